Background: an optimization exercise with open tools, aiming at small area and a short achievable clock period. Do not read the settings as production practice.
At most, simulation tests tie the RTL to the original design; equivalence was not proved.
Runs are listed by start time; runs that overlapped did not see each other's results, and the first one shown may already differ from the original design.
The series may have gaps, and a smaller design here may also do less where the tests do not look.
The RTL of runs 3 and 4 was laid out without a check of its function.
Power is estimated from default activity; no workload was simulated.

==> design.v <==
package fifo_pkg;
    localparam int DEF_DATA_W = 8;
    localparam int DEF_ADDR_W = 8;
    localparam int FIFO_STD  = 0;
    localparam int FIFO_FWFT = 1;
    function automatic int clog2(input int value);
        int r;
        r = 0;
        while ((1 << r) < value) begin
            r = r + 1;
        end
        clog2 = r;
    endfunction
endpackage
module sdp_ram
#(
    parameter int DATA_W = fifo_pkg::DEF_DATA_W,
    parameter int DEPTH  = 1 << fifo_pkg::DEF_ADDR_W,
    parameter int REG_RD = 1,
    localparam int AW    = fifo_pkg::clog2(DEPTH)
) (
    input  logic              clk,
    input  logic              rst,
    input  logic              wr_en,
    input  logic [AW-1:0]     wr_addr,
    input  logic [DATA_W-1:0] wr_data,
    input  logic              rd_en,
    input  logic [AW-1:0]     rd_addr,
    output logic [DATA_W-1:0] rd_data
);
    logic [DATA_W-1:0] mem [DEPTH];
    always_ff @(posedge clk) begin
        if (wr_en) begin
            mem[wr_addr] <= wr_data;
        end
    end
    generate
        if (REG_RD != 0) begin : g_reg_rd
            logic [DATA_W-1:0] q;
            always_ff @(posedge clk or posedge rst) begin
                if (rst) begin
                    q <= '0;
                end else if (rd_en) begin
                    q <= mem[rd_addr];
                end
            end
            assign rd_data = q;
        end else begin : g_async_rd
            logic unused_rd_ctl;
            assign unused_rd_ctl = rst ^ rd_en;
            assign rd_data       = mem[rd_addr];
        end
    endgenerate
endmodule
module sync_fifo_param
#(
    parameter int DATA_W    = fifo_pkg::DEF_DATA_W,
    parameter int ADDR_W    = fifo_pkg::DEF_ADDR_W,
    parameter int AF_THRESH = (1 << ADDR_W) - 2,
    parameter int AE_THRESH = 2,
    parameter int FWFT      = fifo_pkg::FIFO_STD
) (
    input  logic              sys_clk,
    input  logic              sys_rst,
    input  logic              wr_en,
    input  logic [DATA_W-1:0] din,
    input  logic              rd_en,
    output logic [DATA_W-1:0] dout,
    output logic              full,
    output logic              empty,
    output logic              almost_full,
    output logic              almost_empty,
    output logic [ADDR_W:0]   data_count,
    output logic              overflow,
    output logic              underflow
);
    localparam int CW    = ADDR_W + 1;
    localparam int DEPTH = 1 << ADDR_W;
    localparam logic [ADDR_W:0] DEPTH_C = CW'(DEPTH);
    localparam logic [ADDR_W:0] AF_C    = CW'(AF_THRESH);
    localparam logic [ADDR_W:0] AE_C    = CW'(AE_THRESH);
    logic [ADDR_W-1:0] wr_ptr;
    logic [ADDR_W-1:0] rd_ptr;
    logic              wr_acc;
    logic              rd_acc;
    logic [ADDR_W:0]   count_next;
    assign wr_acc = wr_en & ~full;
    assign rd_acc = rd_en & ~empty;
    assign count_next = data_count
                      + CW'(wr_acc)
                      - CW'(rd_acc);
    always_ff @(posedge sys_clk or posedge sys_rst) begin
        if (sys_rst) begin
            wr_ptr       <= '0;
            rd_ptr       <= '0;
            data_count   <= '0;
            full         <= 1'b0;
            empty        <= 1'b1;
            almost_full  <= 1'b0;
            almost_empty <= 1'b1;
            overflow     <= 1'b0;
            underflow    <= 1'b0;
        end else begin
            if (wr_acc) begin
                wr_ptr <= wr_ptr + ADDR_W'(1);
            end
            if (rd_acc) begin
                rd_ptr <= rd_ptr + ADDR_W'(1);
            end
            data_count   <= count_next;
            full         <= (count_next == DEPTH_C);
            empty        <= (count_next == '0);
            almost_full  <= (count_next >= AF_C);
            almost_empty <= (count_next <= AE_C);
            overflow     <= wr_en & full;
            underflow    <= rd_en & empty;
        end
    end
    sdp_ram #(
        .DATA_W (DATA_W),
        .DEPTH  (DEPTH),
        .REG_RD ((FWFT == fifo_pkg::FIFO_FWFT) ? 0 : 1)
    ) u_ram (
        .clk     (sys_clk),
        .rst     (sys_rst),
        .wr_en   (wr_acc),
        .wr_addr (wr_ptr),
        .wr_data (din),
        .rd_en   (rd_acc),
        .rd_addr (rd_ptr),
        .rd_data (dout)
    );
endmodule
==> run.sh <==
#!/bin/bash
# synth_recipe.tcl (not shown) runs the flow's synth.tcl, then flattens the netlist and writes it again
# the make line also repeats each setting of config.mk as NAME=value (left out here)
make -C /OpenROAD-flow-scripts/flow DESIGN_CONFIG=/design/flow/config.mk WORK_HOME=/design/flow/orfs CLKGATE_MAP_FILE= SYNTH_SCRIPT=/design/flow/synth_recipe.tcl finish
==> config.mk <==
export PLATFORM = sky130hd
export DESIGN_NAME = sync_fifo_param
export DESIGN_NICKNAME = sync_fifo_param
export VERILOG_FILES = /design/flow/design.v
export SDC_FILE = /design/flow/constraint.sdc
export NUM_CORES = 4
export LEC_CHECK = 0
export CAP_MARGIN = 20
export CORE_MARGIN = 2
export CORE_UTILIZATION = 40
export SLEW_MARGIN = 20
==> constraint.sdc <==
create_clock -name core_clock -period 4.0 [get_ports {sys_clk}]
set_input_delay 0.8000 -clock core_clock [delete_from_list [all_inputs] [get_ports {sys_clk}]]
set_output_delay 0.8000 -clock core_clock [all_outputs]
set_load 0.01 [all_outputs]
==> impl_summary.log, run 1 <==
[metrics] detailed-route wire length: 220,000 microns
[metrics] Yosys top cell area share: around 75%
[metrics] CP endpoint kind: flop
[metrics] global route overflow: 0
[metrics] launching element of the worst setup path: rd_ptr[3]
[metrics] share of synthesized area spent on multiplexers: between 10% and 20%
[metrics] HPWL after DPL: approximately 140,000 microns
[metrics] TritonCTS clock tree: done
[metrics] iteration-0 DRC count of the detailed router: roughly 5,000
[metrics] area share of and/or/nand/nor cells after synthesis: under 10%
[metrics] setup repair after global routing missed its margin: false
[metrics] Setup CP Type: flop to flop
[metrics] initial core utilization: approximately two fifths
[metrics] Nets: between 4,000 and 5,000
[metrics] layout cell share with drive strength beyond 1: about a quarter
[metrics] most area-consuming cells after synthesis: sky130_fd_sc_hd__edfxtp_1 75%, sky130_fd_sc_hd__mux4_2 11%, sky130_fd_sc_hd__mux2i_1 3.4%
[metrics] status: timing/DRC/antenna clean
[metrics] Sequential Power Share: 39.6%
[metrics] core region area: just over 200,000 sq um
[metrics] most common cell after layout, fill and taps aside: sky130_fd_sc_hd__edfxtp_1
[metrics] Reg2Reg Setup Slack: 0.30 ns
[metrics] Placed Instances: about 7,000
[metrics] least setup slack across all paths after layout: between 0.2 and 0.3 ns
[metrics] worst voltage drop across the vdd grid: 0.000428 V
[metrics] most frequent cells in the layout: 2,048 x sky130_fd_sc_hd__edfxtp_1, 457 x sky130_fd_sc_hd__buf_4, 415 x sky130_fd_sc_hd__mux4_2
[metrics] leading register cell type out of synthesis: sky130_fd_sc_hd__edfxtp_1
[metrics] gp weighted congestion: between 0.8 and 0.9
[metrics] Worst Skew: just under 0.04 ns
[metrics] adder-cell share of the synthesized area: less than 1%
[metrics] Hold Path Cell Cnt: 1
[metrics] Worst Hold Class: primary input to flop
[metrics] number of antenna violations at the first check in global routing: 6
[metrics] CP Buf/Inv Count: 2
[metrics] ratio of final minimum period to clock period: 92.6%
[metrics] via count of the first global-routing pass: 42,300
[metrics] final hold vios: 0
[metrics] leading area contributor after synthesis: sky130_fd_sc_hd__edfxtp_1
[metrics] number of pins with negative max-slew slack in the final report: 0
[metrics] register bit total from synthesis: roughly 2,100
[metrics] fraction of the yosys area taken by sequential cells: 76.4%
[metrics] leakage power: a little over 30 nW
[metrics] design internal power: about 0.043 W
[metrics] worst endpoint data arrival time: approximately 4.5 ns
[metrics] cells resized by post-CTS repair: 0
[metrics] buffer type at the clock tree root: sky130_fd_sc_hd__clkbuf_16
[metrics] number of design rule violations left after detail routing: 0
[metrics] worst path required time: about 4.8 ns
[metrics] Distinct cells, synth: 76
[metrics] worst hold start: din[6]
[metrics] FP Rows: about 170
[metrics] CTS Buf Count: between 200 and 250
[metrics] via count normalized by instance count: 5.76
[metrics] post-route non-filler standard cell count: 7,375
[metrics] wire per inst: ~30 microns
[metrics] number of instances in the synthesized netlist: 4,014
[metrics] maximum clock frequency: ~0.27 GHz
[metrics] CP Launch Type: flop
[metrics] sink of the worst hold path: u_ram.mem[128][6]
[metrics] # clock sinks: approximately 2,100
[metrics] die outline area: between 200,000 and 250,000 sq um
[metrics] PD cells: about 660 nW/um^2
[metrics] CP max-delay cell: sky130_fd_sc_hd__dfrtp_4
[metrics] share of synthesized registers carrying an async set or reset: under 10%
[metrics] end of the worst register-to-register path: u_ram.g_reg_rd.q[6]
[metrics] first-pass iteration count of the detailed router: 5
[metrics] startpoint of the worst-slack reg-to-reg timing path: rd_ptr[3]
[metrics] xor/xnor share of the synthesized area: 0.236%
[metrics] antenna-violating nets left: 0
[metrics] clock latency reported for the late side of the worst-skew pair: 0.86 ns
[metrics] number of setup violations in the final report: 0
[metrics] switching fraction of total power: between 30% and 40%
[metrics] dominant combinational cell family by area after synthesis: multiplexers
[metrics] post-CTS clock slew at the launch and capture registers of the worst setup and hold paths: 0.06 ns
[metrics] Slew @ Worst Pin: ~1.0 ns
[metrics] DIE WIDTH: 456 microns
[metrics] wire length of the first global-routing pass: about 310,000 microns
[metrics] final worst path period need: 3.70 ns
[metrics] DP Worst Slack: -0.153 ns
[metrics] buffers from clock root to sink, at most: 3
[metrics] maximum number of pins on one net before global-route repair: 115
[metrics] stage delay of the slowest cell on the critical path: around 0.8 ns
[metrics] worst-path cell chain: inv_4 > nand2_1 > o221ai_1 > a21oi_1 > a211oi_1 > buf_4 > o31ai_1 > a31o_1
[metrics] aggregate global-route resource usage: 20.9%
[metrics] number of levels in the clock H-tree: 4
[metrics] number of enable-type register cells in the synthesized netlist: around 2,000
[metrics] Synth warnings: 2
[metrics] worst reg2reg path depth: 8
[metrics] Syn Area/Cell: around 20 sq um
[metrics] Setup Fix Bufs, Post-CTS: 0
[metrics] cell class contributing the biggest share of worst-path delay: compound AO/OA/AOI/OAI gates
[metrics] clock network fraction of total power: between 20 and 30%
[metrics] detailed-route via count: approximately 43,000
[metrics] logic gate share of total power: a little under a third
[metrics] number of maximum-capacitance violations: 0
[metrics] area overhead of the layout relative to synthesis: 16.3%
[metrics] I/O pins: 35
[metrics] worst slew margin relative to its limit: 31.5%
[metrics] die outline height: 456 microns
[metrics] area of the mapped netlist: 81,700 sq um
[metrics] critical-path maximum fanout: 29
[metrics] number of input and output port buffers inserted: 34
[metrics] P_sw: between 0.02 and 0.025 W
[metrics] share of the synthesized area in compound gates (AO/OA/AOI/OAI): between 3 and 4%
[metrics] CTS Hold Bufs: 0
[worst max-delay path by stage]
stage | to | slack (ns) | depth (start not counted)
4_1_cts | u_ram.g_reg_rd.q[6] | 0.36 | 9
6_report | u_ram.g_reg_rd.q[6] | 0.30 | 8
5_1_grt | almost_empty | 0.30 | 13
2_1_floorplan | almost_empty | 0.32 | 13
3_3_place_gp | almost_empty | -0.17 | 13
3_5_place_dp | almost_empty | -0.15 | 13
[sequential cells by signal (all words and copies together) (netlist names)]
register	flops
almost_empty	1
almost_full	1
data_count	9
empty	1
full	1
overflow	1
rd_ptr	8
u_ram.g_reg_rd.q	8
u_ram.mem	2048
underflow	1
wr_ptr	8
[metrics by stage]
stage | hold WS (ns) | utilization (%) | setup TNS, ns | instance area (sq um) | power [W]
finish | 0.477 | 46.9 | 0 | 95000 | 0.0630
global placement | 0.514 | 43.7 | -0.455 | 88500 | 0.0447
global route | 0.466 | 46.9 | 0 | 95000 | 0.0651
floorplan | 0.491 | - | 0 | 81700 | 0.0369
CTS | 0.444 | 46.9 | 0 | 95000 | 0.0634
detailed placement | 0.516 | 43.7 | -0.280 | 88500 | 0.0448
[cell families after synthesis]
kind of cell	Yosys count
flops	2087
mux	704
simple gates	539
compound gates	390
buf+inv	257
xor+xnor	22
fa+ha+maj	15
[layer usage]
metal	GRT usage (%)	routed length, microns	vias up
li1	-	-	17600
met1	29.7	92300	22800
met2	33.1	105000	1816
met3	3.96	16900	311
met4	6.03	6250	2
met5	0	14	-
[cell type report]
type	count	area, sq um
sequential	2087	62500
tap	2672	3340
fill	16700	108000
antenna	4	10.0
clock buffer	262	5400
timing repair buffer	542	4820
clock inverter	116	1110
inverter	22	87.6
multi-input combinational	1670	17800
[synth_stat cells, drive strengths merged (3+ instances only)]
master   number
o22ai        38
o22a          4
o211ai        7
xnor2        19
edfxtp     2048
nor3         30
nor2        283
a21oi        93
nand3        29
clkinv        3
o311ai        6
ha           14
and3          4
buf         136
or3           5
a21o          5
nand4         4
dfrtp        37
nor4          9
and2          9
xor2          3
o31ai         6
a2111oi      12
a211o         4
mux2i       278
o2111ai       4
mux2         11
nand2b       10
clkbuf       99
nand2       114
or4           5
inv          19
a211oi       24
a31oi        16
a221oi       13
a221o         6
a22o         11
mux4        415
a22oi        44
o21ai        32
o221ai       49
nor2b        24
[worst reg2reg max path, cell delays in order (launching register included)]
cell	delay, ns
sky130_fd_sc_hd__dfrtp_4	0.80
sky130_fd_sc_hd__inv_4	0.37
sky130_fd_sc_hd__nand2_1	0.72
sky130_fd_sc_hd__o221ai_1	0.27
sky130_fd_sc_hd__a21oi_1	0.34
sky130_fd_sc_hd__a211oi_1	0.13
sky130_fd_sc_hd__buf_4	0.17
sky130_fd_sc_hd__o31ai_1	0.66
sky130_fd_sc_hd__a31o_1	0.18
[power groups by stage]
stage	registers, W	logic, W	clock network, W
4_1_cts	0.0250	0.0195	0.0190
5_1_grt	0.0250	0.0203	0.0199
3_5_place_dp	0.0254	0.0194	0
3_3_place_gp	0.0254	0.0193	0
2_1_floorplan	0.0250	0.0119	0
6_report	0.0250	0.0194	0.0187
==> inputs of run 2 (changes only) <==
==> design.v (replaced) <==
package fifo_pkg;
    localparam int DEF_DATA_W = 8;
    localparam int DEF_ADDR_W = 8;
    localparam int FIFO_STD  = 0;
    localparam int FIFO_FWFT = 1;
    function automatic int clog2(input int value);
        int r;
        r = 0;
        while ((1 << r) < value) begin
            r = r + 1;
        end
        clog2 = r;
    endfunction
endpackage
module fifo_slot_mux
#(
    parameter int DATA_W = fifo_pkg::DEF_DATA_W
) (
    input  logic [DATA_W-1:0] hd,
    input  logic [DATA_W-1:0] sh,
    input  logic [DATA_W-1:0] ld,
    input  logic [DATA_W-1:0] q,
    input  logic [DATA_W-1:0] n,
    input  logic [DATA_W-1:0] x,
    output logic [DATA_W-1:0] y
);
    assign y = ~((hd & q) | (sh & n) | (ld & x));
endmodule
module sync_fifo_param
#(
    parameter int DATA_W    = fifo_pkg::DEF_DATA_W,
    parameter int ADDR_W    = fifo_pkg::DEF_ADDR_W,
    parameter int AF_THRESH = (1 << ADDR_W) - 2,
    parameter int AE_THRESH = 2
) (
    input  logic              sys_clk,
    input  logic              sys_rst,
    input  logic              wr_en,
    input  logic [DATA_W-1:0] din,
    input  logic              rd_en,
    output logic [DATA_W-1:0] dout,
    output logic              full,
    output logic              empty,
    output logic              almost_full,
    output logic              almost_empty,
    output logic [ADDR_W:0]   data_count,
    output logic              overflow,
    output logic              underflow
);
    localparam int CW    = ADDR_W + 1;
    localparam int DEPTH = 1 << ADDR_W;
    localparam logic [ADDR_W:0] DEPTH_C = CW'(DEPTH);
    localparam logic [ADDR_W:0] AF_C    = CW'(AF_THRESH);
    localparam logic [ADDR_W:0] AE_C    = CW'(AE_THRESH);
    logic              wr_acc;
    logic              rd_acc;
    logic [ADDR_W:0]   count_next;
    logic [ADDR_W:0]   keep;          
    logic              phase;         
    assign wr_acc = wr_en & ~full;
    assign rd_acc = rd_en & ~empty;
    assign count_next = data_count
                      + CW'(wr_acc)
                      - CW'(rd_acc);
    assign keep = data_count - CW'(rd_acc);
    logic [DATA_W*(DEPTH+1)-1:0] q;
    logic [DATA_W*DEPTH-1:0]     d;
    logic [DATA_W-1:0]           x;
    assign q[DATA_W*(DEPTH+1)-1 -: DATA_W] = '0;
    assign x = din ^ {DATA_W{phase}};
    genvar i;
    generate
        for (i = 0; i < DEPTH; i++) begin : g_slot
            logic occ, hd, sh, ld;
            assign occ = (keep > CW'(i));
            assign ld  = ~occ;
            assign hd  = occ & ~rd_acc;
            assign sh  = occ & rd_acc;
            fifo_slot_mux #(.DATA_W(DATA_W)) u_mux (
                .hd ({DATA_W{hd}}),
                .sh ({DATA_W{sh}}),
                .ld ({DATA_W{ld}}),
                .q  (q[DATA_W*i +: DATA_W]),
                .n  (q[DATA_W*(i+1) +: DATA_W]),
                .x  (x),
                .y  (d[DATA_W*i +: DATA_W])
            );
        end
    endgenerate
    always_ff @(posedge sys_clk) begin
        q[DATA_W*DEPTH-1:0] <= d;
    end
    always_ff @(posedge sys_clk or posedge sys_rst) begin
        if (sys_rst) begin
            phase        <= 1'b0;
            data_count   <= '0;
            full         <= 1'b0;
            empty        <= 1'b1;
            almost_full  <= 1'b0;
            almost_empty <= 1'b1;
            overflow     <= 1'b0;
            underflow    <= 1'b0;
            dout         <= '0;
        end else begin
            phase        <= ~phase;
            data_count   <= count_next;
            full         <= (count_next == DEPTH_C);
            empty        <= (count_next == '0);
            almost_full  <= (count_next >= AF_C);
            almost_empty <= (count_next <= AE_C);
            overflow     <= wr_en & full;
            underflow    <= rd_en & empty;
            if (rd_acc) begin
                dout <= q[DATA_W-1:0] ^ {DATA_W{phase}};
            end
        end
    end
endmodule
--- a/config.mk
+++ b/config.mk
@@ -10,2 +10,3 @@
 export CORE_UTILIZATION = 40
 export SLEW_MARGIN = 20
+export SYNTH_HIERARCHICAL = 1
==> run 2 against run 1 <==
Against the previous run:
- still clean on timing, DRC and antenna
- routed wire length is 3.9% higher
- cell area is 10% lower
- synthesized area is 16% lower
- register-to-register slack worse by 0.22 ns
==> impl_summary.log, run 2 <==
[metrics] status: timing/DRC/antenna clean (unchanged)
[metrics] register bit total from synthesis: 2,072 (was 2,087)
[metrics] worst path required time: 4.74 ns (was 4.79 ns)
[metrics] placed instance area: 78,200 sq um (was 88,500 sq um)
[metrics] via count normalized by instance count: 7.09 (was 5.76)
[metrics] flip-flop count of the largest register after layout: 2,048 (unchanged)
[metrics] cells resized by post-CTS repair: 0 (unchanged)
[metrics] worst endpoint data arrival time: 4.66 ns (was 4.49 ns)
[metrics] Regs by FF count: q x2048, data_count x9, dout x8 (was u_ram.mem x2048, data_count x9)
[metrics] # diodes: 0 (was 4)
[metrics] iteration-0 DRC count of the detailed router: 15,200 (was 5,041)
[metrics] Distinct cells, synth: 80 (was 76)
[metrics] fraction of the yosys area taken by sequential cells: 60.5% (was 76.4%)
[metrics] detailed-route wire length: 229,000 microns (was 220,000 microns)
[metrics] worst slew margin relative to its limit: 31.3% (was 31.5%)
[metrics] Setup CP Type: flop to flop (unchanged)
[metrics] wire length of the first global-routing pass: 350,000 microns (was 315,000 microns)
[metrics] die outline height: 419 microns (was 456 microns)
[metrics] CP max-delay cell: sky130_fd_sc_hd__a21oi_1 (was sky130_fd_sc_hd__dfrtp_4)
[metrics] number of setup violations in the final report: 0 (unchanged)
[metrics] global route overflow: 0 (unchanged)
[metrics] # clock sinks: 2,072 (was 2,087)
[metrics] aggregate global-route resource usage: 24.9% (was 20.9%)
[metrics] post-CTS clock slew at the launch and capture registers of the worst setup and hold paths: 0.06 ns (about the same)
[metrics] number of design rule violations left after detail routing: 0 (unchanged)
[metrics] via count of the first global-routing pass: 58,600 (was 42,300)
[metrics] CTS Hold Bufs: 0 (unchanged)
[metrics] antenna-violating nets left: 0 (unchanged)
[metrics] Worst Skew: 0.0541 ns (was 0.0390 ns)
[metrics] number of antenna violations at the first check in global routing: 0 (was 6)
[metrics] HPWL after DPL: 153,000 microns (was 140,000 microns)
[metrics] I/O pins: 35 (unchanged)
[metrics] CP Launch Type: flop (unchanged)
[metrics] layout cell share with drive strength beyond 1: 18.7% (was 26.7%)
[metrics] clock latency reported for the late side of the worst-skew pair: 0.87 ns (was 0.86 ns)
[metrics] buffer type at the clock tree root: sky130_fd_sc_hd__clkbuf_16 (unchanged)
[metrics] Nets: 6,378 (was 4,556)
[metrics] stage delay of the slowest cell on the critical path: 0.57 ns (was 0.80 ns)
[metrics] ratio of final minimum period to clock period: 98.2% (was 92.6%)
[metrics] number of enable-type register cells in the synthesized netlist: 0 (was 2,048)
[metrics] register name with the most flops: q (was u_ram.mem)
[metrics] number of instances in the synthesized netlist: 5,459 (was 4,014)
[metrics] die outline area: 175,000 sq um (was 208,000 sq um)
[metrics] final worst path period need: 3.93 ns (was 3.70 ns)
[metrics] core region area: 171,000 sq um (was 203,000 sq um)
[metrics] buffers from clock root to sink, at most: 3 (unchanged)
[metrics] final core utilization: 49.8% (was 46.9%)
[metrics] number of input and output port buffers inserted: 34 (unchanged)
[metrics] Setup Fix Bufs, Post-CTS: 0 (unchanged)
[metrics] wire per inst: 26.2 microns (was 29.9 microns)
[metrics] fill count: 15,100 (was 16,700)
[metrics] CTS Buf Count: 200 (was 206)
[metrics] critical-path maximum fanout: 20 (was 29)
[metrics] Yosys top cell area share: 59.6% (was 75.3%)
[metrics] share of synthesized registers carrying an async set or reset: 1.16% (was 1.87%)
[metrics] most frequent cells in the layout: 2,048 x sky130_fd_sc_hd__a222oi_1, 2,048 x sky130_fd_sc_hd__dfxtp_1, 728 x sky130_fd_sc_hd__buf_4 (was 2,048 x sky130_fd_sc_hd__edfxtp_1, 457 x sky130_fd_sc_hd__buf_4, 415 x sky130_fd_sc_hd__mux4_2)
[metrics] Syn Area/Cell: 12.6 sq um (was 20.4 sq um)
[metrics] gp weighted congestion: 0.968 (was 0.840)
[metrics] CP endpoint kind: flop (unchanged)
[metrics] final hold vios: 0 (unchanged)
[metrics] maximum clock frequency: 0.255 GHz (was 0.270 GHz)
[metrics] Worst Hold Class: primary input to asynchronous set/reset pin (was primary input to flop)
[metrics] Synth warnings: 7 (was 2)
[metrics] maximum number of pins on one net before global-route repair: 156 (was 115)
[metrics] first-pass iteration count of the detailed router: 11 (was 5)
[metrics] leading register cell type out of synthesis: sky130_fd_sc_hd__dfxtp_1 (was sky130_fd_sc_hd__edfxtp_1)
[metrics] worst-path cell chain: inv_1 > ha_1 > nand2b_1 > a21boi_0 > buf_4 > o31ai_4 > buf_4 > nand4_1 > buf_4 > buf_12 > a21oi_1 > nor2_1 > a222oi_1 (was inv_4 > nand2_1 > o221ai_1 > a21oi_1 > a211oi_1 > buf_4 > o31ai_1 > a31o_1)
[metrics] TritonCTS clock tree: done (unchanged)
[metrics] most numerous cell on the critical path: sky130_fd_sc_hd__buf_4
[metrics] detailed-route via count: 62,000 (was 42,500)
[metrics] Finished Cell Area: 85,200 sq um (was 95,000 sq um)
[metrics] DIE WIDTH: 419 microns (was 456 microns)
[metrics] number of levels in the clock H-tree: 4 (unchanged)
[metrics] area of the mapped netlist: 68,800 sq um (was 81,700 sq um)
[metrics] FP Rows: 152 (was 165)
[metrics] number of maximum-capacitance violations: 0 (unchanged)
[metrics] most area-consuming cells after synthesis: sky130_fd_sc_hd__dfxtp_1 60%, sky130_fd_sc_hd__a222oi_1 30%, sky130_fd_sc_hd__nor2_1 2.6% (was sky130_fd_sc_hd__edfxtp_1 75%, sky130_fd_sc_hd__mux4_2 11%, sky130_fd_sc_hd__mux2i_1 3.4%)
[metrics] leading area contributor after synthesis: sky130_fd_sc_hd__dfxtp_1 (was sky130_fd_sc_hd__edfxtp_1)
[metrics] Slew @ Worst Pin: 1.03 ns (about the same)
[metrics] commonest cells in the netlist: 2,048 x sky130_fd_sc_hd__a222oi_1, 2,048 x sky130_fd_sc_hd__dfxtp_1, 474 x sky130_fd_sc_hd__nor2_1 (was 2,048 x sky130_fd_sc_hd__edfxtp_1, 415 x sky130_fd_sc_hd__mux4_2, 283 x sky130_fd_sc_hd__nor2_1)
[metrics] initial core utilization: 40.2% (was 40.4%)
[metrics] number of pins with negative max-slew slack in the final report: 0 (unchanged)
[metrics] area overhead of the layout relative to synthesis: 23.8% (was 16.3%)
-- run 2: cell count changes after synthesis, sizes merged, moves of 35 or more --
cell,delta
a22oi,-44
o22ai,-35
nand2,-58
nor3,+58
a21oi,+130
edfxtp,-2048
buf,-93
mux2i,-277
a222oi,+2048
nor2,+193
mux4,-415
dfxtp,+2048
o221ai,-47
-- run 2: critical path: cells and delay by family (launching register included) --
kind | cells | cell delay, ns
AOI/OAI and AO/OA | 4 | 1.54
adders and majority gates | 1 | 0.26
buffers and inverters | 5 | 0.95
DFF | 1 | 0.43
and+or+nand+nor | 3 | 0.59
-- run 2: stage by stage --
step	instances	hold slack (ns)	TNS [ns]	setup slack, ns
floorplan	5466	0.416	-711.76	-0.357
global placement	8376	0.421	-345.45	-0.571
detailed placement	8376	0.426	-392.66	-0.637
CTS	8737	0.405	0	0.00716
global route	8737	0.351	-0.267	-0.0452
finish	8737	0.338	0	0.0727
-- run 2: kinds of logic after synthesis --
kind of cell               after synthesis  synth area share [%]
buffers and inverters                  176                  1.04
xor gates and xnor gates                29                 0.369
AOI/OAI and AO/OA                     2420                  33.0
adders and majority gates               21                 0.393
muxes                                    2                0.0309
and+or+nand+nor                        738                  4.66
other                                    1               0.00545
DFF                                   2072                  60.5
-- run 2: metal layers --
layer	vias up	share of wire (%)	track usage (%)
met1	31100	42	34.1
met4	0	2.7	8.06
met3	327	8.3	3.50
met5	-	0	0
li1	27400	-	-
met2	3122	47	40.4
-- run 2: area by class of cell --
type,instances,area (sq um),share of cell area (%)
multi-input combinational,3218,27000,31.7
clock inverter,68,886,1.04
inverter,35,131,0.154
timing repair buffer,818,6930,8.13
tap,2233,2790,3.28
clock buffer,293,5810,6.81
sequential,2072,41600,48.8
-- run 2: worst paths after layout --
kind / start / to / slack, ns / depth (start not counted)
min: sys_rst / data_count[0] / 0.34 / 2
max in group asynchronous: sys_rst / dout[4] / 3.09 / 3
min in group core_clock: q[1198] / q[1190] / 0.41 / 1
max: data_count[1] / q[459] / 0.07 / 13
max reg2reg: data_count[1] / q[459] / 0.07 / 13
min reg2reg: q[1198] / q[1190] / 0.41 / 1
Power of run 2 is not shown: the default activity estimate is doubtful for this run.
==> inputs of run 3 (changes only) <==
--- a/design.v
+++ b/design.v
@@ -27,4 +27,22 @@
     assign y = ~((hd & q) | (sh & n) | (ld & x));
 endmodule
+module fifo_slot_ctl (
+    input  logic free0,
+    input  logic free1,
+    input  logic rd,
+    input  logic rd_n,
+    output logic hd,
+    output logic sh
+);
+    assign hd = ~(free0 | rd);
+    assign sh = ~(free1 | rd_n);
+endmodule
+module fifo_slot_ld (
+    input  logic hd,
+    input  logic sh,
+    output logic ld
+);
+    assign ld = ~(hd | sh);
+endmodule
 module sync_fifo_param
 #(
@@ -53,28 +71,39 @@
     localparam logic [ADDR_W:0] AF_C    = CW'(AF_THRESH);
     localparam logic [ADDR_W:0] AE_C    = CW'(AE_THRESH);
-    logic              wr_acc;
-    logic              rd_acc;
-    logic [ADDR_W:0]   count_next;
-    logic [ADDR_W:0]   keep;          
-    logic              phase;         
+    logic            wr_acc;
+    logic            rd_acc;
+    logic            inc;
+    logic            dec;
+    logic            phase;          
     assign wr_acc = wr_en & ~full;
     assign rd_acc = rd_en & ~empty;
-    assign count_next = data_count
-                      + CW'(wr_acc)
-                      - CW'(rd_acc);
-    assign keep = data_count - CW'(rd_acc);
+    assign inc    = wr_acc & ~rd_acc;
+    assign dec    = rd_acc & ~wr_acc;
     logic [DATA_W*(DEPTH+1)-1:0] q;
     logic [DATA_W*DEPTH-1:0]     d;
     logic [DATA_W-1:0]           x;
+    logic [DEPTH:0]              free;    
     assign q[DATA_W*(DEPTH+1)-1 -: DATA_W] = '0;
     assign x = din ^ {DATA_W{phase}};
     genvar i;
     generate
+        for (i = 0; i <= DEPTH; i++) begin : g_free
+            assign free[i] = (data_count <= CW'(i));
+        end
         for (i = 0; i < DEPTH; i++) begin : g_slot
-            logic occ, hd, sh, ld;
-            assign occ = (keep > CW'(i));
-            assign ld  = ~occ;
-            assign hd  = occ & ~rd_acc;
-            assign sh  = occ & rd_acc;
+            logic hd, sh, ld;
+            fifo_slot_ctl u_ctl (
+                .free0 (free[i]),
+                .free1 (free[i+1]),
+                .rd    (rd_acc),
+                .rd_n  (~rd_acc),
+                .hd    (hd),
+                .sh    (sh)
+            );
+            fifo_slot_ld u_ld (
+                .hd (hd),
+                .sh (sh),
+                .ld (ld)
+            );
             fifo_slot_mux #(.DATA_W(DATA_W)) u_mux (
                 .hd ({DATA_W{hd}}),
@@ -90,4 +119,29 @@
     always_ff @(posedge sys_clk) begin
         q[DATA_W*DEPTH-1:0] <= d;
+    end
+    logic [ADDR_W:0] count_up, count_dn, count_next;
+    logic            full_next, empty_next, af_next, ae_next;
+    assign count_up = data_count + CW'(1);
+    assign count_dn = data_count - CW'(1);
+    always_comb begin
+        if (inc) begin
+            count_next = count_up;
+            full_next  = (count_up == DEPTH_C);
+            empty_next = 1'b0;
+            af_next    = (count_up >= AF_C);
+            ae_next    = (count_up <= AE_C);
+        end else if (dec) begin
+            count_next = count_dn;
+            full_next  = 1'b0;
+            empty_next = (count_dn == '0);
+            af_next    = (count_dn >= AF_C);
+            ae_next    = (count_dn <= AE_C);
+        end else begin
+            count_next = data_count;
+            full_next  = full;
+            empty_next = empty;
+            af_next    = almost_full;
+            ae_next    = almost_empty;
+        end
     end
     always_ff @(posedge sys_clk or posedge sys_rst) begin
@@ -105,8 +159,8 @@
             phase        <= ~phase;
             data_count   <= count_next;
-            full         <= (count_next == DEPTH_C);
-            empty        <= (count_next == '0);
-            almost_full  <= (count_next >= AF_C);
-            almost_empty <= (count_next <= AE_C);
+            full         <= full_next;
+            empty        <= empty_next;
+            almost_full  <= af_next;
+            almost_empty <= ae_next;
             overflow     <= wr_en & full;
             underflow    <= rd_en & empty;
--- a/config.mk
+++ b/config.mk
@@ -8,5 +8,7 @@
 export CAP_MARGIN = 20
 export CORE_MARGIN = 2
-export CORE_UTILIZATION = 40
+export CORE_UTILIZATION = 65
+export CTS_BUF_LIST = sky130_fd_sc_hd__clkbuf_8
+export SETUP_SLACK_MARGIN = 1.6
 export SLEW_MARGIN = 20
 export SYNTH_HIERARCHICAL = 1
==> run 3 against run 2 <==
Against the previous run:
- the flow now stops in global routing (5_1_grt)
- synthesized cell count up 2.7%
- synthesized area up 0.40%
==> impl_summary.log, run 3 <==
[metrics] Crit. endpoint post-GRT repair: q[1622]$_DFF_P_/D
[metrics] buffers from clock root to sink, at most: 4 (was 3)
[metrics] I/O pins: 35 (unchanged)
[metrics] Yosys top cell area share: 59.4% (was 59.6%)
[metrics] FP Rows: 119 (was 152)
[metrics] register bit total from synthesis: 2,072 (unchanged)
[metrics] global route overflow: a little over 300
[metrics] status: stopped before the end (was timing/DRC/antenna clean)
[metrics] number of levels in the clock H-tree: 5 (was 4)
[metrics] number of input and output port buffers inserted: 34 (unchanged)
[metrics] area of the mapped netlist: 69,100 sq um (was 68,800 sq um)
[metrics] CTS Hold Bufs: 0 (unchanged)
[metrics] commonest cells in the netlist: 2,048 x sky130_fd_sc_hd__a222oi_1, 2,048 x sky130_fd_sc_hd__dfxtp_1, 856 x sky130_fd_sc_hd__nor2_1 (was 2,048 x sky130_fd_sc_hd__a222oi_1, 2,048 x sky130_fd_sc_hd__dfxtp_1, 474 x sky130_fd_sc_hd__nor2_1)
[metrics] DP Worst Slack: 0.459 ns (was -0.637 ns)
[metrics] maximum number of pins on one net before global-route repair: 131
[metrics] most area-consuming cells after synthesis: sky130_fd_sc_hd__dfxtp_1 59%, sky130_fd_sc_hd__a222oi_1 30%, sky130_fd_sc_hd__nor2_1 4.7% (was sky130_fd_sc_hd__dfxtp_1 60%, sky130_fd_sc_hd__a222oi_1 30%, sky130_fd_sc_hd__nor2_1 2.6%)
[metrics] gp weighted congestion: 0.996 (was 0.968)
[metrics] initial core utilization: 65.5% (was 40.2%)
[metrics] DIE WIDTH: 330 microns (was 419 microns)
[metrics] share of synthesized registers carrying an async set or reset: 1.16% (unchanged)
[metrics] leading area contributor after synthesis: sky130_fd_sc_hd__dfxtp_1 (unchanged)
[metrics] Exit stage: global routing (5_1_grt)
[metrics] number of instances in the synthesized netlist: 5,605 (was 5,459)
[metrics] Err: [ERROR GRT-0232] Routing congestion too high. Check the congestion heatmap in the GUI.
[metrics] number of antenna violations at the first check in global routing: 35
[metrics] kind of pin the worst path terminates on: register input
[metrics] # clock sinks: 2,072 (unchanged)
[metrics] fraction of the yosys area taken by sequential cells: 60.2% (was 60.5%)
[metrics] Syn Area/Cell: 12.3 sq um (was 12.6 sq um)
[metrics] aggregate global-route resource usage: between 80% and 90%
[metrics] buffer type at the clock tree root: sky130_fd_sc_hd__clkbuf_8 (was sky130_fd_sc_hd__clkbuf_16)
[metrics] CTS Buf Count: 326 (was 200)
[metrics] leading register cell type out of synthesis: sky130_fd_sc_hd__dfxtp_1 (unchanged)
[metrics] die outline height: 330 microns (was 419 microns)
[metrics] HPWL after DPL: 135,000 microns (was 153,000 microns)
[metrics] Distinct cells, synth: 65 (was 80)
[metrics] Synth warnings: 7 (unchanged)
[metrics] number of enable-type register cells in the synthesized netlist: 0 (unchanged)
run 3: cell types whose count changed after synthesis, moves of 25 or more:
| cell | delta |
|---|---|
| sky130_fd_sc_hd__a21oi_1 | -126 |
| sky130_fd_sc_hd__clkbuf_1 | -47 |
| sky130_fd_sc_hd__inv_1 | -25 |
| sky130_fd_sc_hd__nor2_1 | +382 |
| sky130_fd_sc_hd__nor3_1 | -77 |
| sky130_fd_sc_hd__o21bai_1 | +86 |
run 3: modules after synthesis (local to each module, per instance), a selection:
module | flops+latches | cells | cell area [sq um] | copies in the design
fifo_slot_ld | 0 | 1 | 3.75 | 256
sync_fifo_param | 2072 | 2789 | 45700 | 1
fifo_slot_ctl | 0 | 2 | 7.51 | 256
run 3: worst max-delay path by stage:
stage                             start  depth (start not counted)       to  slack [ns]
after floorplan                   rd_en                          7  q[1006]       -1.67
after detailed placement  data_count[4]                          8   q[710]        0.46
after CTS                 data_count[8]                          8    q[22]        1.30
after global placement    data_count[6]                          8   q[190]        0.53
run 3: kinds of logic after synthesis:
group	synth area share, %
flops	60.2
compound gates	32.7
xor+xnor	0.330
other cells	0.00543
buf+inv	0.542
mux	0.0435
fa+ha+maj	0.127
simple gates	6.01
run 3: stage by stage:
stage	instance area, sq um	setup TNS [ns]	cells	hold slack [ns]
after floorplan	69300	-3271.28	5612	0.416
after global placement	72500	0	7099	0.423
after detailed placement	72500	0	7099	0.427
after CTS	88000	0	7943	0.211
run 3: repair_timing:
action | 4_1_cts
cloned | 53
pin swaps | 270
setup buffers | 239
resized for setup | 1935
endpoints found under the setup margin | 2082
run 3: per-layer routing:
metal  GRT overflow  GRT usage, %
met5              3          57.7
met4            126          83.6
met3             19          77.6
met2            138          96.3
met1             23          84.9
==> inputs of run 4 (changes only) <==
--- a/design.v
+++ b/design.v
@@ -27,4 +27,12 @@
     assign y = ~((hd & q) | (sh & n) | (ld & x));
 endmodule
+module fifo_slot_free (
+    input  logic gt_hi,
+    input  logic eq_hi,
+    input  logic gt_lo,
+    output logic free
+);
+    assign free = ~(gt_hi | (eq_hi & gt_lo));
+endmodule
 module fifo_slot_ctl (
     input  logic free0,
@@ -39,9 +47,10 @@
 endmodule
 module fifo_slot_ld (
-    input  logic hd,
-    input  logic sh,
+    input  logic free0,
+    input  logic free1,
+    input  logic rd,
     output logic ld
 );
-    assign ld = ~(hd | sh);
+    assign ld = free0 | (free1 & rd);
 endmodule
 module sync_fifo_param
@@ -76,6 +85,14 @@
     logic            dec;
     logic            phase;          
-    assign wr_acc = wr_en & ~full;
-    assign rd_acc = rd_en & ~empty;
+    logic [ADDR_W:0] ncount;         
+    logic            nfull;          
+    logic            nempty;         
+    logic [ADDR_W:0] count;
+    logic [15:0]     gt_hi;          
+    logic [15:0]     eq_hi;          
+    logic [14:0]     gt_lo;          
+    assign count = ~ncount;
+    assign wr_acc = wr_en & nfull;
+    assign rd_acc = rd_en & nempty;
     assign inc    = wr_acc & ~rd_acc;
     assign dec    = rd_acc & ~wr_acc;
@@ -88,7 +105,13 @@
     genvar i;
     generate
-        for (i = 0; i <= DEPTH; i++) begin : g_free
-            assign free[i] = (data_count <= CW'(i));
-        end
+        for (i = 0; i < DEPTH; i++) begin : g_free
+            fifo_slot_free u_free (
+                .gt_hi (gt_hi[i/16]),
+                .eq_hi (eq_hi[i/16]),
+                .gt_lo ((i % 16 == 15) ? 1'b0 : gt_lo[(i % 16 == 15) ? 0 : i % 16]),
+                .free  (free[i])
+            );
+        end
+        assign free[DEPTH] = 1'b1;
         for (i = 0; i < DEPTH; i++) begin : g_slot
             logic hd, sh, ld;
@@ -102,7 +125,8 @@
             );
             fifo_slot_ld u_ld (
-                .hd (hd),
-                .sh (sh),
-                .ld (ld)
+                .free0 (free[i]),
+                .free1 (free[i+1]),
+                .rd    (rd_acc),
+                .ld    (ld)
             );
             fifo_slot_mux #(.DATA_W(DATA_W)) u_mux (
@@ -122,6 +146,6 @@
     logic [ADDR_W:0] count_up, count_dn, count_next;
     logic            full_next, empty_next, af_next, ae_next;
-    assign count_up = data_count + CW'(1);
-    assign count_dn = data_count - CW'(1);
+    assign count_up = count + CW'(1);
+    assign count_dn = count - CW'(1);
     always_comb begin
         if (inc) begin
@@ -138,14 +162,31 @@
             ae_next    = (count_dn <= AE_C);
         end else begin
-            count_next = data_count;
-            full_next  = full;
-            empty_next = empty;
-            af_next    = almost_full;
-            ae_next    = almost_empty;
+            count_next = count;
+            full_next  = (count == DEPTH_C);
+            empty_next = (count == '0);
+            af_next    = (count >= AF_C);
+            ae_next    = (count <= AE_C);
+        end
+    end
+    logic [15:0] gt_hi_next, eq_hi_next;
+    logic [14:0] gt_lo_next;
+    always_comb begin
+        for (int a = 0; a < 16; a++) begin
+            gt_hi_next[a] = (count_next[ADDR_W:4] >  5'(a));
+            eq_hi_next[a] = (count_next[ADDR_W:4] == 5'(a));
+        end
+        for (int b = 0; b < 15; b++) begin
+            gt_lo_next[b] = (count_next[3:0] > 4'(b));
         end
     end
     always_ff @(posedge sys_clk or posedge sys_rst) begin
         if (sys_rst) begin
+            gt_hi        <= '0;
+            eq_hi        <= 16'h0001;
+            gt_lo        <= '0;
             phase        <= 1'b0;
+            ncount       <= '1;
+            nfull        <= 1'b1;
+            nempty       <= 1'b0;
             data_count   <= '0;
             full         <= 1'b0;
@@ -157,5 +198,11 @@
             dout         <= '0;
         end else begin
+            gt_hi        <= gt_hi_next;
+            eq_hi        <= eq_hi_next;
+            gt_lo        <= gt_lo_next;
             phase        <= ~phase;
+            ncount       <= ~count_next;
+            nfull        <= ~full_next;
+            nempty       <= ~empty_next;
             data_count   <= count_next;
             full         <= full_next;
@@ -163,6 +210,6 @@
             almost_full  <= af_next;
             almost_empty <= ae_next;
-            overflow     <= wr_en & full;
-            underflow    <= rd_en & empty;
+            overflow     <= wr_en & ~nfull;
+            underflow    <= rd_en & ~nempty;
             if (rd_acc) begin
                 dout <= q[DATA_W-1:0] ^ {DATA_W{phase}};
--- a/config.mk
+++ b/config.mk
@@ -8,7 +8,6 @@
 export CAP_MARGIN = 20
 export CORE_MARGIN = 2
-export CORE_UTILIZATION = 65
-export CTS_BUF_LIST = sky130_fd_sc_hd__clkbuf_8
-export SETUP_SLACK_MARGIN = 1.6
+export CORE_UTILIZATION = 40
+export SETUP_SLACK_MARGIN = 1.8
 export SLEW_MARGIN = 20
 export SYNTH_HIERARCHICAL = 1
==> run 4 against run 3 <==
Against the previous run:
- now clean on timing, DRC and antenna
- synthesized area is 3.4% higher
- synthesized cell count is 2.5% lower
==> impl_summary.log, run 4 <==
[metrics] core region area: about 180,000 sq um
[metrics] Reg2Reg Setup Slack: 1.57 ns
[metrics] initial core utilization: 40.1% (was 65.5%)
[metrics] most frequent cells in the layout: 2,048 x sky130_fd_sc_hd__a222oi_1, 2,048 x sky130_fd_sc_hd__dfxtp_1, 517 x sky130_fd_sc_hd__nor2_1
[metrics] post-route non-filler standard cell count: 8,511
[metrics] worst reg2reg path depth: 7
[metrics] I/O pins: 35 (unchanged)
[metrics] area overhead of the layout relative to synthesis: 19.8%
[metrics] antenna-violating nets left: 0
[metrics] Synth warnings: 7 (unchanged)
[metrics] leading register cell type out of synthesis: sky130_fd_sc_hd__dfxtp_1 (unchanged)
[metrics] number of levels in the clock H-tree: 4 (was 5)
[metrics] gp weighted congestion: 0.843 (was 0.996)
[metrics] CP endpoint kind: flop
[metrics] Setup CP Type: flop to flop
[metrics] Syn Area/Cell: 13.1 sq um (was 12.3 sq um)
[metrics] hold slack: around 0.41 ns
[metrics] iteration-0 DRC count of the detailed router: approximately 14,000
[metrics] TritonCTS clock tree: done
[metrics] leakage power: roughly 32 nW
[metrics] final hold vios: 0
[metrics] layout cell share with drive strength beyond 1: between 10% and 20%
[metrics] DP Worst Slack: 0.234 ns (was 0.459 ns)
[metrics] # diodes: 0
[metrics] number of instances in the synthesized netlist: 5,464 (was 5,605)
[metrics] detailed-route wire length: around 220,000 microns
[metrics] wire length of the first global-routing pass: between 300,000 and 400,000 microns
[metrics] die outline area: between 150,000 and 200,000 sq um
[metrics] worst voltage drop across the vdd grid: about 0.00046 V
[metrics] final worst path period need: between 2 and 2.5 ns
[metrics] ratio of final minimum period to clock period: about 61%
[metrics] end of the worst register-to-register path: almost_empty
[metrics] share of synthesized registers carrying an async set or reset: 3.80% (was 1.16%)
[metrics] register bit total from synthesis: 2,129 (was 2,072)
[metrics] buffers from clock root to sink, at most: 3 (was 4)
[metrics] die outline height: 427 microns (was 330 microns)
[metrics] Yosys top cell area share: 57.4% (was 59.4%)
[metrics] via count normalized by instance count: approximately 7.2
[metrics] worst slew margin relative to its limit: 26.6%
[metrics] HPWL after DPL: 133,000 microns (was 135,000 microns)
[metrics] post-CTS clock slew at the launch and capture registers of the worst setup and hold paths: around 0.06 ns
[metrics] global route overflow: 0
[metrics] buffer type at the clock tree root: sky130_fd_sc_hd__clkbuf_16 (was sky130_fd_sc_hd__clkbuf_8)
[metrics] worst endpoint data arrival time: ~3.2 ns
[metrics] commonest cells in the netlist: 2,048 x sky130_fd_sc_hd__a222oi_1, 2,048 x sky130_fd_sc_hd__dfxtp_1, 528 x sky130_fd_sc_hd__nor2_1 (was 2,048 x sky130_fd_sc_hd__a222oi_1, 2,048 x sky130_fd_sc_hd__dfxtp_1, 856 x sky130_fd_sc_hd__nor2_1)
[metrics] CP Launch Type: flop
[metrics] Slew @ Worst Pin: ~1.1 ns
[metrics] maximum number of pins on one net before global-route repair: ~110
[metrics] FP Rows: 155 (was 119)
[metrics] number of design rule violations left after detail routing: 0
[metrics] worst path required time: 4.73 ns
[metrics] number of pins with negative max-slew slack in the final report: 0
[metrics] Placed Instances: 8,040 (was 7,099)
[metrics] Distinct cells, synth: 72 (was 65)
[metrics] DIE WIDTH: 427 microns (was 330 microns)
[metrics] status: timing/DRC/antenna clean (was stopped before the end)
[metrics] end point of the critical path: almost_empty
[metrics] register name with the most flops: q
[metrics] setup repair after global routing missed its margin: true
[metrics] maximum clock frequency: 0.412 GHz
[metrics] startpoint of the worst-slack reg-to-reg timing path: ncount[0]
[metrics] critical-path maximum fanout: 5
[metrics] most area-consuming cells after synthesis: sky130_fd_sc_hd__dfxtp_1 57%, sky130_fd_sc_hd__a222oi_1 29%, sky130_fd_sc_hd__a21oi_2 3.1% (was sky130_fd_sc_hd__dfxtp_1 59%, sky130_fd_sc_hd__a222oi_1 30%, sky130_fd_sc_hd__nor2_1 4.7%)
[metrics] Worst Hold Class: flop to flop
[metrics] wire per inst: between 20 and 30 microns
[metrics] number of setup violations in the final report: 0
[metrics] first-pass iteration count of the detailed router: 13
[metrics] CTS Buf Count: 209 (was 326)
[metrics] area of the mapped netlist: 71,400 sq um (was 69,100 sq um)
[metrics] least setup slack across all paths after layout: ~1.6 ns
[metrics] # clock sinks: 2,129 (was 2,072)
[metrics] launching element of the worst setup path: ncount[0]
[metrics] Nets: ~6,000
[metrics] number of enable-type register cells in the synthesized netlist: 0 (unchanged)
[metrics] number of input and output port buffers inserted: 34 (unchanged)
[metrics] PD cells: about 900 nW/um^2
[metrics] detailed-route via count: between 60,000 and 70,000
[metrics] fraction of the yosys area taken by sequential cells: 60.3% (was 60.2%)
[metrics] number of maximum-capacitance violations: 0
[metrics] leading area contributor after synthesis: sky130_fd_sc_hd__dfxtp_1 (unchanged)
[metrics] flip-flop count of the largest register after layout: between 2,000 and 2,500
[metrics] number of antenna violations at the first check in global routing: 0
[metrics] Regs by FF count: q x2048, eq_hi x16, gt_hi x16
[metrics] aggregate global-route resource usage: 23.2%
[metrics] Worst Skew: between 0.04 and 0.05 ns
[metrics] clock latency reported for the late side of the worst-skew pair: ~0.86 ns
[metrics] via count of the first global-routing pass: between 50,000 and 60,000
run 4: cell types whose count changed after synthesis, moves of 46 or more:
cell                       before  now
sky130_fd_sc_hd__nor2_1       856  528
sky130_fd_sc_hd__nand2_1       78   21
sky130_fd_sc_hd__a21oi_1       91    6
sky130_fd_sc_hd__a21o_1        13  257
sky130_fd_sc_hd__clkbuf_1      51    3
sky130_fd_sc_hd__o21bai_1      88    2
sky130_fd_sc_hd__a21oi_2        0  256
sky130_fd_sc_hd__dfrtp_1       22   68
run 4: repair_timing:
item	in CTS	in global routing
setup endpoints to repair	2115	1556
cloned	5	4
pin swaps	25	20
setup buffers	44	31
gates resized for setup	207	74
hold buffers	0	0
run 4: layout make-up:
cell class / count / area (sq um)
clock buffers: 303 / 6200
clock inverters: 84 / 1100
fillers: 15600 / 92400
inverters: 19 / 115
multi-input cells: 3317 / 29000
flip-flops and latches: 2129 / 43100
well taps: 2355 / 2950
repair buffers: 301 / 3080
repair inverters: 3 / 41.3
run 4: cells by family (layout without fill, tap and decap cells):
family                   after synthesis  after routing  share of synthesized area (%)
flip-flops                          2129           2129                           60.3
AND/OR/NAND/NOR                      632            632                           3.77
buffers and inverters                 42            710                          0.338
XOR/XNOR                              27             27                          0.357
AO/OA/AOI/OAI                       2623           2623                           35.1
adder cells (fa/ha/maj)                8              8                          0.133
multiplexers                           1              1                         0.0140
other                                  2             26                         0.0105
run 4: worst max-delay path, cell delays in order (launching register included):
cell	delay [ns]
sky130_fd_sc_hd__dfstp_2	0.43
sky130_fd_sc_hd__inv_4	0.11
sky130_fd_sc_hd__ha_4	0.16
sky130_fd_sc_hd__or3b_4	0.44
sky130_fd_sc_hd__nor3_2	0.37
sky130_fd_sc_hd__and4_1	0.36
sky130_fd_sc_hd__o211ai_1	0.11
sky130_fd_sc_hd__o211ai_1	0.31
run 4: per-stage QoR:
step	power (W)	cell area, sq um	TNS, ns	utilization (%)
floorplan	0.0495	71700	-686.83	-
global placement	0.0554	76700	0	43.1
detailed placement	0.0562	76700	0	43.1
CTS	0.0773	85000	0	47.7
global route	0.0817	85600	0	48.1
finish	0.0780	85600	0	48.1
run 4: Yosys stat by module (local to each module, per instance), a selection:
module	times used	area (sq um)
sync_fifo_param	1	44900
fifo_slot_free	256	8.76
fifo_slot_ctl	256	7.51
fifo_slot_ld	256	7.51
run 4: worst min-delay path by stage:
| stage | start | endpoint | slack, ns | cells past startpoint |
|---|---|---|---|---|
| finish | q[1174] | q[1166] | 0.41 | 1 |
| global route | q[822] | q[814] | 0.43 | 1 |
| CTS | q[1174] | q[1166] | 0.41 | 1 |
| detailed placement | q[70] | q[62] | 0.43 | 1 |
| global placement | q[2046] | q[2038] | 0.42 | 1 |
| floorplan | q[1014] | q[1006] | 0.42 | 1 |
run 4: per-layer routing:
layer,up-vias,GRT usage [%],share of wire [%]
li1,26900,-,-
met1,30700,31.1,42
met2,2993,37.5,47
met3,408,3.66,8.1
met4,0,9.35,3.6
met5,-,0,0
run 4: where the power goes:
part | switching, W | internal, W
registers | 0.00767 | 0.0320
logic | 0.00870 | 0.00909
clock network | 0.00850 | 0.0120
total | 0.0249 | 0.0531
==> inputs of run 5 (changes only) <==
--- a/design.v
+++ b/design.v
@@ -28,10 +28,10 @@
 endmodule
 module fifo_slot_free (
-    input  logic gt_hi,
-    input  logic eq_hi,
-    input  logic gt_lo,
+    input  logic le_hi,
+    input  logic ne_hi,
+    input  logic le_lo,
     output logic free
 );
-    assign free = ~(gt_hi | (eq_hi & gt_lo));
+    assign free = le_hi & (ne_hi | le_lo);
 endmodule
 module fifo_slot_ctl (
@@ -89,7 +89,7 @@
     logic            nempty;         
     logic [ADDR_W:0] count;
-    logic [15:0]     gt_hi;          
-    logic [15:0]     eq_hi;          
-    logic [14:0]     gt_lo;          
+    logic [15:0]     le_hi;          
+    logic [15:0]     ne_hi;          
+    logic [14:0]     le_lo;          
     assign count = ~ncount;
     assign wr_acc = wr_en & nfull;
@@ -107,7 +107,7 @@
         for (i = 0; i < DEPTH; i++) begin : g_free
             fifo_slot_free u_free (
-                .gt_hi (gt_hi[i/16]),
-                .eq_hi (eq_hi[i/16]),
-                .gt_lo ((i % 16 == 15) ? 1'b0 : gt_lo[(i % 16 == 15) ? 0 : i % 16]),
+                .le_hi (le_hi[i/16]),
+                .ne_hi (ne_hi[i/16]),
+                .le_lo ((i % 16 == 15) ? 1'b1 : le_lo[(i % 16 == 15) ? 0 : i % 16]),
                 .free  (free[i])
             );
@@ -169,20 +169,20 @@
         end
     end
-    logic [15:0] gt_hi_next, eq_hi_next;
-    logic [14:0] gt_lo_next;
+    logic [15:0] le_hi_next, ne_hi_next;
+    logic [14:0] le_lo_next;
     always_comb begin
         for (int a = 0; a < 16; a++) begin
-            gt_hi_next[a] = (count_next[ADDR_W:4] >  5'(a));
-            eq_hi_next[a] = (count_next[ADDR_W:4] == 5'(a));
+            le_hi_next[a] = (count_next[ADDR_W:4] <= 5'(a));
+            ne_hi_next[a] = (count_next[ADDR_W:4] != 5'(a));
         end
         for (int b = 0; b < 15; b++) begin
-            gt_lo_next[b] = (count_next[3:0] > 4'(b));
+            le_lo_next[b] = (count_next[3:0] <= 4'(b));
         end
     end
     always_ff @(posedge sys_clk or posedge sys_rst) begin
         if (sys_rst) begin
-            gt_hi        <= '0;
-            eq_hi        <= 16'h0001;
-            gt_lo        <= '0;
+            le_hi        <= '1;
+            ne_hi        <= 16'hfffe;
+            le_lo        <= '1;
             phase        <= 1'b0;
             ncount       <= '1;
@@ -198,7 +198,7 @@
             dout         <= '0;
         end else begin
-            gt_hi        <= gt_hi_next;
-            eq_hi        <= eq_hi_next;
-            gt_lo        <= gt_lo_next;
+            le_hi        <= le_hi_next;
+            ne_hi        <= ne_hi_next;
+            le_lo        <= le_lo_next;
             phase        <= ~phase;
             ncount       <= ~count_next;
--- a/config.mk
+++ b/config.mk
@@ -9,5 +9,7 @@
 export CORE_MARGIN = 2
 export CORE_UTILIZATION = 40
-export SETUP_SLACK_MARGIN = 1.8
+export CTS_CLUSTER_DIAMETER = 100
+export CTS_CLUSTER_SIZE = 25
+export SETUP_SLACK_MARGIN = 1.9
 export SLEW_MARGIN = 20
 export SYNTH_HIERARCHICAL = 1
==> run 5 against run 4 <==
Against the previous run:
- largest cell class unchanged
- flip-flop and latch count stayed put
- largest power group unchanged
- clock skew is 0.0088 ns lower
- sequential share of layout area is 3.2 points higher
- die area is 0.76% lower
- non-clock buffer count is 66 lower
- count of clock-buffer cells in the layout is 190 lower
- global-route usage is 0.52 points lower
- worst setup slack better by 0.17 ns
- critical path type unchanged
==> impl_summary.log, run 5 <==
[metrics] status: timing/DRC/antenna clean (unchanged)
[metrics] number of maximum-capacitance violations: 0 (unchanged)
[metrics] stage delay of the slowest cell on the critical path: 0.70 ns (was 0.44 ns)
[metrics] global route overflow: 0 (unchanged)
[metrics] CP Launch Type: flop (unchanged)
[metrics] clock latency reported for the late side of the worst-skew pair: 0.78 ns (was 0.86 ns)
[metrics] worst-path cell chain: clkinvlp_4 > buf_6 > buf_6 > ha_4 > nor2_4 > o31ai_4 > inv_2 > nor2_4 > nand3_2 (was inv_4 > ha_4 > or3b_4 > nor3_2 > and4_1 > o211ai_1 > o211ai_1)
[metrics] number of pins with negative max-slew slack in the final report: 0 (unchanged)
[metrics] area of the mapped netlist: 70,900 sq um (was 71,400 sq um)
[metrics] gp weighted congestion: 0.833 (was 0.843)
[metrics] PD cells: 941 nW/um^2 (was 911 nW/um^2)
[metrics] worst endpoint data arrival time: 2.94 ns (was 3.16 ns)
[metrics] number of design rule violations left after detail routing: 0 (unchanged)
[metrics] CTS Buf Count: 95 (was 209)
[metrics] area overhead of the layout relative to synthesis: 13.7% (was 19.8%)
[metrics] initial core utilization: 40.3% (was 40.1%)
[metrics] number of levels in the clock H-tree: 3 (was 4)
[metrics] via count of the first global-routing pass: 56,700 (was 58,700)
[metrics] antenna-violating nets left: 0 (unchanged)
[metrics] worst slew margin relative to its limit: 45.4% (was 26.6%)
[metrics] number of antenna violations at the first check in global routing: 4 (was 0)
[metrics] detailed-route wire length: 225,000 microns (was 224,000 microns)
[metrics] FP Rows: 154 (was 155)
[metrics] maximum clock frequency: 0.442 GHz (was 0.412 GHz)
[metrics] TritonCTS clock tree: done (unchanged)
[metrics] post-route non-filler standard cell count: 8,152 (was 8,511)
[metrics] number of instances in the synthesized netlist: 5,446 (was 5,464)
[metrics] CP endpoint kind: flop (unchanged)
[metrics] Nets: 5,805 (was 5,998)
[metrics] worst path required time: 4.68 ns (was 4.73 ns)
[metrics] CP Buf/Inv Count: 4 (was 1)
[metrics] Slew @ Worst Pin: 0.819 ns (was 1.10 ns)
[metrics] most area-consuming cells after synthesis: sky130_fd_sc_hd__dfxtp_1 58%, sky130_fd_sc_hd__a222oi_1 29%, sky130_fd_sc_hd__nor2_1 2.8% (was sky130_fd_sc_hd__dfxtp_1 57%, sky130_fd_sc_hd__a222oi_1 29%, sky130_fd_sc_hd__a21oi_2 3.1%)
[metrics] Syn Area/Cell: 13.0 sq um (was 13.1 sq um)
[metrics] die outline area: 181,000 sq um (was 182,000 sq um)
[metrics] Worst Skew: 0.0408 ns (was 0.0496 ns)
[metrics] aggregate global-route resource usage: 22.7% (was 23.2%)
[metrics] most frequent cells in the layout: 2,048 x sky130_fd_sc_hd__a222oi_1, 2,048 x sky130_fd_sc_hd__dfxtp_1, 366 x sky130_fd_sc_hd__nor2_1 (was 2,048 x sky130_fd_sc_hd__a222oi_1, 2,048 x sky130_fd_sc_hd__dfxtp_1, 517 x sky130_fd_sc_hd__nor2_1)
[metrics] final hold vios: 0 (unchanged)
[metrics] flip-flop count of the largest register after layout: 2,048 (unchanged)
[metrics] leading area contributor after synthesis: sky130_fd_sc_hd__dfxtp_1 (unchanged)
[metrics] share of synthesized registers carrying an async set or reset: 3.80% (unchanged)
[metrics] post-CTS clock slew at the launch and capture registers of the worst setup and hold paths: 0.10 ns (was 0.06 ns)
[metrics] number of setup violations in the final report: 0 (unchanged)
[metrics] via count normalized by instance count: 7.37 (was 7.16)
[metrics] placed instance area: 75,400 sq um (was 76,700 sq um)
[metrics] core region area: 176,000 sq um (was 178,000 sq um)
[metrics] register bit total from synthesis: 2,129 (unchanged)
[metrics] commonest cells in the netlist: 2,048 x sky130_fd_sc_hd__a222oi_1, 2,048 x sky130_fd_sc_hd__dfxtp_1, 533 x sky130_fd_sc_hd__nor2_1 (was 2,048 x sky130_fd_sc_hd__a222oi_1, 2,048 x sky130_fd_sc_hd__dfxtp_1, 528 x sky130_fd_sc_hd__nor2_1)
[metrics] critical-path maximum fanout: 7 (was 5)
[metrics] fraction of the yosys area taken by sequential cells: 60.8% (was 60.3%)
[metrics] die outline height: 425 microns (was 427 microns)
[metrics] ratio of final minimum period to clock period: 56.5% (was 60.7%)
[metrics] HPWL after DPL: 130,000 microns (was 133,000 microns)
[metrics] buffer type at the clock tree root: sky130_fd_sc_hd__clkbuf_16 (unchanged)
[metrics] number of enable-type register cells in the synthesized netlist: 0 (unchanged)
[metrics] Distinct cells, synth: 56 (was 72)
[metrics] CP max-delay cell: sky130_fd_sc_hd__dfstp_4 (was sky130_fd_sc_hd__or3b_4)
[metrics] register name with the most flops: q (unchanged)
[metrics] wire length of the first global-routing pass: 335,000 microns (was 344,000 microns)
[metrics] Finished Cell Area: 80,600 sq um (was 85,600 sq um)
[metrics] Synth warnings: 7 (unchanged)
[metrics] final worst path period need: 2.26 ns (was 2.43 ns)
[metrics] Worst Hold Class: flop to flop (unchanged)
[metrics] summed negative setup slack over all endpoints: 0 ns (unchanged)
[metrics] setup repair after global routing missed its margin: true (unchanged)
[metrics] DIE WIDTH: 425 microns (was 427 microns)
[metrics] Regs by FF count: q x2048, le_hi x16, ne_hi x16 (was q x2048, eq_hi x16, gt_hi x16)
[metrics] Placed Instances: 7,897 (was 8,040)
[metrics] I/O pins: 35 (unchanged)
[metrics] leading register cell type out of synthesis: sky130_fd_sc_hd__dfxtp_1 (unchanged)
[metrics] worst voltage drop across the vdd grid: 0.000463 V (was 0.000457 V)
[metrics] Yosys top cell area share: 57.8% (was 57.4%)
[metrics] wire per inst: 27.7 microns (was 26.3 microns)
[metrics] first-pass iteration count of the detailed router: 13 (unchanged)
[metrics] detailed-route via count: 60,100 (was 61,000)
[metrics] # clock sinks: 2,129 (unchanged)
[metrics] cell class contributing the biggest share of worst-path delay: flip-flops (was simple AND/OR/NAND/NOR gates)
[metrics] iteration-0 DRC count of the detailed router: 14,800 (was 14,400)
[metrics] layout cell share with drive strength beyond 1: 11.2% (was 17.1%)
[metrics] number of input and output port buffers inserted: 34 (unchanged)
[metrics] leakage power: 30.1 nW (was 32.3 nW)
[metrics] Setup CP Type: flop to flop (unchanged)
[metrics] buffers from clock root to sink, at most: 3 (unchanged)
[metrics] maximum number of pins on one net before global-route repair: 137 (was 114)
run 5: power breakdown:
part | switching (W) | internal, W
combinational | 0.0129 | 0.0112
sequential | 0.00789 | 0.0328
clock | 0.00664 | 0.00444
run 5: path summary, 6_finish.rpt:
path / start / cells after the start / to / slack [ns]
max in group asynchronous: sys_rst / 3 / empty / 2.51
min in group asynchronous: sys_rst / 2 / ne_hi[0] / 0.72
worst min register to register: q[350] / 1 / q[342] / 0.43
worst min-delay path: q[350] / 1 / q[342] / 0.43
worst max-delay path: ncount[1] / 9 / le_lo[14] / 1.74
worst max register to register: ncount[1] / 9 / le_lo[14] / 1.74
run 5: Yosys stat by module (local to each module, per instance), excerpt:
module,copies in the design,flops+latches,cell area [sq um],cells inside
sync_fifo_param,1,2129,44600,2374
fifo_slot_ctl,256,0,7.51,2
fifo_slot_free,256,0,7.51,1
fifo_slot_ld,256,0,7.51,1
run 5: kinds of logic after synthesis:
logic type	share of synthesized area [%]
buffers and inverters	0.207
and+or+nand+nor	3.55
AOI/OAI and AO/OA	34.9
adders and majority gates	0.106
muxes	0.0424
DFF	60.8
other	0.0106
xor gates and xnor gates	0.385
run 5: final cells by class:
class / count / area, sq um
multi-input combinational: 3309 / 28800
tap: 2340 / 2930
antenna: 2 / 5.00
sequential: 2129 / 43200
clock inverter: 7 / 103
inverter: 17 / 103
clock buffer: 113 / 2480
fill: 15900 / 95500
timing repair buffer: 235 / 2980
run 5: metrics by stage:
| stage | hold WS (ns) | total power [W] | utilization [%] | setup WS, ns |
|---|---|---|---|---|
| after floorplan | 0.416 | 0.0549 | - | -3.94 |
| after global placement | 0.426 | 0.0617 | 42.8 | 0.419 |
| after detailed placement | 0.434 | 0.0627 | 42.8 | 0.552 |
| after CTS | 0.431 | 0.0746 | 45.0 | 1.70 |
| after global routing | 0.395 | 0.0800 | 45.8 | 1.70 |
| final | 0.433 | 0.0759 | 45.8 | 1.74 |
run 5: per-layer routing:
metal	GRT usage [%]	share of wire, %
met4	6.97	3.0
met3	3.01	7.9
met1	31.5	42
met5	0	0
met2	36.8	47
run 5: repair_timing:
action	4_1_cts	5_1_grt
resized for setup	187	250
setup buffers	77	36
hold buffers	0	0
cloned	6	14
endpoints found under the setup margin	2132	1110
pin swaps	27	37
==> inputs of run 6 (changes only) <==
--- a/config.mk
+++ b/config.mk
@@ -8,5 +8,5 @@
 export CAP_MARGIN = 20
 export CORE_MARGIN = 2
-export CORE_UTILIZATION = 40
+export CORE_UTILIZATION = 50
 export CTS_CLUSTER_DIAMETER = 100
 export CTS_CLUSTER_SIZE = 25
==> run 6 against run 5 <==
Against the previous run:
- sequential power hardly changed
- critical endpoint is now almost_empty
- count of clock-buffer cells in the layout increased by 8
- routed wire length is 2.6% lower
- clock power barely moved
- register-to-register slack improved by 0.03 ns
- still clean on timing, DRC and antenna
- combinational power is essentially flat
- clock skew down 0.010 ns
==> impl_summary.log, run 6 <==
[metrics] number of pins with negative max-slew slack in the final report: 0 (unchanged)
[metrics] post-CTS clock slew at the launch and capture registers of the worst setup and hold paths: 0.10 ns (about the same)
[metrics] final worst path period need: 2.31 ns (was 2.26 ns)
[metrics] die outline height: 381 microns (was 425 microns)
[metrics] Nets: 5,810 (was 5,805)
[metrics] Yosys top cell area share: 57.8% (unchanged)
[metrics] cell class contributing the biggest share of worst-path delay: flip-flops (unchanged)
[metrics] wire length of the first global-routing pass: 327,000 microns (was 335,000 microns)
[metrics] stage delay of the slowest cell on the critical path: 0.63 ns (was 0.70 ns)
[metrics] commonest cells in the netlist: 2,048 x sky130_fd_sc_hd__a222oi_1, 2,048 x sky130_fd_sc_hd__dfxtp_1, 533 x sky130_fd_sc_hd__nor2_1 (unchanged)
[metrics] area overhead of the layout relative to synthesis: 12.7% (was 13.7%)
[metrics] leading register cell type out of synthesis: sky130_fd_sc_hd__dfxtp_1 (unchanged)
[metrics] leading area contributor after synthesis: sky130_fd_sc_hd__dfxtp_1 (unchanged)
[metrics] register bit total from synthesis: 2,129 (unchanged)
[metrics] initial core utilization: 50.3% (was 40.3%)
[metrics] Syn Area/Cell: 13.0 sq um (unchanged)
[metrics] wire per inst: 28.5 microns (was 27.7 microns)
[metrics] aggregate global-route resource usage: 27.5% (was 22.7%)
[metrics] layout cell share with drive strength beyond 1: 10.9% (was 11.2%)
[metrics] share of synthesized registers carrying an async set or reset: 3.80% (unchanged)
[metrics] maximum number of pins on one net before global-route repair: 159 (was 137)
[metrics] fill count: 11,800 (was 15,900)
[metrics] number of instances in the synthesized netlist: 5,446 (unchanged)
[metrics] setup repair after global routing missed its margin: true (unchanged)
[metrics] CP endpoint kind: output port (was flop)
[metrics] Setup CP Type: flop to output port (was flop to flop)
[metrics] CP max-delay cell: sky130_fd_sc_hd__dfstp_2 (was sky130_fd_sc_hd__dfstp_4)
[metrics] most area-consuming cells after synthesis: sky130_fd_sc_hd__dfxtp_1 58%, sky130_fd_sc_hd__a222oi_1 29%, sky130_fd_sc_hd__nor2_1 2.8% (unchanged)
[metrics] global route overflow: 0 (unchanged)
[metrics] CP Launch Type: flop (unchanged)
[metrics] number of maximum-capacitance violations: 0 (unchanged)
[metrics] die outline area: 145,000 sq um (was 181,000 sq um)
[metrics] I/O pins: 35 (unchanged)
[metrics] ratio of final minimum period to clock period: 57.6% (was 56.5%)
[metrics] flip-flop count of the largest register after layout: 2,048 (unchanged)
[metrics] via count normalized by instance count: 7.73 (was 7.37)
[metrics] via count of the first global-routing pass: 55,200 (was 56,700)
[metrics] Distinct cells, synth: 56 (unchanged)
[metrics] area of the mapped netlist: 70,900 sq um (unchanged)
[metrics] Slew @ Worst Pin: 0.862 ns (was 0.819 ns)
[metrics] Placed Instances: 7,458 (was 7,897)
[metrics] antenna-violating nets left: 0 (unchanged)
[metrics] HPWL after DPL: 128,000 microns (was 130,000 microns)
[metrics] worst path required time: 3.20 ns (was 4.68 ns)
[metrics] critical-path maximum fanout: 1 (was 7)
[metrics] number of levels in the clock H-tree: 3 (unchanged)
[metrics] FP Rows: 138 (was 154)
[metrics] most frequent cells in the layout: 2,048 x sky130_fd_sc_hd__a222oi_1, 2,048 x sky130_fd_sc_hd__dfxtp_1, 384 x sky130_fd_sc_hd__nor2_1 (was 2,048 x sky130_fd_sc_hd__a222oi_1, 2,048 x sky130_fd_sc_hd__dfxtp_1, 366 x sky130_fd_sc_hd__nor2_1)
[metrics] fraction of the yosys area taken by sequential cells: 60.8% (unchanged)
[metrics] Reg2Reg Setup Slack: 1.77 ns (was 1.74 ns)
[metrics] detailed-route via count: 59,600 (was 60,100)
[metrics] CTS Hold Bufs: 0 (unchanged)
[metrics] worst voltage drop across the vdd grid: 0.000528 V (was 0.000463 V)
[metrics] number of antenna violations at the first check in global routing: 9 (was 4)
[metrics] CTS Buf Count: 95 (unchanged)
[metrics] cell depth of the worst setup path: 1 (was 9)
[metrics] placed instance area: 74,900 sq um (was 75,400 sq um)
[metrics] Worst Skew: 0.0307 ns (was 0.0408 ns)
[metrics] least setup slack across all paths after layout: 1.69 ns (was 1.74 ns)
[metrics] end point of the critical path: almost_empty (was le_lo[14])
[metrics] launching element of the worst setup path: almost_empty (was ncount[1])
[metrics] DIE WIDTH: 381 microns (was 425 microns)
[metrics] TritonCTS clock tree: done (unchanged)
[metrics] gp weighted congestion: 0.822 (was 0.833)
[metrics] PD cells: 946 nW/um^2 (was 941 nW/um^2)
[metrics] post-route non-filler standard cell count: 7,711 (was 8,152)
[metrics] Regs by FF count: q x2048, le_hi x16, ne_hi x16 (unchanged)
[metrics] core region area: 141,000 sq um (was 176,000 sq um)
[metrics] worst-path cell chain: buf_6 (was clkinvlp_4 > buf_6 > buf_6 > ha_4 > nor2_4 > o31ai_4 > inv_2 > nor2_4 > nand3_2)
[metrics] worst slew margin relative to its limit: 42.5% (was 45.4%)
[metrics] first-pass iteration count of the detailed router: 17 (was 13)
[metrics] buffers from clock root to sink, at most: 3 (unchanged)
[metrics] number of design rule violations left after detail routing: 0 (unchanged)
[metrics] number of setup violations in the final report: 0 (unchanged)
[metrics] Finished Cell Area: 79,900 sq um (was 80,600 sq um)
[metrics] CP Buf/Inv Count: 1 (was 4)
[metrics] number of input and output port buffers inserted: 34 (unchanged)
[metrics] # clock sinks: 2,129 (unchanged)
[metrics] buffer type at the clock tree root: sky130_fd_sc_hd__clkbuf_16 (unchanged)
[metrics] startpoint of the worst-slack reg-to-reg timing path: nfull (was ncount[1])
[metrics] number of enable-type register cells in the synthesized netlist: 0 (unchanged)
[metrics] hold slack: 0.438 ns (was 0.433 ns)
[metrics] end of the worst register-to-register path: le_hi[0] (was le_lo[14])
[metrics] iteration-0 DRC count of the detailed router: 14,400 (was 14,800)
[metrics] Worst Hold Class: flop to flop (unchanged)
[metrics] status: timing/DRC/antenna clean (unchanged)
[metrics] clock latency reported for the late side of the worst-skew pair: 0.75 ns (was 0.78 ns)
[metrics] leakage power: 30.1 nW (about the same)
[metrics] DP Worst Slack: 0.206 ns (was 0.552 ns)
[metrics] maximum clock frequency: 0.434 GHz (was 0.442 GHz)
[metrics] Hold Path Cell Cnt: 1 (unchanged)
[metrics] worst reg2reg path depth: 8 (was 9)
[metrics] Synth warnings: 7 (unchanged)
[metrics] detailed-route wire length: 220,000 microns (was 225,000 microns)
[metrics] final hold vios: 0 (unchanged)
[metrics] worst endpoint data arrival time: 1.51 ns (was 2.94 ns)
[metrics] Final Power: 0.0756 W (was 0.0759 W)
[metrics] register name with the most flops: q (unchanged)
[run 6: cell types whose count changed in the layout (fill, tap and decap cells not counted), sizes merged, moves of 2 or more]
cell / before / now
clkbuf: 124 / 132
bufbuf: 0 / 2
buf: 213 / 217
clkinvlp: 3 / 1
[run 6: through the flow]
step / utilization [%] / setup TNS (ns)
2_1_floorplan: - / -7408.25
3_3_place_gp: 53.1 / 0
3_5_place_dp: 53.1 / 0
4_1_cts: 55.6 / 0
5_1_grt: 56.6 / 0
6_report: 56.6 / 0
[run 6: per-module statistics from Yosys (local to each module, per instance), excerpt]
| module | cells | cell area (sq um) | flops+latches |
|---|---|---|---|
| sync_fifo_param | 2374 | 44600 | 2129 |
| fifo_slot_ctl | 2 | 7.51 | 0 |
| fifo_slot_free | 1 | 7.51 | 0 |
| fifo_slot_ld | 1 | 7.51 | 0 |
[run 6: cells by family after synthesis]
| logic type | Yosys count | synth area share [%] |
|---|---|---|
| buf+inv | 33 | 0.207 |
| simple gates | 630 | 3.55 |
| fa+ha+maj | 6 | 0.106 |
| compound gates | 2617 | 34.9 |
| xor+xnor | 26 | 0.385 |
| mux | 3 | 0.0424 |
| other cells | 2 | 0.0106 |
| flops | 2129 | 60.8 |
[run 6: worst min-delay path by stage]
stage,to,startpoint,slack (ns)
final,q[1614],q[1622],0.44
after global routing,q[982],q[990],0.46
after CTS,q[358],q[366],0.44
after detailed placement,q[158],q[166],0.43
after global placement,q[214],q[222],0.43
after floorplan,q[1006],q[1014],0.42
[run 6: per-layer routing]
layer	vias to the layer above	wire [microns]	GRT usage (%)
met4	2	5750	8.11
met5	-	11	0
met2	2896	101000	44.1
li1	26300	-	-
met3	299	17600	3.10
met1	30100	95100	39.2
[run 6: power by group]
group / internal [W] / switching, W / total (W) / leakage [nW]
Combinational: 0.0111 / 0.0128 / 0.0239 / 10.7
Clock: 0.00455 / 0.00656 / 0.0111 / 1.28
Sequential: 0.0328 / 0.00773 / 0.0405 / 18.2
Total: 0.0485 / 0.0271 / 0.0756 / 30.1
[run 6: layout make-up]
type	count	area [sq um]	share of cell area, %
inverters	17	106	0.133
flip-flops and latches	2129	43200	54.0
clock buffers	121	2570	3.22
clock inverters	4	46.3	0.0579
well taps	1890	2360	2.96
multi-input cells	3308	28700	35.9
diodes	1	2.50	0.00313
repair buffers	241	2930	3.67
[run 6: timing repair]
action,in CTS,in global routing
endpoints found under the setup margin,2130,1970
resized for setup,195,217
setup buffers,59,53
pin swaps,16,28
gates cloned,3,12
==> inputs of run 7 (changes only) <==
--- a/design.v
+++ b/design.v
@@ -87,5 +87,7 @@
     logic [ADDR_W:0] ncount;         
     logic            nfull;          
-    logic            nempty;         
+    logic            empty_i;        
+    logic            empty_q;        
+    logic            aempty_q;       
     logic [ADDR_W:0] count;
     logic [15:0]     le_hi;          
@@ -94,5 +96,5 @@
     assign count = ~ncount;
     assign wr_acc = wr_en & nfull;
-    assign rd_acc = rd_en & nempty;
+    assign rd_acc = rd_en & ~empty_i;
     assign inc    = wr_acc & ~rd_acc;
     assign dec    = rd_acc & ~wr_acc;
@@ -169,15 +171,46 @@
         end
     end
-    logic [15:0] le_hi_next, ne_hi_next;
-    logic [14:0] le_lo_next;
+    logic [15:0] le_hi_next, ne_hi_next, le_hi_up, ne_hi_up, le_hi_dn, ne_hi_dn;
+    logic [14:0] le_lo_next, le_lo_up, le_lo_dn;
+    logic        lo15, lo0;
+    assign lo15 = ~le_lo[14];
+    assign lo0  = le_lo[0];
     always_comb begin
-        for (int a = 0; a < 16; a++) begin
-            le_hi_next[a] = (count_next[ADDR_W:4] <= 5'(a));
-            ne_hi_next[a] = (count_next[ADDR_W:4] != 5'(a));
-        end
-        for (int b = 0; b < 15; b++) begin
-            le_lo_next[b] = (count_next[3:0] <= 4'(b));
-        end
-    end
+        le_lo_up[0] = lo15;
+        for (int b = 1; b < 15; b++) begin
+            le_lo_up[b] = le_lo[b-1] | lo15;
+        end
+        for (int b = 0; b < 14; b++) begin
+            le_lo_dn[b] = le_lo[b+1] & ~lo0;
+        end
+        le_lo_dn[14] = ~lo0;
+        le_hi_up[0] = lo15 ? 1'b0 : le_hi[0];
+        ne_hi_up[0] = lo15 ? 1'b1 : ne_hi[0];
+        for (int a = 1; a < 16; a++) begin
+            le_hi_up[a] = lo15 ? le_hi[a-1] : le_hi[a];
+            ne_hi_up[a] = lo15 ? ne_hi[a-1] : ne_hi[a];
+        end
+        for (int a = 0; a < 15; a++) begin
+            le_hi_dn[a] = lo0 ? le_hi[a+1] : le_hi[a];
+            ne_hi_dn[a] = lo0 ? ne_hi[a+1] : ne_hi[a];
+        end
+        le_hi_dn[15] = lo0 ? 1'b1  : le_hi[15];
+        ne_hi_dn[15] = lo0 ? nfull : ne_hi[15];
+        if (inc) begin
+            le_hi_next = le_hi_up;
+            ne_hi_next = ne_hi_up;
+            le_lo_next = le_lo_up;
+        end else if (dec) begin
+            le_hi_next = le_hi_dn;
+            ne_hi_next = ne_hi_dn;
+            le_lo_next = le_lo_dn;
+        end else begin
+            le_hi_next = le_hi;
+            ne_hi_next = ne_hi;
+            le_lo_next = le_lo;
+        end
+    end
+    assign empty        = ~empty_q;
+    assign almost_empty = ~aempty_q;
     always_ff @(posedge sys_clk or posedge sys_rst) begin
         if (sys_rst) begin
@@ -188,10 +221,10 @@
             ncount       <= '1;
             nfull        <= 1'b1;
-            nempty       <= 1'b0;
+            empty_i      <= 1'b1;
             data_count   <= '0;
             full         <= 1'b0;
-            empty        <= 1'b1;
+            empty_q      <= 1'b0;
             almost_full  <= 1'b0;
-            almost_empty <= 1'b1;
+            aempty_q     <= 1'b0;
             overflow     <= 1'b0;
             underflow    <= 1'b0;
@@ -204,12 +237,12 @@
             ncount       <= ~count_next;
             nfull        <= ~full_next;
-            nempty       <= ~empty_next;
+            empty_i      <= empty_next;
             data_count   <= count_next;
             full         <= full_next;
-            empty        <= empty_next;
+            empty_q      <= ~empty_next;
             almost_full  <= af_next;
-            almost_empty <= ae_next;
+            aempty_q     <= ~ae_next;
             overflow     <= wr_en & ~nfull;
-            underflow    <= rd_en & ~nempty;
+            underflow    <= rd_en & empty_i;
             if (rd_acc) begin
                 dout <= q[DATA_W-1:0] ^ {DATA_W{phase}};
==> run 7 against run 6 <==
Against the previous run:
- combinational power up 9.6%
- fmax up 2.1%
- final cell count up 1.6%
- routed wire length up 10%
- count of clock-buffer cells in the layout down 4
- critical path depth up 6
- global-route usage up 2.1 points
- first-iteration DRC count up 12%
- via count up 3.4%
- die area up 0.91%
- synthesized area up 0.92%
- total power up 1.6%
- critical path type is now flop to flop
- largest cell class unchanged
==> impl_summary.log, run 7 <==
[metrics] TritonCTS clock tree: done (unchanged)
[metrics] HPWL after DPL: 127,000 microns (was 128,000 microns)
[metrics] gp weighted congestion: 0.836 (was 0.822)
[metrics] flip-flop count of the largest register after layout: 2,048 (unchanged)
[metrics] final worst path period need: 2.26 ns (was 2.31 ns)
[metrics] Worst Hold Class: flop to flop (unchanged)
[metrics] final hold vios: 0 (unchanged)
[metrics] sink of the worst hold path: q[1713] (was q[1614])
[metrics] CP endpoint kind: flop (was output port)
[metrics] clock network fraction of total power: 14.4% (was 14.7%)
[metrics] maximum clock frequency: 0.443 GHz (was 0.434 GHz)
[metrics] least setup slack across all paths after layout: 1.74 ns (was 1.69 ns)
[metrics] first-pass iteration count of the detailed router: 14 (was 17)
[metrics] area of the mapped netlist: 71,500 sq um (was 70,900 sq um)
[metrics] buffers from clock root to sink, at most: 3 (unchanged)
[metrics] worst reg2reg path depth: 7 (was 8)
[metrics] number of levels in the clock H-tree: 3 (unchanged)
[metrics] critical-path maximum fanout: 6 (was 1)
[metrics] initial core utilization: 50.5% (was 50.3%)
[metrics] cell class contributing the biggest share of worst-path delay: simple AND/OR/NAND/NOR gates (was flip-flops)
[metrics] number of input and output port buffers inserted: 34 (unchanged)
[metrics] buffer type at the clock tree root: sky130_fd_sc_hd__clkbuf_16 (unchanged)
[metrics] status: timing/DRC/antenna clean (unchanged)
[metrics] stage delay of the slowest cell on the critical path: 0.58 ns (was 0.63 ns)
[metrics] worst path required time: 4.63 ns (was 3.20 ns)
[metrics] DP Worst Slack: 0.746 ns (was 0.206 ns)
[metrics] Final Power: 0.0768 W (was 0.0756 W)
[metrics] number of maximum-capacitance violations: 0 (unchanged)
[metrics] worst slew margin relative to its limit: 41.1% (was 42.5%)
[metrics] register name with the most flops: q (unchanged)
[metrics] antenna-violating nets left: 0 (unchanged)
[metrics] ratio of final minimum period to clock period: 56.4% (was 57.6%)
[metrics] CTS Buf Count: 95 (unchanged)
[metrics] FP Rows: 138 (unchanged)
[metrics] Slew @ Worst Pin: 0.884 ns (was 0.862 ns)
[metrics] leading area contributor after synthesis: sky130_fd_sc_hd__dfxtp_1 (unchanged)
[metrics] Distinct cells, synth: 57 (was 56)
[metrics] # diodes: 0 (was 1)
[metrics] CP Launch Type: flop (unchanged)
[metrics] worst voltage drop across the vdd grid: 0.000377 V (was 0.000528 V)
[metrics] Nets: 5,945 (was 5,810)
[metrics] wire per inst: 30.9 microns (was 28.5 microns)
[metrics] setup repair after global routing missed its margin: true (unchanged)
[metrics] design internal power: 0.0475 W (was 0.0485 W)
[metrics] hold slack: 0.434 ns (was 0.438 ns)
[metrics] share of synthesized registers carrying an async set or reset: 3.85% (was 3.80%)
[metrics] Hold Path Cell Cnt: 1 (unchanged)
[metrics] Syn Area/Cell: 12.9 sq um (was 13.0 sq um)
[metrics] number of instances in the synthesized netlist: 5,555 (was 5,446)
[metrics] die outline height: 382 microns (was 381 microns)
[metrics] leading register cell type out of synthesis: sky130_fd_sc_hd__dfxtp_1 (unchanged)
[metrics] fraction of the yosys area taken by sequential cells: 60.3% (was 60.8%)
[metrics] DIE WIDTH: 382 microns (was 381 microns)
[metrics] worst hold start: q[1721] (was q[1622])
[metrics] core region area: 142,000 sq um (was 141,000 sq um)
[metrics] Regs by FF count: q x2048, le_hi x16, ne_hi x16 (unchanged)
[metrics] worst endpoint data arrival time: 2.89 ns (was 1.51 ns)
[metrics] area overhead of the layout relative to synthesis: 18.6% (was 12.7%)
[metrics] layout cell share with drive strength beyond 1: 17.7% (was 10.9%)
[metrics] post-CTS clock slew at the launch and capture registers of the worst setup and hold paths: 0.10 ns (about the same)
[metrics] CP Buf/Inv Count: 2 (was 1)
[metrics] via count normalized by instance count: 7.86 (was 7.73)
[metrics] Reg2Reg Setup Slack: 1.74 ns (was 1.77 ns)
[metrics] most area-consuming cells after synthesis: sky130_fd_sc_hd__dfxtp_1 57%, sky130_fd_sc_hd__a222oi_1 29%, sky130_fd_sc_hd__nor2_1 2.9% (was sky130_fd_sc_hd__dfxtp_1 58%, sky130_fd_sc_hd__a222oi_1 29%, sky130_fd_sc_hd__nor2_1 2.8%)
[metrics] number of enable-type register cells in the synthesized netlist: 0 (unchanged)
[metrics] Yosys top cell area share: 57.3% (was 57.8%)
[metrics] CP max-delay cell: sky130_fd_sc_hd__dfstp_2 (unchanged)
[metrics] combined flip-flop and latch cell area: 43,200 sq um (about the same)
[metrics] global route overflow: 0 (unchanged)
[metrics] fill count: 11,500 (was 11,800)
[metrics] # clock sinks: 2,130 (was 2,129)
[metrics] number of pins with negative max-slew slack in the final report: 0 (unchanged)
[metrics] detailed-route via count: 61,600 (was 59,600)
[metrics] final core utilization: 59.9% (was 56.6%)
[metrics] end of the worst register-to-register path: nfull (was le_hi[0])
[metrics] register bit total from synthesis: 2,130 (was 2,129)
[metrics] Synth warnings: 7 (unchanged)
[metrics] PD cells: 905 nW/um^2 (was 946 nW/um^2)
[metrics] P_sw: 0.0293 W (was 0.0271 W)
[metrics] worst-path cell chain: nand2b_4 > clkinvlp_4 > buf_8 > ha_4 > nor2_2 > nand3_2 > o21a_1 (was buf_6)
[metrics] Worst Skew: 0.0388 ns (was 0.0307 ns)
[metrics] die outline area: 146,000 sq um (was 145,000 sq um)
[metrics] Sequential Power Share: 51.5% (was 53.6%)
[metrics] number of design rule violations left after detail routing: 0 (unchanged)
[metrics] wire length of the first global-routing pass: 348,000 microns (was 327,000 microns)
[metrics] most frequent cells in the layout: 2,048 x sky130_fd_sc_hd__a222oi_1, 2,048 x sky130_fd_sc_hd__dfxtp_1, 264 x sky130_fd_sc_hd__nor2_1 (was 2,048 x sky130_fd_sc_hd__a222oi_1, 2,048 x sky130_fd_sc_hd__dfxtp_1, 384 x sky130_fd_sc_hd__nor2_1)
[metrics] leakage power: 32.7 nW (was 30.1 nW)
[metrics] commonest cells in the netlist: 2,048 x sky130_fd_sc_hd__a222oi_1, 2,048 x sky130_fd_sc_hd__dfxtp_1, 556 x sky130_fd_sc_hd__nor2_1 (was 2,048 x sky130_fd_sc_hd__a222oi_1, 2,048 x sky130_fd_sc_hd__dfxtp_1, 533 x sky130_fd_sc_hd__nor2_1)
[metrics] clock latency reported for the late side of the worst-skew pair: 0.74 ns (was 0.75 ns)
[metrics] aggregate global-route resource usage: 29.6% (was 27.5%)
[metrics] maximum number of pins on one net before global-route repair: 126 (was 159)
[metrics] combined area of the multi-input logic cells: 32,500 sq um (was 28,700 sq um)
[metrics] detailed-route wire length: 242,000 microns (was 220,000 microns)
[metrics] via count of the first global-routing pass: 57,300 (was 55,200)
[metrics] logic gate share of total power: 34.1% (was 31.7%)
[metrics] iteration-0 DRC count of the detailed router: 16,200 (was 14,400)
[metrics] I/O pins: 35 (unchanged)
[metrics] number of setup violations in the final report: 0 (unchanged)
[metrics] Setup CP Type: flop to flop (was flop to output port)
[metrics] CTS Hold Bufs: 0 (unchanged)
[metrics] number of antenna violations at the first check in global routing: 4 (was 9)
[metrics] switching fraction of total power: 38.2% (was 35.8%)
[metrics] startpoint of the worst-slack reg-to-reg timing path: empty_i (was nfull)
-- run 7: cell count changes after synthesis, sizes merged, moves of 12 or more --
cell,change
a22oi,+13
nor2,+23
mux2i,+29
nand3,-12
a21oi,+28
nand2,-12
-- run 7: power groups by stage --
stage / clock [W] / sequential, W / combinational (W)
2_1_floorplan: 0 / 0.0366 / 0.0165
3_3_place_gp: 0 / 0.0400 / 0.0202
3_5_place_dp: 0 / 0.0400 / 0.0208
4_1_cts: 0.0112 / 0.0395 / 0.0238
5_1_grt: 0.0119 / 0.0404 / 0.0284
6_report: 0.0110 / 0.0396 / 0.0262
-- run 7: worst max-delay path by stage --
stage | startpoint | to | slack, ns | cells after the start
after global placement | rd_en | q[712] | 0.81 | 5
after CTS | almost_full | almost_full | 1.74 | 1
after global routing | empty_i | q[1558] | 1.72 | 7
after floorplan | rd_en | data_count[8] | -4.63 | 11
after detailed placement | rd_en | q[453] | 0.75 | 6
final | empty_i | nfull | 1.74 | 7
-- run 7: kinds of logic (layout without fill, tap and decap cells) --
| logic type | count (synthesis) | after routing | share of synthesized area [%] |
|---|---|---|---|
| xor gates and xnor gates | 32 | 32 | 0.392 |
| and+or+nand+nor | 640 | 640 | 3.55 |
| adders and majority gates | 8 | 8 | 0.140 |
| DFF | 2130 | 2130 | 60.3 |
| AOI/OAI and AO/OA | 2660 | 2660 | 34.9 |
| muxes | 32 | 32 | 0.448 |
| buffers and inverters | 51 | 418 | 0.294 |
| other | 2 | 26 | 0.0105 |
-- run 7: per-module statistics from Yosys (local to each module, per instance), excerpt --
module / flip-flops and latches / area [sq um] / times used / cells inside
fifo_slot_free: 0 / 7.51 / 256 / 1
fifo_slot_ld: 0 / 7.51 / 256 / 1
sync_fifo_param: 2130 / 45300 / 1 / 2483
fifo_slot_ctl: 0 / 7.51 / 256 / 2
-- run 7: timing repair --
item | in CTS | in global routing
pin swaps | 6 | 652
setup buffers | 41 | 49
endpoints found under the setup margin | 2135 | 2096
endpoints found under the hold margin | 0 | 0
gates cloned | 29 | 45
gates resized for setup | 772 | 343
-- run 7: layout make-up --
type,instances,share of cell area (%)
Clock buffer,117,2.95
Timing Repair Buffer,278,4.98
Clock inverter,1,0.0236
Multi-Input combinational cell,3398,38.2
Inverter,22,0.111
Tap cell,1890,2.79
Sequential cell,2130,50.9
-- run 7: through the flow --
stage	area [sq um]	TNS, ns	std cells
floorplan	71800	-9155.08	5579
global placement	75400	0	7554
detailed placement	75400	0	7554
CTS	82000	0	7742
global route	84900	0	7836
finish	84900	0	7836
-- run 7: worst reg2reg max path, cell delays in order (launching register included) --
cell and delay (ns):
sky130_fd_sc_hd__dfstp_2 0.58, sky130_fd_sc_hd__nand2b_4 0.19, sky130_fd_sc_hd__clkinvlp_4 0.18, sky130_fd_sc_hd__buf_8 0.21, sky130_fd_sc_hd__ha_4 0.20, sky130_fd_sc_hd__nor2_2 0.27
sky130_fd_sc_hd__nand3_2 0.19, sky130_fd_sc_hd__o21a_1 0.32
-- run 7: per-layer routing --
metal  track usage (%)  share of wire (%)  vias to the layer above
met5                 0             0.0087                        -
met4              7.85                2.8                        2
li1                  -                  -                    26800
met3              4.27                9.4                      365
met2              47.0                 45                     3182
met1              42.3                 42                    31200
==> inputs of run 8 (changes only) <==
--- a/design.v
+++ b/design.v
@@ -121,6 +121,6 @@
                 .free0 (free[i]),
                 .free1 (free[i+1]),
-                .rd    (rd_acc),
-                .rd_n  (~rd_acc),
+                .rd    (rd_en),
+                .rd_n  (~rd_en),
                 .hd    (hd),
                 .sh    (sh)
@@ -129,5 +129,5 @@
                 .free0 (free[i]),
                 .free1 (free[i+1]),
-                .rd    (rd_acc),
+                .rd    (rd_en),
                 .ld    (ld)
             );
==> run 8 against run 7 <==
Against the previous run:
- final cell count down 1.4%
- worst setup slack improved by 0.033 ns
- sequential power decreased by 1%
- first-iteration DRC count is 12% lower
- synthesized cell count barely moved
- via count down 4.0%
- flip-flop and latch count unchanged
- critical path depth fell by 5
- non-clock buffer count fell by 107
- combinational power shrank 16%
- synthesized area rose by 0.11%
- critical path type is now flop to output port
- largest power group unchanged
==> impl_summary.log, run 8 <==
[metrics] status: timing/DRC/antenna clean (unchanged)
[metrics] CTS Buf Count: 95 (unchanged)
[metrics] worst slew margin relative to its limit: 32.2% (was 41.1%)
[metrics] clock latency reported for the late side of the worst-skew pair: 0.76 ns (was 0.74 ns)
[metrics] initial core utilization: 50.5% (about the same)
[metrics] buffers from clock root to sink, at most: 3 (unchanged)
[metrics] number of design rule violations left after detail routing: 0 (unchanged)
[metrics] cell depth of the worst setup path: 2 (was 7)
[metrics] Nets: 5,832 (was 5,945)
[metrics] stage delay of the slowest cell on the critical path: 0.49 ns (was 0.58 ns)
[metrics] final hold vios: 0 (unchanged)
[metrics] launching element of the worst setup path: aempty_q (was empty_i)
[metrics] end point of the critical path: almost_empty (was nfull)
[metrics] # diodes: 0 (unchanged)
[metrics] share of synthesized registers carrying an async set or reset: 3.85% (unchanged)
[metrics] setup repair after global routing missed its margin: true (unchanged)
[metrics] CP Launch Type: flop (unchanged)
[metrics] via count normalized by instance count: 7.65 (was 7.86)
[metrics] aggregate global-route resource usage: 26.8% (was 29.6%)
[metrics] Worst Skew: 0.0430 ns (was 0.0388 ns)
[metrics] most frequent cells in the layout: 2,048 x sky130_fd_sc_hd__a222oi_1, 2,048 x sky130_fd_sc_hd__dfxtp_1, 555 x sky130_fd_sc_hd__nor2_1 (was 2,048 x sky130_fd_sc_hd__a222oi_1, 2,048 x sky130_fd_sc_hd__dfxtp_1, 264 x sky130_fd_sc_hd__nor2_1)
[metrics] flip-flop count of the largest register after layout: 2,048 (unchanged)
[metrics] fraction of the yosys area taken by sequential cells: 60.2% (was 60.3%)
[metrics] antenna-violating nets left: 0 (unchanged)
[metrics] wire length of the first global-routing pass: 323,000 microns (was 348,000 microns)
[metrics] TritonCTS clock tree: done (unchanged)
[metrics] number of levels in the clock H-tree: 3 (unchanged)
[metrics] most area-consuming cells after synthesis: sky130_fd_sc_hd__dfxtp_1 57%, sky130_fd_sc_hd__a222oi_1 29%, sky130_fd_sc_hd__nor2_1 2.9% (unchanged)
[metrics] detailed-route via count: 59,100 (was 61,600)
[metrics] end of the worst register-to-register path: aempty_q (was nfull)
[metrics] die outline height: 382 microns (about the same)
[metrics] first-pass iteration count of the detailed router: 14 (unchanged)
[metrics] detailed-route wire length: 209,000 microns (was 242,000 microns)
[metrics] wire per inst: 27.0 microns (was 30.9 microns)
[metrics] number of enable-type register cells in the synthesized netlist: 0 (unchanged)
[metrics] buffer type at the clock tree root: sky130_fd_sc_hd__clkbuf_16 (unchanged)
[metrics] cell class contributing the biggest share of worst-path delay: flip-flops (was simple AND/OR/NAND/NOR gates)
[metrics] worst endpoint data arrival time: 1.42 ns (was 2.89 ns)
[metrics] CP endpoint kind: output port (was flop)
[metrics] via count of the first global-routing pass: 55,900 (was 57,300)
[metrics] worst voltage drop across the vdd grid: 0.000501 V (was 0.000377 V)
[metrics] leakage power: 31.3 nW (was 32.7 nW)
[metrics] Slew @ Worst Pin: 1.02 ns (was 0.884 ns)
[metrics] Synth warnings: 7 (unchanged)
[metrics] hold slack: 0.369 ns (was 0.434 ns)
[metrics] commonest cells in the netlist: 2,048 x sky130_fd_sc_hd__a222oi_1, 2,048 x sky130_fd_sc_hd__dfxtp_1, 557 x sky130_fd_sc_hd__nor2_1 (was 2,048 x sky130_fd_sc_hd__a222oi_1, 2,048 x sky130_fd_sc_hd__dfxtp_1, 556 x sky130_fd_sc_hd__nor2_1)
[metrics] DIE WIDTH: 382 microns (about the same)
[metrics] Yosys top cell area share: 57.2% (was 57.3%)
[metrics] leading register cell type out of synthesis: sky130_fd_sc_hd__dfxtp_1 (unchanged)
[metrics] iteration-0 DRC count of the detailed router: 14,300 (was 16,200)
[metrics] post-CTS clock slew at the launch and capture registers of the worst setup and hold paths: 0.11 ns (was 0.10 ns)
[metrics] PD cells: 915 nW/um^2 (was 905 nW/um^2)
[metrics] Setup CP Type: flop to output port (was flop to flop)
[metrics] gp weighted congestion: 0.812 (was 0.836)
[metrics] number of maximum-capacitance violations: 0 (unchanged)
[metrics] Syn Area/Cell: 12.9 sq um (about the same)
[metrics] area of the mapped netlist: 71,600 sq um (was 71,500 sq um)
[metrics] summed negative setup slack over all endpoints: 0 ns (unchanged)
[metrics] CP max-delay cell: sky130_fd_sc_hd__dfrtp_2 (was sky130_fd_sc_hd__dfstp_2)
[metrics] leading area contributor after synthesis: sky130_fd_sc_hd__dfxtp_1 (unchanged)
[metrics] Reg2Reg Setup Slack: 1.85 ns (was 1.74 ns)
[metrics] Regs by FF count: q x2048, le_hi x16, ne_hi x16 (unchanged)
[metrics] area overhead of the layout relative to synthesis: 10.1% (was 18.6%)
[metrics] HPWL after DPL: 129,000 microns (was 127,000 microns)
[metrics] I/O pins: 35 (unchanged)
[metrics] critical-path maximum fanout: 1 (was 6)
[metrics] number of setup violations in the final report: 0 (unchanged)
[metrics] global route overflow: 0 (unchanged)
[metrics] worst reg2reg path depth: 6 (was 7)
[metrics] maximum clock frequency: 0.449 GHz (was 0.443 GHz)
[metrics] core region area: 142,000 sq um (about the same)
[metrics] die outline area: 146,000 sq um (about the same)
[metrics] number of input and output port buffers inserted: 34 (unchanged)
[metrics] number of instances in the synthesized netlist: 5,553 (was 5,555)
[metrics] FP Rows: 138 (unchanged)
[metrics] CP Buf/Inv Count: 2 (unchanged)
[metrics] worst-path cell chain: inv_2 > buf_6 (was nand2b_4 > clkinvlp_4 > buf_8 > ha_4 > nor2_2 > nand3_2 > o21a_1)
[metrics] register name with the most flops: q (unchanged)
[metrics] ratio of final minimum period to clock period: 55.6% (was 56.4%)
[metrics] # clock sinks: 2,130 (unchanged)
[metrics] layout cell share with drive strength beyond 1: 6.36% (was 17.7%)
[metrics] register bit total from synthesis: 2,130 (unchanged)
[metrics] number of pins with negative max-slew slack in the final report: 0 (unchanged)
[metrics] maximum number of pins on one net before global-route repair: 175 (was 126)
[metrics] final worst path period need: 2.22 ns (was 2.26 ns)
[metrics] number of antenna violations at the first check in global routing: 2 (was 4)
[metrics] Distinct cells, synth: 56 (was 57)
[metrics] Worst Hold Class: primary input to asynchronous set/reset pin (was flop to flop)
[metrics] startpoint of the worst-slack reg-to-reg timing path: ncount[1] (was empty_i)
[metrics] worst path required time: 3.20 ns (was 4.63 ns)
[run 8: cell count changes in the layout (fill, tap and decap cells not counted), sizes merged, moves of 3 or more]
| cell | delta |
|---|---|
| nand2 | -13 |
| buf | -72 |
| and3 | +3 |
| xor2 | +3 |
| nand4 | -5 |
| xnor2 | -5 |
| nor3b | +3 |
| clkbuf | -31 |
| o21ai | +4 |
| nand2b | +3 |
[run 8: final cells by class]
type                            count  area, sq um
Fill cell                       12000        63100
Sequential cell                  2130        43200
Multi-Input combinational cell   3395        28600
Clock buffer                      118         2550
Tap cell                         1890         2360
Timing Repair Buffer              171         2040
Inverter                           19         77.6
Clock inverter                      3         52.6
[run 8: worst min-delay path by stage]
stage / depth (start not counted) / from / endpoint / slack [ns]
floorplan: 1 / q[1014] / q[1006] / 0.42
global placement: 1 / q[1126] / q[1118] / 0.42
detailed placement: 1 / q[1054] / q[1046] / 0.43
CTS: 2 / sys_rst / data_count[7] / 0.33
global route: 2 / sys_rst / data_count[7] / 0.35
finish: 2 / sys_rst / data_count[7] / 0.37
[run 8: Yosys stat by module, one instance, submodules excluded, a selection]
module           area [sq um]  flip-flops and latches
fifo_slot_ctl            7.51                       0
fifo_slot_ld             7.51                       0
fifo_slot_free           7.51                       0
sync_fifo_param         45400                    2130
[run 8: logic make-up after synthesis]
group	share of synthesized area, %
muxes	0.435
adders and majority gates	0.140
DFF	60.2
AOI/OAI and AO/OA	34.9
other	0.0105
and+or+nand+nor	3.56
buffers and inverters	0.411
xor gates and xnor gates	0.367
[run 8: repair_timing]
item	in CTS	in global routing
cloned	0	3
gates resized for setup	158	33
hold buffers	0	0
endpoints found under the setup margin	2057	589
setup buffers	31	25
endpoints found under the hold margin	0	0
pin swaps	2	12
[run 8: through the flow]
step	instance area, sq um	total power (W)	cells	util, %	setup WS [ns]
3_5_place_dp	75400	0.0604	7546	53.1	0.787
3_3_place_gp	75400	0.0597	7546	53.1	0.795
2_1_floorplan	71900	0.0528	5577	-	-0.406
6_report	78800	0.0721	7726	55.5	1.78
4_1_cts	78400	0.0718	7698	55.3	1.72
5_1_grt	78800	0.0764	7726	55.5	1.73
[run 8: routing by layer]
| metal | global-route usage [%] | vias to the layer above | part of all wire (%) | wire [microns] |
|---|---|---|---|---|
| met5 | 0 | - | 0.0062 | 13 |
| met2 | 43.4 | 2309 | 46 | 97000 |
| met4 | 6.37 | 2 | 2.0 | 4160 |
| met3 | 3.34 | 216 | 6.8 | 14200 |
| met1 | 38.1 | 30100 | 45 | 93300 |
| li1 | - | 26500 | - | - |
[run 8: power by group]
group | internal (W) | switching [W]
sequential | 0.0317 | 0.00742
clock | 0.00452 | 0.00656
combinational | 0.00919 | 0.0127
total | 0.0454 | 0.0267
==> inputs of run 9 (changes only) <==
--- a/design.v
+++ b/design.v
@@ -47,10 +47,9 @@
 endmodule
 module fifo_slot_ld (
-    input  logic free0,
-    input  logic free1,
-    input  logic rd,
+    input  logic hd,
+    input  logic sh,
     output logic ld
 );
-    assign ld = free0 | (free1 & rd);
+    assign ld = ~(hd | sh);
 endmodule
 module sync_fifo_param
@@ -127,8 +126,7 @@
             );
             fifo_slot_ld u_ld (
-                .free0 (free[i]),
-                .free1 (free[i+1]),
-                .rd    (rd_en),
-                .ld    (ld)
+                .hd (hd),
+                .sh (sh),
+                .ld (ld)
             );
             fifo_slot_mux #(.DATA_W(DATA_W)) u_mux (
==> run 9 against run 8 <==
Against the previous run:
- critical path type is now primary input to flop
- register-to-register slack gained 0.02 ns
- critical path depth grew 5
- cell area grew 1.5%
- count of clock-buffer cells in the layout shrank 4
- die area shrank 1.3%
- largest power group unchanged
==> impl_summary.log, run 9 <==
[metrics] register bit total from synthesis: 2,130 (unchanged)
[metrics] worst-path cell chain: buf_8 > clkinvlp_4 > buf_12 > buf_12 > nor2_1 > nor2_2 > a222oi_1 (was inv_2 > buf_6)
[metrics] Setup CP Type: primary input to flop (was flop to output port)
[metrics] TritonCTS clock tree: done (unchanged)
[metrics] flip-flop count of the largest register after layout: 2,048 (unchanged)
[metrics] final hold vios: 0 (unchanged)
[metrics] summed negative setup slack over all endpoints: 0 ns (unchanged)
[metrics] CP endpoint kind: flop (was output port)
[metrics] worst slew margin relative to its limit: 36.0% (was 32.2%)
[metrics] placed instance area: 74,800 sq um (was 75,400 sq um)
[metrics] via count normalized by instance count: 7.55 (was 7.65)
[metrics] maximum number of pins on one net before global-route repair: 135 (was 175)
[metrics] clock network fraction of total power: 14.5% (was 15.4%)
[metrics] area of the mapped netlist: 70,700 sq um (was 71,600 sq um)
[metrics] aggregate global-route resource usage: 26.9% (was 26.8%)
[metrics] highest-utilization routing layer at the global route stage: met2 (unchanged)
[metrics] Regs by FF count: q x2048, le_hi x16, ne_hi x16 (unchanged)
[metrics] layout cell share with drive strength beyond 1: 16.8% (was 6.36%)
[metrics] setup repair after global routing missed its margin: true (unchanged)
[metrics] detailed-route wire length: 209,000 microns (about the same)
[metrics] post-CTS clock slew at the launch and capture registers of the worst setup and hold paths: 0.09 ns (was 0.11 ns)
[metrics] met1 layer usage reported by global route: 38.7% (was 38.1%)
[metrics] leading register cell type out of synthesis: sky130_fd_sc_hd__dfxtp_1 (unchanged)
[metrics] Finished Cell Area: 80,000 sq um (was 78,800 sq um)
[metrics] number of input and output port buffers inserted: 34 (unchanged)
[metrics] CP Buf/Inv Count: 4 (was 2)
[metrics] number of setup violations in the final report: 0 (unchanged)
[metrics] number of maximum-capacitance violations: 0 (unchanged)
[metrics] status: timing/DRC/antenna clean (unchanged)
[metrics] clock latency reported for the late side of the worst-skew pair: 0.75 ns (was 0.76 ns)
[metrics] Distinct cells, synth: 55 (was 56)
[metrics] critical-path maximum fanout: 95 (was 1)
[metrics] core region area: 140,000 sq um (was 142,000 sq um)
[metrics] buffer type at the clock tree root: sky130_fd_sc_hd__clkbuf_16 (unchanged)
[metrics] number of pins with negative max-slew slack in the final report: 0 (unchanged)
[metrics] # diodes: 0 (unchanged)
[metrics] CP max-delay cell: sky130_fd_sc_hd__nor2_1 (was sky130_fd_sc_hd__dfrtp_2)
[metrics] gp weighted congestion: 0.809 (was 0.812)
[metrics] Placed Instances: 7,548 (was 7,546)
[metrics] Worst Skew: 0.0395 ns (was 0.0430 ns)
[metrics] HPWL after DPL: 124,000 microns (was 129,000 microns)
[metrics] maximum clock frequency: 0.453 GHz (was 0.449 GHz)
[metrics] CP Launch Type: primary input (was flop)
[metrics] global route overflow: 0 (unchanged)
[metrics] post-route non-filler standard cell count: 7,728 (was 7,726)
[metrics] met2 Resource Use GR: 43.2% (was 43.4%)
[metrics] wire per inst: 27.0 microns (about the same)
[metrics] P_sw: 0.0286 W (was 0.0267 W)
[metrics] number of antenna violations at the first check in global routing: 3 (was 2)
[metrics] number of design rule violations left after detail routing: 0 (unchanged)
[metrics] antenna-violating nets left: 0 (unchanged)
[metrics] Synth warnings: 7 (unchanged)
[metrics] share of synthesized registers carrying an async set or reset: 3.85% (unchanged)
[metrics] die outline height: 380 microns (was 382 microns)
[metrics] CTS Buf Count: 95 (unchanged)
[metrics] Final Power: 0.0762 W (was 0.0721 W)
[metrics] final worst path period need: 2.21 ns (was 2.22 ns)
[metrics] ratio of final minimum period to clock period: 55.2% (was 55.6%)
[metrics] logic gate share of total power: 31.6% (was 30.4%)
[metrics] wire length of the first global-routing pass: 320,000 microns (was 323,000 microns)
[metrics] register name with the most flops: q (unchanged)
[metrics] initial core utilization: 50.5% (about the same)
[metrics] number of levels in the clock H-tree: 3 (unchanged)
[metrics] Worst Hold Class: flop to flop (was primary input to asynchronous set/reset pin)
[metrics] most area-consuming cells after synthesis: sky130_fd_sc_hd__dfxtp_1 58%, sky130_fd_sc_hd__a222oi_1 29%, sky130_fd_sc_hd__nor2_1 4.3% (was sky130_fd_sc_hd__dfxtp_1 57%, sky130_fd_sc_hd__a222oi_1 29%, sky130_fd_sc_hd__nor2_1 2.9%)
[metrics] design internal power: 0.0476 W (was 0.0454 W)
[metrics] PD cells: 952 nW/um^2 (was 915 nW/um^2)
[metrics] number of instances in the synthesized netlist: 5,553 (unchanged)
[metrics] leading area contributor after synthesis: sky130_fd_sc_hd__dfxtp_1 (unchanged)
[metrics] met3 capacity usage during global routing: 3.15% (was 3.34%)
[metrics] worst endpoint data arrival time: 2.83 ns (was 1.42 ns)
[metrics] worst voltage drop across the vdd grid: 0.000487 V (was 0.000501 V)
[metrics] area overhead of the layout relative to synthesis: 13.3% (was 10.1%)
[metrics] die outline area: 144,000 sq um (was 146,000 sq um)
[metrics] FP Rows: 137 (was 138)
[metrics] Sequential Power Share: 53.9% (was 54.2%)
[metrics] Syn Area/Cell: 12.7 sq um (was 12.9 sq um)
[metrics] buffers from clock root to sink, at most: 3 (unchanged)
[metrics] number of enable-type register cells in the synthesized netlist: 0 (unchanged)
[metrics] most frequent cells in the layout: 2,048 x sky130_fd_sc_hd__a222oi_1, 2,048 x sky130_fd_sc_hd__dfxtp_1, 544 x sky130_fd_sc_hd__nor2_2 (was 2,048 x sky130_fd_sc_hd__a222oi_1, 2,048 x sky130_fd_sc_hd__dfxtp_1, 555 x sky130_fd_sc_hd__nor2_1)
[metrics] worst path required time: 4.62 ns (was 3.20 ns)
[metrics] most numerous cell on the critical path: sky130_fd_sc_hd__buf_12
[metrics] I/O pins: 35 (unchanged)
[metrics] detailed-route via count: 58,400 (was 59,100)
[metrics] Slew @ Worst Pin: 0.959 ns (was 1.02 ns)
[metrics] DIE WIDTH: 380 microns (was 382 microns)
[metrics] first-pass iteration count of the detailed router: 15 (was 14)
[metrics] via count of the first global-routing pass: 54,100 (was 55,900)
[metrics] leakage power: 30.7 nW (was 31.3 nW)
[metrics] stage delay of the slowest cell on the critical path: 0.58 ns (was 0.49 ns)
[metrics] commonest cells in the netlist: 2,048 x sky130_fd_sc_hd__a222oi_1, 2,048 x sky130_fd_sc_hd__dfxtp_1, 813 x sky130_fd_sc_hd__nor2_1 (was 2,048 x sky130_fd_sc_hd__a222oi_1, 2,048 x sky130_fd_sc_hd__dfxtp_1, 557 x sky130_fd_sc_hd__nor2_1)
[metrics] fraction of the yosys area taken by sequential cells: 61.0% (was 60.2%)
[metrics] switching fraction of total power: 37.5% (was 37.0%)
[metrics] iteration-0 DRC count of the detailed router: 13,600 (was 14,300)
[metrics] fill count: 11,900 (was 12,000)
[metrics] Yosys top cell area share: 58.0% (was 57.2%)
[metrics] # clock sinks: 2,130 (unchanged)
[metrics] Nets: 5,851 (was 5,832)
[metrics] cell class contributing the biggest share of worst-path delay: buffers and inverters (was flip-flops)
-- run 9: area by class of cell --
cell class / count / area [sq um] / area share, %
Timing Repair Buffer: 191 / 2400 / 3.00
Inverter: 19 / 80.1 / 0.100
Clock buffer: 114 / 2530 / 3.17
Tap cell: 1876 / 2350 / 2.93
Sequential cell: 2130 / 43200 / 54.0
Clock inverter: 4 / 46.3 / 0.0579
Multi-Input combinational cell: 3394 / 29400 / 36.8
-- run 9: cells by family after synthesis --
group,share of synthesized area (%)
compound gates,32.6
xor+xnor,0.372
fa+ha+maj,0.142
buf+inv,0.416
flops,61.0
mux,0.441
other cells,0.0106
simple gates,4.96
-- run 9: path summary, 6_finish.rpt --
path                            from       endpoint  slack (ns)  cells after the start
hold reg to reg               q[110]         q[102]        0.44                      1
hold / removal                q[110]         q[102]        0.44                      1
max in group asynchronous    sys_rst          phase        2.63                      3
setup reg to reg           le_lo[14]        q[1390]        1.87                      5
min in group asynchronous    sys_rst  data_count[6]        0.62                      2
setup / recovery               rd_en        q[1518]        1.79                      7
-- run 9: per-module statistics from Yosys (local to each module, per instance), a selection --
module           area, sq um  cells inside  times used
fifo_slot_free          7.51             1         256
fifo_slot_ctl           7.51             2         256
sync_fifo_param        45400          2481           1
fifo_slot_ld            3.75             1         256
-- run 9: metrics by stage --
| stage | worst slack, ns | utilization, % | hold slack (ns) |
|---|---|---|---|
| 6_report | 1.79 | 57.2 | 0.438 |
| 5_1_grt | 1.76 | 57.2 | 0.441 |
| 4_1_cts | 1.68 | 56.2 | 0.418 |
| 3_5_place_dp | 0.778 | 53.5 | 0.428 |
| 3_3_place_gp | 0.828 | 53.5 | 0.423 |
| 2_1_floorplan | -0.615 | - | 0.416 |
-- run 9: timing repair --
item | in CTS | in global routing
pin swaps | 4 | 12
gates cloned | 3 | 4
hold endpoints to repair | 0 | 0
hold buffers | 0 | 0
setup buffers | 37 | 18
gates resized for setup | 365 | 358
endpoints found under the setup margin | 2087 | 1448
-- run 9: worst reg2reg max path: cells and delay by family, from the launching register on --
family	cells	cell delay, ns
DFF	1	0.57
and+or+nand+nor	2	0.66
buffers and inverters	1	0.21
AOI/OAI and AO/OA	2	0.59
-- run 9: layer usage --
layer	vias up	wire length, microns
met5	-	34
met4	4	4710
met3	242	15000
met2	2388	96000
met1	29400	92800
li1	26300	-
-- run 9: power by group through the flow --
stage                     clock network, W  registers (W)  logic, W
final                               0.0110         0.0410    0.0241
after global routing                0.0120         0.0421    0.0266
after global placement                   0         0.0413    0.0212
after detailed placement                 0         0.0413    0.0219
after floorplan                          0         0.0379    0.0174
after CTS                           0.0113         0.0408    0.0229
==> inputs of run 10 (changes only) <==
==> flow/run.sh (new file) <==
#!/bin/bash
# Layout of the design: the standard flow, with one step added after
# placement: flow/pull_out_regs.tcl moves the registers that drive output
# ports next to the ports' buffers and legalizes the placement again.
# Everything else, synthesis included, is the standard flow's. Each part's
# output goes to a log file of its own here; ORFS keeps each step's own log
# under orfs/logs/.
set -euo pipefail
bash standard.sh place > flow_place.log 2>&1
res=orfs/results/$FLOW_PLATFORM/sync_fifo_param/base
PLATFORM_DIR=$FLOW_HOME/platforms/$FLOW_PLATFORM PLACE_ODB=$res/3_place.odb \
  openroad -no_init -exit flow/pull_out_regs.tcl > flow_pull_out_regs.log 2>&1
bash standard.sh finish > flow_finish.log 2>&1
==> flow/pull_out_regs.tcl (new file) <==
# After placement: move each register (and an inverter between it and the
# port buffer, if there is one) that drives an output port's buffer next
# to that buffer, then legalize. The output paths are the slowest paths of
# this design, and the registers otherwise sit far from their port.
set plat $::env(PLATFORM_DIR)
read_lef $plat/lef/sky130_fd_sc_hd.tlef
read_lef $plat/lef/sky130_fd_sc_hd_merged.lef
read_liberty $plat/lib/sky130_fd_sc_hd__tt_025C_1v80.lib
read_db $::env(PLACE_ODB)
set block [ord::get_db_block]

proc driver_inst {net} {
  foreach it [$net getITerms] {
    if {[$it isOutputSignal]} { return [$it getInst] }
  }
  return ""
}
proc input_net {inst} {
  foreach it [$inst getITerms] {
    if {[$it isInputSignal] && [$it getNet] != "NULL"} {
      set n [$it getNet]
      if {[$n getSigType] == "SIGNAL"} { return $n }
    }
  }
  return ""
}

set moved 0
foreach bt [$block getBTerms] {
  if {[$bt getIoType] != "OUTPUT"} continue
  set buf [driver_inst [$bt getNet]]
  if {$buf == ""} continue
  set loc [$buf getLocation]
  set src [driver_inst [input_net $buf]]
  for {set k 0} {$k < 2 && $src != ""} {incr k} {
    set m [[$src getMaster] getName]
    if {[$src isFixed]} break
    $src setLocation [lindex $loc 0] [lindex $loc 1]
    incr moved
    puts "moved $m [$src getName] to $loc"
    if {[string match "*__df*" $m]} break
    if {![string match "*__inv*" $m]} break
    set src [driver_inst [input_net $src]]
  }
}
puts "moved $moved instances"
detailed_placement
check_placement -verbose
write_db $::env(PLACE_ODB)
==> standard.sh (new file) <==
#!/bin/bash
# synth_recipe.tcl (not shown) runs the flow's synth.tcl, then flattens the netlist and writes it again
# the make line also repeats each setting of config.mk as NAME=value (left out here)
make -C /OpenROAD-flow-scripts/flow DESIGN_CONFIG=/design/flow/config.mk WORK_HOME=/design/flow/orfs CLKGATE_MAP_FILE= SYNTH_SCRIPT=/design/flow/synth_recipe.tcl "${@:-finish}"
removed: run.sh
==> run 10 against run 9 <==
Against the previous run:
- synthesized area unchanged
- synthesized cell count unchanged
- die area unchanged
- global-route usage about the same
- largest power group unchanged
==> impl_summary.log, run 10 <==
[metrics] Setup CP Type: primary input to flop (unchanged)
[metrics] setup repair after global routing missed its margin: true (unchanged)
[metrics] Nets: 5,854 (was 5,851)
[metrics] register bit total from synthesis: 2,130 (unchanged)
[metrics] number of instances in the synthesized netlist: 5,553 (unchanged)
[metrics] Worst Hold Class: flop to flop (unchanged)
[metrics] status: timing/DRC/antenna clean (unchanged)
[metrics] worst endpoint data arrival time: 2.83 ns (about the same)
[metrics] first-pass iteration count of the detailed router: 12 (was 15)
[metrics] number of maximum-capacitance violations: 0 (unchanged)
[metrics] worst reg2reg path depth: 5 (unchanged)
[metrics] die outline height: 380 microns (unchanged)
[metrics] CP endpoint kind: flop (unchanged)
[metrics] post-CTS clock slew at the launch and capture registers of the worst setup and hold paths: 0.10 ns (was 0.09 ns)
[metrics] Reg2Reg Setup Slack: 1.85 ns (was 1.87 ns)
[metrics] area overhead of the layout relative to synthesis: 12.9% (was 13.3%)
[metrics] leading area contributor after synthesis: sky130_fd_sc_hd__dfxtp_1 (unchanged)
[metrics] FP Rows: 137 (unchanged)
[metrics] CP Launch Type: primary input (unchanged)
[metrics] fill count: 11,900 (about the same)
[metrics] Syn Area/Cell: 12.7 sq um (unchanged)
[metrics] final worst path period need: 2.21 ns (about the same)
[metrics] stage delay of the slowest cell on the critical path: 0.59 ns (was 0.58 ns)
[metrics] PD cells: 951 nW/um^2 (was 952 nW/um^2)
[metrics] layout cell share with drive strength beyond 1: 16.0% (was 16.8%)
[metrics] gp weighted congestion: 0.809 (unchanged)
[metrics] maximum number of pins on one net before global-route repair: 135 (unchanged)
[metrics] global route overflow: 0 (unchanged)
[metrics] Regs by FF count: q x2048, le_hi x16, ne_hi x16 (unchanged)
[metrics] Synth warnings: 7 (unchanged)
[metrics] worst slew margin relative to its limit: 34.0% (was 36.0%)
[metrics] number of pins with negative max-slew slack in the final report: 0 (unchanged)
[metrics] most numerous cell on the critical path: sky130_fd_sc_hd__buf_12 (unchanged)
[metrics] I/O pins: 35 (unchanged)
[metrics] number of enable-type register cells in the synthesized netlist: 0 (unchanged)
[metrics] critical-path maximum fanout: 95 (unchanged)
[metrics] commonest cells in the netlist: 2,048 x sky130_fd_sc_hd__a222oi_1, 2,048 x sky130_fd_sc_hd__dfxtp_1, 813 x sky130_fd_sc_hd__nor2_1 (unchanged)
[metrics] hold slack: 0.436 ns (was 0.438 ns)
[metrics] CTS Buf Count: 95 (unchanged)
[metrics] summed negative setup slack over all endpoints: 0 ns (unchanged)
[metrics] # clock sinks: 2,130 (unchanged)
[metrics] end of the worst register-to-register path: q[966] (was q[1390])
[metrics] via count of the first global-routing pass: 54,300 (was 54,100)
[metrics] detailed-route via count: 58,300 (was 58,400)
[metrics] number of design rule violations left after detail routing: 0 (unchanged)
[metrics] detailed-route wire length: 206,000 microns (was 209,000 microns)
[metrics] fraction of the yosys area taken by sequential cells: 61.0% (unchanged)
[metrics] most area-consuming cells after synthesis: sky130_fd_sc_hd__dfxtp_1 58%, sky130_fd_sc_hd__a222oi_1 29%, sky130_fd_sc_hd__nor2_1 4.3% (unchanged)
[metrics] initial core utilization: 50.5% (unchanged)
[metrics] via count normalized by instance count: 7.54 (was 7.55)
[metrics] ratio of final minimum period to clock period: 55.3% (was 55.2%)
[metrics] leading register cell type out of synthesis: sky130_fd_sc_hd__dfxtp_1 (unchanged)
[metrics] HPWL after DPL: 124,000 microns (unchanged)
[metrics] share of synthesized registers carrying an async set or reset: 3.85% (unchanged)
[metrics] antenna-violating nets left: 0 (unchanged)
[metrics] Placed Instances: 7,548 (unchanged)
[metrics] aggregate global-route resource usage: 26.8% (was 26.9%)
[metrics] combined area of the multi-input logic cells: 29,200 sq um (was 29,400 sq um)
[metrics] final hold vios: 0 (unchanged)
[metrics] TritonCTS clock tree: done (unchanged)
[metrics] startpoint of the worst-slack reg-to-reg timing path: le_lo[9] (was le_lo[14])
[metrics] area of the mapped netlist: 70,700 sq um (unchanged)
[metrics] iteration-0 DRC count of the detailed router: 13,500 (was 13,600)
[metrics] Yosys top cell area share: 58.0% (unchanged)
[metrics] maximum clock frequency: 0.452 GHz (was 0.453 GHz)
[metrics] worst-path cell chain: buf_8 > clkinvlp_4 > buf_12 > buf_12 > nor2_1 > nor2_2 > a222oi_1 (unchanged)
[metrics] Distinct cells, synth: 55 (unchanged)
[metrics] Hold Path Cell Cnt: 1 (unchanged)
[metrics] number of levels in the clock H-tree: 3 (unchanged)
[metrics] number of input and output port buffers inserted: 34 (unchanged)
[metrics] core region area: 140,000 sq um (unchanged)
[metrics] worst hold start: q[838] (was q[110])
[metrics] Slew @ Worst Pin: 0.990 ns (was 0.959 ns)
[metrics] combined flip-flop and latch cell area: 43,200 sq um (about the same)
[metrics] die outline area: 144,000 sq um (unchanged)
[metrics] post-route non-filler standard cell count: 7,731 (was 7,728)
[metrics] buffer type at the clock tree root: sky130_fd_sc_hd__clkbuf_16 (unchanged)
[metrics] flip-flop count of the largest register after layout: 2,048 (unchanged)
[metrics] worst voltage drop across the vdd grid: 0.000425 V (was 0.000487 V)
[metrics] Worst Skew: 0.0276 ns (was 0.0395 ns)
[metrics] number of setup violations in the final report: 0 (unchanged)
[metrics] most frequent cells in the layout: 2,048 x sky130_fd_sc_hd__a222oi_1, 2,048 x sky130_fd_sc_hd__dfxtp_1, 510 x sky130_fd_sc_hd__nor2_2 (was 2,048 x sky130_fd_sc_hd__a222oi_1, 2,048 x sky130_fd_sc_hd__dfxtp_1, 544 x sky130_fd_sc_hd__nor2_2)
[metrics] DIE WIDTH: 380 microns (unchanged)
[metrics] wire length of the first global-routing pass: 320,000 microns (about the same)
[metrics] Final Power: 0.0759 W (was 0.0762 W)
[metrics] worst path required time: 4.62 ns (about the same)
[metrics] CP max-delay cell: sky130_fd_sc_hd__nor2_1 (unchanged)
[metrics] sink of the worst hold path: q[830] (was q[102])
[metrics] register name with the most flops: q (unchanged)
[metrics] leakage power: 30.7 nW (about the same)
[metrics] wire per inst: 26.7 microns (was 27.0 microns)
[metrics] buffers from clock root to sink, at most: 3 (unchanged)
[metrics] number of antenna violations at the first check in global routing: 6 (was 3)
[metrics] clock latency reported for the late side of the worst-skew pair: 0.72 ns (was 0.75 ns)
==> run 10: cell counts after synthesis <==
Identical to the previous run, type by type.
==> run 10: how the worst max path moves through the flow <==
stage	startpoint	end	slack (ns)	cells past startpoint
2_1_floorplan	rd_en	q[1838]	-0.61	4
3_3_place_gp	rd_en	q[286]	0.83	6
3_5_place_dp	rd_en	q[286]	0.78	6
4_1_cts	le_lo[5]	q[166]	1.87	5
5_1_grt	rd_en	q[1494]	1.69	7
6_report	rd_en	q[1534]	1.79	7
==> run 10: worst max-delay path, delay by kind of cell <==
family	cells	cell delay (ns)
simple gates	2	0.79
buf+inv	4	0.76
compound gates	1	0.33
==> run 10: Yosys stat by module, one instance, submodules excluded, excerpt <==
module	area, sq um	copies in the design	cells
fifo_slot_free	7.51	256	1
fifo_slot_ld	3.75	256	1
sync_fifo_param	45400	1	2481
fifo_slot_ctl	7.51	256	2
==> run 10: what timing repair did <==
action,4_1_cts,5_1_grt
gates resized for setup,321,337
setup buffers,41,18
cloned,3,3
endpoints found under the setup margin,2093,1559
hold buffers,0,0
pin swaps,5,10
==> run 10: cell type report <==
cell class	instances	share of cell area, %
flip-flops and latches	2130	54.1
multi-input cells	3394	36.7
clock buffers	115	3.13
repair buffers	194	2.98
well taps	1876	2.94
inverters	19	0.0972
clock inverters	2	0.0580
diodes	1	0.00314
==> run 10: stage by stage <==
step	setup WS, ns	util [%]	area (sq um)
floorplan	-0.615	-	71200
global placement	0.828	53.5	74800
detailed placement	0.778	53.5	74800
CTS	1.87	56.1	78500
global route	1.69	57.0	79800
finish	1.79	57.0	79800
==> run 10: per-layer routing <==
layer  up-vias  share of wire (%)  track usage [%]
met2      2432                 46             43.1
met4         2                2.0             6.48
met5         -             0.0097                0
li1      26300                  -                -
met3       235                7.4             2.75
met1     29300                 44             38.8
==> run 10: cells by family (layout without fill, tap and decap cells) <==
logic type | after synthesis | after routing | synth area share [%]
XOR/XNOR | 30 | 30 | 0.372
adder cells (fa/ha/maj) | 8 | 8 | 0.142
flip-flops | 2130 | 2130 | 61.0
multiplexers | 31 | 31 | 0.441
AO/OA/AOI/OAI | 2407 | 2407 | 32.6
buffers and inverters | 52 | 330 | 0.416
AND/OR/NAND/NOR | 893 | 893 | 4.96
other | 2 | 26 | 0.0106
==> run 10: power breakdown <==
part	internal, W	leakage, nW	switching, W
logic	0.0102	11.3	0.0138
registers	0.0328	18.2	0.00814
clock network	0.00449	1.24	0.00645
total	0.0475	30.7	0.0284
==> inputs of run 11 (changes only) <==
--- a/design.v
+++ b/design.v
@@ -47,9 +47,10 @@
 endmodule
 module fifo_slot_ld (
-    input  logic hd,
-    input  logic sh,
+    input  logic free0,
+    input  logic free1,
+    input  logic rd,
     output logic ld
 );
-    assign ld = ~(hd | sh);
+    assign ld = free0 | (free1 & rd);
 endmodule
 module sync_fifo_param
@@ -126,7 +127,8 @@
             );
             fifo_slot_ld u_ld (
-                .hd (hd),
-                .sh (sh),
-                .ld (ld)
+                .free0 (free[i]),
+                .free1 (free[i+1]),
+                .rd    (rd_en),
+                .ld    (ld)
             );
             fifo_slot_mux #(.DATA_W(DATA_W)) u_mux (
--- a/config.mk
+++ b/config.mk
@@ -11,5 +11,5 @@
 export CTS_CLUSTER_DIAMETER = 100
 export CTS_CLUSTER_SIZE = 25
-export SETUP_SLACK_MARGIN = 1.9
+export SETUP_SLACK_MARGIN = 2.0
 export SLEW_MARGIN = 20
 export SYNTH_HIERARCHICAL = 1
==> run 11 against run 10 <==
Against the previous run:
- still clean
- count of clock-buffer cells in the layout rose by 8
- worst setup slack got worse by 0.27 ns
- register-to-register slack worse by 0.33 ns
==> impl_summary.log, run 11 <==
[metrics] final core utilization: 56.0% (was 57.0%)
[metrics] Worst Hold Class: primary input to asynchronous set/reset pin (was flop to flop)
[metrics] maximum clock frequency: 0.403 GHz (was 0.452 GHz)
[metrics] number of setup violations in the final report: 0 (unchanged)
[metrics] DIE WIDTH: 382 microns (was 380 microns)
[metrics] number of pins with negative max-slew slack in the final report: 0 (unchanged)
[metrics] wire per inst: 27.2 microns (was 26.7 microns)
[metrics] worst-path cell chain: and3_4 > nor3b_4 > xor2_1 > or4_1 > o211ai_1 (was buf_8 > clkinvlp_4 > buf_12 > buf_12 > nor2_1 > nor2_2 > a222oi_1)
[metrics] Synth warnings: 7 (unchanged)
[metrics] leading register cell type out of synthesis: sky130_fd_sc_hd__dfxtp_1 (unchanged)
[metrics] buffer type at the clock tree root: sky130_fd_sc_hd__clkbuf_16 (unchanged)
[metrics] critical-path maximum fanout: 6 (was 95)
[metrics] number of design rule violations left after detail routing: 0 (unchanged)
[metrics] area overhead of the layout relative to synthesis: 11.0% (was 12.9%)
[metrics] via count of the first global-routing pass: 55,900 (was 54,300)
[metrics] buffers from clock root to sink, at most: 3 (unchanged)
[metrics] leading area contributor after synthesis: sky130_fd_sc_hd__dfxtp_1 (unchanged)
[metrics] CTS Buf Count: 95 (unchanged)
[metrics] Final Power: 0.0726 W (was 0.0759 W)
[metrics] worst endpoint data arrival time: 3.05 ns (was 2.83 ns)
[metrics] number of input and output port buffers inserted: 34 (unchanged)
[metrics] number of levels in the clock H-tree: 3 (unchanged)
[metrics] initial core utilization: 50.5% (about the same)
[metrics] core region area: 142,000 sq um (was 140,000 sq um)
[metrics] HPWL after DPL: 129,000 microns (was 124,000 microns)
[metrics] leakage power: 31.6 nW (was 30.7 nW)
[metrics] number of antenna violations at the first check in global routing: 4 (was 6)
[metrics] Worst Skew: 0.0308 ns (was 0.0276 ns)
[metrics] most frequent cells in the layout: 2,048 x sky130_fd_sc_hd__a222oi_1, 2,048 x sky130_fd_sc_hd__dfxtp_1, 554 x sky130_fd_sc_hd__nor2_1 (was 2,048 x sky130_fd_sc_hd__a222oi_1, 2,048 x sky130_fd_sc_hd__dfxtp_1, 510 x sky130_fd_sc_hd__nor2_2)
[metrics] worst path required time: 4.57 ns (was 4.62 ns)
[metrics] TritonCTS clock tree: done (unchanged)
[metrics] maximum number of pins on one net before global-route repair: 175 (was 135)
[metrics] area of the mapped netlist: 71,600 sq um (was 70,700 sq um)
[metrics] Yosys top cell area share: 57.2% (was 58.0%)
[metrics] ratio of final minimum period to clock period: 62.0% (was 55.3%)
[metrics] worst voltage drop across the vdd grid: 0.000467 V (was 0.000425 V)
[metrics] most area-consuming cells after synthesis: sky130_fd_sc_hd__dfxtp_1 57%, sky130_fd_sc_hd__a222oi_1 29%, sky130_fd_sc_hd__nor2_1 2.9% (was sky130_fd_sc_hd__dfxtp_1 58%, sky130_fd_sc_hd__a222oi_1 29%, sky130_fd_sc_hd__nor2_1 4.3%)
[metrics] FP Rows: 138 (was 137)
[metrics] worst slew margin relative to its limit: 31.9% (was 34.0%)
[metrics] via count normalized by instance count: 7.65 (was 7.54)
[metrics] cell class contributing the biggest share of worst-path delay: simple AND/OR/NAND/NOR gates (unchanged)
[metrics] I/O pins: 35 (unchanged)
[metrics] CP max-delay cell: sky130_fd_sc_hd__dfstp_2 (was sky130_fd_sc_hd__nor2_1)
[metrics] CP Launch Type: flop (was primary input)
[metrics] die outline height: 382 microns (was 380 microns)
[metrics] register bit total from synthesis: 2,130 (unchanged)
[metrics] Regs by FF count: q x2048, le_hi x16, ne_hi x16 (unchanged)
[metrics] register name with the most flops: q (unchanged)
[metrics] final hold vios: 0 (unchanged)
[metrics] post-CTS clock slew at the launch and capture registers of the worst setup and hold paths: 0.11 ns (was 0.10 ns)
[metrics] wire length of the first global-routing pass: 324,000 microns (was 320,000 microns)
[metrics] iteration-0 DRC count of the detailed router: 14,200 (was 13,500)
[metrics] CP endpoint kind: flop (unchanged)
[metrics] aggregate global-route resource usage: 27.0% (was 26.8%)
[metrics] Finished Cell Area: 79,500 sq um (was 79,800 sq um)
[metrics] final worst path period need: 2.48 ns (was 2.21 ns)
[metrics] global route overflow: 0 (unchanged)
[metrics] detailed-route wire length: 212,000 microns (was 206,000 microns)
[metrics] CTS Hold Bufs: 0 (unchanged)
[metrics] Syn Area/Cell: 12.9 sq um (was 12.7 sq um)
[metrics] fill count: 12,000 (was 11,900)
[metrics] Slew @ Worst Pin: 1.02 ns (was 0.990 ns)
[metrics] setup repair after global routing missed its margin: true (unchanged)
[metrics] commonest cells in the netlist: 2,048 x sky130_fd_sc_hd__a222oi_1, 2,048 x sky130_fd_sc_hd__dfxtp_1, 557 x sky130_fd_sc_hd__nor2_1 (was 2,048 x sky130_fd_sc_hd__a222oi_1, 2,048 x sky130_fd_sc_hd__dfxtp_1, 813 x sky130_fd_sc_hd__nor2_1)
[metrics] # clock sinks: 2,130 (unchanged)
[metrics] Setup CP Type: flop to flop (was primary input to flop)
[metrics] number of maximum-capacitance violations: 0 (unchanged)
[metrics] antenna-violating nets left: 0 (unchanged)
[metrics] status: timing/DRC/antenna clean (unchanged)
[metrics] first-pass iteration count of the detailed router: 15 (was 12)
[metrics] number of enable-type register cells in the synthesized netlist: 0 (unchanged)
[metrics] hold slack: 0.370 ns (was 0.436 ns)
[metrics] CP Buf/Inv Count: 0 (was 4)
[metrics] layout cell share with drive strength beyond 1: 7.11% (was 16.0%)
[metrics] Distinct cells, synth: 56 (was 55)
[metrics] PD cells: 913 nW/um^2 (was 951 nW/um^2)
[metrics] stage delay of the slowest cell on the critical path: 0.63 ns (was 0.59 ns)
[metrics] placed instance area: 75,400 sq um (was 74,800 sq um)
[metrics] die outline area: 146,000 sq um (was 144,000 sq um)
[metrics] detailed-route via count: 59,500 (was 58,300)
[metrics] flip-flop count of the largest register after layout: 2,048 (unchanged)
[metrics] Nets: 5,871 (was 5,854)
[metrics] share of synthesized registers carrying an async set or reset: 3.85% (unchanged)
[metrics] clock latency reported for the late side of the worst-skew pair: 0.75 ns (was 0.72 ns)
[metrics] fraction of the yosys area taken by sequential cells: 60.2% (was 61.0%)
[metrics] summed negative setup slack over all endpoints: 0 ns (unchanged)
[metrics] gp weighted congestion: 0.812 (was 0.809)
[metrics] number of instances in the synthesized netlist: 5,553 (unchanged)
## run 11: cell count changes after synthesis
cell,before,now
sky130_fd_sc_hd__nor2_1,813,557
sky130_fd_sc_hd__a21o_1,0,256
## run 11: per-module statistics from Yosys, one instance, submodules excluded, excerpt
module,flip-flops and latches,cells inside
fifo_slot_free,0,1
sync_fifo_param,2130,2481
fifo_slot_ctl,0,2
fifo_slot_ld,0,1
## run 11: cell families (layout without fill, tap and decap cells)
| group | count (synthesis) | after routing | share of synthesized area, % |
|---|---|---|---|
| AOI/OAI and AO/OA | 2663 | 2663 | 34.9 |
| xor gates and xnor gates | 30 | 30 | 0.367 |
| adders and majority gates | 8 | 8 | 0.140 |
| buffers and inverters | 52 | 355 | 0.411 |
| DFF | 2130 | 2130 | 60.2 |
| muxes | 31 | 31 | 0.435 |
| other | 2 | 29 | 0.0105 |
| and+or+nand+nor | 637 | 637 | 3.56 |
## run 11: final timing paths
path | depth (start not counted) | start | endpoint | slack [ns]
max in group asynchronous | 3 | sys_rst | ne_hi[13] | 2.82
hold reg to reg | 1 | q[1278] | q[1270] | 0.43
setup reg to reg | 5 | ncount[0] | almost_full | 1.52
setup / recovery | 5 | ncount[0] | almost_full | 1.52
min in group core_clock | 1 | q[1278] | q[1270] | 0.43
hold / removal | 2 | sys_rst | data_count[8] | 0.37
## run 11: worst reg2reg max path, cell delays in order, from the launching register on
cell and delay (ns):
sky130_fd_sc_hd__dfstp_2 0.63, sky130_fd_sc_hd__and3_4 0.21, sky130_fd_sc_hd__nor3b_4 0.23, sky130_fd_sc_hd__xor2_1 0.12
sky130_fd_sc_hd__or4_1 0.48, sky130_fd_sc_hd__o211ai_1 0.61
## run 11: final cells by class
type                    count  area [sq um]  share of cell area, %
diodes                      3          7.51                0.00944
clock buffers             123          2570                   3.23
clock inverters             3          52.6                 0.0661
inverters                  19          77.6                 0.0976
multi-input cells        3395         28700                   36.1
flip-flops and latches   2130         43200                   54.3
well taps                1890          2360                   2.97
repair buffers            210          2510                   3.16
## run 11: power by group
group	switching, W	internal, W	total [W]
clock network	0.00657	0.00454	0.0111
registers	0.00727	0.0317	0.0390
logic	0.0131	0.00941	0.0225
total	0.0269	0.0457	0.0726
## run 11: timing repair
action / CTS / global route
endpoints found under the setup margin: 2128 / 314
pin swaps: 10 / 11
cloned: 1 / 9
resized for setup: 176 / 52
setup buffers: 61 / 27
## run 11: metal layers
metal / routed length [microns] / share of wire (%) / global-route usage (%)
met5: 10 / 0.0047 / 0
met1: 93900 / 44 / 38.5
met3: 15100 / 7.1 / 3.14
met2: 97500 / 46 / 43.5
met4: 5110 / 2.4 / 6.93
## run 11: through the flow
stage / std cells / setup WS, ns
after floorplan: 5577 / -0.406
after global placement: 7546 / 0.795
after detailed placement: 7546 / 0.787
after CTS: 7734 / 1.60
after global routing: 7771 / 1.49
final: 7773 / 1.52
==> inputs of run 12 (changes only) <==
--- a/design.v
+++ b/design.v
@@ -47,10 +47,9 @@
 endmodule
 module fifo_slot_ld (
-    input  logic free0,
-    input  logic free1,
-    input  logic rd,
+    input  logic hd,
+    input  logic sh,
     output logic ld
 );
-    assign ld = free0 | (free1 & rd);
+    assign ld = ~(hd | sh);
 endmodule
 module sync_fifo_param
@@ -127,8 +126,7 @@
             );
             fifo_slot_ld u_ld (
-                .free0 (free[i]),
-                .free1 (free[i+1]),
-                .rd    (rd_en),
-                .ld    (ld)
+                .hd (hd),
+                .sh (sh),
+                .ld (ld)
             );
             fifo_slot_mux #(.DATA_W(DATA_W)) u_mux (
--- a/flow/run.sh
+++ b/flow/run.sh
@@ -2,5 +2,6 @@
 # Layout of the design: the standard flow, with one step added after
 # placement: flow/pull_out_regs.tcl moves the registers that drive output
-# ports next to the ports' buffers and legalizes the placement again.
+# ports next to the ports' buffers, doubles the drive of the store's select
+# gates, and legalizes the placement again.
 # Everything else, synthesis included, is the standard flow's. Each part's
 # output goes to a log file of its own here; ORFS keeps each step's own log
--- a/flow/pull_out_regs.tcl
+++ b/flow/pull_out_regs.tcl
@@ -3,4 +3,7 @@
 # to that buffer, then legalize. The output paths are the slowest paths of
 # this design, and the registers otherwise sit far from their port.
+# Also give the store's select gates (a nor2_1 driving a word's eight
+# a222oi bits) double drive strength: synthesis sizes them for a light
+# load, and they are the slow step of the store's paths.
 set plat $::env(PLATFORM_DIR)
 read_lef $plat/lef/sky130_fd_sc_hd.tlef
@@ -45,4 +48,22 @@
 }
 puts "moved $moved instances"
+
+set nor2_2 [[ord::get_db] findMaster sky130_fd_sc_hd__nor2_2]
+set sized 0
+foreach inst [$block getInsts] {
+  if {[[$inst getMaster] getName] != "sky130_fd_sc_hd__nor2_1"} continue
+  set loads 0
+  foreach it [$inst getITerms] {
+    if {![$it isOutputSignal] || [$it getNet] == "NULL"} continue
+    foreach l [[$it getNet] getITerms] {
+      if {[[[$l getInst] getMaster] getName] == "sky130_fd_sc_hd__a222oi_1"} { incr loads }
+    }
+  }
+  if {$loads >= 4} {
+    $inst swapMaster $nor2_2
+    incr sized
+  }
+}
+puts "sized up $sized select gates"
 detailed_placement
 check_placement -verbose
--- a/config.mk
+++ b/config.mk
@@ -11,5 +11,5 @@
 export CTS_CLUSTER_DIAMETER = 100
 export CTS_CLUSTER_SIZE = 25
-export SETUP_SLACK_MARGIN = 2.0
+export SETUP_SLACK_MARGIN = 1.9
 export SLEW_MARGIN = 20
 export SYNTH_HIERARCHICAL = 1
==> run 12 against run 11 <==
Against the previous run:
- utilization rose by 1.2 points
- synthesized area fell by 1.3%
- worst setup slack improved by 0.34 ns
- first-iteration DRC count fell by 6.0%
- critical path depth rose by 2
- global-route usage fell by 0.32 points
- synthesized cell count did not move
- clock skew fell by 0.0058 ns
- routed wire length fell by 3.0%
- sequential power rose by 5%
==> impl_summary.log, run 12 <==
[metrics] status: timing/DRC/antenna clean (unchanged)
[metrics] aggregate global-route resource usage: 26.7% (was 27.0%)
[metrics] placed instance area: 74,800 sq um (was 75,400 sq um)
[metrics] gp weighted congestion: 0.809 (was 0.812)
[metrics] number of setup violations in the final report: 0 (unchanged)
[metrics] Worst Skew: 0.0250 ns (was 0.0308 ns)
[metrics] combined area of the multi-input logic cells: 29,700 sq um (was 28,700 sq um)
[metrics] P_sw: 0.0286 W (was 0.0269 W)
[metrics] # clock sinks: 2,130 (unchanged)
[metrics] PD cells: 951 nW/um^2 (was 913 nW/um^2)
[metrics] buffers from clock root to sink, at most: 3 (unchanged)
[metrics] final hold vios: 0 (unchanged)
[metrics] number of enable-type register cells in the synthesized netlist: 0 (unchanged)
[metrics] I/O pins: 35 (unchanged)
[metrics] clock network fraction of total power: 14.4% (was 15.3%)
[metrics] Syn Area/Cell: 12.7 sq um (was 12.9 sq um)
[metrics] number of input and output port buffers inserted: 34 (unchanged)
[metrics] antenna-violating nets left: 0 (unchanged)
[metrics] CP endpoint kind: flop (unchanged)
[metrics] die outline area: 144,000 sq um (was 146,000 sq um)
[metrics] Final Power: 0.0762 W (was 0.0726 W)
[metrics] wire length of the first global-routing pass: 319,000 microns (was 324,000 microns)
[metrics] Sequential Power Share: 53.7% (about the same)
[metrics] via count of the first global-routing pass: 54,400 (was 55,900)
[metrics] detailed-route via count: 58,300 (was 59,500)
[metrics] leading area contributor after synthesis: sky130_fd_sc_hd__dfxtp_1 (unchanged)
[metrics] Worst Hold Class: flop to flop (was primary input to asynchronous set/reset pin)
[metrics] Synth warnings: 7 (unchanged)
[metrics] worst path required time: 4.58 ns (was 4.57 ns)
[metrics] number of maximum-capacitance violations: 0 (unchanged)
[metrics] worst voltage drop across the vdd grid: 0.000425 V (was 0.000467 V)
[metrics] DP Worst Slack: 0.778 ns (was 0.787 ns)
[metrics] critical-path maximum fanout: 95 (was 6)
[metrics] combined flip-flop and latch cell area: 43,200 sq um (about the same)
[metrics] number of levels in the clock H-tree: 3 (unchanged)
[metrics] clock latency reported for the late side of the worst-skew pair: 0.73 ns (was 0.75 ns)
[metrics] worst endpoint data arrival time: 2.71 ns (was 3.05 ns)
[metrics] commonest cells in the netlist: 2,048 x sky130_fd_sc_hd__a222oi_1, 2,048 x sky130_fd_sc_hd__dfxtp_1, 813 x sky130_fd_sc_hd__nor2_1 (was 2,048 x sky130_fd_sc_hd__a222oi_1, 2,048 x sky130_fd_sc_hd__dfxtp_1, 557 x sky130_fd_sc_hd__nor2_1)
[metrics] buffer type at the clock tree root: sky130_fd_sc_hd__clkbuf_16 (unchanged)
[metrics] maximum number of pins on one net before global-route repair: 135 (was 175)
[metrics] CTS Buf Count: 95 (unchanged)
[metrics] Regs by FF count: q x2048, le_hi x16, ne_hi x16 (unchanged)
[metrics] leakage power: 30.5 nW (was 31.6 nW)
[metrics] fill count: 11,900 (was 12,000)
[metrics] design internal power: 0.0476 W (was 0.0457 W)
[metrics] via count normalized by instance count: 7.55 (was 7.65)
[metrics] die outline height: 380 microns (was 382 microns)
[metrics] TritonCTS clock tree: done (unchanged)
[metrics] post-CTS clock slew at the launch and capture registers of the worst setup and hold paths: 0.10 ns (was 0.11 ns)
[metrics] CP Launch Type: primary input (was flop)
[metrics] Yosys top cell area share: 58.0% (was 57.2%)
[metrics] number of pins with negative max-slew slack in the final report: 0 (unchanged)
[metrics] wire per inst: 26.6 microns (was 27.2 microns)
[metrics] register bit total from synthesis: 2,130 (unchanged)
[metrics] initial core utilization: 50.5% (about the same)
[metrics] detailed-route wire length: 205,000 microns (was 212,000 microns)
[metrics] Slew @ Worst Pin: 0.970 ns (was 1.02 ns)
[metrics] stage delay of the slowest cell on the critical path: 0.57 ns (was 0.63 ns)
[metrics] ratio of final minimum period to clock period: 53.4% (was 62.0%)
[metrics] worst-path cell chain: buf_8 > clkinvlp_4 > buf_12 > buf_12 > nor2_2 > nor2_2 > a222oi_1 (was and3_4 > nor3b_4 > xor2_1 > or4_1 > o211ai_1)
[metrics] core region area: 140,000 sq um (was 142,000 sq um)
[metrics] hold slack: 0.437 ns (was 0.370 ns)
[metrics] final worst path period need: 2.14 ns (was 2.48 ns)
[metrics] logic gate share of total power: 31.9% (was 31.0%)
[metrics] global route overflow: 0 (unchanged)
[metrics] share of synthesized registers carrying an async set or reset: 3.85% (unchanged)
[metrics] number of antenna violations at the first check in global routing: 5 (was 4)
[metrics] maximum clock frequency: 0.468 GHz (was 0.403 GHz)
[metrics] iteration-0 DRC count of the detailed router: 13,300 (was 14,200)
[metrics] leading register cell type out of synthesis: sky130_fd_sc_hd__dfxtp_1 (unchanged)
[metrics] worst slew margin relative to its limit: 35.3% (was 31.9%)
[metrics] Finished Cell Area: 80,100 sq um (was 79,500 sq um)
[metrics] DIE WIDTH: 380 microns (was 382 microns)
[metrics] FP Rows: 137 (was 138)
[metrics] Distinct cells, synth: 55 (was 56)
[metrics] layout cell share with drive strength beyond 1: 19.3% (was 7.11%)
[metrics] CP max-delay cell: sky130_fd_sc_hd__buf_12 (was sky130_fd_sc_hd__dfstp_2)
[metrics] CTS Hold Bufs: 0 (unchanged)
[metrics] number of instances in the synthesized netlist: 5,553 (unchanged)
[metrics] number of design rule violations left after detail routing: 0 (unchanged)
[metrics] Nets: 5,845 (was 5,871)
[metrics] Setup CP Type: primary input to flop (was flop to flop)
[metrics] setup repair after global routing missed its margin: true (unchanged)
[metrics] flip-flop count of the largest register after layout: 2,048 (unchanged)
[metrics] most frequent cells in the layout: 2,048 x sky130_fd_sc_hd__a222oi_1, 2,048 x sky130_fd_sc_hd__dfxtp_1, 718 x sky130_fd_sc_hd__nor2_2 (was 2,048 x sky130_fd_sc_hd__a222oi_1, 2,048 x sky130_fd_sc_hd__dfxtp_1, 554 x sky130_fd_sc_hd__nor2_1)
[metrics] most area-consuming cells after synthesis: sky130_fd_sc_hd__dfxtp_1 58%, sky130_fd_sc_hd__a222oi_1 29%, sky130_fd_sc_hd__nor2_1 4.3% (was sky130_fd_sc_hd__dfxtp_1 57%, sky130_fd_sc_hd__a222oi_1 29%, sky130_fd_sc_hd__nor2_1 2.9%)
[metrics] first-pass iteration count of the detailed router: 12 (was 15)
[metrics] switching fraction of total power: 37.6% (was 37.1%)
[metrics] area of the mapped netlist: 70,700 sq um (was 71,600 sq um)
[metrics] HPWL after DPL: 124,000 microns (was 129,000 microns)
[metrics] fraction of the yosys area taken by sequential cells: 61.0% (was 60.2%)
[metrics] area overhead of the layout relative to synthesis: 13.3% (was 11.0%)
[metrics] least setup slack across all paths after layout: 1.86 ns (was 1.52 ns)
[metrics] register name with the most flops: q (unchanged)
-- run 12: changes by cell type after synthesis, sizes merged --
cell / change
nor2: +256
a21o: -256
-- run 12: final cells by class --
type                            count  area share, %
Sequential cell                  2130           53.9
Antenna cell                        1        0.00313
Timing Repair Buffer              185           2.75
Tap cell                         1876           2.93
Clock buffer                      115           3.12
Multi-Input combinational cell   3394           37.1
Clock inverter                      2         0.0578
Inverter                           19         0.0969
-- run 12: power groups by stage --
| stage | clock network [W] | logic [W] | registers, W |
|---|---|---|---|
| finish | 0.0110 | 0.0243 | 0.0409 |
| global route | 0.0120 | 0.0268 | 0.0420 |
| CTS | 0.0112 | 0.0238 | 0.0406 |
| detailed placement | 0 | 0.0219 | 0.0413 |
| global placement | 0 | 0.0212 | 0.0413 |
| floorplan | 0 | 0.0174 | 0.0379 |
-- run 12: critical path: cells and delay by family --
family,cells,cell delay [ns]
and+or+nand+nor,2,0.61
AOI/OAI and AO/OA,1,0.15
buffers and inverters,4,0.97
-- run 12: worst paths after layout --
path | from | endpoint | slack [ns] | cells after the start
max | rd_en | q[1158] | 1.86 | 7
min | q[70] | q[62] | 0.44 | 1
max reg2reg | le_lo[9] | q[1988] | 1.91 | 5
min reg2reg | q[70] | q[62] | 0.44 | 1
max in group asynchronous | sys_rst | phase | 2.59 | 3
min in group asynchronous | sys_rst | data_count[4] | 0.62 | 2
-- run 12: cells by family (layout without fill, tap and decap cells) --
family,Yosys count,after routing,share of synthesized area [%]
and+or+nand+nor,893,893,4.96
muxes,31,31,0.441
buffers and inverters,52,321,0.416
adders and majority gates,8,8,0.142
xor gates and xnor gates,30,30,0.372
AOI/OAI and AO/OA,2407,2407,32.6
other,2,26,0.0106
DFF,2130,2130,61.0
-- run 12: per-module statistics from Yosys (local to each module, per instance), excerpt --
module           times used  cell area [sq um]  cells
fifo_slot_ctl           256               7.51      2
fifo_slot_free          256               7.51      1
fifo_slot_ld            256               3.75      1
sync_fifo_param           1              45400   2481
-- run 12: repair_timing --
item                       in CTS  in global routing
setup endpoints to repair    2045                616
setup buffers                  37                 14
gates resized for setup       129                 76
hold endpoints to repair        0                  0
gates cloned                    0                  5
pin swaps                       5                  9
-- run 12: layer usage --
layer | vias to the layer above | part of all wire, % | track usage (%)
met5 | - | 0 | 0
met1 | 29500 | 45 | 38.8
met3 | 234 | 6.8 | 2.54
met2 | 2274 | 46 | 43.0
li1 | 26300 | - | -
met4 | 0 | 1.9 | 6.00
-- run 12: through the flow --
stage / setup TNS [ns] / instances / util [%]
detailed placement: 0 / 7548 / 53.5
floorplan: -1104.04 / 5576 / -
finish: 0 / 7722 / 57.2
global route: 0 / 7721 / 57.2
CTS: 0 / 7702 / 56.8
global placement: 0 / 7548 / 53.5
==> inputs of run 13 (changes only) <==
--- a/design.v
+++ b/design.v
@@ -47,9 +47,10 @@
 endmodule
 module fifo_slot_ld (
-    input  logic hd,
-    input  logic sh,
+    input  logic free0,
+    input  logic free1,
+    input  logic rd,
     output logic ld
 );
-    assign ld = ~(hd | sh);
+    assign ld = free0 | (free1 & rd);
 endmodule
 module sync_fifo_param
@@ -126,7 +127,8 @@
             );
             fifo_slot_ld u_ld (
-                .hd (hd),
-                .sh (sh),
-                .ld (ld)
+                .free0 (free[i]),
+                .free1 (free[i+1]),
+                .rd    (rd_en),
+                .ld    (ld)
             );
             fifo_slot_mux #(.DATA_W(DATA_W)) u_mux (
@@ -151,14 +153,14 @@
         if (inc) begin
             count_next = count_up;
-            full_next  = (count_up == DEPTH_C);
+            full_next  = (count == DEPTH_C - CW'(1));
             empty_next = 1'b0;
-            af_next    = (count_up >= AF_C);
-            ae_next    = (count_up <= AE_C);
+            af_next    = (count >= AF_C - CW'(1));
+            ae_next    = (count <= AE_C - CW'(1));
         end else if (dec) begin
             count_next = count_dn;
             full_next  = 1'b0;
-            empty_next = (count_dn == '0);
-            af_next    = (count_dn >= AF_C);
-            ae_next    = (count_dn <= AE_C);
+            empty_next = (count == CW'(1));
+            af_next    = (count >= AF_C + CW'(1));
+            ae_next    = (count <= AE_C + CW'(1));
         end else begin
             count_next = count;
==> run.sh (new file) <==
#!/bin/bash
# synth_recipe.tcl (not shown) runs the flow's synth.tcl, then flattens the netlist and writes it again
# the make line also repeats each setting of config.mk as NAME=value (left out here)
make -C /OpenROAD-flow-scripts/flow DESIGN_CONFIG=/design/flow/config.mk WORK_HOME=/design/flow/orfs CLKGATE_MAP_FILE= SYNTH_SCRIPT=/design/flow/synth_recipe.tcl finish
removed: flow/run.sh
removed: flow/pull_out_regs.tcl
removed: standard.sh
==> run 13 against run 12 <==
Against the previous run:
- still clean
- global-route usage is 0.31 points higher
- sequential power is 8.6% lower
- count of clock-buffer cells in the layout is 5 lower
- critical path depth is 5 lower
- worst setup slack worse by 0.070 ns
- cell area is 2.3% lower
==> impl_summary.log, run 13 <==
[metrics] status: timing/DRC/antenna clean (unchanged)
[metrics] CTS Buf Count: 95 (unchanged)
[metrics] stage delay of the slowest cell on the critical path: 0.41 ns (was 0.57 ns)
[metrics] P_sw: 0.0242 W (was 0.0286 W)
[metrics] post-route non-filler standard cell count: 7,664 (was 7,722)
[metrics] via count of the first global-routing pass: 54,900 (was 54,400)
[metrics] clock network fraction of total power: 16.2% (was 14.4%)
[metrics] layout cell share with drive strength beyond 1: 5.94% (was 19.3%)
[metrics] Worst Skew: 0.0316 ns (was 0.0250 ns)
[metrics] Sequential Power Share: 55.6% (was 53.7%)
[metrics] # diodes: 0 (was 1)
[metrics] fraction of the yosys area taken by sequential cells: 60.6% (was 61.0%)
[metrics] worst voltage drop across the vdd grid: 0.000515 V (was 0.000425 V)
[metrics] leakage power: 31.1 nW (was 30.5 nW)
[metrics] Slew @ Worst Pin: 0.863 ns (was 0.970 ns)
[metrics] TritonCTS clock tree: done (unchanged)
[metrics] Regs by FF count: q x2048, le_hi x16, ne_hi x16 (unchanged)
[metrics] ratio of final minimum period to clock period: 55.1% (was 53.4%)
[metrics] maximum number of pins on one net before global-route repair: 157 (was 135)
[metrics] final hold vios: 0 (unchanged)
[metrics] flip-flop count of the largest register after layout: 2,048 (unchanged)
[metrics] DP Worst Slack: 0.640 ns (was 0.778 ns)
[metrics] number of levels in the clock H-tree: 3 (unchanged)
[metrics] number of input and output port buffers inserted: 34 (unchanged)
[metrics] number of design rule violations left after detail routing: 0 (unchanged)
[metrics] I/O pins: 35 (unchanged)
[metrics] iteration-0 DRC count of the detailed router: 14,000 (was 13,300)
[metrics] global route overflow: 0 (unchanged)
[metrics] worst-path cell chain: inv_2 > buf_6 (was buf_8 > clkinvlp_4 > buf_12 > buf_12 > nor2_2 > nor2_2 > a222oi_1)
[metrics] detailed-route wire length: 208,000 microns (was 205,000 microns)
[metrics] area of the mapped netlist: 71,200 sq um (was 70,700 sq um)
[metrics] number of pins with negative max-slew slack in the final report: 0 (unchanged)
[metrics] Yosys top cell area share: 57.6% (was 58.0%)
[metrics] core region area: 141,000 sq um (was 140,000 sq um)
[metrics] most frequent cells in the layout: 2,048 x sky130_fd_sc_hd__a222oi_1, 2,048 x sky130_fd_sc_hd__dfxtp_1, 543 x sky130_fd_sc_hd__nor2_1 (was 2,048 x sky130_fd_sc_hd__a222oi_1, 2,048 x sky130_fd_sc_hd__dfxtp_1, 718 x sky130_fd_sc_hd__nor2_2)
[metrics] clock latency reported for the late side of the worst-skew pair: 0.73 ns (about the same)
[metrics] DIE WIDTH: 381 microns (was 380 microns)
[metrics] Nets: 5,780 (was 5,845)
[metrics] design internal power: 0.0430 W (was 0.0476 W)
[metrics] switching fraction of total power: 36.1% (was 37.6%)
[metrics] critical-path maximum fanout: 1 (was 95)
[metrics] # clock sinks: 2,130 (unchanged)
[metrics] CP endpoint kind: output port (was flop)
[metrics] post-CTS clock slew at the launch and capture registers of the worst setup and hold paths: 0.10 ns (about the same)
[metrics] number of antenna violations at the first check in global routing: 1 (was 5)
[metrics] Synth warnings: 7 (unchanged)
[metrics] HPWL after DPL: 124,000 microns (about the same)
[metrics] cell class contributing the biggest share of worst-path delay: flip-flops (was buffers and inverters)
[metrics] combined flip-flop and latch cell area: 43,200 sq um (about the same)
[metrics] combined area of the multi-input logic cells: 28,200 sq um (was 29,700 sq um)
[metrics] antenna-violating nets left: 0 (unchanged)
[metrics] Placed Instances: 7,492 (was 7,548)
[metrics] placed instance area: 74,900 sq um (was 74,800 sq um)
[metrics] buffers from clock root to sink, at most: 3 (unchanged)
[metrics] Worst Hold Class: flop to flop (unchanged)
[metrics] Distinct cells, synth: 39 (was 55)
[metrics] CP Buf/Inv Count: 2 (was 4)
[metrics] first-pass iteration count of the detailed router: 12 (unchanged)
[metrics] via count normalized by instance count: 7.66 (was 7.55)
[metrics] final core utilization: 55.3% (was 57.2%)
[metrics] share of synthesized registers carrying an async set or reset: 3.85% (unchanged)
[metrics] wire length of the first global-routing pass: 323,000 microns (was 319,000 microns)
[metrics] PD cells: 859 nW/um^2 (was 951 nW/um^2)
[metrics] number of instances in the synthesized netlist: 5,500 (was 5,553)
[metrics] aggregate global-route resource usage: 27.0% (was 26.7%)
[metrics] number of setup violations in the final report: 0 (unchanged)
[metrics] Setup CP Type: flop to output port (was primary input to flop)
[metrics] setup repair after global routing missed its margin: true (unchanged)
[metrics] logic gate share of total power: 28.2% (was 31.9%)
[metrics] final worst path period need: 2.21 ns (was 2.14 ns)
[metrics] buffer type at the clock tree root: sky130_fd_sc_hd__clkbuf_16 (unchanged)
[metrics] die outline area: 145,000 sq um (was 144,000 sq um)
[metrics] leading register cell type out of synthesis: sky130_fd_sc_hd__dfxtp_1 (unchanged)
[metrics] register name with the most flops: q (unchanged)
[metrics] CP Launch Type: flop (was primary input)
[metrics] fill count: 12,000 (was 11,900)
[metrics] area overhead of the layout relative to synthesis: 9.86% (was 13.3%)
[metrics] Finished Cell Area: 78,200 sq um (was 80,100 sq um)
[metrics] initial core utilization: 50.4% (was 50.5%)
[metrics] least setup slack across all paths after layout: 1.79 ns (was 1.86 ns)
[metrics] most area-consuming cells after synthesis: sky130_fd_sc_hd__dfxtp_1 58%, sky130_fd_sc_hd__a222oi_1 29%, sky130_fd_sc_hd__nor2_1 2.9% (was sky130_fd_sc_hd__dfxtp_1 58%, sky130_fd_sc_hd__a222oi_1 29%, sky130_fd_sc_hd__nor2_1 4.3%)
[metrics] number of enable-type register cells in the synthesized netlist: 0 (unchanged)
[metrics] worst endpoint data arrival time: 1.41 ns (was 2.71 ns)
[metrics] number of maximum-capacitance violations: 0 (unchanged)
[metrics] FP Rows: 138 (was 137)
[metrics] CP max-delay cell: sky130_fd_sc_hd__dfrtp_1 (was sky130_fd_sc_hd__buf_12)
[metrics] die outline height: 381 microns (was 380 microns)
[metrics] detailed-route via count: 58,700 (was 58,300)
[metrics] leading area contributor after synthesis: sky130_fd_sc_hd__dfxtp_1 (unchanged)
[metrics] gp weighted congestion: 0.777 (was 0.809)
[metrics] Syn Area/Cell: 12.9 sq um (was 12.7 sq um)
[metrics] CTS Hold Bufs: 0 (unchanged)
[metrics] commonest cells in the netlist: 2,048 x sky130_fd_sc_hd__a222oi_1, 2,048 x sky130_fd_sc_hd__dfxtp_1, 553 x sky130_fd_sc_hd__nor2_1 (was 2,048 x sky130_fd_sc_hd__a222oi_1, 2,048 x sky130_fd_sc_hd__dfxtp_1, 813 x sky130_fd_sc_hd__nor2_1)
[metrics] summed negative setup slack over all endpoints: 0 ns (unchanged)
[metrics] worst path required time: 3.20 ns (was 4.58 ns)
[metrics] maximum clock frequency: 0.453 GHz (was 0.468 GHz)
[metrics] register bit total from synthesis: 2,130 (unchanged)
[metrics] worst slew margin relative to its limit: 42.5% (was 35.3%)
[metrics] wire per inst: 27.1 microns (was 26.6 microns)
[run 13: cell count changes in the layout (fill, tap and decap cells not counted), moves of 4 or more]
| cell | delta |
|---|---|
| sky130_fd_sc_hd__clkbuf_1 | -5 |
| sky130_fd_sc_hd__buf_16 | -6 |
| sky130_fd_sc_hd__nand3_1 | -6 |
| sky130_fd_sc_hd__clkbuf_16 | -4 |
| sky130_fd_sc_hd__buf_2 | -6 |
| sky130_fd_sc_hd__buf_4 | -5 |
| sky130_fd_sc_hd__and3_1 | -4 |
| sky130_fd_sc_hd__a21o_1 | +257 |
| sky130_fd_sc_hd__nor2_2 | -707 |
| sky130_fd_sc_hd__nor2_4 | -46 |
| sky130_fd_sc_hd__nor2_1 | +494 |
[run 13: final timing paths]
| kind | from | to | slack (ns) | depth (start not counted) |
|---|---|---|---|---|
| worst max-delay path | aempty_q | almost_empty | 1.79 | 2 |
| worst min-delay path | q[1454] | q[1446] | 0.43 | 1 |
| worst max register to register | phase | q[1615] | 1.95 | 4 |
| worst min register to register | q[1454] | q[1446] | 0.43 | 1 |
| max in group asynchronous | sys_rst | le_hi[10] | 2.70 | 3 |
| min in group asynchronous | sys_rst | overflow | 0.44 | 2 |
[run 13: cell type report]
| class | instances | area share, % |
|---|---|---|
| tap | 1890 | 3.02 |
| clock buffer | 110 | 3.17 |
| multi-input combinational | 3354 | 36.1 |
| timing repair buffer | 163 | 2.41 |
| clock inverter | 1 | 0.0256 |
| sequential | 2130 | 55.2 |
| inverter | 16 | 0.0880 |
[run 13: cell families after synthesis]
group,share of synthesized area [%]
AO/OA/AOI/OAI,34.9
XOR/XNOR,0.344
adder cells (fa/ha/maj),0.141
buffers and inverters,0.235
flip-flops,60.6
multiplexers,0.453
other,0.0105
AND/OR/NAND/NOR,3.37
[run 13: metal layers]
metal,up-vias,part of all wire (%),global-route usage (%)
met1,29700,45,38.9
met2,2467,46,43.4
met5,-,0,0
met4,0,1.8,6.28
met3,199,7.2,2.99
li1,26300,-,-
[run 13: stage by stage]
stage,power (W),hold slack (ns)
after detailed placement,0.0558,0.427
after global placement,0.0552,0.418
after CTS,0.0674,0.406
final,0.0672,0.434
after global routing,0.0710,0.447
after floorplan,0.0488,0.416
[run 13: power by group through the flow]
| stage | Clock [W] | Combinational (W) | Sequential [W] |
|---|---|---|---|
| CTS | 0.0112 | 0.0188 | 0.0375 |
| floorplan | 0 | 0.0138 | 0.0350 |
| finish | 0.0109 | 0.0189 | 0.0374 |
| detailed placement | 0 | 0.0176 | 0.0382 |
| global route | 0.0119 | 0.0208 | 0.0383 |
| global placement | 0 | 0.0171 | 0.0381 |
[run 13: timing repair]
item,4_1_cts,5_1_grt
endpoints found under the setup margin,2091,329
pin swaps,4,2
cloned,1,1
setup buffers,39,20
gates resized for setup,125,28
hold endpoints to repair,0,0
[run 13: per-module statistics from Yosys (local to each module, per instance), a selection]
module | copies in the design | cell area [sq um]
fifo_slot_ctl | 256 | 7.51
fifo_slot_ld | 256 | 7.51
sync_fifo_param | 1 | 44900
fifo_slot_free | 256 | 7.51
==> inputs of run 14 (changes only) <==
==> flow/run.sh (new file) <==
#!/bin/bash
# Layout of the design: the standard flow, with one change: the input
# and output ports get plain buffers (buf_4) instead of the delay cells
# that buffer_ports picks by default. Everything else, synthesis included,
# is the standard flow's. The whole output goes to flow_standard.log here;
# ORFS keeps each step's own log under orfs/logs/.
set -euo pipefail
export BUFFER_PORTS_ARGS="-buffer_cell sky130_fd_sc_hd__buf_4"
bash standard.sh > flow_standard.log 2>&1
==> standard.sh (new file) <==
#!/bin/bash
# synth_recipe.tcl (not shown) runs the flow's synth.tcl, then flattens the netlist and writes it again
# the make line also repeats each setting of config.mk as NAME=value (left out here)
make -C /OpenROAD-flow-scripts/flow DESIGN_CONFIG=/design/flow/config.mk WORK_HOME=/design/flow/orfs CLKGATE_MAP_FILE= SYNTH_SCRIPT=/design/flow/synth_recipe.tcl "${@:-finish}"
removed: run.sh
==> run 14 against run 13 <==
Against the previous run:
- critical path type unchanged
- still clean on timing, DRC and antenna
- total power increased by 0.18%
- first-iteration DRC count grew 0.19%
- worst setup slack better by 0.020 ns
- utilization is 0.27 points higher
==> impl_summary.log, run 14 <==
[metrics] status: timing/DRC/antenna clean (unchanged)
[metrics] antenna-violating nets left: 0 (unchanged)
[metrics] Synth warnings: 7 (unchanged)
[metrics] register bit total from synthesis: 2,130 (unchanged)
[metrics] CP Launch Type: flop (unchanged)
[metrics] area of the mapped netlist: 71,200 sq um (unchanged)
[metrics] clock latency reported for the late side of the worst-skew pair: 0.73 ns (about the same)
[metrics] wire length of the first global-routing pass: 323,000 microns (about the same)
[metrics] summed negative setup slack over all endpoints: 0 ns (unchanged)
[metrics] leakage power: 31.3 nW (was 31.1 nW)
[metrics] ratio of final minimum period to clock period: 54.6% (was 55.1%)
[metrics] buffers from clock root to sink, at most: 3 (unchanged)
[metrics] cell class contributing the biggest share of worst-path delay: flip-flops (unchanged)
[metrics] die outline height: 381 microns (unchanged)
[metrics] Setup CP Type: flop to output port (unchanged)
[metrics] first-pass iteration count of the detailed router: 13 (was 12)
[metrics] number of input and output port buffers inserted: 34 (unchanged)
[metrics] most frequent cells in the layout: 2,048 x sky130_fd_sc_hd__a222oi_1, 2,048 x sky130_fd_sc_hd__dfxtp_1, 551 x sky130_fd_sc_hd__nor2_1 (was 2,048 x sky130_fd_sc_hd__a222oi_1, 2,048 x sky130_fd_sc_hd__dfxtp_1, 543 x sky130_fd_sc_hd__nor2_1)
[metrics] number of enable-type register cells in the synthesized netlist: 0 (unchanged)
[metrics] CTS Buf Count: 95 (unchanged)
[metrics] setup repair after global routing missed its margin: true (unchanged)
[metrics] cell depth of the worst setup path: 2 (unchanged)
[metrics] number of setup violations in the final report: 0 (unchanged)
[metrics] Distinct cells, synth: 39 (unchanged)
[metrics] CP max-delay cell: sky130_fd_sc_hd__dfrtp_1 (unchanged)
[metrics] # clock sinks: 2,130 (unchanged)
[metrics] share of synthesized registers carrying an async set or reset: 3.85% (unchanged)
[metrics] initial core utilization: 50.4% (unchanged)
[metrics] die outline area: 145,000 sq um (unchanged)
[metrics] maximum number of pins on one net before global-route repair: 148 (was 157)
[metrics] I/O pins: 35 (unchanged)
[metrics] post-route non-filler standard cell count: 7,691 (was 7,664)
[metrics] worst endpoint data arrival time: 1.39 ns (was 1.41 ns)
[metrics] Nets: 5,802 (was 5,780)
[metrics] detailed-route wire length: 211,000 microns (was 208,000 microns)
[metrics] PD cells: 856 nW/um^2 (was 859 nW/um^2)
[metrics] stage delay of the slowest cell on the critical path: 0.40 ns (was 0.41 ns)
[metrics] final hold vios: 0 (unchanged)
[metrics] buffer type at the clock tree root: sky130_fd_sc_hd__clkbuf_16 (unchanged)
[metrics] register name with the most flops: q (unchanged)
[metrics] global route overflow: 0 (unchanged)
[metrics] commonest cells in the netlist: 2,048 x sky130_fd_sc_hd__a222oi_1, 2,048 x sky130_fd_sc_hd__dfxtp_1, 553 x sky130_fd_sc_hd__nor2_1 (unchanged)
[metrics] final worst path period need: 2.19 ns (was 2.21 ns)
[metrics] worst voltage drop across the vdd grid: 0.000471 V (was 0.000515 V)
[metrics] number of instances in the synthesized netlist: 5,500 (unchanged)
[metrics] number of pins with negative max-slew slack in the final report: 0 (unchanged)
[metrics] leading area contributor after synthesis: sky130_fd_sc_hd__dfxtp_1 (unchanged)
[metrics] DIE WIDTH: 381 microns (unchanged)
[metrics] detailed-route via count: 58,900 (was 58,700)
[metrics] Placed Instances: 7,510 (was 7,492)
[metrics] leading register cell type out of synthesis: sky130_fd_sc_hd__dfxtp_1 (unchanged)
[metrics] CP Buf/Inv Count: 2 (unchanged)
[metrics] via count of the first global-routing pass: 55,300 (was 54,900)
[metrics] CP endpoint kind: output port (unchanged)
[metrics] iteration-0 DRC count of the detailed router: 14,000 (about the same)
[metrics] worst-path cell chain: inv_2 > buf_6 (unchanged)
[metrics] FP Rows: 138 (unchanged)
[metrics] critical-path maximum fanout: 1 (unchanged)
[metrics] worst slew margin relative to its limit: 35.7% (was 42.5%)
[metrics] number of maximum-capacitance violations: 0 (unchanged)
[metrics] Worst Hold Class: primary input to asynchronous set/reset pin (was flop to flop)
[metrics] hold slack: 0.166 ns (was 0.434 ns)
[metrics] wire per inst: 27.4 microns (was 27.1 microns)
[metrics] flip-flop count of the largest register after layout: 2,048 (unchanged)
[metrics] aggregate global-route resource usage: 27.1% (was 27.0%)
[metrics] TritonCTS clock tree: done (unchanged)
[metrics] Syn Area/Cell: 12.9 sq um (unchanged)
[metrics] via count normalized by instance count: 7.66 (about the same)
[metrics] Regs by FF count: q x2048, le_hi x16, ne_hi x16 (unchanged)
[metrics] Worst Skew: 0.0345 ns (was 0.0316 ns)
[metrics] number of levels in the clock H-tree: 3 (unchanged)
[metrics] post-CTS clock slew at the launch and capture registers of the worst setup and hold paths: 0.10 ns (about the same)
[metrics] most area-consuming cells after synthesis: sky130_fd_sc_hd__dfxtp_1 58%, sky130_fd_sc_hd__a222oi_1 29%, sky130_fd_sc_hd__nor2_1 2.9% (unchanged)
[metrics] maximum clock frequency: 0.458 GHz (was 0.453 GHz)
[metrics] fill count: 11,900 (was 12,000)
[metrics] worst path required time: 3.20 ns (about the same)
[metrics] number of design rule violations left after detail routing: 0 (unchanged)
[metrics] layout cell share with drive strength beyond 1: 6.28% (was 5.94%)
[metrics] core region area: 141,000 sq um (unchanged)
[metrics] fraction of the yosys area taken by sequential cells: 60.6% (unchanged)
[metrics] area overhead of the layout relative to synthesis: 10.4% (was 9.86%)
[metrics] worst reg2reg path depth: 8 (was 4)
[metrics] gp weighted congestion: 0.815 (was 0.777)
[metrics] Final Power: 0.0673 W (was 0.0672 W)
[metrics] HPWL after DPL: 126,000 microns (was 124,000 microns)
[metrics] Slew @ Worst Pin: 0.964 ns (was 0.863 ns)
[metrics] Yosys top cell area share: 57.6% (unchanged)
[metrics] number of antenna violations at the first check in global routing: 3 (was 1)
run 14: changes by cell type in the layout (fill, tap and decap cells not counted), moves of 8 or more:
| cell | previous run | this run |
|---|---|---|
| sky130_fd_sc_hd__buf_4 | 76 | 95 |
| sky130_fd_sc_hd__buf_6 | 13 | 30 |
| sky130_fd_sc_hd__buf_2 | 15 | 0 |
| sky130_fd_sc_hd__clkdlybuf4s50_1 | 10 | 0 |
| sky130_fd_sc_hd__nor2_2 | 11 | 2 |
| sky130_fd_sc_hd__nor2_1 | 543 | 551 |
run 14: per-stage QoR:
step / setup WS, ns / cell area (sq um) / util, %
finish: 1.81 / 78600 / 55.6
global route: 1.77 / 78600 / 55.6
CTS: 1.75 / 78300 / 55.4
detailed placement: 0.927 / 75100 / 53.1
global placement: 0.947 / 75100 / 53.1
floorplan: -0.406 / 71500 / -
run 14: worst paths after layout:
kind	startpoint	to	slack, ns
worst min register to register	q[1958]	q[1950]	0.43
worst max register to register	empty_i	full	1.94
worst max-delay path	empty_q	empty	1.81
max in group asynchronous	sys_rst	le_hi[11]	2.97
worst min-delay path	sys_rst	data_count[4]	0.17
min in group core_clock	wr_en	overflow	0.34
run 14: repair_timing:
item | CTS | global route
endpoints found under the hold margin | 0 | 0
gates resized for setup | 59 | 19
pin swaps | 5 | 4
cloned | 3 | 5
setup buffers | 42 | 15
hold buffers | 0 | 0
setup endpoints to repair | 2081 | 526
run 14: area by class of cell:
class                   instances  area [sq um]  share of cell area, %
flip-flops and latches       2130         43200                   54.9
diodes                          3          7.51                0.00955
inverters                      16          66.3                 0.0844
repair buffers                184          2270                   2.88
multi-input cells            3355         28200                   35.9
clock buffers                 112          2480                   3.16
clock inverters                 1          20.0                 0.0255
well taps                    1890          2360                   3.01
run 14: per-layer routing:
| metal | wire [microns] | up-vias | GRT usage (%) |
|---|---|---|---|
| met3 | 15700 | 259 | 3.92 |
| met2 | 96900 | 2449 | 43.5 |
| met4 | 5320 | 0 | 7.95 |
| li1 | - | 26400 | - |
| met1 | 92900 | 29800 | 37.9 |
| met5 | 0 | - | 0 |
run 14: logic make-up (layout without fill, tap and decap cells):
| kind of cell | after synthesis | count (layout) | share of synthesized area (%) |
|---|---|---|---|
| DFF | 2130 | 2130 | 60.6 |
| other | 2 | 29 | 0.0105 |
| AOI/OAI and AO/OA | 2647 | 2648 | 34.9 |
| xor gates and xnor gates | 28 | 28 | 0.344 |
| adders and majority gates | 8 | 8 | 0.141 |
| buffers and inverters | 40 | 313 | 0.235 |
| muxes | 32 | 32 | 0.453 |
| and+or+nand+nor | 613 | 613 | 3.37 |
run 14: where the power goes:
| group | switching, W | internal (W) |
|---|---|---|
| logic | 0.0111 | 0.00798 |
| clock network | 0.00650 | 0.00441 |
| registers | 0.00667 | 0.0307 |
run 14: Yosys stat by module, one instance, submodules excluded, excerpt:
module / times used / cell area [sq um] / cells inside
fifo_slot_free: 256 / 7.51 / 1
sync_fifo_param: 1 / 44900 / 2428
fifo_slot_ctl: 256 / 7.51 / 2
fifo_slot_ld: 256 / 7.51 / 1
==> inputs of run 15 (changes only) <==
==> flow/run.sh (replaced) <==
#!/bin/bash
# Layout of the design: the standard flow, with one step added after
# placement: flow/pull_out_regs.tcl moves the registers that drive output
# ports next to the ports' buffers and legalizes the placement again.
# Everything else, synthesis included, is the standard flow's. Each part's
# output goes to a log file of its own here; ORFS keeps each step's own log
# under orfs/logs/.
set -euo pipefail
bash standard.sh place > flow_place.log 2>&1
res=orfs/results/$FLOW_PLATFORM/sync_fifo_param/base
PLATFORM_DIR=$FLOW_HOME/platforms/$FLOW_PLATFORM PLACE_ODB=$res/3_place.odb \
  openroad -no_init -exit flow/pull_out_regs.tcl > flow_pull_out_regs.log 2>&1
bash standard.sh finish > flow_finish.log 2>&1
==> flow/pull_out_regs.tcl (new file) <==
# After placement: move each register (and an inverter between it and the
# port buffer, if there is one) that drives an output port's buffer next
# to that buffer, then legalize. The output paths are the slowest paths of
# this design, and the registers otherwise sit far from their port.
set plat $::env(PLATFORM_DIR)
read_lef $plat/lef/sky130_fd_sc_hd.tlef
read_lef $plat/lef/sky130_fd_sc_hd_merged.lef
read_liberty $plat/lib/sky130_fd_sc_hd__tt_025C_1v80.lib
read_db $::env(PLACE_ODB)
set block [ord::get_db_block]

proc driver_inst {net} {
  foreach it [$net getITerms] {
    if {[$it isOutputSignal]} { return [$it getInst] }
  }
  return ""
}
proc input_net {inst} {
  foreach it [$inst getITerms] {
    if {[$it isInputSignal] && [$it getNet] != "NULL"} {
      set n [$it getNet]
      if {[$n getSigType] == "SIGNAL"} { return $n }
    }
  }
  return ""
}

set moved 0
foreach bt [$block getBTerms] {
  if {[$bt getIoType] != "OUTPUT"} continue
  set buf [driver_inst [$bt getNet]]
  if {$buf == ""} continue
  set loc [$buf getLocation]
  set src [driver_inst [input_net $buf]]
  for {set k 0} {$k < 2 && $src != ""} {incr k} {
    set m [[$src getMaster] getName]
    if {[$src isFixed]} break
    $src setLocation [lindex $loc 0] [lindex $loc 1]
    incr moved
    puts "moved $m [$src getName] to $loc"
    if {[string match "*__df*" $m]} break
    if {![string match "*__inv*" $m]} break
    set src [driver_inst [input_net $src]]
  }
}
puts "moved $moved instances"
detailed_placement
check_placement -verbose
write_db $::env(PLACE_ODB)
==> run 15 against run 14 <==
Against the previous run:
- still clean on timing, DRC and antenna
- synthesized cell count did not move
- final cell count fell by 0.14%
- total power rose by 0.17%
- synthesized area did not move
- sequential share of layout area rose by 0.098 points
- first-iteration DRC count fell by 1.0%
- worst hold slack improved by 0.26 ns
==> impl_summary.log, run 15 <==
[metrics] iteration-0 DRC count of the detailed router: 13,900 (was 14,000)
[metrics] Yosys top cell area share: 57.6% (unchanged)
[metrics] worst slew margin relative to its limit: 41.1% (was 35.7%)
[metrics] number of instances in the synthesized netlist: 5,500 (unchanged)
[metrics] FP Rows: 138 (unchanged)
[metrics] via count of the first global-routing pass: 55,000 (was 55,300)
[metrics] # diodes: 0 (was 3)
[metrics] global route overflow: 0 (unchanged)
[metrics] setup repair after global routing missed its margin: true (unchanged)
[metrics] clock latency reported for the late side of the worst-skew pair: 0.74 ns (was 0.73 ns)
[metrics] CP endpoint kind: flop (was output port)
[metrics] layout cell share with drive strength beyond 1: 6.17% (was 6.28%)
[metrics] antenna-violating nets left: 0 (unchanged)
[metrics] Distinct cells, synth: 39 (unchanged)
[metrics] worst voltage drop across the vdd grid: 0.000460 V (was 0.000471 V)
[metrics] logic gate share of total power: 28.2% (was 28.3%)
[metrics] final worst path period need: 2.10 ns (was 2.19 ns)
[metrics] commonest cells in the netlist: 2,048 x sky130_fd_sc_hd__a222oi_1, 2,048 x sky130_fd_sc_hd__dfxtp_1, 553 x sky130_fd_sc_hd__nor2_1 (unchanged)
[metrics] Regs by FF count: q x2048, le_hi x16, ne_hi x16 (unchanged)
[metrics] number of setup violations in the final report: 0 (unchanged)
[metrics] register bit total from synthesis: 2,130 (unchanged)
[metrics] leading register cell type out of synthesis: sky130_fd_sc_hd__dfxtp_1 (unchanged)
[metrics] summed negative setup slack over all endpoints: 0 ns (unchanged)
[metrics] number of pins with negative max-slew slack in the final report: 0 (unchanged)
[metrics] worst-path cell chain: buf_8 > clkinvlp_4 > buf_12 > nor2_1 > a222oi_1 (was inv_2 > buf_6)
[metrics] Worst Skew: 0.0412 ns (was 0.0345 ns)
[metrics] CTS Buf Count: 95 (unchanged)
[metrics] I/O pins: 35 (unchanged)
[metrics] TritonCTS clock tree: done (unchanged)
[metrics] number of maximum-capacitance violations: 0 (unchanged)
[metrics] Slew @ Worst Pin: 0.883 ns (was 0.964 ns)
[metrics] core region area: 141,000 sq um (unchanged)
[metrics] ratio of final minimum period to clock period: 52.6% (was 54.6%)
[metrics] detailed-route via count: 58,800 (was 58,900)
[metrics] die outline area: 145,000 sq um (unchanged)
[metrics] P_sw: 0.0243 W (was 0.0242 W)
[metrics] most frequent cells in the layout: 2,048 x sky130_fd_sc_hd__a222oi_1, 2,048 x sky130_fd_sc_hd__dfxtp_1, 545 x sky130_fd_sc_hd__nor2_1 (was 2,048 x sky130_fd_sc_hd__a222oi_1, 2,048 x sky130_fd_sc_hd__dfxtp_1, 551 x sky130_fd_sc_hd__nor2_1)
[metrics] clock network fraction of total power: 16.3% (was 16.2%)
[metrics] aggregate global-route resource usage: 27.0% (was 27.1%)
[metrics] area overhead of the layout relative to synthesis: 10.2% (was 10.4%)
[metrics] wire length of the first global-routing pass: 324,000 microns (was 323,000 microns)
[metrics] number of levels in the clock H-tree: 3 (unchanged)
[metrics] Nets: 5,787 (was 5,802)
[metrics] flip-flop count of the largest register after layout: 2,048 (unchanged)
[metrics] first-pass iteration count of the detailed router: 15 (was 13)
[metrics] number of enable-type register cells in the synthesized netlist: 0 (unchanged)
[metrics] DIE WIDTH: 381 microns (unchanged)
[metrics] number of design rule violations left after detail routing: 0 (unchanged)
[metrics] Worst Hold Class: flop to flop (was primary input to asynchronous set/reset pin)
[metrics] Sequential Power Share: 55.5% (about the same)
[metrics] gp weighted congestion: 0.777 (was 0.815)
[metrics] worst path required time: 4.54 ns (was 3.20 ns)
[metrics] Synth warnings: 7 (unchanged)
[metrics] buffer type at the clock tree root: sky130_fd_sc_hd__clkbuf_16 (unchanged)
[metrics] maximum clock frequency: 0.475 GHz (was 0.458 GHz)
[metrics] worst endpoint data arrival time: 2.64 ns (was 1.39 ns)
[metrics] maximum number of pins on one net before global-route repair: 157 (was 148)
[metrics] final hold vios: 0 (unchanged)
[metrics] most area-consuming cells after synthesis: sky130_fd_sc_hd__dfxtp_1 58%, sky130_fd_sc_hd__a222oi_1 29%, sky130_fd_sc_hd__nor2_1 2.9% (unchanged)
[metrics] status: timing/DRC/antenna clean (unchanged)
[metrics] register name with the most flops: q (unchanged)
[metrics] PD cells: 859 nW/um^2 (was 856 nW/um^2)
[metrics] via count normalized by instance count: 7.65 (was 7.66)
[metrics] CP max-delay cell: sky130_fd_sc_hd__nor2_1 (was sky130_fd_sc_hd__dfrtp_1)
[metrics] fraction of the yosys area taken by sequential cells: 60.6% (unchanged)
[metrics] post-CTS clock slew at the launch and capture registers of the worst setup and hold paths: 0.09 ns (was 0.10 ns)
[metrics] Syn Area/Cell: 12.9 sq um (unchanged)
[metrics] die outline height: 381 microns (unchanged)
[metrics] share of synthesized registers carrying an async set or reset: 3.85% (unchanged)
[metrics] stage delay of the slowest cell on the critical path: 0.54 ns (was 0.40 ns)
[metrics] number of antenna violations at the first check in global routing: 0 (was 3)
[metrics] wire per inst: 27.2 microns (was 27.4 microns)
[metrics] buffers from clock root to sink, at most: 3 (unchanged)
[metrics] detailed-route wire length: 209,000 microns (was 211,000 microns)
[metrics] switching fraction of total power: 36.1% (was 36.0%)
[metrics] # clock sinks: 2,130 (unchanged)
[metrics] number of input and output port buffers inserted: 34 (unchanged)
[metrics] HPWL after DPL: 124,000 microns (was 126,000 microns)
[metrics] least setup slack across all paths after layout: 1.90 ns (was 1.81 ns)
[metrics] area of the mapped netlist: 71,200 sq um (unchanged)
[metrics] initial core utilization: 50.4% (unchanged)
[metrics] leakage power: 31.2 nW (was 31.3 nW)
[metrics] design internal power: 0.0431 W (about the same)
[metrics] Setup CP Type: primary input to flop (was flop to output port)
[metrics] CP Launch Type: primary input (was flop)
[metrics] critical-path maximum fanout: 90 (was 1)
[metrics] leading area contributor after synthesis: sky130_fd_sc_hd__dfxtp_1 (unchanged)
[metrics] DP Worst Slack: 0.640 ns (was 0.927 ns)
[run 15: cell counts after synthesis]
No cell type changed its count.
[run 15: routing by layer]
layer  part of all wire (%)  global-route usage (%)
met2                     46                    43.3
met4                    2.1                    6.65
met3                    7.7                    3.20
met5                      0                       0
met1                     44                    38.9
[run 15: worst paths after layout]
kind                            cells past startpoint  startpoint  slack, ns       endpoint
worst max-delay path                                5       rd_en       1.90        q[1993]
worst min-delay path                                1     q[1454]       0.43        q[1446]
worst max register to register                      4       phase       1.94        q[1623]
worst min register to register                      1     q[1454]       0.43        q[1446]
max in group asynchronous                           3     sys_rst       2.65      ne_hi[14]
min in group asynchronous                           2     sys_rst       0.48  data_count[6]
[run 15: stage by stage]
stage                     utilization, %  hold slack (ns)  instance area, sq um  power [W]  cells
final                               55.5            0.427                 78500     0.0674   7680
after global placement              53.0            0.418                 74900     0.0552   7492
after CTS                           55.1            0.421                 78000     0.0671   7649
after detailed placement            53.0            0.427                 74900     0.0558   7492
after global routing                55.5            0.439                 78500     0.0713   7680
after floorplan                        -            0.416                 71500     0.0488   5524
[run 15: logic make-up (layout without fill, tap and decap cells)]
logic type	count (synthesis)	count (layout)	synth area share (%)
simple gates	613	613	3.37
flops	2130	2130	60.6
xor+xnor	28	28	0.344
buf+inv	40	306	0.235
fa+ha+maj	8	8	0.141
mux	32	32	0.453
compound gates	2647	2647	34.9
other cells	2	26	0.0105
[run 15: modules after synthesis (local to each module, per instance), a selection]
module	area, sq um	times used	flops+latches
sync_fifo_param	44900	1	2130
fifo_slot_ctl	7.51	256	0
fifo_slot_free	7.51	256	0
fifo_slot_ld	7.51	256	0
[run 15: what timing repair did]
item / CTS / global route
setup buffers: 37 / 27
pin swaps: 3 / 3
setup endpoints to repair: 2094 / 333
gates cloned: 0 / 4
gates resized for setup: 127 / 30
hold buffers: 0 / 0
[run 15: power groups by stage]
stage | Clock (W) | Sequential, W | Combinational [W]
finish | 0.0110 | 0.0374 | 0.0190
CTS | 0.0113 | 0.0374 | 0.0184
detailed placement | 0 | 0.0382 | 0.0176
global placement | 0 | 0.0381 | 0.0171
floorplan | 0 | 0.0350 | 0.0138
global route | 0.0120 | 0.0383 | 0.0209
[run 15: cell type report]
type	instances	area, sq um
Sequential cell	2130	43200
Inverter	16	66.3
Fill cell	12000	63000
Multi-Input combinational cell	3354	28300
Clock buffer	115	2550
Clock inverter	5	47.5
Tap cell	1890	2360
Timing Repair Buffer	170	2000
[run 15: critical path, delay by kind of cell]
kind / cells / cell delay [ns]
buffers and inverters: 3 / 0.99
AND/OR/NAND/NOR: 1 / 0.54
AO/OA/AOI/OAI: 1 / 0.17
==> inputs of run 16 (changes only) <==
--- a/flow/run.sh
+++ b/flow/run.sh
@@ -2,5 +2,6 @@
 # Layout of the design: the standard flow, with one step added after
 # placement: flow/pull_out_regs.tcl moves the registers that drive output
-# ports next to the ports' buffers and legalizes the placement again.
+# ports next to the ports' buffers, doubles the drive of the store's select
+# gates, and legalizes the placement again.
 # Everything else, synthesis included, is the standard flow's. Each part's
 # output goes to a log file of its own here; ORFS keeps each step's own log
--- a/flow/pull_out_regs.tcl
+++ b/flow/pull_out_regs.tcl
@@ -3,4 +3,7 @@
 # to that buffer, then legalize. The output paths are the slowest paths of
 # this design, and the registers otherwise sit far from their port.
+# Also give the store's select gates (a nor2_1 driving a word's eight
+# a222oi bits) double drive strength: synthesis sizes them for a light
+# load, and they are the slow step of the store's paths.
 set plat $::env(PLATFORM_DIR)
 read_lef $plat/lef/sky130_fd_sc_hd.tlef
@@ -45,4 +48,22 @@
 }
 puts "moved $moved instances"
+
+set nor2_2 [[ord::get_db] findMaster sky130_fd_sc_hd__nor2_2]
+set sized 0
+foreach inst [$block getInsts] {
+  if {[[$inst getMaster] getName] != "sky130_fd_sc_hd__nor2_1"} continue
+  set loads 0
+  foreach it [$inst getITerms] {
+    if {![$it isOutputSignal] || [$it getNet] == "NULL"} continue
+    foreach l [[$it getNet] getITerms] {
+      if {[[[$l getInst] getMaster] getName] == "sky130_fd_sc_hd__a222oi_1"} { incr loads }
+    }
+  }
+  if {$loads >= 4} {
+    $inst swapMaster $nor2_2
+    incr sized
+  }
+}
+puts "sized up $sized select gates"
 detailed_placement
 check_placement -verbose
==> run 16 against run 15 <==
Against the previous run:
- routed wire length increased by 0.39%
- total power increased by 1.0%
- combinational power increased by 3%
- sequential share of layout area decreased by 0.78 points
- synthesized cell count unchanged
- first-iteration DRC count increased by 0.96%
- count of clock-buffer cells in the layout unchanged
- via count about the same
- utilization increased by 0.80 points
- clock skew decreased by 0.0045 ns
- sequential power about the same
==> impl_summary.log, run 16 <==
[metrics] HPWL after DPL: 124,000 microns (unchanged)
[metrics] area overhead of the layout relative to synthesis: 11.8% (was 10.2%)
[metrics] startpoint of the worst-slack reg-to-reg timing path: nfull (was phase)
[metrics] number of levels in the clock H-tree: 3 (unchanged)
[metrics] post-CTS clock slew at the launch and capture registers of the worst setup and hold paths: 0.10 ns (was 0.09 ns)
[metrics] Yosys top cell area share: 57.6% (unchanged)
[metrics] Placed Instances: 7,492 (unchanged)
[metrics] die outline area: 145,000 sq um (unchanged)
[metrics] metal2 WL: 96,900 microns (was 96,100 microns)
[metrics] detailed-route wire length: 210,000 microns (was 209,000 microns)
[metrics] via count normalized by instance count: 7.66 (was 7.65)
[metrics] least setup slack across all paths after layout: 1.90 ns (about the same)
[metrics] number of pins with negative max-slew slack in the final report: 0 (unchanged)
[metrics] Setup CP Type: primary input to flop (unchanged)
[metrics] TritonCTS clock tree: done (unchanged)
[metrics] number of enable-type register cells in the synthesized netlist: 0 (unchanged)
[metrics] number of setup violations in the final report: 0 (unchanged)
[metrics] # clock sinks: 2,130 (unchanged)
[metrics] met1 layer wirelength in the final routing: 93,900 microns (was 92,200 microns)
[metrics] setup repair after global routing missed its margin: true (unchanged)
[metrics] maximum clock frequency: 0.476 GHz (was 0.475 GHz)
[metrics] number of input and output port buffers inserted: 34 (unchanged)
[metrics] launching element of the worst setup path: wr_en (was rd_en)
[metrics] iteration-0 DRC count of the detailed router: 14,000 (was 13,900)
[metrics] detailed-route via count: 58,800 (about the same)
[metrics] buffers from clock root to sink, at most: 3 (unchanged)
[metrics] worst voltage drop across the vdd grid: 0.000490 V (was 0.000460 V)
[metrics] hold slack: 0.430 ns (was 0.427 ns)
[metrics] wire length of the first global-routing pass: 325,000 microns (was 324,000 microns)
[metrics] worst path required time: 4.66 ns (was 4.54 ns)
[metrics] gp weighted congestion: 0.777 (unchanged)
[metrics] Distinct cells, synth: 39 (unchanged)
[metrics] buffer type at the clock tree root: sky130_fd_sc_hd__clkbuf_16 (unchanged)
[metrics] summed negative setup slack over all endpoints: 0 ns (unchanged)
[metrics] via count of the first global-routing pass: 55,300 (was 55,000)
[metrics] core region area: 141,000 sq um (unchanged)
[metrics] Final Power: 0.0681 W (was 0.0674 W)
[metrics] commonest cells in the netlist: 2,048 x sky130_fd_sc_hd__a222oi_1, 2,048 x sky130_fd_sc_hd__dfxtp_1, 553 x sky130_fd_sc_hd__nor2_1 (unchanged)
[metrics] register bit total from synthesis: 2,130 (unchanged)
[metrics] Nets: 5,778 (was 5,787)
[metrics] post-route non-filler standard cell count: 7,671 (was 7,680)
[metrics] wire per inst: 27.3 microns (was 27.2 microns)
[metrics] critical-path maximum fanout: 14 (was 90)
[metrics] final worst path period need: 2.10 ns (about the same)
[metrics] die outline height: 381 microns (unchanged)
[metrics] worst hold start: q[1454] (unchanged)
[metrics] most frequent cells in the layout: 2,048 x sky130_fd_sc_hd__a222oi_1, 2,048 x sky130_fd_sc_hd__dfxtp_1, 515 x sky130_fd_sc_hd__nor2_2 (was 2,048 x sky130_fd_sc_hd__a222oi_1, 2,048 x sky130_fd_sc_hd__dfxtp_1, 545 x sky130_fd_sc_hd__nor2_1)
[metrics] status: timing/DRC/antenna clean (unchanged)
[metrics] Slew @ Worst Pin: 0.906 ns (was 0.883 ns)
[metrics] leading register cell type out of synthesis: sky130_fd_sc_hd__dfxtp_1 (unchanged)
[metrics] number of instances in the synthesized netlist: 5,500 (unchanged)
[metrics] aggregate global-route resource usage: 27.1% (was 27.0%)
[metrics] number of design rule violations left after detail routing: 0 (unchanged)
[metrics] initial core utilization: 50.4% (unchanged)
[metrics] DP Worst Slack: 0.640 ns (unchanged)
[metrics] Regs by FF count: q x2048, le_hi x16, ne_hi x16 (unchanged)
[metrics] wire length on met3: 14,400 microns (was 16,100 microns)
[metrics] clock latency reported for the late side of the worst-skew pair: 0.74 ns (about the same)
[metrics] final hold vios: 0 (unchanged)
[metrics] # diodes: 0 (unchanged)
[metrics] ratio of final minimum period to clock period: 52.5% (was 52.6%)
[metrics] fraction of the yosys area taken by sequential cells: 60.6% (unchanged)
[metrics] global route overflow: 0 (unchanged)
[metrics] top layer used by detailed routing: met4 (unchanged)
[metrics] leading area contributor after synthesis: sky130_fd_sc_hd__dfxtp_1 (unchanged)
[metrics] Worst Skew: 0.0367 ns (was 0.0412 ns)
[metrics] area of the mapped netlist: 71,200 sq um (unchanged)
[metrics] worst slew margin relative to its limit: 39.6% (was 41.1%)
[metrics] antenna-violating nets left: 0 (unchanged)
[metrics] most area-consuming cells after synthesis: sky130_fd_sc_hd__dfxtp_1 58%, sky130_fd_sc_hd__a222oi_1 29%, sky130_fd_sc_hd__nor2_1 2.9% (unchanged)
[metrics] CP endpoint kind: flop (unchanged)
[metrics] CTS Hold Bufs: 0 (unchanged)
[metrics] flip-flop count of the largest register after layout: 2,048 (unchanged)
[metrics] first-pass iteration count of the detailed router: 14 (was 15)
[metrics] PD cells: 856 nW/um^2 (was 859 nW/um^2)
[metrics] Worst Hold Class: flop to flop (unchanged)
[metrics] leakage power: 31.1 nW (was 31.2 nW)
[metrics] number of antenna violations at the first check in global routing: 0 (unchanged)
[metrics] layout cell share with drive strength beyond 1: 14.8% (was 6.17%)
[metrics] Syn Area/Cell: 12.9 sq um (unchanged)
[metrics] share of synthesized registers carrying an async set or reset: 3.85% (unchanged)
[metrics] I/O pins: 35 (unchanged)
[metrics] worst endpoint data arrival time: 2.76 ns (was 2.64 ns)
[metrics] register name with the most flops: q (unchanged)
[metrics] FP Rows: 138 (unchanged)
[metrics] CTS Buf Count: 95 (unchanged)
[metrics] Synth warnings: 7 (unchanged)
[metrics] number of maximum-capacitance violations: 0 (unchanged)
[metrics] CP Launch Type: primary input (unchanged)
[metrics] maximum number of pins on one net before global-route repair: 157 (unchanged)
[metrics] DIE WIDTH: 381 microns (unchanged)
-- run 16: cell counts after synthesis --
No cell type changed its count.
-- run 16: worst max-delay path: stages --
cell                              delay (ns)
sky130_fd_sc_hd__clkdlybuf4s50_1        0.41
sky130_fd_sc_hd__nand2_1                0.13
sky130_fd_sc_hd__inv_1                  0.09
sky130_fd_sc_hd__ha_4                   0.21
sky130_fd_sc_hd__buf_4                  0.19
sky130_fd_sc_hd__nor2_2                 0.53
sky130_fd_sc_hd__a22oi_1                0.14
sky130_fd_sc_hd__a21oi_1                0.25
-- run 16: per-layer routing --
metal,up-vias,track usage (%)
li1,26300,-
met1,29800,39.1
met2,2470,43.7
met3,222,3.04
met4,0,6.31
met5,-,0
-- run 16: worst paths after layout --
kind                                      end  slack, ns  depth (start not counted)
min in group asynchronous       data_count[6]       0.47                          2
max in group asynchronous           ne_hi[14]       2.65                          3
worst min-delay path                  q[1446]       0.43                          1
worst max-delay path                le_lo[12]       1.90                          8
worst max register to register  data_count[0]       1.94                          6
worst min register to register        q[1446]       0.43                          1
-- run 16: kinds of logic (layout without fill, tap and decap cells) --
logic type	count (synthesis)	in the layout	synth area share (%)
buffers and inverters	40	297	0.235
AOI/OAI and AO/OA	2647	2647	34.9
other	2	26	0.0105
xor gates and xnor gates	28	28	0.344
muxes	32	32	0.453
and+or+nand+nor	613	613	3.37
DFF	2130	2130	60.6
adders and majority gates	8	8	0.141
-- run 16: cell type report --
| type | instances | area (sq um) |
|---|---|---|
| tap | 1890 | 2360 |
| timing repair buffer | 161 | 1860 |
| multi-input combinational | 3354 | 29500 |
| clock inverter | 5 | 47.5 |
| clock buffer | 115 | 2550 |
| inverter | 16 | 66.3 |
| sequential | 2130 | 43200 |
| fill | 11900 | 61800 |
-- run 16: timing repair --
action | 4_1_cts | 5_1_grt
setup buffers | 36 | 19
pin swaps | 3 | 4
setup endpoints to repair | 2093 | 248
resized for setup | 127 | 22
cloned | 0 | 4
-- run 16: where the power goes --
part           internal, W  switching [W]  total [W]
clock              0.00452        0.00651     0.0110
combinational      0.00803         0.0115     0.0195
sequential          0.0307        0.00688     0.0376
-- run 16: per-stage QoR --
stage,utilization [%],cell area (sq um)
3_3_place_gp,53.0,74900
6_report,56.3,79600
2_1_floorplan,-,71500
5_1_grt,56.3,79600
4_1_cts,56.1,79300
3_5_place_dp,53.0,74900
-- run 16: Yosys stat by module (local to each module, per instance), a selection --
module	flops+latches	cells inside	cell area (sq um)
fifo_slot_ctl	0	2	7.51
fifo_slot_free	0	1	7.51
fifo_slot_ld	0	1	7.51
sync_fifo_param	2130	2428	44900
==> inputs of run 17 (changes only) <==
==> flow/run.sh (replaced) <==
#!/bin/bash
# Layout of the design: the standard flow, with two changes:
# - the input and output ports get plain buffers (buf_4) instead of the
#   delay cells that buffer_ports picks by default;
# - after placement, flow/pull_out_regs.tcl moves the registers that drive
#   output ports next to the ports' buffers and legalizes the placement.
# Everything else, synthesis included, is the standard flow's. Each part's
# output goes to a log file of its own here; ORFS keeps each step's own log
# under orfs/logs/.
set -euo pipefail
export BUFFER_PORTS_ARGS="-buffer_cell sky130_fd_sc_hd__buf_4"
bash standard.sh place > flow_place.log 2>&1
res=orfs/results/$FLOW_PLATFORM/sync_fifo_param/base
PLATFORM_DIR=$FLOW_HOME/platforms/$FLOW_PLATFORM PLACE_ODB=$res/3_place.odb \
  openroad -no_init -exit flow/pull_out_regs.tcl > flow_pull_out_regs.log 2>&1
bash standard.sh finish > flow_finish.log 2>&1
--- a/flow/pull_out_regs.tcl
+++ b/flow/pull_out_regs.tcl
@@ -3,7 +3,4 @@
 # to that buffer, then legalize. The output paths are the slowest paths of
 # this design, and the registers otherwise sit far from their port.
-# Also give the store's select gates (a nor2_1 driving a word's eight
-# a222oi bits) double drive strength: synthesis sizes them for a light
-# load, and they are the slow step of the store's paths.
 set plat $::env(PLATFORM_DIR)
 read_lef $plat/lef/sky130_fd_sc_hd.tlef
@@ -48,22 +45,4 @@
 }
 puts "moved $moved instances"
-
-set nor2_2 [[ord::get_db] findMaster sky130_fd_sc_hd__nor2_2]
-set sized 0
-foreach inst [$block getInsts] {
-  if {[[$inst getMaster] getName] != "sky130_fd_sc_hd__nor2_1"} continue
-  set loads 0
-  foreach it [$inst getITerms] {
-    if {![$it isOutputSignal] || [$it getNet] == "NULL"} continue
-    foreach l [[$it getNet] getITerms] {
-      if {[[[$l getInst] getMaster] getName] == "sky130_fd_sc_hd__a222oi_1"} { incr loads }
-    }
-  }
-  if {$loads >= 4} {
-    $inst swapMaster $nor2_2
-    incr sized
-  }
-}
-puts "sized up $sized select gates"
 detailed_placement
 check_placement -verbose
==> run 17 against run 16 <==
Against the previous run:
- global-route usage grew 0.18 points
- register-to-register slack lost 0.02 ns
- synthesized area is the same
- largest power group unchanged
- critical path type is now flop to output port
- highest routed layer is now met5
- clock power is essentially flat
==> impl_summary.log, run 17 <==
[metrics] number of design rule violations left after detail routing: 0 (unchanged)
[metrics] register name with the most flops: q (unchanged)
[metrics] Setup CP Type: flop to output port (was primary input to flop)
[metrics] aggregate global-route resource usage: 27.3% (was 27.1%)
[metrics] leakage power: 31.4 nW (was 31.1 nW)
[metrics] cell class contributing the biggest share of worst-path delay: flip-flops (was buffers and inverters)
[metrics] worst endpoint data arrival time: 1.29 ns (was 2.76 ns)
[metrics] placed instance area: 75,100 sq um (was 74,900 sq um)
[metrics] die outline area: 145,000 sq um (unchanged)
[metrics] Slew @ Worst Pin: 0.942 ns (was 0.906 ns)
[metrics] CP Launch Type: flop (was primary input)
[metrics] Synth warnings: 7 (unchanged)
[metrics] Nets: 5,807 (was 5,778)
[metrics] Regs by FF count: q x2048, le_hi x16, ne_hi x16 (unchanged)
[metrics] fraction of the yosys area taken by sequential cells: 60.6% (unchanged)
[metrics] core region area: 141,000 sq um (unchanged)
[metrics] # clock sinks: 2,130 (unchanged)
[metrics] I/O pins: 35 (unchanged)
[metrics] worst slew margin relative to its limit: 37.2% (was 39.6%)
[metrics] Syn Area/Cell: 12.9 sq um (unchanged)
[metrics] number of input and output port buffers inserted: 34 (unchanged)
[metrics] number of enable-type register cells in the synthesized netlist: 0 (unchanged)
[metrics] most area-consuming cells after synthesis: sky130_fd_sc_hd__dfxtp_1 58%, sky130_fd_sc_hd__a222oi_1 29%, sky130_fd_sc_hd__nor2_1 2.9% (unchanged)
[metrics] Distinct cells, synth: 39 (unchanged)
[metrics] setup repair after global routing missed its margin: true (unchanged)
[metrics] most frequent cells in the layout: 2,048 x sky130_fd_sc_hd__a222oi_1, 2,048 x sky130_fd_sc_hd__dfxtp_1, 551 x sky130_fd_sc_hd__nor2_1 (was 2,048 x sky130_fd_sc_hd__a222oi_1, 2,048 x sky130_fd_sc_hd__dfxtp_1, 515 x sky130_fd_sc_hd__nor2_2)
[metrics] number of setup violations in the final report: 0 (unchanged)
[metrics] detailed-route wire length: 211,000 microns (was 210,000 microns)
[metrics] post-CTS clock slew at the launch and capture registers of the worst setup and hold paths: 0.10 ns (about the same)
[metrics] area of the mapped netlist: 71,200 sq um (unchanged)
[metrics] via count normalized by instance count: 7.62 (was 7.66)
[metrics] leading area contributor after synthesis: sky130_fd_sc_hd__dfxtp_1 (unchanged)
[metrics] Worst Hold Class: primary input to asynchronous set/reset pin (was flop to flop)
[metrics] share of synthesized registers carrying an async set or reset: 3.85% (unchanged)
[metrics] CTS Hold Bufs: 0 (unchanged)
[metrics] FP Rows: 138 (unchanged)
[metrics] first-pass iteration count of the detailed router: 12 (was 14)
[metrics] layout cell share with drive strength beyond 1: 6.54% (was 14.8%)
[metrics] gp weighted congestion: 0.815 (was 0.777)
[metrics] number of antenna violations at the first check in global routing: 7 (was 0)
[metrics] critical-path maximum fanout: 2 (was 14)
[metrics] DIE WIDTH: 381 microns (unchanged)
[metrics] CP Buf/Inv Count: 1 (was 3)
[metrics] number of instances in the synthesized netlist: 5,500 (unchanged)
[metrics] number of levels in the clock H-tree: 3 (unchanged)
[metrics] wire length of the first global-routing pass: 324,000 microns (was 325,000 microns)
[metrics] via count of the first global-routing pass: 55,500 (was 55,300)
[metrics] final hold vios: 0 (unchanged)
[metrics] final worst path period need: 2.09 ns (was 2.10 ns)
[metrics] commonest cells in the netlist: 2,048 x sky130_fd_sc_hd__a222oi_1, 2,048 x sky130_fd_sc_hd__dfxtp_1, 553 x sky130_fd_sc_hd__nor2_1 (unchanged)
[metrics] flip-flop count of the largest register after layout: 2,048 (unchanged)
[metrics] buffer type at the clock tree root: sky130_fd_sc_hd__clkbuf_16 (unchanged)
[metrics] worst-path cell chain: buf_6 (was clkdlybuf4s50_1 > nand2_1 > inv_1 > ha_4 > buf_4 > nor2_2 > a22oi_1 > a21oi_1)
[metrics] ratio of final minimum period to clock period: 52.2% (was 52.5%)
[metrics] initial core utilization: 50.4% (unchanged)
[metrics] status: timing/DRC/antenna clean (unchanged)
[metrics] worst voltage drop across the vdd grid: 0.000488 V (was 0.000490 V)
[metrics] CP max-delay cell: sky130_fd_sc_hd__dfrtp_1 (was sky130_fd_sc_hd__nor2_2)
[metrics] HPWL after DPL: 126,000 microns (was 124,000 microns)
[metrics] hold slack: 0.172 ns (was 0.430 ns)
[metrics] global route overflow: 0 (unchanged)
[metrics] TritonCTS clock tree: done (unchanged)
[metrics] detailed-route via count: 58,700 (was 58,800)
[metrics] Yosys top cell area share: 57.6% (unchanged)
[metrics] register bit total from synthesis: 2,130 (unchanged)
[metrics] number of pins with negative max-slew slack in the final report: 0 (unchanged)
[metrics] wire per inst: 27.3 microns (about the same)
[metrics] stage delay of the slowest cell on the critical path: 0.42 ns (was 0.53 ns)
[metrics] clock latency reported for the late side of the worst-skew pair: 0.75 ns (was 0.74 ns)
[metrics] number of maximum-capacitance violations: 0 (unchanged)
[metrics] Worst Skew: 0.0317 ns (was 0.0367 ns)
[metrics] area overhead of the layout relative to synthesis: 10.7% (was 11.8%)
[metrics] die outline height: 381 microns (unchanged)
[metrics] CTS Buf Count: 95 (unchanged)
[metrics] CP endpoint kind: output port (was flop)
[metrics] Finished Cell Area: 78,800 sq um (was 79,600 sq um)
[metrics] iteration-0 DRC count of the detailed router: 14,100 (was 14,000)
[metrics] buffers from clock root to sink, at most: 3 (unchanged)
[metrics] maximum number of pins on one net before global-route repair: 148 (was 157)
[metrics] leading register cell type out of synthesis: sky130_fd_sc_hd__dfxtp_1 (unchanged)
[metrics] Final Power: 0.0674 W (was 0.0681 W)
[metrics] PD cells: 856 nW/um^2 (about the same)
[metrics] maximum clock frequency: 0.479 GHz (was 0.476 GHz)
[metrics] antenna-violating nets left: 0 (unchanged)
[metrics] worst path required time: 3.20 ns (was 4.66 ns)
[run 17: cell counts after synthesis]
Identical to the previous run, type by type.
[run 17: modules after synthesis (local to each module, per instance), a selection]
| module | cell area [sq um] | flops+latches | cells inside | times used |
|---|---|---|---|---|
| fifo_slot_ld | 7.51 | 0 | 1 | 256 |
| sync_fifo_param | 44900 | 2130 | 2428 | 1 |
| fifo_slot_free | 7.51 | 0 | 1 | 256 |
| fifo_slot_ctl | 7.51 | 0 | 2 | 256 |
[run 17: where the power goes]
| part | switching [W] | internal (W) | total (W) |
|---|---|---|---|
| Clock | 0.00653 | 0.00447 | 0.0110 |
| Combinational | 0.0110 | 0.00798 | 0.0190 |
| Sequential | 0.00673 | 0.0307 | 0.0374 |
[run 17: worst reg2reg max path, cell delays in order, from the launching register on]
cell                      delay, ns
sky130_fd_sc_hd__dfstp_2       0.42
sky130_fd_sc_hd__or4_1         0.55
sky130_fd_sc_hd__or3_4         0.36
sky130_fd_sc_hd__nor2_1        0.11
sky130_fd_sc_hd__ha_1          0.26
sky130_fd_sc_hd__mux2i_2       0.27
[run 17: cell families (layout without fill, tap and decap cells)]
family          after synthesis  count (layout)  synth area share (%)
compound gates             2647            2648                  34.9
xor+xnor                     28              28                 0.344
fa+ha+maj                     8               8                 0.141
buf+inv                      40             325                 0.235
flops                      2130            2130                  60.6
mux                          32              32                 0.453
other cells                   2              28                0.0105
simple gates                613             613                  3.37
[run 17: final timing paths]
path | from | to | slack, ns | cells past startpoint
max | dout[5] | dout[5] | 1.91 | 1
min | sys_rst | overflow | 0.17 | 2
max reg2reg | ncount[5] | data_count[8] | 1.92 | 5
min reg2reg | q[1374] | q[1366] | 0.44 | 1
max in group asynchronous | sys_rst | le_hi[14] | 2.95 | 3
min in group core_clock | wr_en | overflow | 0.36 | 2
[run 17: timing repair]
action	4_1_cts	5_1_grt
cloned	5	2
endpoints found under the setup margin	2084	500
setup buffers	49	14
resized for setup	63	20
pin swaps	7	6
[run 17: final cells by class]
class	count	area, sq um
Sequential cell	2130	43200
Tap cell	1890	2360
Clock buffer	115	2520
Antenna cell	2	5.00
Timing Repair Buffer	189	2370
Clock inverter	5	58.8
Multi-Input combinational cell	3355	28300
Inverter	16	66.3
Fill cell	11900	62600
[run 17: metal layers]
metal / vias to the layer above / share of wire (%) / track usage [%]
li1: 26300 / - / -
met1: 29600 / 44 / 37.8
met2: 2531 / 46 / 43.7
met3: 273 / 7.7 / 4.39
met4: 6 / 2.8 / 8.63
met5: - / 0.015 / 0
[run 17: per-stage QoR]
step | cells | setup slack, ns | utilization [%] | TNS [ns]
after global placement | 7510 | 0.947 | 53.1 | 0
after CTS | 7684 | 1.81 | 55.6 | 0
final | 7702 | 1.91 | 55.7 | 0
after floorplan | 5524 | -0.406 | - | -803.22
after detailed placement | 7510 | 0.927 | 53.1 | 0
after global routing | 7700 | 1.83 | 55.7 | 0
==> inputs of run 18 (changes only) <==
--- a/config.mk
+++ b/config.mk
@@ -11,5 +11,5 @@
 export CTS_CLUSTER_DIAMETER = 100
 export CTS_CLUSTER_SIZE = 25
-export SETUP_SLACK_MARGIN = 1.9
+export SETUP_SLACK_MARGIN = 2.0
 export SLEW_MARGIN = 20
 export SYNTH_HIERARCHICAL = 1
==> run 18 against run 17 <==
Against the previous run:
- via count rose by 0.21%
- critical path depth stayed put
- sequential share of layout area shrank 0.12 points
- flip-flop and latch count is the same
- still clean
- highest routed layer is now met4
- clock power is essentially flat
- largest cell class unchanged
==> impl_summary.log, run 18 <==
[metrics] worst endpoint data arrival time: 1.29 ns (about the same)
[metrics] register name with the most flops: q (unchanged)
[metrics] detailed-route via count: 58,800 (was 58,700)
[metrics] I/O pins: 35 (unchanged)
[metrics] ratio of final minimum period to clock period: 52.2% (about the same)
[metrics] number of antenna violations at the first check in global routing: 0 (was 7)
[metrics] core region area: 141,000 sq um (unchanged)
[metrics] worst voltage drop across the vdd grid: 0.000488 V (about the same)
[metrics] combined flip-flop and latch cell area: 43,200 sq um (unchanged)
[metrics] number of instances in the synthesized netlist: 5,500 (unchanged)
[metrics] combined area of the multi-input logic cells: 28,400 sq um (was 28,300 sq um)
[metrics] cell class contributing the biggest share of worst-path delay: flip-flops (unchanged)
[metrics] worst slew margin relative to its limit: 31.4% (was 37.2%)
[metrics] critical-path maximum fanout: 1 (was 2)
[metrics] number of setup violations in the final report: 0 (unchanged)
[metrics] aggregate global-route resource usage: 27.1% (was 27.3%)
[metrics] via count of the first global-routing pass: 55,700 (was 55,500)
[metrics] number of levels in the clock H-tree: 3 (unchanged)
[metrics] final worst path period need: 2.09 ns (about the same)
[metrics] detailed-route wire length: 210,000 microns (was 211,000 microns)
[metrics] antenna-violating nets left: 0 (unchanged)
[metrics] initial core utilization: 50.4% (unchanged)
[metrics] highest-utilization routing layer at the global route stage: met2 (unchanged)
[metrics] register bit total from synthesis: 2,130 (unchanged)
[metrics] HPWL after DPL: 126,000 microns (unchanged)
[metrics] Slew @ Worst Pin: 1.03 ns (was 0.942 ns)
[metrics] Worst Hold Class: primary input to asynchronous set/reset pin (unchanged)
[metrics] wire length of the first global-routing pass: 324,000 microns (about the same)
[metrics] Final Power: 0.0677 W (was 0.0674 W)
[metrics] DIE WIDTH: 381 microns (unchanged)
[metrics] most area-consuming cells after synthesis: sky130_fd_sc_hd__dfxtp_1 58%, sky130_fd_sc_hd__a222oi_1 29%, sky130_fd_sc_hd__nor2_1 2.9% (unchanged)
[metrics] worst-path cell chain: buf_6 (unchanged)
[metrics] CP Buf/Inv Count: 1 (unchanged)
[metrics] met1 layer usage reported by global route: 38.1% (was 37.8%)
[metrics] maximum clock frequency: 0.479 GHz (about the same)
[metrics] TritonCTS clock tree: done (unchanged)
[metrics] via count normalized by instance count: 7.63 (was 7.62)
[metrics] gp weighted congestion: 0.815 (unchanged)
[metrics] maximum number of pins on one net before global-route repair: 148 (unchanged)
[metrics] cell depth of the worst setup path: 1 (unchanged)
[metrics] met2 Resource Use GR: 44.1% (was 43.7%)
[metrics] first-pass iteration count of the detailed router: 12 (unchanged)
[metrics] Regs by FF count: q x2048, le_hi x16, ne_hi x16 (unchanged)
[metrics] logic gate share of total power: 28.6% (was 28.2%)
[metrics] layout cell share with drive strength beyond 1: 7.06% (was 6.54%)
[metrics] met3 capacity usage during global routing: 3.44% (was 4.39%)
[metrics] CP endpoint kind: output port (unchanged)
[metrics] number of pins with negative max-slew slack in the final report: 0 (unchanged)
[metrics] post-CTS clock slew at the launch and capture registers of the worst setup and hold paths: 0.10 ns (about the same)
[metrics] buffers from clock root to sink, at most: 3 (unchanged)
[metrics] fraction of the yosys area taken by sequential cells: 60.6% (unchanged)
[metrics] wire per inst: 27.3 microns (about the same)
[metrics] stage delay of the slowest cell on the critical path: 0.41 ns (was 0.42 ns)
[metrics] Syn Area/Cell: 12.9 sq um (unchanged)
[metrics] status: timing/DRC/antenna clean (unchanged)
[metrics] P_sw: 0.0244 W (was 0.0243 W)
[metrics] PD cells: 857 nW/um^2 (was 856 nW/um^2)
[metrics] area of the mapped netlist: 71,200 sq um (unchanged)
[metrics] leading area contributor after synthesis: sky130_fd_sc_hd__dfxtp_1 (unchanged)
[metrics] summed negative setup slack over all endpoints: 0 ns (unchanged)
[metrics] number of enable-type register cells in the synthesized netlist: 0 (unchanged)
[metrics] CP Launch Type: flop (unchanged)
[metrics] flip-flop count of the largest register after layout: 2,048 (unchanged)
[metrics] area overhead of the layout relative to synthesis: 10.9% (was 10.7%)
[metrics] share of synthesized registers carrying an async set or reset: 3.85% (unchanged)
[metrics] FP Rows: 138 (unchanged)
[metrics] clock latency reported for the late side of the worst-skew pair: 0.75 ns (about the same)
[metrics] fill count: 11,900 (about the same)
[metrics] # diodes: 0 (was 2)
[metrics] number of design rule violations left after detail routing: 0 (unchanged)
[metrics] leading register cell type out of synthesis: sky130_fd_sc_hd__dfxtp_1 (unchanged)
[metrics] CTS Buf Count: 95 (unchanged)
[metrics] number of input and output port buffers inserted: 34 (unchanged)
[metrics] Yosys top cell area share: 57.6% (unchanged)
[metrics] placed instance area: 75,100 sq um (unchanged)
[metrics] Distinct cells, synth: 39 (unchanged)
[metrics] die outline area: 145,000 sq um (unchanged)
[metrics] commonest cells in the netlist: 2,048 x sky130_fd_sc_hd__a222oi_1, 2,048 x sky130_fd_sc_hd__dfxtp_1, 553 x sky130_fd_sc_hd__nor2_1 (unchanged)
[metrics] design internal power: 0.0433 W (was 0.0432 W)
[metrics] clock network fraction of total power: 16.2% (was 16.3%)
[metrics] setup repair after global routing missed its margin: true (unchanged)
[metrics] CP max-delay cell: sky130_fd_sc_hd__dfrtp_1 (unchanged)
[metrics] buffer type at the clock tree root: sky130_fd_sc_hd__clkbuf_16 (unchanged)
[metrics] worst path required time: 3.20 ns (about the same)
[metrics] iteration-0 DRC count of the detailed router: 14,100 (about the same)
[metrics] number of maximum-capacitance violations: 0 (unchanged)
[metrics] Synth warnings: 7 (unchanged)
[metrics] die outline height: 381 microns (unchanged)
[metrics] # clock sinks: 2,130 (unchanged)
[metrics] leakage power: 31.5 nW (was 31.4 nW)
[metrics] most frequent cells in the layout: 2,048 x sky130_fd_sc_hd__a222oi_1, 2,048 x sky130_fd_sc_hd__dfxtp_1, 550 x sky130_fd_sc_hd__nor2_1 (was 2,048 x sky130_fd_sc_hd__a222oi_1, 2,048 x sky130_fd_sc_hd__dfxtp_1, 551 x sky130_fd_sc_hd__nor2_1)
[metrics] Worst Skew: 0.0335 ns (was 0.0317 ns)
[metrics] global route overflow: 0 (unchanged)
[metrics] final hold vios: 0 (unchanged)
[metrics] Nets: 5,818 (was 5,807)
[metrics] Finished Cell Area: 79,000 sq um (was 78,800 sq um)
[metrics] Setup CP Type: flop to output port (unchanged)
[metrics] worst reg2reg path depth: 5 (unchanged)
[metrics] switching fraction of total power: 36.0% (about the same)
[metrics] Sequential Power Share: 55.2% (was 55.5%)
[metrics] final core utilization: 55.9% (was 55.7%)
## run 18: cell counts after synthesis
No cell type changed its count.
## run 18: area by class of cell
type                    count  share of cell area (%)
repair buffers            200                    3.07
clock buffers             115                    3.19
multi-input cells        3355                    35.9
clock inverters             5                  0.0745
well taps                1890                    2.99
inverters                  16                  0.0840
flip-flops and latches   2130                    54.7
## run 18: layer usage
layer	wire length (microns)	vias up
li1	-	26300
met3	15300	236
met1	93200	29800
met5	0	-
met2	96600	2499
met4	5180	0
## run 18: metrics by stage
stage	worst slack, ns	std cells	hold slack, ns
after floorplan	-0.406	5524	0.416
after global placement	0.947	7510	0.424
after detailed placement	0.927	7510	0.428
after CTS	1.84	7692	0.166
after global routing	1.83	7711	0.193
final	1.91	7711	0.168
## run 18: Yosys stat by module (local to each module, per instance), a selection
| module | cell area, sq um | cells inside |
|---|---|---|
| fifo_slot_free | 7.51 | 1 |
| sync_fifo_param | 44900 | 2428 |
| fifo_slot_ld | 7.51 | 1 |
| fifo_slot_ctl | 7.51 | 2 |
## run 18: path summary, 6_finish.rpt
kind / startpoint / slack [ns] / end
setup / recovery: data_count[3] / 1.91 / data_count[3]
min in group core_clock: wr_en / 0.36 / overflow
max in group asynchronous: sys_rst / 2.94 / le_hi[14]
hold reg to reg: q[1102] / 0.43 / q[1094]
setup reg to reg: phase / 1.94 / q[1877]
hold / removal: sys_rst / 0.17 / overflow
## run 18: power by group through the flow
stage | combinational (W) | clock, W | sequential, W
global placement | 0.0172 | 0 | 0.0380
CTS | 0.0189 | 0.0113 | 0.0371
detailed placement | 0.0177 | 0 | 0.0380
floorplan | 0.0138 | 0 | 0.0350
finish | 0.0193 | 0.0110 | 0.0373
global route | 0.0212 | 0.0120 | 0.0382
## run 18: cells by family after synthesis
| logic type | synth area share (%) |
|---|---|
| buffers and inverters | 0.235 |
| AND/OR/NAND/NOR | 3.37 |
| flip-flops | 60.6 |
| AO/OA/AOI/OAI | 34.9 |
| multiplexers | 0.453 |
| adder cells (fa/ha/maj) | 0.141 |
| XOR/XNOR | 0.344 |
| other | 0.0105 |
## run 18: what timing repair did
action | CTS | global route
setup endpoints to repair | 2110 | 261
endpoints found under the hold margin | 0 | 0
gates cloned | 3 | 3
hold buffers | 0 | 0
pin swaps | 7 | 20
resized for setup | 73 | 50
setup buffers | 59 | 16
==> inputs of run 19 (changes only) <==
--- a/config.mk
+++ b/config.mk
@@ -8,8 +8,8 @@
 export CAP_MARGIN = 20
 export CORE_MARGIN = 2
-export CORE_UTILIZATION = 50
+export CORE_UTILIZATION = 56
 export CTS_CLUSTER_DIAMETER = 100
 export CTS_CLUSTER_SIZE = 25
-export SETUP_SLACK_MARGIN = 2.0
+export SETUP_SLACK_MARGIN = 1.9
 export SLEW_MARGIN = 20
 export SYNTH_HIERARCHICAL = 1
==> run 19 against run 18 <==
Against the previous run:
- still clean on timing, DRC and antenna
- global-route usage up 2.4 points
- critical path depth unchanged
- combinational power about the same
- non-clock buffer count down 57
- worst setup slack better by 0.035 ns
- flip-flop and latch count unchanged
- via count about the same
- total power down 0.32%
- sequential share of layout area up 0.81 points
==> impl_summary.log, run 19 <==
[metrics] detailed-route via count: 58,800 (about the same)
[metrics] wire length on met3: 16,700 microns (was 15,300 microns)
[metrics] clock latency reported for the late side of the worst-skew pair: 0.71 ns (was 0.75 ns)
[metrics] leakage power: 31.1 nW (was 31.5 nW)
[metrics] met1 layer wirelength in the final routing: 87,500 microns (was 93,200 microns)
[metrics] via count normalized by instance count: 7.94 (was 7.63)
[metrics] buffer type at the clock tree root: sky130_fd_sc_hd__clkbuf_16 (unchanged)
[metrics] status: timing/DRC/antenna clean (unchanged)
[metrics] Worst Hold Class: primary input to asynchronous set/reset pin (unchanged)
[metrics] CP Buf/Inv Count: 1 (unchanged)
[metrics] maximum clock frequency: 0.488 GHz (was 0.479 GHz)
[metrics] number of setup violations in the final report: 0 (unchanged)
[metrics] area overhead of the layout relative to synthesis: 9.32% (was 10.9%)
[metrics] initial core utilization: 56.6% (was 50.4%)
[metrics] setup repair after global routing missed its margin: false (was true)
[metrics] wire per inst: 27.8 microns (was 27.3 microns)
[metrics] worst voltage drop across the vdd grid: 0.000480 V (was 0.000488 V)
[metrics] Slew @ Worst Pin: 0.950 ns (was 1.03 ns)
[metrics] HPWL after DPL: 119,000 microns (was 126,000 microns)
[metrics] most frequent cells in the layout: 2,048 x sky130_fd_sc_hd__a222oi_1, 2,048 x sky130_fd_sc_hd__dfxtp_1, 553 x sky130_fd_sc_hd__nor2_1 (was 2,048 x sky130_fd_sc_hd__a222oi_1, 2,048 x sky130_fd_sc_hd__dfxtp_1, 550 x sky130_fd_sc_hd__nor2_1)
[metrics] flip-flop count of the largest register after layout: 2,048 (unchanged)
[metrics] final worst path period need: 2.05 ns (was 2.09 ns)
[metrics] leading area contributor after synthesis: sky130_fd_sc_hd__dfxtp_1 (unchanged)
[metrics] stage delay of the slowest cell on the critical path: 0.42 ns (was 0.41 ns)
[metrics] fill count: 10,200 (was 11,900)
[metrics] die outline height: 361 microns (was 381 microns)
[metrics] # clock sinks: 2,130 (unchanged)
[metrics] worst reg2reg path depth: 5 (unchanged)
[metrics] Synth warnings: 7 (unchanged)
[metrics] number of pins with negative max-slew slack in the final report: 0 (unchanged)
[metrics] register bit total from synthesis: 2,130 (unchanged)
[metrics] maximum number of pins on one net before global-route repair: 225 (was 148)
[metrics] wire length of the first global-routing pass: 317,000 microns (was 324,000 microns)
[metrics] number of design rule violations left after detail routing: 0 (unchanged)
[metrics] CTS Buf Count: 95 (unchanged)
[metrics] global route overflow: 0 (unchanged)
[metrics] Finished Cell Area: 77,800 sq um (was 79,000 sq um)
[metrics] buffers from clock root to sink, at most: 3 (unchanged)
[metrics] critical-path maximum fanout: 2 (was 1)
[metrics] most area-consuming cells after synthesis: sky130_fd_sc_hd__dfxtp_1 58%, sky130_fd_sc_hd__a222oi_1 29%, sky130_fd_sc_hd__nor2_1 2.9% (unchanged)
[metrics] Syn Area/Cell: 12.9 sq um (unchanged)
[metrics] DIE WIDTH: 361 microns (was 381 microns)
[metrics] iteration-0 DRC count of the detailed router: 14,800 (was 14,100)
[metrics] worst-path cell chain: buf_6 (unchanged)
[metrics] gp weighted congestion: 0.799 (was 0.815)
[metrics] leading register cell type out of synthesis: sky130_fd_sc_hd__dfxtp_1 (unchanged)
[metrics] Worst Skew: 0.0263 ns (was 0.0335 ns)
[metrics] Distinct cells, synth: 39 (unchanged)
[metrics] die outline area: 130,000 sq um (was 145,000 sq um)
[metrics] hold slack: 0.284 ns (was 0.168 ns)
[metrics] metal2 WL: 96,700 microns (was 96,600 microns)
[metrics] CP Launch Type: flop (unchanged)
[metrics] Regs by FF count: q x2048, le_hi x16, ne_hi x16 (unchanged)
[metrics] layout cell share with drive strength beyond 1: 5.54% (was 7.06%)
[metrics] post-CTS clock slew at the launch and capture registers of the worst setup and hold paths: 0.10 ns (about the same)
[metrics] antenna-violating nets left: 0 (unchanged)
[metrics] Nets: 5,760 (was 5,818)
[metrics] number of levels in the clock H-tree: 3 (unchanged)
[metrics] FP Rows: 130 (was 138)
[metrics] commonest cells in the netlist: 2,048 x sky130_fd_sc_hd__a222oi_1, 2,048 x sky130_fd_sc_hd__dfxtp_1, 553 x sky130_fd_sc_hd__nor2_1 (unchanged)
[metrics] register name with the most flops: q (unchanged)
[metrics] share of synthesized registers carrying an async set or reset: 3.85% (unchanged)
[metrics] cell depth of the worst setup path: 1 (unchanged)
[metrics] number of instances in the synthesized netlist: 5,500 (unchanged)
[metrics] number of maximum-capacitance violations: 0 (unchanged)
[metrics] Reg2Reg Setup Slack: 1.97 ns (was 1.94 ns)
[metrics] number of input and output port buffers inserted: 34 (unchanged)
[metrics] placed instance area: 74,500 sq um (was 75,100 sq um)
[metrics] worst endpoint data arrival time: 1.25 ns (was 1.29 ns)
[metrics] PD cells: 866 nW/um^2 (was 857 nW/um^2)
[metrics] summed negative setup slack over all endpoints: 0 ns (unchanged)
[metrics] final core utilization: 61.8% (was 55.9%)
[metrics] TritonCTS clock tree: done (unchanged)
[metrics] area of the mapped netlist: 71,200 sq um (unchanged)
[metrics] ratio of final minimum period to clock period: 51.3% (was 52.2%)
[metrics] fraction of the yosys area taken by sequential cells: 60.6% (unchanged)
[metrics] Yosys top cell area share: 57.6% (unchanged)
[metrics] number of antenna violations at the first check in global routing: 1 (was 0)
[metrics] CP endpoint kind: output port (unchanged)
[metrics] first-pass iteration count of the detailed router: 13 (was 12)
[metrics] aggregate global-route resource usage: 29.6% (was 27.1%)
[metrics] top layer used by detailed routing: met4 (unchanged)
[metrics] I/O pins: 35 (unchanged)
[metrics] core region area: 126,000 sq um (was 141,000 sq um)
[metrics] cell class contributing the biggest share of worst-path delay: flip-flops (unchanged)
[metrics] number of enable-type register cells in the synthesized netlist: 0 (unchanged)
[metrics] detailed-route wire length: 206,000 microns (was 210,000 microns)
[metrics] post-route non-filler standard cell count: 7,409 (was 7,711)
[metrics] final hold vios: 0 (unchanged)
[metrics] Setup CP Type: flop to output port (unchanged)
[metrics] worst path required time: 3.20 ns (about the same)
[metrics] via count of the first global-routing pass: 55,400 (was 55,700)
[metrics] worst slew margin relative to its limit: 36.7% (was 31.4%)
[metrics] CP max-delay cell: sky130_fd_sc_hd__dfrtp_1 (unchanged)
[metrics] Placed Instances: 7,243 (was 7,510)
## run 19: changes by cell type in the layout (fill, tap and decap cells not counted), sizes merged
cell | previous run | this run
diode | 0 | 1
a21oi | 48 | 47
bufbuf | 1 | 3
buf | 196 | 137
inv | 18 | 16
clkbuf | 118 | 117
clkinv | 2 | 0
## run 19: final timing paths
| check | start | to |
|---|---|---|
| hold reg to reg | q[974] | q[966] |
| hold / removal | sys_rst | almost_full |
| setup / recovery | dout[7] | dout[7] |
| setup reg to reg | ncount[5] | ncount[8] |
| min in group core_clock | wr_en | overflow |
| max in group asynchronous | sys_rst | le_hi[6] |
## run 19: cell families after synthesis
family,Yosys count,share of synthesized area (%)
xor gates and xnor gates,28,0.344
muxes,32,0.453
other,2,0.0105
adders and majority gates,8,0.141
buffers and inverters,40,0.235
and+or+nand+nor,613,3.37
AOI/OAI and AO/OA,2647,34.9
DFF,2130,60.6
## run 19: what timing repair did
item,4_1_cts,5_1_grt
endpoints found under the setup margin,2028,304
pin swaps,7,0
setup buffers,39,4
hold buffers,0,0
gates cloned,4,3
gates resized for setup,31,16
## run 19: modules after synthesis, one instance, submodules excluded, excerpt
module,cells inside,area [sq um]
fifo_slot_ctl,2,7.51
fifo_slot_free,1,7.51
fifo_slot_ld,1,7.51
sync_fifo_param,2428,44900
## run 19: cell type report
| cell class | instances | area [sq um] | area share, % |
|---|---|---|---|
| inverters | 16 | 66.3 | 0.0852 |
| flip-flops and latches | 2130 | 43200 | 55.5 |
| diodes | 1 | 2.50 | 0.00321 |
| clock inverters | 1 | 20.0 | 0.0257 |
| well taps | 1650 | 2060 | 2.65 |
| multi-input cells | 3354 | 28200 | 36.2 |
| clock buffers | 114 | 2490 | 3.20 |
| repair buffers | 143 | 1810 | 2.32 |
## run 19: routing by layer
metal	vias up	track usage, %
met2	2702	48.4
met3	269	3.43
li1	26300	-
met1	29600	41.2
met5	-	0
met4	0	9.07
## run 19: worst register-to-register path, cell delays in order, from the launching register on
cell and delay (ns):
sky130_fd_sc_hd__dfstp_2 0.42, sky130_fd_sc_hd__or4_1 0.56, sky130_fd_sc_hd__or3_1 0.35, sky130_fd_sc_hd__nor2_1 0.12, sky130_fd_sc_hd__ha_1 0.25, sky130_fd_sc_hd__mux2_2 0.27
## run 19: per-stage QoR
step	setup WS [ns]	total power, W
3_5_place_dp	1.14	0.0561
4_1_cts	1.90	0.0672
6_report	1.95	0.0674
3_3_place_gp	1.19	0.0553
5_1_grt	1.89	0.0712
2_1_floorplan	-0.406	0.0488
## run 19: power breakdown
part           total (W)  internal [W]  switching [W]
logic             0.0190       0.00796         0.0111
clock network     0.0108       0.00441        0.00641
registers         0.0376        0.0307        0.00686
total             0.0674        0.0431         0.0243
==> inputs of run 20 (changes only) <==
--- a/config.mk
+++ b/config.mk
@@ -11,5 +11,5 @@
 export CTS_CLUSTER_DIAMETER = 100
 export CTS_CLUSTER_SIZE = 25
-export SETUP_SLACK_MARGIN = 1.9
+export SETUP_SLACK_MARGIN = 2.0
 export SLEW_MARGIN = 20
 export SYNTH_HIERARCHICAL = 1
==> run 20 against run 19 <==
Against the previous run:
- routed wire length increased by 0.46%
- final cell count rose by 0.34%
- sequential share of layout area fell by 0.29 points
- via count up 0.55%
- largest cell class unchanged
==> impl_summary.log, run 20 <==
[metrics] status: timing/DRC/antenna clean (unchanged)
[metrics] Distinct cells, synth: 39 (unchanged)
[metrics] Placed Instances: 7,243 (unchanged)
[metrics] register name with the most flops: q (unchanged)
[metrics] worst endpoint data arrival time: 2.61 ns (was 1.25 ns)
[metrics] leading register cell type out of synthesis: sky130_fd_sc_hd__dfxtp_1 (unchanged)
[metrics] wire per inst: 27.8 microns (about the same)
[metrics] antenna-violating nets left: 0 (unchanged)
[metrics] gp weighted congestion: 0.799 (unchanged)
[metrics] CTS Buf Count: 95 (unchanged)
[metrics] adder-cell share of the synthesized area: 0.141% (unchanged)
[metrics] share of synthesized area spent on multiplexers: 0.453% (unchanged)
[metrics] number of design rule violations left after detail routing: 0 (unchanged)
[metrics] most frequent cells in the layout: 2,048 x sky130_fd_sc_hd__a222oi_1, 2,048 x sky130_fd_sc_hd__dfxtp_1, 535 x sky130_fd_sc_hd__nor2_1 (was 2,048 x sky130_fd_sc_hd__a222oi_1, 2,048 x sky130_fd_sc_hd__dfxtp_1, 553 x sky130_fd_sc_hd__nor2_1)
[metrics] ratio of final minimum period to clock period: 51.7% (was 51.3%)
[metrics] Yosys top cell area share: 57.6% (unchanged)
[metrics] iteration-0 DRC count of the detailed router: 15,000 (was 14,800)
[metrics] initial core utilization: 56.6% (unchanged)
[metrics] detailed-route via count: 59,200 (was 58,800)
[metrics] setup repair after global routing missed its margin: true (was false)
[metrics] most area-consuming cells after synthesis: sky130_fd_sc_hd__dfxtp_1 58%, sky130_fd_sc_hd__a222oi_1 29%, sky130_fd_sc_hd__nor2_1 2.9% (unchanged)
[metrics] xor/xnor share of the synthesized area: 0.344% (unchanged)
[metrics] final hold vios: 0 (unchanged)
[metrics] critical-path maximum fanout: 116 (was 2)
[metrics] Worst Skew: 0.0301 ns (was 0.0263 ns)
[metrics] final worst path period need: 2.07 ns (was 2.05 ns)
[metrics] number of setup violations in the final report: 0 (unchanged)
[metrics] Syn Area/Cell: 12.9 sq um (unchanged)
[metrics] post-CTS clock slew at the launch and capture registers of the worst setup and hold paths: 0.09 ns (was 0.10 ns)
[metrics] Slew @ Worst Pin: 0.932 ns (was 0.950 ns)
[metrics] Nets: 5,784 (was 5,760)
[metrics] number of pins with negative max-slew slack in the final report: 0 (unchanged)
[metrics] HPWL after DPL: 119,000 microns (unchanged)
[metrics] CP Launch Type: primary input (was flop)
[metrics] CTS Hold Bufs: 0 (unchanged)
[metrics] buffer type at the clock tree root: sky130_fd_sc_hd__clkbuf_16 (unchanged)
[metrics] buffers from clock root to sink, at most: 3 (unchanged)
[metrics] number of antenna violations at the first check in global routing: 5 (was 1)
[metrics] aggregate global-route resource usage: 29.4% (was 29.6%)
[metrics] share of the synthesized area in compound gates (AO/OA/AOI/OAI): 34.9% (unchanged)
[metrics] number of maximum-capacitance violations: 0 (unchanged)
[metrics] hold slack: 0.273 ns (was 0.284 ns)
[metrics] leading area contributor after synthesis: sky130_fd_sc_hd__dfxtp_1 (unchanged)
[metrics] layout cell share with drive strength beyond 1: 6.31% (was 5.54%)
[metrics] detailed-route wire length: 207,000 microns (was 206,000 microns)
[metrics] number of enable-type register cells in the synthesized netlist: 0 (unchanged)
[metrics] area of the mapped netlist: 71,200 sq um (unchanged)
[metrics] area overhead of the layout relative to synthesis: 9.89% (was 9.32%)
[metrics] share of synthesized registers carrying an async set or reset: 3.85% (unchanged)
[metrics] number of instances in the synthesized netlist: 5,500 (unchanged)
[metrics] wire length of the first global-routing pass: 316,000 microns (was 317,000 microns)
[metrics] register bit total from synthesis: 2,130 (unchanged)
[metrics] DIE WIDTH: 361 microns (unchanged)
[metrics] maximum clock frequency: 0.483 GHz (was 0.488 GHz)
[metrics] number of levels in the clock H-tree: 3 (unchanged)
[metrics] final core utilization: 62.2% (was 61.8%)
[metrics] core region area: 126,000 sq um (unchanged)
[metrics] fill count: 10,100 (was 10,200)
[metrics] global route overflow: 0 (unchanged)
[metrics] first-pass iteration count of the detailed router: 14 (was 13)
[metrics] fraction of the yosys area taken by sequential cells: 60.6% (unchanged)
[metrics] CP endpoint kind: flop (was output port)
[metrics] maximum number of pins on one net before global-route repair: 225 (unchanged)
[metrics] Synth warnings: 7 (unchanged)
[metrics] via count normalized by instance count: 7.96 (was 7.94)
[metrics] leakage power: 31.3 nW (was 31.1 nW)
[metrics] commonest cells in the netlist: 2,048 x sky130_fd_sc_hd__a222oi_1, 2,048 x sky130_fd_sc_hd__dfxtp_1, 553 x sky130_fd_sc_hd__nor2_1 (unchanged)
[metrics] number of input and output port buffers inserted: 34 (unchanged)
[metrics] launching element of the worst setup path: rd_en (was dout[7])
[metrics] post-route non-filler standard cell count: 7,434 (was 7,409)
[metrics] die outline height: 361 microns (unchanged)
[metrics] TritonCTS clock tree: done (unchanged)
[metrics] # clock sinks: 2,130 (unchanged)
[metrics] startpoint of the worst-slack reg-to-reg timing path: phase (was ncount[5])
[metrics] Setup CP Type: primary input to flop (was flop to output port)
[metrics] worst voltage drop across the vdd grid: 0.000478 V (was 0.000480 V)
[metrics] worst path required time: 4.54 ns (was 3.20 ns)
[metrics] die outline area: 130,000 sq um (unchanged)
[metrics] area share of and/or/nand/nor cells after synthesis: 3.37% (unchanged)
[metrics] via count of the first global-routing pass: 55,400 (about the same)
[metrics] PD cells: 860 nW/um^2 (was 866 nW/um^2)
[metrics] Worst Hold Class: primary input to asynchronous set/reset pin (unchanged)
[metrics] dominant combinational cell family by area after synthesis: compound AO/OA/AOI/OAI gates (unchanged)
[metrics] Regs by FF count: q x2048, le_hi x16, ne_hi x16 (unchanged)
[metrics] FP Rows: 130 (unchanged)
[metrics] worst slew margin relative to its limit: 37.9% (was 36.7%)
[metrics] DP Worst Slack: 1.14 ns (unchanged)
[metrics] clock latency reported for the late side of the worst-skew pair: 0.71 ns (about the same)
[metrics] I/O pins: 35 (unchanged)
[metrics] flip-flop count of the largest register after layout: 2,048 (unchanged)
[metrics] least setup slack across all paths after layout: 1.93 ns (was 1.95 ns)
## run 20: metrics by stage
| step | total power (W) | TNS (ns) | instance area [sq um] |
|---|---|---|---|
| after floorplan | 0.0488 | -803.22 | 71500 |
| after global placement | 0.0553 | 0 | 74500 |
| after detailed placement | 0.0561 | 0 | 74500 |
| after CTS | 0.0674 | 0 | 77800 |
| after global routing | 0.0710 | 0 | 78200 |
| final | 0.0673 | 0 | 78200 |
## run 20: critical path, stage by stage
cell                         delay (ns)
sky130_fd_sc_hd__buf_8             0.19
sky130_fd_sc_hd__clkinvlp_4        0.32
sky130_fd_sc_hd__buf_16            0.39
sky130_fd_sc_hd__nor2_1            0.58
sky130_fd_sc_hd__a222oi_1          0.20
## run 20: what timing repair did
action,CTS,global route
cloned,1,5
setup buffers,49,19
resized for setup,56,42
pin swaps,4,12
setup endpoints to repair,2093,1313
endpoints found under the hold margin,0,0
## run 20: cell families after synthesis
logic type                 count (synthesis)
AOI/OAI and AO/OA                       2647
xor gates and xnor gates                  28
adders and majority gates                  8
buffers and inverters                     40
DFF                                     2130
muxes                                     32
other                                      2
and+or+nand+nor                          613
## run 20: modules after synthesis (local to each module, per instance), a selection
module | cells inside | cell area [sq um] | times used | flops+latches
sync_fifo_param | 2428 | 44900 | 1 | 2130
fifo_slot_ctl | 2 | 7.51 | 256 | 0
fifo_slot_free | 1 | 7.51 | 256 | 0
fifo_slot_ld | 1 | 7.51 | 256 | 0
## run 20: power by group
group	switching (W)	internal [W]
combinational	0.0111	0.00803
sequential	0.00665	0.0307
clock	0.00643	0.00441
total	0.0242	0.0431
## run 20: path summary, 6_finish.rpt
| path | endpoint | slack, ns | depth (start not counted) |
|---|---|---|---|
| worst max-delay path | q[394] | 1.93 | 5 |
| worst min-delay path | full | 0.27 | 2 |
| worst max register to register | q[1568] | 1.99 | 5 |
| worst min register to register | q[782] | 0.44 | 1 |
| max in group asynchronous | le_hi[6] | 2.82 | 3 |
| min in group core_clock | overflow | 0.38 | 2 |
## run 20: area by class of cell
type                            instances  area (sq um)  share of cell area (%)
Antenna cell                            2          5.00                 0.00640
Clock buffer                          114          2490                    3.18
Clock inverter                          1          20.0                  0.0256
Inverter                               16          66.3                  0.0847
Multi-Input combinational cell       3354         28300                    36.1
Sequential cell                      2130         43200                    55.2
Tap cell                             1650          2060                    2.64
Timing Repair Buffer                  167          2150                    2.75
## run 20: metal layers
| metal | GRT usage (%) | vias up | part of all wire (%) |
|---|---|---|---|
| met4 | 8.66 | 4 | 2.4 |
| met2 | 48.2 | 2708 | 47 |
| met3 | 3.53 | 267 | 7.8 |
| met1 | 40.7 | 29900 | 43 |
| met5 | 0 | - | 0.0087 |
| li1 | - | 26300 | - |
==> inputs of run 21 (changes only) <==
--- a/config.mk
+++ b/config.mk
@@ -8,8 +8,8 @@
 export CAP_MARGIN = 20
 export CORE_MARGIN = 2
-export CORE_UTILIZATION = 56
+export CORE_UTILIZATION = 62
 export CTS_CLUSTER_DIAMETER = 100
 export CTS_CLUSTER_SIZE = 25
-export SETUP_SLACK_MARGIN = 2.0
+export SETUP_SLACK_MARGIN = 1.9
 export SLEW_MARGIN = 20
 export SYNTH_HIERARCHICAL = 1
==> run 21 against run 20 <==
Against the previous run:
- global-route usage is 3.6 points higher
- critical path depth is 1 higher
- combinational power hardly changed
- sequential power hardly changed
- register-to-register slack worse by 0.13 ns
- still clean
- clock power hardly changed
- largest cell class unchanged
- utilization is 6.5 points higher
==> impl_summary.log, run 21 <==
[metrics] status: timing/DRC/antenna clean (unchanged)
[metrics] aggregate global-route resource usage: 33.0% (was 29.4%)
[metrics] die outline area: 118,000 sq um (was 130,000 sq um)
[metrics] number of enable-type register cells in the synthesized netlist: 0 (unchanged)
[metrics] fraction of the yosys area taken by sequential cells: 60.6% (unchanged)
[metrics] detailed-route wire length: 204,000 microns (was 207,000 microns)
[metrics] iteration-0 DRC count of the detailed router: 14,700 (was 15,000)
[metrics] maximum number of pins on one net before global-route repair: 148 (was 225)
[metrics] maximum clock frequency: 0.464 GHz (was 0.483 GHz)
[metrics] Setup CP Type: primary input to flop (unchanged)
[metrics] least setup slack across all paths after layout: 1.84 ns (was 1.93 ns)
[metrics] register name with the most flops: q (unchanged)
[metrics] number of antenna violations at the first check in global routing: 2 (was 5)
[metrics] Reg2Reg Setup Slack: 1.86 ns (was 1.99 ns)
[metrics] clock latency reported for the late side of the worst-skew pair: 0.73 ns (was 0.71 ns)
[metrics] first-pass iteration count of the detailed router: 15 (was 14)
[metrics] worst path required time: 4.57 ns (was 4.54 ns)
[metrics] number of setup violations in the final report: 0 (unchanged)
[metrics] worst endpoint data arrival time: 2.72 ns (was 2.61 ns)
[metrics] detailed-route via count: 59,400 (was 59,200)
[metrics] Regs by FF count: q x2048, le_hi x16, ne_hi x16 (unchanged)
[metrics] setup repair after global routing missed its margin: true (unchanged)
[metrics] TritonCTS clock tree: done (unchanged)
[metrics] I/O pins: 35 (unchanged)
[metrics] leakage power: 31.3 nW (about the same)
[metrics] CP endpoint kind: flop (unchanged)
[metrics] layout cell share with drive strength beyond 1: 7.23% (was 6.31%)
[metrics] via count of the first global-routing pass: 56,200 (was 55,400)
[metrics] share of synthesized registers carrying an async set or reset: 3.85% (unchanged)
[metrics] most area-consuming cells after synthesis: sky130_fd_sc_hd__dfxtp_1 58%, sky130_fd_sc_hd__a222oi_1 29%, sky130_fd_sc_hd__nor2_1 2.9% (unchanged)
[metrics] Nets: 5,799 (was 5,784)
[metrics] CTS Buf Count: 95 (unchanged)
[metrics] number of pins with negative max-slew slack in the final report: 0 (unchanged)
[metrics] number of instances in the synthesized netlist: 5,500 (unchanged)
[metrics] most frequent cells in the layout: 2,048 x sky130_fd_sc_hd__a222oi_1, 2,048 x sky130_fd_sc_hd__dfxtp_1, 516 x sky130_fd_sc_hd__nor2_1 (was 2,048 x sky130_fd_sc_hd__a222oi_1, 2,048 x sky130_fd_sc_hd__dfxtp_1, 535 x sky130_fd_sc_hd__nor2_1)
[metrics] Distinct cells, synth: 39 (unchanged)
[metrics] combined area of the multi-input logic cells: 28,500 sq um (was 28,300 sq um)
[metrics] Slew @ Worst Pin: 0.858 ns (was 0.932 ns)
[metrics] DP Worst Slack: 0.777 ns (was 1.14 ns)
[metrics] Yosys top cell area share: 57.6% (unchanged)
[metrics] antenna-violating nets left: 0 (unchanged)
[metrics] area overhead of the layout relative to synthesis: 10.0% (was 9.89%)
[metrics] number of levels in the clock H-tree: 3 (unchanged)
[metrics] Worst Hold Class: primary input to asynchronous set/reset pin (unchanged)
[metrics] buffer type at the clock tree root: sky130_fd_sc_hd__clkbuf_16 (unchanged)
[metrics] FP Rows: 124 (was 130)
[metrics] Synth warnings: 7 (unchanged)
[metrics] final worst path period need: 2.16 ns (was 2.07 ns)
[metrics] Syn Area/Cell: 12.9 sq um (unchanged)
[metrics] worst slew margin relative to its limit: 42.8% (was 37.9%)
[metrics] HPWL after DPL: 123,000 microns (was 119,000 microns)
[metrics] hold slack: 0.124 ns (was 0.273 ns)
[metrics] Worst Skew: 0.0380 ns (was 0.0301 ns)
[metrics] die outline height: 343 microns (was 361 microns)
[metrics] buffers from clock root to sink, at most: 3 (unchanged)
[metrics] global route overflow: 0 (unchanged)
[metrics] area of the mapped netlist: 71,200 sq um (unchanged)
[metrics] gp weighted congestion: 0.822 (was 0.799)
[metrics] ratio of final minimum period to clock period: 53.9% (was 51.7%)
[metrics] initial core utilization: 62.4% (was 56.6%)
[metrics] critical-path maximum fanout: 96 (was 116)
[metrics] number of design rule violations left after detail routing: 0 (unchanged)
[metrics] wire length of the first global-routing pass: 317,000 microns (was 316,000 microns)
[metrics] flip-flop count of the largest register after layout: 2,048 (unchanged)
[metrics] DIE WIDTH: 343 microns (was 361 microns)
[metrics] # clock sinks: 2,130 (unchanged)
[metrics] register bit total from synthesis: 2,130 (unchanged)
[metrics] via count normalized by instance count: 8.12 (was 7.96)
[metrics] final hold vios: 0 (unchanged)
[metrics] PD cells: 862 nW/um^2 (was 860 nW/um^2)
[metrics] fill count: 8,540 (was 10,100)
[metrics] post-CTS clock slew at the launch and capture registers of the worst setup and hold paths: 0.10 ns (was 0.09 ns)
[metrics] number of maximum-capacitance violations: 0 (unchanged)
[metrics] CP Launch Type: primary input (unchanged)
[metrics] leading area contributor after synthesis: sky130_fd_sc_hd__dfxtp_1 (unchanged)
[metrics] commonest cells in the netlist: 2,048 x sky130_fd_sc_hd__a222oi_1, 2,048 x sky130_fd_sc_hd__dfxtp_1, 553 x sky130_fd_sc_hd__nor2_1 (unchanged)
[metrics] number of input and output port buffers inserted: 34 (unchanged)
[metrics] wire per inst: 27.9 microns (was 27.8 microns)
[metrics] core region area: 114,000 sq um (was 126,000 sq um)
[metrics] combined flip-flop and latch cell area: 43,200 sq um (about the same)
[metrics] leading register cell type out of synthesis: sky130_fd_sc_hd__dfxtp_1 (unchanged)
[metrics] worst voltage drop across the vdd grid: 0.000549 V (was 0.000478 V)
## run 21: cell counts after synthesis
Identical to the previous run, type by type.
## run 21: modules after synthesis (local to each module, per instance), excerpt
module           flip-flops and latches  cell area, sq um  cells inside  copies in the design
sync_fifo_param                    2130             44900          2428                     1
fifo_slot_ctl                         0              7.51             2                   256
fifo_slot_ld                          0              7.51             1                   256
fifo_slot_free                        0              7.51             1                   256
## run 21: kinds of logic after synthesis
family / synth area share, %
multiplexers: 0.453
buffers and inverters: 0.235
XOR/XNOR: 0.344
adder cells (fa/ha/maj): 0.141
other: 0.0105
AO/OA/AOI/OAI: 34.9
flip-flops: 60.6
AND/OR/NAND/NOR: 3.37
## run 21: layout make-up
type | instances | area share (%)
Clock buffer | 120 | 3.24
Antenna cell | 2 | 0.00639
Timing Repair Buffer | 182 | 2.71
Clock inverter | 4 | 0.0687
Tap cell | 1512 | 2.41
Multi-Input combinational cell | 3354 | 36.4
Sequential cell | 2130 | 55.1
Inverter | 16 | 0.0846
## run 21: repair_timing
item | CTS | global route
pin swaps | 4 | 4
setup buffers | 50 | 22
hold buffers | 0 | 0
endpoints found under the setup margin | 2112 | 548
gates resized for setup | 62 | 62
gates cloned | 3 | 0
## run 21: final timing paths
check,start,end,cells after the start
worst max register to register,phase,q[2028],3
worst min-delay path,sys_rst,almost_full,2
worst min register to register,q[982],q[974],1
max in group asynchronous,sys_rst,ncount[2],4
worst max-delay path,rd_en,q[1719],6
min in group core_clock,wr_en,overflow,2
## run 21: worst max-delay path, stage by stage
cell and delay (ns):
sky130_fd_sc_hd__buf_8 0.11, sky130_fd_sc_hd__buf_16 0.35, sky130_fd_sc_hd__clkinvlp_4 0.29, sky130_fd_sc_hd__buf_12 0.28, sky130_fd_sc_hd__nor2_1 0.56, sky130_fd_sc_hd__a222oi_1 0.19
## run 21: power by group
| group | switching, W | total (W) | internal (W) |
|---|---|---|---|
| Clock | 0.00645 | 0.0109 | 0.00449 |
| Combinational | 0.0112 | 0.0192 | 0.00799 |
| Sequential | 0.00671 | 0.0374 | 0.0307 |
## run 21: layer usage
layer | track usage [%] | share of wire (%) | vias up
met1 | 45.5 | 41 | 29800
met2 | 53.6 | 47 | 3044
met3 | 4.87 | 9.2 | 297
li1 | - | - | 26300
met5 | 0 | 0.0064 | -
met4 | 10.5 | 2.7 | 2
## run 21: stage by stage
step                util, %  power, W  instances  cell area, sq um  setup TNS, ns
finish                 68.6    0.0676       7320             78300              0
global route           68.6    0.0710       7318             78300              0
CTS                    68.1    0.0668       7295             77800              0
detailed placement     65.1    0.0560       7118             74400              0
global placement       65.1    0.0551       7118             74400              0
floorplan                 -    0.0488       5524             71500        -803.22

==> separate check: timing with driven ports <==
In the flow no input, the clock included, has a driving cell. The finished layouts below were timed again as built, in two steps.
Step 1, drivers: a clkbuf_16 drives sys_clk and a buf_2 each remaining input, both assumed.
Step 2, shift: input delay + t, output delay - t, t = (earliest + latest rising clock arrival at the registers) / 2. This alone moves slack from input paths to output paths.
Three values: ideal, step 1, step 2; two values: the first two.
| run | t (ns) | setup WS [ns] | hold WS [ns] | worst setup path at the end |
|---|---|---|---|---|
| run 1 | 0.918 | 0.296 / 0.296 / -0.199 | 0.477 / 0.428 / 0.514 | input to register |
| run 2 | 0.933 | 0.073 / 0.073 / -0.680 | 0.338 / 0.270 / 0.414 | input to register |
| run 4 | 0.918 | 1.570 / 1.570 / 0.802 | 0.414 / 0.414 / 0.414 | input to register |
| run 5 | 0.837 | 1.739 / 1.693 / 1.048 | 0.433 / 0.375 / 0.433 | input to register |
| run 6 | 0.812 | 1.695 / 1.615 / 1.026 | 0.438 / 0.438 / 0.438 | input to register |
| run 7 | 0.807 | 1.742 / 1.696 / 1.095 | 0.434 / 0.434 / 0.434 | input to register |
| run 8 | 0.824 | 1.775 / 1.691 / 1.047 | 0.369 / 0.322 / 0.436 | input to register |
| run 9 | 0.813 | 1.793 / 1.766 / 0.990 | 0.438 / 0.438 / 0.438 | input to register |
| run 10 | 0.790 | 1.786 / 1.797 / 1.007 | 0.436 / 0.436 / 0.436 | input to register |
| run 11 | 0.819 | 1.520 / 1.520 / 0.960 | 0.370 / 0.324 / 0.432 | input to register |
| run 12 | 0.799 | 1.865 / 1.850 / 1.097 | 0.437 / 0.437 / 0.437 | input to register |
| run 13 | 0.796 | 1.794 / 1.712 / 1.139 | 0.434 / 0.382 / 0.434 | input to register |
| run 14 | 0.794 | 1.814 / 1.738 / 1.308 | 0.166 / 0.113 / 0.431 | input to register |
| run 15 | 0.802 | 1.896 / 1.833 / 1.110 | 0.427 / 0.423 / 0.427 | input to register |
| run 16 | 0.805 | 1.899 / 1.836 / 1.144 | 0.430 / 0.418 / 0.430 | input to register |
| run 17 | 0.809 | 1.913 / 1.838 / 1.318 | 0.172 / 0.125 / 0.436 | input to register |
| run 18 | 0.817 | 1.913 / 1.831 / 1.263 | 0.168 / 0.115 / 0.428 | input to register |
| run 19 | 0.773 | 1.949 / 1.872 / 1.251 | 0.284 / 0.230 / 0.441 | input to register |
| run 20 | 0.779 | 1.931 / 1.863 / 1.176 | 0.273 / 0.214 / 0.440 | input to register |
| run 21 | 0.784 | 1.844 / 1.799 / 1.015 | 0.124 / 0.077 / 0.436 | input to register |
With both steps, setup timing fails in run 1 and run 2, where it was met with ideal ports. For run 21, which loses most, drivers alone change the setup slack by -0.045 ns; drivers and shift together by -0.829 ns.
